Source: an optimization exercise on an open RTL-to-GDS flow (aim: small area). Production flows keep margins and buffers that such runs may drop.
RTL that was checked went through simulation tests only; none was proved equivalent to the original.
The runs stand in the order in which they began. Some may have run side by side, so a run need not build on the results above it, and the first need not be the original design.
Not every run is shown, and edits may drop behaviour that the tests do not exercise.
No functional check of the RTL was part of runs 3, 5, 7, 8 and 16.
Power figures rest on the tool's default switching activity, not on a simulated workload.

**flow/design.v**
```verilog
module bfly_ctrl (
    input  logic clk,
    input  logic rst,
    input  logic valid,
    output logic compute,
    output logic rotate
);
    localparam int BLOCK      = 2 * 8;
    localparam int IDX_W      = $clog2(BLOCK);
    localparam int TWID_START = 8 + 8 / 2;
    logic [IDX_W-1:0] idx;    
    logic             last;   
    logic             upper;  
    logic             twid;   
    assign last  = (idx == IDX_W'(BLOCK - 1));
    assign upper = (idx >= IDX_W'(8));
    assign twid  = (idx >= IDX_W'(TWID_START));
    always_ff @(posedge clk or negedge rst) begin
        if (!rst) begin
            idx <= '0;
        end else if (valid) begin
            if (last) begin
                idx <= '0;  
            end else begin
                idx <= idx + 1'b1;
            end
        end
    end
    assign compute = valid && upper;
    assign rotate  = twid;
endmodule
module bfly_addsub (
    input  logic                                clk,
    input  logic                                rst,
    input  logic                                valid,
    input  logic                                compute,
    input  logic                                rotate,
    input  logic [4*2*9-1:0]  din,
    output logic [4*2*10-1:0] pair_sum,   
    output logic [4*2*10-1:0] pair_diff,  
    output logic                                pair_rotate,  
    output logic                                pair_valid    
);
    localparam int IW = 9;
    localparam int OW = 10;
    localparam int VW = 4 * 2 * IW;
    logic [VW-1:0]                      dly [0:8-1];  
    logic [VW-1:0]                      oldest;
    logic [4*2*OW-1:0]         sum_d;
    logic [4*2*OW-1:0]         diff_d;
    logic [4*2*OW-1:0]         sum_q;
    logic [4*2*OW-1:0]         diff_q;
    logic                               rot_q;
    logic                               vld_q;
    assign oldest = dly[8-1];
    always_ff @(posedge clk or negedge rst) begin
        if (!rst) begin
            for (int i = 0; i < 8; i++) begin
                dly[i] <= '0;
            end
        end else if (valid) begin
            dly[0] <= din;  
            for (int i = 1; i < 8; i++) begin
                dly[i] <= dly[i-1];
            end
        end
    end
    always_comb begin
        for (int l = 0; l < 4; l++) begin
            sum_d[l*2*OW+OW +: OW]  = OW'($signed(oldest[l*2*IW+IW +: IW])) + OW'($signed(din[l*2*IW+IW +: IW]));
            diff_d[l*2*OW+OW +: OW] = OW'($signed(oldest[l*2*IW+IW +: IW])) - OW'($signed(din[l*2*IW+IW +: IW]));
            sum_d[l*2*OW +: OW]     = OW'($signed(oldest[l*2*IW +: IW])) + OW'($signed(din[l*2*IW +: IW]));
            diff_d[l*2*OW +: OW]    = OW'($signed(oldest[l*2*IW +: IW])) - OW'($signed(din[l*2*IW +: IW]));
        end
    end
    always_ff @(posedge clk) begin
        if (compute) begin
            sum_q  <= sum_d;
            diff_q <= diff_d;
        end
    end
    always_ff @(posedge clk or negedge rst) begin
        if (!rst) begin
            vld_q <= 1'b0;
            rot_q <= 1'b0;
        end else begin
            vld_q <= compute;
            rot_q <= rotate;
        end
    end
    assign pair_sum    = sum_q;
    assign pair_diff   = diff_q;
    assign pair_rotate = rot_q;
    assign pair_valid  = vld_q;
endmodule
module bfly_rotate (
    input  logic                                clk,
    input  logic                                rst,
    input  logic [4*2*10-1:0] pair_sum,
    input  logic [4*2*10-1:0] pair_diff,
    input  logic                                pair_rotate,
    input  logic                                pair_valid,
    output logic [4*2*10-1:0] bfly_p,
    output logic [4*2*10-1:0] bfly_n,
    output logic                                out_valid
);
    localparam int OW = 10;
    logic [4*2*OW-1:0] n_d;
    always_comb begin
        for (int l = 0; l < 4; l++) begin
            if (pair_rotate) begin
                n_d[l*2*OW+OW +: OW] = pair_diff[l*2*OW +: OW];
                n_d[l*2*OW +: OW]    = -pair_diff[l*2*OW+OW +: OW];
            end else begin
                n_d[l*2*OW +: 2*OW]  = pair_diff[l*2*OW +: 2*OW];
            end
        end
    end
    always_ff @(posedge clk or negedge rst) begin
        if (!rst) begin
            bfly_p    <= '0;
            bfly_n    <= '0;
            out_valid <= 1'b0;
        end else begin
            out_valid <= pair_valid;  
            if (pair_valid) begin
                bfly_p <= pair_sum;
                bfly_n <= n_d;
            end
        end
    end
endmodule
module fft_stage0 (
    input  logic                                clk,
    input  logic                                rst,
    input  logic                                valid,
    input  logic [4*2*9-1:0]  din,
    output logic [4*2*10-1:0] bfly_p,
    output logic [4*2*10-1:0] bfly_n,
    output logic                                out_valid
);
    logic                                compute;
    logic                                rotate;
    logic [4*2*10-1:0] pair_sum;
    logic [4*2*10-1:0] pair_diff;
    logic                                pair_rotate;
    logic                                pair_valid;
    bfly_ctrl i_ctrl (
        .clk     (clk),
        .rst     (rst),
        .valid   (valid),
        .compute (compute),
        .rotate  (rotate)
    );
    bfly_addsub i_addsub (
        .clk         (clk),
        .rst         (rst),
        .valid       (valid),
        .compute     (compute),
        .rotate      (rotate),
        .din         (din),
        .pair_sum    (pair_sum),
        .pair_diff   (pair_diff),
        .pair_rotate (pair_rotate),
        .pair_valid  (pair_valid)
    );
    bfly_rotate i_rotate (
        .clk         (clk),
        .rst         (rst),
        .pair_sum    (pair_sum),
        .pair_diff   (pair_diff),
        .pair_rotate (pair_rotate),
        .pair_valid  (pair_valid),
        .bfly_p      (bfly_p),
        .bfly_n      (bfly_n),
        .out_valid   (out_valid)
    );
endmodule
```
**flow/run.sh**
```bash
#!/bin/bash
# synth_recipe.tcl (not shown) runs the flow's synth.tcl, then flattens the netlist and writes it again
# the make line also repeats each setting of config.mk as NAME=value (left out here)
make -C /OpenROAD-flow-scripts/flow DESIGN_CONFIG=/design/flow/config.mk WORK_HOME=/design/flow/orfs CLKGATE_MAP_FILE= SYNTH_SCRIPT=/design/flow/synth_recipe.tcl finish
```
**flow/config.mk**
```make
export PLATFORM = sky130hd
export DESIGN_NAME = fft_stage0
export DESIGN_NICKNAME = fft_stage0
export VERILOG_FILES = /design/flow/design.v
export SDC_FILE = /design/flow/constraint.sdc
export NUM_CORES = 4
export LEC_CHECK = 0
export CAP_MARGIN = 20
export CORE_MARGIN = 2
export CORE_UTILIZATION = 40
export SLEW_MARGIN = 20
```
**flow/constraint.sdc**
```tcl
create_clock -name core_clock -period 3.2 [get_ports {clk}]
set_input_delay 0.6400 -clock core_clock [delete_from_list [all_inputs] [get_ports {clk}]]
set_output_delay 0.6400 -clock core_clock [all_outputs]
set_load 0.01 [all_outputs]
```
==> results.yml, run 1 <==
power_and_ir_drop:
  powerDensity_nw_per_um2: 914
  p_leak_nw: 19.5
  max-vdd-ir-drop_v: 0.000480
clocking:
  clkTransAtPathRegs_ns: 0.06
  root_buffer: "clkbuf_16"
  cts_tree: "built"
  cts_max_level: 3
  cts_buffer_depth: 3
  post_cts_resized: 0
  insertion_delay_ns: 0.67
  clock-sinks: 895
  cts_made_buffers: 96
synthesis:
  synthArstFlopShare_pct: 83.0
  synthAdderAreaFrac_pct: 5.56
  synth_cell_types: 62
  synth_xor_area_share_pct: 3.06
  synth_comb_area_leader: "multiplexers"
  synth_seq_area_share_pct: 58.6
  synth_edf_count: 152
  synth-compound-area-share_pct: 4.97
  synthMuxAreaShare_pct: 20.4
  ys.flop_type: "dfrtp_1"
  yosys_warnings: 4
  ys_ff_latch: 895
  synth-simple-area-share_pct: 4.34
  syn_area_sq_um: 39500
  syn-num-nets: 3122
  syn_inst: 2881
  avgSynthCellArea_sq_um: 13.7
sta:
  post-route-period-util_pct: 78.6
  drv_slew: 0
  skew_ns: 0.0175
  max_freq_ghz: 0.398
  max-slew-margin-rel_pct: 48.8
  rsz0062_at_grt: "false"
  fin_setup_tns_ns: 0
  finalCriticalPeriod_ns: 2.51
  finalHoldViolCount: 0
  hold_ws_ns: 0.477
  tightest_slew_ns: 0.768
  setup_viol: 0
worst_setup_path:
  path_buf_inv: 2
  reg2reg_depth: 9
  crit_chain: "clkdlybuf4s50_1 > ha_1 > inv_1 > fa_1 > a21oi_1 > o221ai_1 > or3_1 > a31oi_1 > xnor2_1"
  crit_family: "compound AO/OA/AOI/OAI gates"
  start_kind: "primary input"
  cpPeakStageDelay_ns: 0.54
  cp.arrival_ns: 2.92
  r2r-start: "i_addsub.dly[7][9]$_DFFE_PN0P_"
  crit_fanout: 3
  reg2reg_slack_ns: 0.77
  endpoint_kind: "flip-flop"
  r2r_end: "i_addsub.diff_q[18]$_DFFE_PP_"
  required_ns: 3.61
  path_class: "primary input to flip-flop"
  slowest_stage: "clkdlybuf4s50_1"
flow_run:
  cap_violations: 0
grt:
  grt_max_degree: 146
  overflow: 0
  grt_pass1_vias: 23900
  grt_use_total_pct: 16.0
  grt_pass1_wl_um: 131000
  antenna_found_initial: 1
route:
  wl_per_cell_um: 17.7
  drc: 0
  first_iter_violations: 1200
  detail-route-antenna-nets: 0
  wirelength_um: 79500
  first_pass_iters: 5
  via_count: 22200
  viasPerCell: 4.95
hold_path:
  hp-class: "primary input to flip-flop"
  min_path_cells: 2
  holdCritStartpoint: "valid"
  hold_end: "i_addsub.dly[0][53]$_DFFE_PN0P_"
status:
  status: "finished clean"
layout:
  syn_to_final_growth_pct: 18.1
  drive_gt1_share_pct: 27.4
  fin_area_sq_um: 46700
  fin_util_pct: 47.6
  nFillCells: 8534
  diodes: 0
  nNetsFinal: 3364
floorplanning:
  dieArea_sq_um: 101000
  core_sq_um: 98100
  ios: 236
  dieHeight_um: 318
  initial_core_util_pct: 40.3
  fp.dieW_um: 318
  std_cell_rows: 115
placement:
  port_buffers: 235
  place.gp.congestion: 0.844
  place_hpwl_um: 55000
  placed_area_sq_um: 43400
[per-stage QoR]
| stage | setup WS (ns) | power (mW) | instances |
|---|---|---|---|
| 3_3_place_gp | 0.00732 | 31.2 | 4311 |
| 3_5_place_dp | 0.0348 | 31.6 | 4311 |
| 5_1_grt | 0.584 | 45.5 | 4493 |
| 6_report | 0.685 | 42.7 | 4493 |
| 2_1_floorplan | 0.348 | 26.1 | 2881 |
| 4_1_cts | 0.710 | 43.4 | 4493 |
[cell families after synthesis]
| kind of cell | after synthesis |
|---|---|
| flops | 895 |
| mux | 725 |
| simple gates | 362 |
| compound gates | 300 |
| buf+inv | 295 |
| fa+ha+maj | 166 |
| xor+xnor | 138 |
[Yosys cell counts (all sizes together) (5+ instances only)]
master     n  area share, %
o41ai      9           0.20
dfrtp    743             47
o21a      14           0.27
inv      160            1.5
nor2b     39           0.62
o21bai    15           0.28
or3        8           0.13
buf      100            1.2
xnor2     93            2.1
nor3      23           0.29
nand2     34           0.32
a21oi    125            1.6
or2       10           0.16
a31oi     13           0.21
nor2     187            1.8
mux2     644             18
mux2i     81            2.1
nand2b    13           0.21
nand3     22           0.28
edfxtp   152             12
xor2      45            1.0
o211ai     6           0.11
fa        16           0.81
o2111ai    6           0.13
o22ai      8           0.13
o21ai     50           0.63
o221ai     8           0.21
ha       150            4.7
a21o      10           0.19
a2111oi   10           0.41
clkbuf    35           0.33
o31a       5           0.11
[report_power, final]
part	switching [mW]	internal (mW)	total (mW)	leakage (nW)
registers	2.29	15.8	18.1	10.1
clock network	4.63	6.78	11.4	1.59
logic	6.35	6.85	13.2	7.74
total	13.3	29.4	42.7	19.5
[cells in the final DEF, fill, tap and decap left out, types with 45 or more instances in the layout]
cell type / instances
inv_1: 156
mux2_2: 644
o21ai_0: 47
ha_1: 150
a21oi_1: 123
clkdlybuf4s50_1: 233
clkbuf_16: 97
mux2i_1: 81
xnor2_1: 93
dfrtp_1: 741
xor2_1: 45
nor2_1: 187
edfxtp_1: 152
[worst max path at each step]
stage	from	end	slack (ns)	depth (start not counted)
after floorplan	valid	i_addsub.diff_q[0]$_DFFE_PP_	0.35	4
after global placement	din[9]	i_addsub.diff_q[18]$_DFFE_PP_	0.007	9
after detailed placement	din[9]	i_addsub.diff_q[18]$_DFFE_PP_	0.03	9
after global routing	din[9]	i_addsub.diff_q[18]$_DFFE_PP_	0.58	9
final	din[9]	i_addsub.diff_q[18]$_DFFE_PP_	0.69	9
after CTS	i_rotate.bfly_n[75]$_DFFE_PN0P_	bfly_n[75]	0.71	1
[metal layers]
layer  wire [um]  track usage (%)  vias to the layer above
met1       36200             21.2                    11200
li1            -                -                    10600
met3        4340             3.94                      110
met4        1480             4.49                        2
met2       37600             26.0                      369
met5          13                0                        -
[flip-flops by register name, summed over array words and instances, names as in the netlist]
name	count
i_addsub.vld_q	1
i_rotate.out_valid	1
i_addsub.rot_q	1
i_rotate.bfly_p	80
i_addsub.diff_q	80
i_addsub.dly	576
i_rotate.bfly_n	80
i_ctrl.idx	4
i_addsub.sum_q	72
[layout make-up]
type                    instances  area [sq um]  area share [%]
clock buffers                 128          2630            5.64
clock inverters                53           622            1.33
inverters                     160           601            1.29
multi-input cells            1691         15100            32.4
flip-flops and latches        895         23200            49.6
well taps                    1287          1610            3.45
repair buffers                279          2910            6.23
[timing repair]
item / 4_1_cts / 5_1_grt
hold endpoints to repair: 35 / 0
setup endpoints to repair: 0 / 0
setup buffers: 0 / 0
hold buffers: 1 / 0
==> run 2, diff against run 1 <==
==> flow/design.v (replaced) <==
module bfly_ctrl (
    input  logic clk,
    input  logic rst,
    input  logic valid,
    output logic compute,  
    output logic rotate    
);
    localparam int BLOCK = 2 * 8;
    localparam int IDX_W = $clog2(BLOCK);
    logic [IDX_W-1:0] idx;
    always_ff @(posedge clk or negedge rst) begin
        if (!rst) begin
            idx <= '0;
        end else if (valid) begin
            idx <= idx + 1'b1;
        end
    end
    assign compute = valid && idx[IDX_W-1];
    assign rotate  = idx[IDX_W-1] && idx[IDX_W-2];
endmodule
module bfly_addsub (
    input  logic                               clk,
    input  logic                               rst,
    input  logic                               valid,
    input  logic [4*2*9-1:0] din,
    output logic [4*2*9-1:0] pair_a,  
    output logic [4*2*9-1:0] pair_b   
);
    localparam int VW = 4 * 2 * 9;
    logic [VW-1:0] cur;                   
    logic [VW-1:0] dly [1:8];    
    logic [VW-1:0] old_q;
    logic          shift;                 
    logic          hold;                  
    always_ff @(posedge clk or negedge rst) begin
        if (!rst) begin
            shift <= 1'b0;
            hold  <= 1'b1;
        end else begin
            shift <= valid;
            hold  <= !valid;
        end
    end
    always_ff @(posedge clk) begin
        cur   <= din;
        old_q <= dly[8];
    end
    always_ff @(posedge clk) begin
        dly[1] <= ({VW{shift}} & cur) | ({VW{hold}} & dly[1]);
        for (int i = 2; i <= 8; i++) begin
            dly[i] <= ({VW{shift}} & dly[i-1]) | ({VW{hold}} & dly[i]);
        end
    end
    assign pair_a = old_q;
    assign pair_b = dly[1];
endmodule
module bfly_rotate (
    input  logic                                a_rot,  
    input  logic [4*2*9-1:0]  pair_a,
    input  logic [4*2*9-1:0]  pair_b,
    output logic [4*2*10-1:0] bfly_p,
    output logic [4*2*10-1:0] bfly_n
);
    localparam int IW = 9;
    localparam int OW = 10;
    for (genvar l = 0; l < 4; l++) begin : g_lane
        logic [OW-1:0] are, aim, bre, bim, d1, d2, pre, pim;
        assign are = OW'($signed(pair_a[l*2*IW+IW +: IW]));
        assign aim = OW'($signed(pair_a[l*2*IW    +: IW]));
        assign bre = OW'($signed(pair_b[l*2*IW+IW +: IW]));
        assign bim = OW'($signed(pair_b[l*2*IW    +: IW]));
        rca #(.W(OW)) i_pre (.x(are), .y(bre),  .ci(1'b0),   .s(pre));
        rca #(.W(OW)) i_pim (.x(aim), .y(bim),  .ci(1'b0),   .s(pim));
        rca #(.W(OW)) i_d1  (.x(are), .y(~bre), .ci(!a_rot), .s(d1));
        rca #(.W(OW)) i_d2  (.x(aim), .y(~bim), .ci(1'b1),   .s(d2));
        assign bfly_p[l*2*OW+OW +: OW] = pre;
        assign bfly_p[l*2*OW    +: OW] = pim;
        assign bfly_n[l*2*OW+OW +: OW] = a_rot ? d2  : d1;
        assign bfly_n[l*2*OW    +: OW] = a_rot ? ~d1 : d2;
    end
endmodule
module rca #(
    parameter int W = 10
) (
    input  logic [W-1:0] x,
    input  logic [W-1:0] y,
    input  logic         ci,
    output logic [W-1:0] s
);
    logic [W:0] c;
    assign c[0] = ci;
    for (genvar i = 0; i < W; i++) begin : g_bit
        assign s[i]   = x[i] ^ y[i] ^ c[i];
        assign c[i+1] = (x[i] & y[i]) | (c[i] & (x[i] ^ y[i]));
    end
endmodule
module fft_stage0 (
    input  logic                                clk,
    input  logic                                rst,
    input  logic                                valid,
    input  logic [4*2*9-1:0]  din,
    output logic [4*2*10-1:0] bfly_p,
    output logic [4*2*10-1:0] bfly_n,
    output logic                                out_valid
);
    logic                               compute;
    logic                               rotate;
    logic                               cmp_q;   
    logic                               rot_q;
    logic                               rot_qq;
    logic [4*2*9-1:0] pair_a;
    logic [4*2*9-1:0] pair_b;
    bfly_ctrl i_ctrl (
        .clk     (clk),
        .rst     (rst),
        .valid   (valid),
        .compute (compute),
        .rotate  (rotate)
    );
    bfly_addsub i_addsub (
        .clk    (clk),
        .rst    (rst),
        .valid  (valid),
        .din    (din),
        .pair_a (pair_a),
        .pair_b (pair_b)
    );
    always_ff @(posedge clk or negedge rst) begin
        if (!rst) begin
            cmp_q     <= 1'b0;
            out_valid <= 1'b0;
        end else begin
            cmp_q     <= compute;
            out_valid <= cmp_q;  
        end
    end
    always_ff @(posedge clk) begin
        rot_q  <= rotate;
        rot_qq <= rot_q;
    end
    bfly_rotate i_rotate (
        .a_rot  (rot_qq),
        .pair_a (pair_a),
        .pair_b (pair_b),
        .bfly_p (bfly_p),
        .bfly_n (bfly_n)
    );
endmodule
==> run 2 against run 1 <==
  * Now fails the layout checks on negative setup slack
  * Sequential share of layout area decreased by 3.5 points
  * Die area shrank 36%
  * Global-route usage increased by 0.35 points
  * First-iteration DRC count decreased by 30%
  * Synthesized area decreased by 36%
  * Clock skew is 0.0037 ns higher
  * Via count is 31% lower
  * Core utilization grew 3.9 points
  * Fmax decreased by 52%
  * Cell count shrank 31%
  * Synthesized cell count down 35%
  * Critical endpoint is now bfly_n[18]
  * Largest power group unchanged
==> results.yml, run 2 <==
synthesis:
  synth_top_area_cell: "dfxtp_1"
  synthAdderAreaFrac_pct: 11.7
  synthMuxAreaShare_pct: 1.81
  syn_inst: 1879
  avgSynthCellArea_sq_um: 13.4
  ys_ff_latch: 730
  post-synth-top-count-cell: "dfxtp_1"
  synth-simple-area-share_pct: 0.646
  syn-num-nets: 2107
  yosys_warnings: 4
  synthTopCellsByCount: "722 x dfxtp_1, 576 x a22o_1, 150 x inv_1"
  yosysTopAreaCellShare_pct: 57.4
  synth_edf_count: 0
  synth-compound-area-share_pct: 20.9
  synth_area_leaders: "dfxtp_1 57%, a22o_1 20%, fa_1 11%"
  synth_xor_area_share_pct: 0.104
  ys.flop_type: "dfxtp_1"
  synth_seq_area_share_pct: 58.2
  synthArstFlopShare_pct: 1.10
  synth_comb_area_leader: "compound AO/OA/AOI/OAI gates"
  syn_area_sq_um: 25200
  synth_cell_types: 23
floorplanning:
  ios: 236
  std_cell_rows: 91
  fp.dieW_um: 255
  core_sq_um: 61900
  dieHeight_um: 255
  initial_core_util_pct: 40.7
  dieArea_sq_um: 65000
grt:
  overflow: 0
  grt_pass1_vias: 15500
  grt_pass1_wl_um: 84200
  grt_max_degree: 79
  antenna_found_initial: 3
  grt_use_total_pct: 16.3
worst_setup_path:
  cp.arrival_ns: 4.64
  path_class: "flip-flop to primary output"
  crit_fanout: 2
  required_ns: 2.56
  r2r-start: "i_addsub.hold$_DFF_PN1_"
  reg2reg_slack_ns: 1.33
  r2r_end: "i_addsub.dly[6][12]$_DFF_P_"
  slowest_stage: "fa_2"
  endpoint_kind: "primary output"
  startpoint: "i_addsub.dly[1][9]$_DFF_P_"
  cp_common_cell: "fa_2"
  cpPeakStageDelay_ns: 0.56
  reg2reg_depth: 2
  crit_chain: "inv_2 > ha_4 > a21o_1 > fa_2 > fa_2 > fa_2 > fa_2 > fa_2 > fa_2 > inv_2 > fa_2 > inv_2 > fa_2 > nor2_2 > a21oi_2 > buf_2"
  start_kind: "flip-flop"
layout:
  final_cell_mix: "706 x dfxtp_1, 576 x a22o_1, 121 x buf_4, 117 x fa_2, 107 x inv_1"
  layout.cells.most_common: "dfxtp_1"
  syn_to_final_growth_pct: 26.5
  reg_top3: "i_addsub.dly x576, i_addsub.cur x72, i_addsub.old_q x72"
  largest_reg_flops: 576
  nNetsFinal: 2435
  drive_gt1_share_pct: 28.0
  diodes: 0
  regMostFlops: "i_addsub.dly"
status:
  status: "complete, but fails checks"
  so_faults: "negative setup slack"
sta:
  tightest_slew_ns: 0.913
  hold_ws_ns: 0.309
  drv_slew: 0
  setup_viol: 109
  finalCriticalPeriod_ns: 5.28
  skew_ns: 0.0213
  max-slew-margin-rel_pct: 39.1
  finalHoldViolCount: 0
  post-route-worst-setup-slack_ns: -2.08
  post-route-period-util_pct: 165
  max_freq_ghz: 0.189
  fin_setup_tns_ns: -124.54
  rsz0062_at_grt: "true"
clocking:
  cts_made_buffers: 77
  clkTransAtPathRegs_ns: 0.06
  cts_buffer_depth: 3
  cts_tree: "built"
  clock-sinks: 730
  insertion_delay_ns: 0.61
  cts_max_level: 3
  root_buffer: "clkbuf_16"
route:
  detail-route-antenna-nets: 0
  first_iter_violations: 842
  first_pass_iters: 4
  wl_per_cell_um: 17.3
  via_count: 15400
  viasPerCell: 4.96
  drc: 0
  wirelength_um: 53600
flow_run:
  cap_violations: 0
power_and_ir_drop:
  p_leak_nw: 13.5
  max-vdd-ir-drop_v: 0.000502
  powerDensity_nw_per_um2: 858
hold_path:
  hp-class: "primary input to async pin"
placement:
  port_buffers: 235
  pre_cts_ws_ns: -1.99
  place_hpwl_um: 35300
  place.gp.congestion: 0.795
run 2: cell families (layout without fill, tap and decap cells):
group                    after synthesis  after routing
flip-flops                           730            730
AO/OA/AOI/OAI                        616            616
buffers and inverters                292            678
adder cells (fa/ha/maj)              153            153
multiplexers                          45             45
AND/OR/NAND/NOR                       40             40
XOR/XNOR                               3              3
run 2: timing repair:
item	CTS	global route
endpoints found under the setup margin	142	128
pin swaps	23	16
resized for setup	644	41
hold buffers	0	0
cloned	0	1
setup buffers	9	12
run 2: how the worst max path moves through the flow:
stage,to
6_report,bfly_n[18]
5_1_grt,bfly_n[18]
4_1_cts,bfly_n[8]
3_5_place_dp,bfly_n[28]
3_3_place_gp,bfly_n[8]
2_1_floorplan,bfly_n[38]
run 2: power by group:
| group | internal [mW] | leakage (nW) | total [mW] | switching, mW |
|---|---|---|---|---|
| clock | 5.11 | 1.22 | 8.69 | 3.58 |
| sequential | 10.4 | 6.11 | 11.2 | 0.838 |
| combinational | 3.88 | 6.17 | 7.43 | 3.55 |
run 2: critical path, delay by kind of cell, from the launching register on:
kind,cells,cell delay (ns)
flops,1,0.34
buf+inv,4,0.29
compound gates,2,0.28
simple gates,1,0.04
fa+ha+maj,9,3.09
run 2: per-stage QoR:
| step | instance area, sq um | total power, mW | util [%] | cells |
|---|---|---|---|---|
| 2_1_floorplan | 25600 | 15.3 | - | 1879 |
| 3_3_place_gp | 29100 | 18.8 | 47.0 | 2946 |
| 3_5_place_dp | 29100 | 18.9 | 47.0 | 2946 |
| 4_1_cts | 31600 | 27.5 | 51.1 | 3092 |
| 5_1_grt | 31900 | 28.8 | 51.4 | 3102 |
| 6_report | 31900 | 27.3 | 51.4 | 3102 |
run 2: area by class of cell:
type | count | area [sq um]
Fill cell | 5361 | 30100
Sequential cell | 730 | 14700
Multi-Input combinational cell | 857 | 9480
Timing Repair Buffer | 390 | 3590
Clock buffer | 113 | 2230
Tap cell | 837 | 1050
Inverter | 151 | 567
Clock inverter | 24 | 250
run 2: metal layers:
layer / vias up / GRT usage [%] / routed length [um]
met5: - / 0 / 35
li1: 7374 / - / -
met1: 7623 / 22.1 / 25100
met4: 6 / 4.96 / 1230
met2: 292 / 25.2 / 24100
met3: 85 / 4.61 / 3190
==> run 3, diff against run 2 <==
--- a/flow/design.v
+++ b/flow/design.v
@@ -66,3 +66,4 @@
     for (genvar l = 0; l < 4; l++) begin : g_lane
-        logic [OW-1:0] are, aim, bre, bim, d1, d2, pre, pim;
+        logic [OW-1:0] are, aim, bre, bim, d1, d2;
+        logic [OW:0]   d1w;
         assign are = OW'($signed(pair_a[l*2*IW+IW +: IW]));
@@ -71,25 +72,9 @@
         assign bim = OW'($signed(pair_b[l*2*IW    +: IW]));
-        rca #(.W(OW)) i_pre (.x(are), .y(bre),  .ci(1'b0),   .s(pre));
-        rca #(.W(OW)) i_pim (.x(aim), .y(bim),  .ci(1'b0),   .s(pim));
-        rca #(.W(OW)) i_d1  (.x(are), .y(~bre), .ci(!a_rot), .s(d1));
-        rca #(.W(OW)) i_d2  (.x(aim), .y(~bim), .ci(1'b1),   .s(d2));
-        assign bfly_p[l*2*OW+OW +: OW] = pre;
-        assign bfly_p[l*2*OW    +: OW] = pim;
+        assign d1w = {are, 1'b1} + {~bre, !a_rot};
+        assign d1  = d1w[OW:1];
+        assign d2  = aim - bim;
+        assign bfly_p[l*2*OW+OW +: OW] = are + bre;
+        assign bfly_p[l*2*OW    +: OW] = aim + bim;
         assign bfly_n[l*2*OW+OW +: OW] = a_rot ? d2  : d1;
         assign bfly_n[l*2*OW    +: OW] = a_rot ? ~d1 : d2;
-    end
-endmodule
-module rca #(
-    parameter int W = 10
-) (
-    input  logic [W-1:0] x,
-    input  logic [W-1:0] y,
-    input  logic         ci,
-    output logic [W-1:0] s
-);
-    logic [W:0] c;
-    assign c[0] = ci;
-    for (genvar i = 0; i < W; i++) begin : g_bit
-        assign s[i]   = x[i] ^ y[i] ^ c[i];
-        assign c[i+1] = (x[i] & y[i]) | (c[i] & (x[i] ^ y[i]));
     end
==> run 3 against run 2 <==
  * Still fails the layout checks on negative setup slack
  * Register-to-register slack better by 0.06 ns
  * Cell count up 20%
  * Clock power up 7.5%
  * Sequential share of layout area down 5.7 points
  * Critical endpoint is now bfly_n[45]
==> results.yml, run 3 <==
status:
  status: "complete, but fails checks"
  so_faults: "negative setup slack"
layout:
  final_cell_mix: "677 x dfxtp_1, 576 x a22o_1, 221 x buf_4, 119 x inv_1, 111 x clkdlybuf4s50_1"
  largest_reg_flops: 576
  fin_area_sq_um: 36400
  fin_util_pct: 54.3
  layout.cells.non_filler: 3730
  reg_top3: "i_addsub.dly x576, i_addsub.cur x72, i_addsub.old_q x72"
  layout.cells.most_common: "dfxtp_1"
  drive_gt1_share_pct: 28.4
  regMostFlops: "i_addsub.dly"
  syn_to_final_growth_pct: 34.4
  nNetsFinal: 3026
placement:
  pre_cts_ws_ns: -0.179
  placed_area_sq_um: 31400
  place_hpwl_um: 41700
  port_buffers: 235
  dp.cells: 3498
  place.gp.congestion: 0.830
floorplanning:
  dieArea_sq_um: 69900
  fp.dieW_um: 264
  core_sq_um: 67200
  std_cell_rows: 95
  initial_core_util_pct: 40.4
  ios: 236
  dieHeight_um: 264
clocking:
  clock-sinks: 730
  root_buffer: "clkbuf_16"
  cts_max_level: 3
  cts_buffer_depth: 3
  cts_tree: "built"
  insertion_delay_ns: 0.61
  clkTransAtPathRegs_ns: 0.06
  cts_made_buffers: 79
  cts_hold_buf: 0
sta:
  post-route-worst-setup-slack_ns: -0.238
  rsz0062_at_grt: "true"
  fin_setup_tns_ns: -6.74
  post-route-period-util_pct: 107
  drv_slew: 0
  finalCriticalPeriod_ns: 3.44
  max-slew-margin-rel_pct: 57.7
  setup_viol: 55
  finalHoldViolCount: 0
  hold_ws_ns: 0.328
  tightest_slew_ns: 0.630
  max_freq_ghz: 0.291
  skew_ns: 0.0210
power_and_ir_drop:
  swShare_pct: 30.3
  p_clk_share_pct: 30.9
  powerDensity_nw_per_um2: 830
  seqPwrFrac_pct: 37.0
  pwr-share-comb_pct: 32.2
  p_switching_mw: 9.18
  p_int_mw: 21.1
  total_power_mw: 30.3
  max-vdd-ir-drop_v: 0.000443
  p_leak_nw: 16.0
grt:
  antenna_found_initial: 2
  grt_pass1_vias: 19000
  overflow: 0
  grt_max_degree: 127
  grt_use_total_pct: 17.4
  grt_pass1_wl_um: 100000
synthesis:
  syn-num-nets: 2609
  synth_seq_area_share_pct: 54.0
  yosysTopAreaCellShare_pct: 53.3
  ys.flop_type: "dfxtp_1"
  synthArstFlopShare_pct: 1.10
  synth_top_area_cell: "dfxtp_1"
  post-synth-top-count-cell: "dfxtp_1"
  synth_area_leaders: "dfxtp_1 53%, a22o_1 19%, ha_1 6.7%"
  ys_ff_latch: 730
  avgSynthCellArea_sq_um: 11.4
  synthTopCellsByCount: "722 x dfxtp_1, 576 x a22o_1, 150 x clkbuf_1"
  synth_edf_count: 0
  yosys_warnings: 4
  syn_inst: 2377
  syn_area_sq_um: 27100
  synth_cell_types: 52
worst_setup_path:
  path_class: "flip-flop to primary output"
  r2r-start: "i_addsub.hold$_DFF_PN1_"
  startpoint: "i_addsub.dly[1][45]$_DFF_P_"
  crit_fanout: 4
  cp.arrival_ns: 2.80
  required_ns: 2.56
  endpoint_kind: "primary output"
  start_kind: "flip-flop"
route:
  via_count: 19100
  first_pass_iters: 5
  viasPerCell: 5.12
  first_iter_violations: 939
  drc: 0
  wl_per_cell_um: 17.1
  detail-route-antenna-nets: 0
  wirelength_um: 63700
hold_path:
  hp-class: "primary input to async pin"
flow_run:
  cap_violations: 0
==> run 3: routing by layer <==
layer	GRT usage [%]	share of wire, %
met5	0	0
met4	5.22	1.8
met3	2.78	3.9
met2	28.1	46
met1	24.1	49
==> run 3: area by class of cell <==
| cell class | count | area (sq um) |
|---|---|---|
| Tap cell | 873 | 1090 |
| Inverter | 149 | 589 |
| Clock buffer | 112 | 2300 |
| Timing Repair Buffer | 506 | 4300 |
| Fill cell | 5610 | 30700 |
| Sequential cell | 730 | 14700 |
| Multi-Input combinational cell | 1328 | 13000 |
| Antenna cell | 1 | 2.50 |
| Clock inverter | 31 | 398 |
==> run 3: cell families after synthesis <==
logic type / Yosys count / share of synthesized area, %
AND/OR/NAND/NOR: 190 / 3.36
XOR/XNOR: 123 / 3.97
flip-flops: 730 / 54.0
AO/OA/AOI/OAI: 797 / 24.2
adder cells (fa/ha/maj): 157 / 7.58
buffers and inverters: 319 / 4.48
multiplexers: 61 / 2.33
==> run 3: power groups by stage <==
stage	Sequential, mW	Combinational, mW	Clock (mW)
after floorplan	11.1	4.67	0
after global placement	11.3	8.69	0
after detailed placement	11.3	8.79	0
after CTS	11.2	9.25	9.60
after global routing	11.3	10.5	9.95
final	11.2	9.73	9.34
==> run 3: final timing paths <==
| check | end | slack (ns) | cells after the start |
|---|---|---|---|
| max | bfly_n[45] | -0.24 | 11 |
| max reg2reg | i_addsub.dly[1][38]$_DFF_P_ | 1.39 | 2 |
| min in group core_clock | rot_qq$_DFF_P_ | 0.34 | 0 |
| min reg2reg | rot_qq$_DFF_P_ | 0.34 | 0 |
| min | i_addsub.shift$_DFF_PN0_ | 0.33 | 1 |
| max in group asynchronous | i_addsub.hold$_DFF_PN1_ | 2.56 | 1 |
==> run 3: critical path, cell delays in order (launching register included) <==
cell and delay, ns:
dfxtp_4 0.36, inv_4 0.04, ha_4 0.21, nor2b_4 0.13, o31a_1 0.30, buf_6 0.14, o211a_1 0.20, a211oi_2 0.28
buf_4 0.17, xnor2_2 0.06, mux2i_1 0.16, buf_2 0.16
==> run 3: timing repair <==
action / CTS / global route
pin swaps: 142 / 131
setup buffers: 67 / 42
setup endpoints to repair: 128 / 98
gates resized for setup: 703 / 165
==> run 4, diff against run 3 <==
==> flow/design.v (replaced) <==
module bfly_ctrl (
    input  logic clk,
    input  logic rst,
    input  logic valid,
    output logic compute,  
    output logic rotate    
);
    localparam int BLOCK = 2 * 8;
    localparam int IDX_W = $clog2(BLOCK);
    logic [IDX_W-1:0] idx;
    always_ff @(posedge clk or negedge rst) begin
        if (!rst) begin
            idx <= '0;
        end else if (valid) begin
            idx <= idx + 1'b1;
        end
    end
    assign compute = valid && idx[IDX_W-1];
    assign rotate  = idx[IDX_W-1] && idx[IDX_W-2];
endmodule
module bfly_addsub (
    input  logic                                clk,
    input  logic                                rst,
    input  logic                                valid,
    input  logic                                compute,  
    input  logic                                rotate,   
    input  logic [4*2*9-1:0]  din,
    output logic [4*2*10-1:0] bfly_p,
    output logic [4*2*10-1:0] bfly_n
);
    localparam int IW = 9;
    localparam int OW = 10;
    localparam int VW = 4 * 2 * IW;
    localparam int RW = 4 * 2 * 2 * OW;  
    localparam int KW = 2 * OW - IW;               
    logic [VW-1:0] cur;                   
    logic [VW-1:0] dly [1:8];    
    logic          fill_q;                
    logic          cmp_q;                 
    logic          hold_q;                
    logic          rot_q;
    always_ff @(posedge clk or negedge rst) begin
        if (!rst) begin
            fill_q <= 1'b0;
            cmp_q  <= 1'b0;
            hold_q <= 1'b1;
        end else begin
            fill_q <= valid && !compute;
            cmp_q  <= compute;
            hold_q <= !valid;
        end
    end
    always_ff @(posedge clk) begin
        cur   <= din;
        rot_q <= rotate;
    end
    logic [4*2*OW-1:0] p_d, n_d;
    for (genvar l = 0; l < 4; l++) begin : g_lane
        logic [OW-1:0] are, aim, bre, bim, d1, d2;
        logic [OW:0]   d1w;
        assign are = OW'($signed(dly[8][l*2*IW+IW +: IW]));
        assign aim = OW'($signed(dly[8][l*2*IW    +: IW]));
        assign bre = OW'($signed(cur[l*2*IW+IW +: IW]));
        assign bim = OW'($signed(cur[l*2*IW    +: IW]));
        assign d1w = {are, 1'b1} + {~bre, !rot_q};
        assign d1  = d1w[OW:1];
        assign d2  = aim - bim;
        assign p_d[l*2*OW+OW +: OW] = are + bre;
        assign p_d[l*2*OW    +: OW] = aim + bim;
        assign n_d[l*2*OW+OW +: OW] = rot_q ? d2  : d1;
        assign n_d[l*2*OW    +: OW] = rot_q ? ~d1 : d2;
    end
    logic [VW-1:0]                   res_lo;
    logic [4*2*KW-1:0]      res_hi_d, res_q;
    for (genvar j = 0; j < 2 * 4; j++) begin : g_part
        logic [2*OW-1:0] r;
        assign r = {n_d[j*OW +: OW], p_d[j*OW +: OW]};
        assign res_lo[j*IW +: IW]   = r[IW-1:0];
        assign res_hi_d[j*KW +: KW] = r[2*OW-1:IW];
        assign {bfly_n[j*OW +: OW], bfly_p[j*OW +: OW]} = {res_q[j*KW +: KW], dly[1][j*IW +: IW]};
    end
    always_ff @(posedge clk) begin
        dly[1] <= ({VW{cmp_q}} & res_lo) | ({VW{fill_q}} & cur) | ({VW{hold_q}} & dly[1]);
        for (int i = 2; i <= 8; i++) begin
            dly[i] <= ({VW{fill_q | cmp_q}} & dly[i-1]) | ({VW{hold_q}} & dly[i]);
        end
    end
    always_ff @(posedge clk) begin
        res_q <= res_hi_d;
    end
endmodule
module fft_stage0 (
    input  logic                                clk,
    input  logic                                rst,
    input  logic                                valid,
    input  logic [4*2*9-1:0]  din,
    output logic [4*2*10-1:0] bfly_p,
    output logic [4*2*10-1:0] bfly_n,
    output logic                                out_valid
);
    logic compute;
    logic rotate;
    logic cmp_q;   
    bfly_ctrl i_ctrl (
        .clk     (clk),
        .rst     (rst),
        .valid   (valid),
        .compute (compute),
        .rotate  (rotate)
    );
    bfly_addsub i_addsub (
        .clk     (clk),
        .rst     (rst),
        .valid   (valid),
        .compute (compute),
        .rotate  (rotate),
        .din     (din),
        .bfly_p  (bfly_p),
        .bfly_n  (bfly_n)
    );
    always_ff @(posedge clk or negedge rst) begin
        if (!rst) begin
            cmp_q     <= 1'b0;
            out_valid <= 1'b0;
        end else begin
            cmp_q     <= compute;
            out_valid <= cmp_q;  
        end
    end
endmodule
==> run 4 against run 3 <==
  * Now clean on timing, DRC and antenna
  * Global-route usage grew 0.49 points
  * Largest cell class unchanged
  * Clock skew shrank 0.0032 ns
  * Sequential share of layout area up 3.5 points
==> results.yml, run 4 <==
layout:
  reg_top3: "i_addsub.dly x576, i_addsub.res_q x88, i_addsub.cur x72"
  layout.cells.non_filler: 3716
  syn_to_final_growth_pct: 21.4
  fin_util_pct: 48.9
  final_cell_mix: "736 x dfxtp_1, 516 x a22o_1, 235 x clkdlybuf4s50_1, 145 x ha_1, 136 x inv_1"
  regMostFlops: "i_addsub.dly"
  drive_gt1_share_pct: 6.89
  nNetsFinal: 2947
  layout.cells.most_common: "dfxtp_1"
  largest_reg_flops: 576
  fin_area_sq_um: 34100
power_and_ir_drop:
  p_leak_nw: 14.4
  max-vdd-ir-drop_v: 0.000511
  powerDensity_nw_per_um2: 1200
sta:
  setup_viol: 0
  rsz0062_at_grt: "false"
  post-route-period-util_pct: 75.3
  skew_ns: 0.0178
  finalCriticalPeriod_ns: 2.41
  max-slew-margin-rel_pct: 39.8
  post-route-worst-setup-slack_ns: 0.791
  tightest_slew_ns: 0.902
  drv_slew: 0
  finalHoldViolCount: 0
  max_freq_ghz: 0.415
  fin_setup_tns_ns: 0
floorplanning:
  dieArea_sq_um: 72400
  dieHeight_um: 269
  initial_core_util_pct: 40.3
  core_sq_um: 69800
  std_cell_rows: 97
  ios: 236
  fp.dieW_um: 269
route:
  viasPerCell: 5.31
  drc: 0
  first_iter_violations: 1281
  first_pass_iters: 6
  wl_per_cell_um: 17.6
  wirelength_um: 65500
  detail-route-antenna-nets: 0
  via_count: 19700
synthesis:
  synth_edf_count: 0
  yosysTopAreaCellShare_pct: 52.5
  yosys_warnings: 4
  ys_ff_latch: 745
  synthArstFlopShare_pct: 1.07
  syn_inst: 2561
  synthTopCellsByCount: "737 x dfxtp_1, 516 x a22o_1, 179 x clkbuf_1"
  avgSynthCellArea_sq_um: 11.0
  post-synth-top-count-cell: "dfxtp_1"
  synth_cell_types: 63
  synth_seq_area_share_pct: 53.2
  synth_area_leaders: "dfxtp_1 53%, a22o_1 16%, ha_1 6.5%"
  syn-num-nets: 2793
  synth_top_area_cell: "dfxtp_1"
  ys.flop_type: "dfxtp_1"
  syn_area_sq_um: 28100
clocking:
  insertion_delay_ns: 0.61
  cts_max_level: 3
  root_buffer: "clkbuf_16"
  cts_tree: "built"
  post_cts_resized: 0
  cts_hold_buf: 0
  cts_made_buffers: 81
  clkTransAtPathRegs_ns: 0.06
  cts_setup_buffers: 0
  clock-sinks: 745
  cts_buffer_depth: 3
placement:
  place.gp.congestion: 0.848
  place_hpwl_um: 43600
  port_buffers: 235
  pre_cts_ws_ns: 0.814
  placed_area_sq_um: 31300
  dp.cells: 3572
worst_setup_path:
  reg2reg_depth: 8
  reg2reg_slack_ns: 0.79
  path_class: "flip-flop to flip-flop"
  r2r-start: "i_addsub.cur[45]$_DFF_P_"
  endpoint_kind: "flip-flop"
  startpoint: "i_addsub.cur[45]$_DFF_P_"
  crit_fanout: 6
  r2r_end: "i_addsub.res_q[65]$_DFF_P_"
  cp.arrival_ns: 2.91
  cp-endpoint: "i_addsub.res_q[65]$_DFF_P_"
  required_ns: 3.70
  start_kind: "flip-flop"
grt:
  grt_pass1_vias: 19400
  overflow: 0
  grt_max_degree: 81
  grt_use_total_pct: 17.9
  antenna_found_initial: 2
  grt_pass1_wl_um: 105000
hold_path:
  hp-class: "primary input to async pin"
flow_run:
  cap_violations: 0
status:
  status: "finished clean"
run 4: changes by cell type in the layout (fill, tap and decap cells not counted), moves of 53 or more:
| cell | delta |
|---|---|
| buf_4 | -202 |
| clkdlybuf4s50_1 | +124 |
| buf_2 | -69 |
| a22o_1 | -60 |
| dfxtp_1 | +59 |
| o21ai_0 | +57 |
| buf_6 | -53 |
run 4: logic make-up after synthesis:
kind of cell | share of synthesized area [%]
muxes | 1.94
adders and majority gates | 7.31
and+or+nand+nor | 5.82
DFF | 53.2
xor gates and xnor gates | 2.99
AOI/OAI and AO/OA | 24.2
buffers and inverters | 4.48
run 4: worst min path at each step:
stage                           startpoint                     endpoint  slack [ns]  cells past startpoint
2_1_floorplan                          rst     i_addsub.cmp_q$_DFF_PN0_        0.34                      0
3_3_place_gp   i_addsub.dly[4][50]$_DFF_P_  i_addsub.dly[5][50]$_DFF_P_        0.45                      1
3_5_place_dp    i_addsub.dly[5][0]$_DFF_P_   i_addsub.dly[6][0]$_DFF_P_        0.45                      1
4_1_cts                                rst          out_valid$_DFF_PN0_        0.32                      1
5_1_grt                                rst          out_valid$_DFF_PN0_        0.33                      1
6_report                               rst          out_valid$_DFF_PN0_        0.33                      1
run 4: power breakdown:
| part | internal (mW) | switching (mW) | total [mW] |
|---|---|---|---|
| registers | 13.7 | 2.97 | 16.7 |
| logic | 7.61 | 7.02 | 14.6 |
| clock network | 5.95 | 3.77 | 9.72 |
run 4: cell type report:
type / instances / area, sq um
Tap cell: 940 / 1180
Antenna cell: 2 / 5.00
Timing Repair Buffer: 267 / 2760
Fill cell: 6185 / 35700
Clock buffer: 106 / 2300
Multi-Input combinational cell: 1482 / 11900
Inverter: 138 / 518
Clock inverter: 36 / 497
Sequential cell: 745 / 15000
run 4: through the flow:
stage	hold slack, ns	power [mW]
after floorplan	0.344	25.8
after global placement	0.451	31.1
after detailed placement	0.454	31.4
after CTS	0.318	41.4
after global routing	0.333	43.7
final	0.335	41.0
run 4: layer usage:
metal	track usage [%]	wire, um	share of wire (%)
met5	0	9	0.014
met4	5.89	1450	2.2
met3	3.26	3240	4.9
met2	28.5	30000	46
met1	24.6	30800	47
run 4: critical path, stage by stage (launching register included):
cell	delay, ns
dfxtp_1	0.36
inv_1	0.06
ha_1	0.39
nor2b_1	0.35
o31a_1	0.30
o21ai_0	0.17
o21ai_1	0.28
o21ai_0	0.19
a21o_1	0.20
==> run 5, diff against run 4 <==
==> flow/design.v (replaced) <==
module bfly_ctrl (
    input  logic clk,
    input  logic rst,
    input  logic valid,
    output logic compute,  
    output logic rotate    
);
    localparam int BLOCK = 2 * 8;
    localparam int IDX_W = $clog2(BLOCK);
    logic [IDX_W-1:0] idx;
    always_ff @(posedge clk or negedge rst) begin
        if (!rst) begin
            idx <= '0;
        end else if (valid) begin
            idx <= idx + 1'b1;
        end
    end
    assign compute = valid && idx[IDX_W-1];
    assign rotate  = idx[IDX_W-1] && idx[IDX_W-2];
endmodule
module bfly_addsub (
    input  logic                               clk,
    input  logic                               rst,
    input  logic                               valid,
    input  logic [4*2*9-1:0] din,
    output logic [4*2*9-1:0] pair_a,  
    output logic [4*2*9-1:0] pair_b   
);
    localparam int VW = 4 * 2 * 9;
    logic [VW-1:0] cur;                   
    logic [VW-1:0] dly [1:8];    
    logic          shift;                 
    logic          hold;                  
    always_ff @(posedge clk or negedge rst) begin
        if (!rst) begin
            shift <= 1'b0;
            hold  <= 1'b1;
        end else begin
            shift <= valid;
            hold  <= !valid;
        end
    end
    always_ff @(posedge clk) begin
        cur <= din;
    end
    always_ff @(posedge clk) begin
        dly[1] <= ({VW{shift}} & cur) | ({VW{hold}} & dly[1]);
        for (int i = 2; i <= 8; i++) begin
            dly[i] <= ({VW{shift}} & dly[i-1]) | ({VW{hold}} & dly[i]);
        end
    end
    assign pair_a = dly[8];
    assign pair_b = cur;
endmodule
module bfly_rotate (
    input  logic                                clk,
    input  logic                                rot,    
    input  logic [4*2*9-1:0]  pair_a,
    input  logic [4*2*9-1:0]  pair_b,
    output logic [4*2*10-1:0] bfly_p,
    output logic [4*2*10-1:0] bfly_n
);
    localparam int IW = 9;
    localparam int OW = 10;
    logic [4*2*OW-1:0] p_d, n_d;
    for (genvar l = 0; l < 4; l++) begin : g_lane
        logic [OW-1:0] are, aim, bre, bim, d1, d2;
        logic [OW:0]   d1w;
        assign are = OW'($signed(pair_a[l*2*IW+IW +: IW]));
        assign aim = OW'($signed(pair_a[l*2*IW    +: IW]));
        assign bre = OW'($signed(pair_b[l*2*IW+IW +: IW]));
        assign bim = OW'($signed(pair_b[l*2*IW    +: IW]));
        assign d1w = {are, 1'b1} + {~bre, !rot};
        assign d1  = d1w[OW:1];
        assign d2  = aim - bim;
        assign p_d[l*2*OW+OW +: OW] = are + bre;
        assign p_d[l*2*OW    +: OW] = aim + bim;
        assign n_d[l*2*OW+OW +: OW] = rot ? d2  : d1;
        assign n_d[l*2*OW    +: OW] = rot ? ~d1 : d2;
    end
    always_ff @(posedge clk) begin
        bfly_p <= p_d;
        bfly_n <= n_d;
    end
endmodule
module fft_stage0 (
    input  logic                                clk,
    input  logic                                rst,
    input  logic                                valid,
    input  logic [4*2*9-1:0]  din,
    output logic [4*2*10-1:0] bfly_p,
    output logic [4*2*10-1:0] bfly_n,
    output logic                                out_valid
);
    logic                               compute;
    logic                               rotate;
    logic                               cmp_q;   
    logic                               rot_q;
    logic [4*2*9-1:0] pair_a;
    logic [4*2*9-1:0] pair_b;
    bfly_ctrl i_ctrl (
        .clk     (clk),
        .rst     (rst),
        .valid   (valid),
        .compute (compute),
        .rotate  (rotate)
    );
    bfly_addsub i_addsub (
        .clk    (clk),
        .rst    (rst),
        .valid  (valid),
        .din    (din),
        .pair_a (pair_a),
        .pair_b (pair_b)
    );
    always_ff @(posedge clk or negedge rst) begin
        if (!rst) begin
            cmp_q     <= 1'b0;
            out_valid <= 1'b0;
        end else begin
            cmp_q     <= compute;
            out_valid <= cmp_q;  
        end
    end
    always_ff @(posedge clk) begin
        rot_q <= rotate;
    end
    bfly_rotate i_rotate (
        .clk    (clk),
        .rot    (rot_q),
        .pair_a (pair_a),
        .pair_b (pair_b),
        .bfly_p (bfly_p),
        .bfly_n (bfly_n)
    );
endmodule
==> run 5 against run 4 <==
  * Largest cell class unchanged
  * Combinational power fell by 52%
  * Cell count fell by 0.46%
  * Synthesized cell count fell by 2.7%
  * Final area rose by 2.9%
  * Sequential share of layout area rose by 2.9 points
  * Sequential power fell by about 20%
  * Wire length fell by 3.8%
  * Clock-buffer cell count rose by 16
  * Setup slack improved by 0.012 ns
  * Still clean on timing, DRC and antenna
  * Clock power rose by 5%
==> results.yml, run 5 <==
route:
  first_pass_iters: 6
  via_count: 19000
  viasPerCell: 5.13
  detail-route-antenna-nets: 0
  wirelength_um: 63000
  wl_per_cell_um: 17.0
  first_iter_violations: 1123
  drc: 0
status:
  status: "finished clean"
layout:
  diodes: 0
  regMostFlops: "i_addsub.dly"
  nFillCells: 6272
  nNetsFinal: 2911
  layout.cells.most_common: "dfxtp_1"
  fin_area_sq_um: 35100
  reg_top3: "i_addsub.dly x576, i_rotate.bfly_n x80, i_rotate.bfly_p x80"
  largest_reg_flops: 576
  syn_to_final_growth_pct: 21.3
  final_cell_mix: "808 x dfxtp_1, 577 x a22o_1, 235 x clkdlybuf4s50_1, 162 x inv_1, 145 x ha_1"
  drive_gt1_share_pct: 7.64
synthesis:
  yosys_warnings: 5
  syn_inst: 2493
  post-synth-top-count-cell: "dfxtp_1"
  avgSynthCellArea_sq_um: 11.6
  ys_ff_latch: 817
  synth_top_area_cell: "dfxtp_1"
  synth_cell_types: 60
  synthTopCellsByCount: "809 x dfxtp_1, 577 x a22o_1, 162 x inv_1"
  syn-num-nets: 2725
  synth_seq_area_share_pct: 56.7
  synth_area_leaders: "dfxtp_1 56%, a22o_1 17%, ha_1 6.3%"
  syn_area_sq_um: 28900
  ys.flop_type: "dfxtp_1"
  synth_edf_count: 0
  yosysTopAreaCellShare_pct: 56.0
  synthArstFlopShare_pct: 0.979
clocking:
  cts_hold_buf: 0
  clock-sinks: 817
  cts_tree: "built"
  cts_setup_buffers: 0
  clkTransAtPathRegs_ns: 0.06
  root_buffer: "clkbuf_16"
  insertion_delay_ns: 0.62
  cts_max_level: 3
  post_cts_resized: 0
  cts_made_buffers: 85
  cts_buffer_depth: 3
power_and_ir_drop:
  total_power_mw: 30.6
  max-vdd-ir-drop_v: 0.000582
  powerDensity_nw_per_um2: 873
  p_leak_nw: 15.1
sta:
  tightest_slew_ns: 0.908
  finalHoldViolCount: 0
  finalCriticalPeriod_ns: 2.40
  skew_ns: 0.0195
  drv_slew: 0
  rsz0062_at_grt: "false"
  setup_viol: 0
  max_freq_ghz: 0.417
  post-route-worst-setup-slack_ns: 0.803
  fin_setup_tns_ns: 0
  max-slew-margin-rel_pct: 39.4
  post-route-period-util_pct: 74.9
floorplanning:
  dieArea_sq_um: 74500
  initial_core_util_pct: 40.5
  fp.dieW_um: 273
  core_sq_um: 71500
  ios: 236
  std_cell_rows: 98
  dieHeight_um: 273
worst_setup_path:
  required_ns: 3.76
  start_kind: "flip-flop"
  endpoint_kind: "flip-flop"
  cp.arrival_ns: 2.95
  crit_fanout: 5
  path_class: "flip-flop to flip-flop"
grt:
  grt_max_degree: 118
  grt_use_total_pct: 16.7
  grt_pass1_wl_um: 101000
  antenna_found_initial: 1
  overflow: 0
  grt_pass1_vias: 18800
placement:
  place_hpwl_um: 42600
  placed_area_sq_um: 32200
  place.gp.congestion: 0.870
  port_buffers: 235
  pre_cts_ws_ns: 0.824
flow_run:
  cap_violations: 0
hold_path:
  hp-class: "primary input to async pin"
## run 5: changes by cell type after synthesis, moves of 16 or more
cell      previous run  this run
a21o_1               2        19
inv_1              136       162
a22oi_1             36         0
dfxtp_1            737       809
nand3_1             40         8
clkbuf_1           179       149
nor3_1              38        15
o21a_1              24         8
a222oi_1            20         0
o21ai_0             85        45
a22o_1             516       577
nand2_1             62        32
a31oi_1             21         4
## run 5: layout make-up
type	instances	area, sq um	area share [%]
Clock buffer	122	2480	7.07
Clock inverter	35	448	1.28
Inverter	163	612	1.74
Multi-Input combinational cell	1347	11300	32.1
Sequential cell	817	16400	46.8
Tap cell	950	1190	3.39
Timing Repair Buffer	265	2680	7.63
## run 5: per-stage QoR
stage | std cells | utilization, % | hold WS, ns
global route | 3699 | 49.1 | 0.296
detailed placement | 3542 | 45.0 | 0.341
floorplan | 2493 | - | 0.331
CTS | 3699 | 49.1 | 0.264
finish | 3699 | 49.1 | 0.296
global placement | 3542 | 45.0 | 0.345
## run 5: path summary, 6_finish.rpt
| kind | startpoint | to | slack, ns | depth (start not counted) |
|---|---|---|---|---|
| worst max-delay path | i_addsub.cur[9]$_DFF_P_ | i_rotate.bfly_n[7]$_DFF_P_ | 0.80 | 8 |
| worst min-delay path | rst | i_ctrl.idx[0]$_DFFE_PN0P_ | 0.30 | 1 |
| worst max register to register | i_addsub.cur[9]$_DFF_P_ | i_rotate.bfly_n[7]$_DFF_P_ | 0.80 | 8 |
| worst min register to register | cmp_q$_DFF_PN0_ | out_valid$_DFF_PN0_ | 0.36 | 0 |
| max in group asynchronous | rst | i_addsub.hold$_DFF_PN1_ | 2.61 | 1 |
| min in group core_clock | cmp_q$_DFF_PN0_ | out_valid$_DFF_PN0_ | 0.36 | 0 |
## run 5: cells by family (layout without fill, tap and decap cells)
| logic type | after synthesis | count (layout) | synth area share (%) |
|---|---|---|---|
| AOI/OAI and AO/OA | 833 | 833 | 23.5 |
| xor gates and xnor gates | 108 | 108 | 3.27 |
| buffers and inverters | 329 | 585 | 4.35 |
| and+or+nand+nor | 202 | 202 | 3.41 |
| muxes | 47 | 47 | 1.72 |
| adders and majority gates | 157 | 157 | 7.10 |
| DFF | 817 | 817 | 56.7 |
## run 5: worst max-delay path, cell delays in order, from the launching register on
cell	delay, ns
dfxtp_1	0.35
inv_1	0.05
ha_1	0.37
nor2b_1	0.23
nor2_1	0.19
o221a_4	0.25
nor2_1	0.05
o41ai_1	0.58
mux2_2	0.27
## run 5: where the power goes
group | switching [mW] | internal, mW | leakage [nW]
clock network | 4.01 | 6.14 | 1.42
registers | 1.20 | 12.2 | 6.86
logic | 3.31 | 3.72 | 6.78
## run 5: layer usage
| metal | up-vias | share of wire, % | global-route usage (%) |
|---|---|---|---|
| met2 | 347 | 45 | 26.5 |
| met5 | - | 0 | 0 |
| met3 | 83 | 4.4 | 3.17 |
| met4 | 0 | 2.1 | 5.36 |
| li1 | 9373 | - | - |
| met1 | 9163 | 48 | 22.8 |
==> run 6, diff against run 5 <==
==> flow/design.v: back to that of run 4 <==
--- a/flow/config.mk
+++ b/flow/config.mk
@@ -9,3 +9,5 @@
 export CORE_MARGIN = 2
-export CORE_UTILIZATION = 40
+export CORE_UTILIZATION = 60
+export CTS_BUF_LIST = sky130_fd_sc_hd__clkbuf_4 sky130_fd_sc_hd__clkbuf_8
+export CTS_CLUSTER_SIZE = 30
 export SLEW_MARGIN = 20
==> run 6 against run 5 <==
  * Still clean
  * Core utilization is 23 points higher
  * First-iteration DRC count is 17% higher
  * Power is 30% higher
  * Critical path type unchanged
  * Critical endpoint is now i_addsub.res_q[87]$_DFF_P_
  * Highest routed layer is now met5
==> results.yml, run 6 <==
route:
  wl_met1_um: 29200
  route.met3.wl_um: 2990
  wl_met2_um: 28100
  detail-route-antenna-nets: 0
  via_count: 19900
  first_iter_violations: 1312
  viasPerCell: 5.78
  first_pass_iters: 6
  wirelength_um: 61800
  wl_per_cell_um: 18.0
  drc: 0
  dr.max_layer_used: "met5"
layout:
  largest_reg_flops: 576
  layout.cells.most_common: "dfxtp_1"
  drive_gt1_share_pct: 9.38
  nFillCells: 3423
  final_cell_mix: "736 x dfxtp_1, 516 x a22o_1, 235 x clkdlybuf4s50_1, 149 x clkbuf_8, 145 x ha_1"
  diodes: 0
  syn_to_final_growth_pct: 19.1
  fin_area_sq_um: 33500
  reg_top3: "i_addsub.dly x576, i_addsub.res_q x88, i_addsub.cur x72"
  nNetsFinal: 2975
  layout.cells.non_filler: 3444
  regMostFlops: "i_addsub.dly"
synthesis:
  yosysTopAreaCellShare_pct: 52.5
  avgSynthCellArea_sq_um: 11.0
  synthTopCellsByCount: "737 x dfxtp_1, 516 x a22o_1, 179 x clkbuf_1"
  syn_inst: 2561
  syn_area_sq_um: 28100
  synthArstFlopShare_pct: 1.07
  ys.flop_type: "dfxtp_1"
  synth_seq_area_share_pct: 53.2
  post-synth-top-count-cell: "dfxtp_1"
  synth_cell_types: 63
  synth_top_area_cell: "dfxtp_1"
  synth_area_leaders: "dfxtp_1 53%, a22o_1 16%, ha_1 6.5%"
  syn-num-nets: 2793
  ys_ff_latch: 745
  yosys_warnings: 4
  synth_edf_count: 0
grt:
  grt_pass1_wl_um: 99200
  grt_pass1_vias: 19300
  grt_use_total_pct: 25.2
  overflow: 0
  grt_max_degree: 125
  antenna_found_initial: 2
sta:
  tightest_slew_ns: 0.901
  max-slew-margin-rel_pct: 39.8
  finalHoldViolCount: 0
  setup_viol: 0
  drv_slew: 0
  max_freq_ghz: 0.415
  post-route-worst-setup-slack_ns: 0.791
  finalCriticalPeriod_ns: 2.41
  rsz0062_at_grt: "false"
  post-route-period-util_pct: 75.3
  skew_ns: 0.0207
  fin_setup_tns_ns: 0
placement:
  dp.cells: 3234
  pre_cts_ws_ns: 0.827
  place_hpwl_um: 41100
  place.gp.congestion: 0.891
  placed_area_sq_um: 30800
  port_buffers: 235
worst_setup_path:
  path_class: "flip-flop to flip-flop"
  endpoint_kind: "flip-flop"
  cpPeakStageDelay_ns: 0.35
  crit_fanout: 6
  slowest_stage: "dfxtp_1"
  required_ns: 3.82
  crit_chain: "inv_1 > ha_1 > nor2b_1 > o31a_1 > o41ai_2 > o221ai_1 > nor3b_1 > o22a_1"
  cp.arrival_ns: 3.03
  start_kind: "flip-flop"
  reg2reg_slack_ns: 0.79
power_and_ir_drop:
  p_leak_nw: 14.3
  swShare_pct: 33.9
  total_power_mw: 39.9
  p_switching_mw: 13.5
  max-vdd-ir-drop_v: 0.000832
  p_int_mw: 26.3
  pwr-share-comb_pct: 36.5
  seqPwrFrac_pct: 41.8
  powerDensity_nw_per_um2: 1190
  p_clk_share_pct: 21.7
floorplanning:
  initial_core_util_pct: 60.6
  ios: 236
  fp.dieW_um: 220
  core_sq_um: 46400
  dieHeight_um: 220
  dieArea_sq_um: 48600
  std_cell_rows: 79
clocking:
  cts_max_level: 3
  insertion_delay_ns: 0.70
  post_cts_resized: 0
  cts_hold_buf: 0
  cts_setup_buffers: 0
  cts_made_buffers: 114
  root_buffer: "clkbuf_8"
  cts_tree: "built"
  clkTransAtPathRegs_ns: 0.07
  clock-sinks: 745
  cts_buffer_depth: 3
flow_run:
  cap_violations: 0
status:
  status: "finished clean"
hold_path:
  hp-class: "primary input to async pin"
## run 6: per-stage QoR
| stage | hold WS (ns) | util (%) |
|---|---|---|
| after floorplan | 0.344 | - |
| after global placement | 0.451 | 66.5 |
| after detailed placement | 0.454 | 66.5 |
| after CTS | 0.223 | 72.2 |
| after global routing | 0.248 | 72.2 |
| final | 0.271 | 72.2 |
## run 6: worst max-delay path: cells and delay by family (launching register included)
kind | cells | cell delay, ns
and+or+nand+nor | 2 | 0.50
AOI/OAI and AO/OA | 4 | 1.11
adders and majority gates | 1 | 0.33
DFF | 1 | 0.35
buffers and inverters | 1 | 0.05
## run 6: layer usage
metal,up-vias,global-route usage [%]
met2,447,39.7
met3,120,5.53
met5,-,0
met4,4,8.61
li1,9759,-
met1,9575,34.4
## run 6: power groups by stage
stage / sequential, mW / combinational (mW) / clock, mW
after floorplan: 16.2 / 9.55 / 0
after global routing: 17.1 / 16.0 / 9.25
after CTS: 16.7 / 14.6 / 8.84
after global placement: 16.7 / 14.1 / 0
final: 16.6 / 14.6 / 8.65
after detailed placement: 16.8 / 14.5 / 0
## run 6: cells by family after synthesis
group                    synth area share (%)
AND/OR/NAND/NOR                          5.82
adder cells (fa/ha/maj)                  7.31
flip-flops                               53.2
XOR/XNOR                                 2.99
buffers and inverters                    4.48
multiplexers                             1.94
AO/OA/AOI/OAI                            24.2
## run 6: worst paths after layout
check                                       startpoint                          end  cells past startpoint
min in group core_clock                        din[50]     i_addsub.cur[50]$_DFF_P_                      1
hold / removal                                     rst          out_valid$_DFF_PN0_                      1
setup reg to reg              i_addsub.cur[63]$_DFF_P_   i_addsub.res_q[87]$_DFF_P_                      8
hold reg to reg            i_addsub.dly[3][56]$_DFF_P_  i_addsub.dly[4][56]$_DFF_P_                      1
setup / recovery              i_addsub.cur[63]$_DFF_P_   i_addsub.res_q[87]$_DFF_P_                      8
max in group asynchronous                          rst    i_addsub.fill_q$_DFF_PN0_                      1
## run 6: area by class of cell
| class | count | area, sq um | share of cell area, % |
|---|---|---|---|
| timing repair buffer | 262 | 2720 | 8.12 |
| inverter | 138 | 518 | 1.55 |
| sequential | 745 | 15000 | 44.7 |
| multi-input combinational | 1482 | 11900 | 35.5 |
| clock buffer | 182 | 2300 | 6.87 |
| clock inverter | 28 | 313 | 0.935 |
| tap | 607 | 759 | 2.27 |
==> run 7, diff against run 6 <==
--- a/flow/design.v
+++ b/flow/design.v
@@ -59,3 +59,2 @@
         logic [OW-1:0] are, aim, bre, bim, d1, d2;
-        logic [OW:0]   d1w;
         assign are = OW'($signed(dly[8][l*2*IW+IW +: IW]));
@@ -64,7 +63,6 @@
         assign bim = OW'($signed(cur[l*2*IW    +: IW]));
-        assign d1w = {are, 1'b1} + {~bre, !rot_q};
-        assign d1  = d1w[OW:1];
-        assign d2  = aim - bim;
-        assign p_d[l*2*OW+OW +: OW] = are + bre;
-        assign p_d[l*2*OW    +: OW] = aim + bim;
+        add10 i_d1 (.x(are), .y(~bre), .ci(!rot_q), .s(d1));
+        add10 i_d2 (.x(aim), .y(~bim), .ci(1'b1),   .s(d2));
+        add10 i_pr (.x(are), .y(bre),  .ci(1'b0),   .s(p_d[l*2*OW+OW +: OW]));
+        add10 i_pi (.x(aim), .y(bim),  .ci(1'b0),   .s(p_d[l*2*OW    +: OW]));
         assign n_d[l*2*OW+OW +: OW] = rot_q ? d2  : d1;
@@ -90,2 +88,29 @@
     end
+endmodule
+module add10 #(
+    parameter int W = 10,
+    parameter int L = W / 2
+) (
+    input  logic [W-1:0] x,
+    input  logic [W-1:0] y,
+    input  logic         ci,
+    output logic [W-1:0] s
+);
+    logic [L:0]   c;
+    logic [W-L:0] c0, c1;
+    logic [W-1:L] s0, s1;
+    assign c[0] = ci;
+    for (genvar i = 0; i < L; i++) begin : g_lo
+        assign s[i]   = x[i] ^ y[i] ^ c[i];
+        assign c[i+1] = (x[i] & y[i]) | (c[i] & (x[i] ^ y[i]));
+    end
+    assign c0[0] = 1'b0;
+    assign c1[0] = 1'b1;
+    for (genvar i = L; i < W; i++) begin : g_hi
+        assign s0[i]      = x[i] ^ y[i] ^ c0[i-L];
+        assign c0[i-L+1]  = (x[i] & y[i]) | (c0[i-L] & (x[i] ^ y[i]));
+        assign s1[i]      = x[i] ^ y[i] ^ c1[i-L];
+        assign c1[i-L+1]  = (x[i] & y[i]) | (c1[i-L] & (x[i] ^ y[i]));
+    end
+    assign s[W-1:L] = c[L] ? s1 : s0;
 endmodule
--- a/flow/config.mk
+++ b/flow/config.mk
@@ -9,5 +9,3 @@
 export CORE_MARGIN = 2
-export CORE_UTILIZATION = 60
-export CTS_BUF_LIST = sky130_fd_sc_hd__clkbuf_4 sky130_fd_sc_hd__clkbuf_8
-export CTS_CLUSTER_SIZE = 30
+export CORE_UTILIZATION = 40
 export SLEW_MARGIN = 20
==> run 7 against run 6 <==
  * The layout now fails its checks (negative setup slack)
  * Sequential power about the same
  * Die area up 39%
  * Combinational power down 5%
  * Largest cell class unchanged
==> results.yml, run 7 <==
status:
  status: "complete, but fails checks"
  so_faults: "negative setup slack"
worst_setup_path:
  crit_fanout: 3
  startpoint: "i_addsub.cur[9]$_DFF_P_"
  slowest_stage: "fa_2"
  cp_common_cell: "fa_2"
  cpPeakStageDelay_ns: 0.55
  start_kind: "flip-flop"
  reg2reg_depth: 15
  r2r_end: "i_addsub.res_q[20]$_DFF_P_"
  crit_chain: "inv_2 > ha_4 > a21o_1 > fa_2 > fa_2 > fa_2 > inv_2 > fa_2 > nand2_2 > o21ai_2 > fa_2 > inv_2 > fa_2 > fa_2 > mux2i_1"
  path_class: "flip-flop to flip-flop"
  endpoint_kind: "flip-flop"
  cp.arrival_ns: 4.08
  r2r-start: "i_addsub.cur[9]$_DFF_P_"
  cp-endpoint: "i_addsub.res_q[20]$_DFF_P_"
  reg2reg_slack_ns: -0.43
  required_ns: 3.65
clocking:
  clock-sinks: 745
  cts_made_buffers: 77
  root_buffer: "clkbuf_16"
  cts_tree: "built"
  cts_buffer_depth: 3
  cts_max_level: 3
  clkTransAtPathRegs_ns: 0.06
  insertion_delay_ns: 0.60
synthesis:
  avgSynthCellArea_sq_um: 12.7
  ys.flop_type: "dfxtp_1"
  ys_ff_latch: 745
  synth_area_leaders: "dfxtp_1 56%, a22o_1 17%, fa_1 9.5%"
  syn_inst: 2067
  synth_cell_types: 30
  yosysTopAreaCellShare_pct: 56.2
  syn-num-nets: 2315
  synth_seq_area_share_pct: 57.0
  synth_edf_count: 0
  yosys_warnings: 4
  synth_top_area_cell: "dfxtp_1"
  post-synth-top-count-cell: "dfxtp_1"
  synthArstFlopShare_pct: 1.07
  syn_area_sq_um: 26200
  synthTopCellsByCount: "737 x dfxtp_1, 504 x a22o_1, 193 x inv_1"
floorplanning:
  dieHeight_um: 260
  core_sq_um: 64700
  fp.dieW_um: 260
  dieArea_sq_um: 67700
  ios: 236
  std_cell_rows: 93
  initial_core_util_pct: 40.6
grt:
  antenna_found_initial: 1
  grt_pass1_wl_um: 93100
  grt_max_degree: 120
  grt_pass1_vias: 16700
  overflow: 0
  grt_use_total_pct: 17.3
sta:
  max-slew-margin-rel_pct: 53.2
  tightest_slew_ns: 0.702
  finalCriticalPeriod_ns: 3.63
  max_freq_ghz: 0.275
  hold_ws_ns: 0.349
  skew_ns: 0.0188
  drv_slew: 0
  rsz0062_at_grt: "true"
  finalHoldViolCount: 0
  setup_viol: 44
  fin_setup_tns_ns: -9.43
  post-route-period-util_pct: 113
  post-route-worst-setup-slack_ns: -0.430
layout:
  syn_to_final_growth_pct: 25.7
  largest_reg_flops: 576
  reg_top3: "i_addsub.dly x576, i_addsub.res_q x88, i_addsub.cur x72"
  final_cell_mix: "718 x dfxtp_1, 504 x a22o_1, 235 x clkdlybuf4s50_1, 139 x inv_1, 112 x fa_2"
  regMostFlops: "i_addsub.dly"
  drive_gt1_share_pct: 20.1
  nFillCells: 5644
  fin_area_sq_um: 33000
  nNetsFinal: 2596
  layout.cells.most_common: "dfxtp_1"
route:
  wl_per_cell_um: 18.1
  drc: 0
  first_iter_violations: 881
  via_count: 16300
  wirelength_um: 59100
  viasPerCell: 5.01
  first_pass_iters: 6
  detail-route-antenna-nets: 0
flow_run:
  cap_violations: 0
power_and_ir_drop:
  p_leak_nw: 13.5
  max-vdd-ir-drop_v: 0.000615
  powerDensity_nw_per_um2: 1200
  total_power_mw: 39.5
placement:
  placed_area_sq_um: 29800
  port_buffers: 235
  place_hpwl_um: 39300
  place.gp.congestion: 0.804
hold_path:
  hp-class: "primary input to async pin"
## run 7: cell count changes after synthesis, moves of 24 or more
cell	change
o21a_1	-24
a21oi_1	-53
inv_1	+57
buf_6	+51
nand3_1	-40
nor3_1	-38
nor2_1	-45
fa_1	+112
clkbuf_1	-105
nand2_1	-40
xnor2_1	-54
ha_1	-96
## run 7: how the worst min path moves through the flow
stage / endpoint / slack (ns) / cells after the start
2_1_floorplan: i_addsub.cmp_q$_DFF_PN0_ / 0.34 / 0
3_3_place_gp: i_addsub.dly[5][60]$_DFF_P_ / 0.45 / 1
3_5_place_dp: i_addsub.dly[8][68]$_DFF_P_ / 0.45 / 1
4_1_cts: out_valid$_DFF_PN0_ / 0.33 / 1
5_1_grt: i_ctrl.idx[2]$_DFFE_PN0P_ / 0.35 / 1
6_report: out_valid$_DFF_PN0_ / 0.35 / 1
## run 7: cells by family (layout without fill, tap and decap cells)
family,count (synthesis),count (layout),share of synthesized area (%)
buffers and inverters,343,683,6.45
muxes,54,54,2.12
other,0,1,0
DFF,745,745,57.0
AOI/OAI and AO/OA,678,678,21.0
adders and majority gates,173,173,11.8
xor gates and xnor gates,23,23,0.768
and+or+nand+nor,51,51,0.863
## run 7: per-stage QoR
stage / cells / worst slack, ns / util (%)
2_1_floorplan: 2067 / -0.296 / -
3_3_place_gp: 3099 / -0.459 / 46.1
3_5_place_dp: 3099 / -0.530 / 46.1
4_1_cts: 3250 / -0.440 / 50.7
5_1_grt: 3263 / -0.561 / 51.0
6_report: 3263 / -0.430 / 51.0
## run 7: power by group
group,switching (mW),total [mW],leakage [nW],internal [mW]
Clock,3.63,9.05,1.27,5.42
Combinational,6.24,13.8,5.95,7.60
Sequential,2.90,16.6,6.22,13.7
## run 7: cell type report
cell class | count | area (sq um) | share of cell area, %
diodes | 1 | 2.50 | 0.00759
clock inverters | 25 | 300 | 0.910
well taps | 855 | 1070 | 3.24
inverters | 195 | 732 | 2.22
flip-flops and latches | 745 | 15000 | 45.5
repair buffers | 350 | 3420 | 10.4
multi-input cells | 979 | 10200 | 30.9
clock buffers | 113 | 2270 | 6.90
## run 7: per-layer routing
| layer | part of all wire [%] | GRT usage, % | vias up |
|---|---|---|---|
| met5 | 0 | 0 | - |
| met4 | 2.4 | 6.02 | 0 |
| met3 | 4.4 | 3.30 | 91 |
| met2 | 47 | 27.8 | 307 |
| met1 | 47 | 23.4 | 8064 |
| li1 | - | - | 7876 |
## run 7: worst max-delay path, delay by kind of cell, from the launching register on
family          cells  cell delay (ns)
compound gates      2             0.25
fa+ha+maj           8             2.61
buf+inv             3             0.15
flops               1             0.33
mux                 1             0.08
simple gates        1             0.06
## run 7: repair_timing
action | CTS | global route
resized for setup | 127 | 28
setup buffers | 13 | 15
pin swaps | 55 | 23
setup endpoints to repair | 47 | 50
hold buffers | 0 | 0
==> run 8, diff against run 7 <==
==> flow/flow/run.sh (new file) <==
#!/bin/bash
# The standard layout, with the port buffers made from the smallest buffer
# cell. Each step's full output is in orfs/logs/; make's output in
# standard.log.
set -euo pipefail
bash standard.sh \
  "BUFFER_PORTS_ARGS=-buffer_cell sky130_fd_sc_hd__buf_1" \
  finish > standard.log 2>&1
==> flow/standard.sh (new file) <==
#!/bin/bash
# synth_recipe.tcl (not shown) runs the flow's synth.tcl, then flattens the netlist and writes it again
# the make line also repeats each setting of config.mk as NAME=value (left out here)
make -C /OpenROAD-flow-scripts/flow DESIGN_CONFIG=/design/flow/config.mk WORK_HOME=/design/flow/orfs CLKGATE_MAP_FILE= SYNTH_SCRIPT=/design/flow/synth_recipe.tcl "${@:-finish}"
removed: flow/run.sh
==> run 8 against run 7 <==
  * The layout still fails its checks (negative setup slack)
  * Sequential cell count unchanged
  * Combinational power decreased by 9%
  * Sequential share of layout area increased by 2.1 points
  * First-iteration DRC count increased by 1.0%
  * Non-clock buffer count decreased by 8
  * Synthesized cell count unchanged
  * Critical path depth increased by 1
  * Setup slack got worse by 0.089 ns
  * Largest power group unchanged
  * Highest routed layer unchanged
==> results.yml, run 8 <==
grt:
  grt_max_degree: 103
  grt_use_total_pct: 17.1
  antenna_found_initial: 1
  grt_pass1_wl_um: 91700
  overflow: 0
  grt_pass1_vias: 16500
worst_setup_path:
  reg2reg_slack_ns: -0.52
  cp_common_cell: "fa_2"
  crit_fanout: 3
  r2r-start: "i_addsub.cur[9]$_DFF_P_"
  endpoint_kind: "flip-flop"
  crit_chain: "inv_2 > ha_4 > a21o_1 > fa_2 > fa_2 > fa_2 > inv_2 > fa_2 > nand2_2 > o21ai_4 > fa_2 > inv_2 > fa_2 > fa_2 > nor2b_1 > a21oi_1"
  path_class: "flip-flop to flip-flop"
  reg2reg_depth: 16
  start_kind: "flip-flop"
  r2r_end: "i_addsub.res_q[9]$_DFF_P_"
  cp.arrival_ns: 4.24
  cpPeakStageDelay_ns: 0.55
  slowest_stage: "fa_2"
  required_ns: 3.72
power_and_ir_drop:
  powerDensity_nw_per_um2: 1220
  p_leak_nw: 12.8
  max-vdd-ir-drop_v: 0.000535
  total_power_mw: 38.4
clocking:
  root_buffer: "clkbuf_16"
  cts_buffer_depth: 3
  cts_tree: "built"
  insertion_delay_ns: 0.61
  clock-sinks: 745
  cts_made_buffers: 78
  cts_max_level: 3
  clkTransAtPathRegs_ns: 0.06
layout:
  seq_area_sq_um: 15000
  drive_gt1_share_pct: 19.6
  reg_top3: "i_addsub.dly x576, i_addsub.res_q x88, i_addsub.cur x72"
  nNetsFinal: 2589
  largest_reg_flops: 576
  layout.cells.most_common: "dfxtp_1"
  layout.cells.non_filler: 3254
  syn_to_final_growth_pct: 20.1
  multi_input_area_sq_um: 10100
  nFillCells: 5772
  fin_util_pct: 48.7
  regMostFlops: "i_addsub.dly"
  final_cell_mix: "718 x dfxtp_1, 504 x a22o_1, 235 x buf_1, 143 x inv_1, 110 x fa_2"
route:
  drc: 0
  wl_per_cell_um: 17.9
  first_pass_iters: 5
  viasPerCell: 4.99
  detail-route-antenna-nets: 0
  wirelength_um: 58300
  first_iter_violations: 890
  via_count: 16300
sta:
  finalHoldViolCount: 0
  fin_setup_tns_ns: -9.90
  setup_viol: 41
  finalCriticalPeriod_ns: 3.72
  post-route-period-util_pct: 116
  post-route-worst-setup-slack_ns: -0.519
  rsz0062_at_grt: "true"
  tightest_slew_ns: 1.05
  skew_ns: 0.0145
  max_freq_ghz: 0.269
  drv_slew: 0
  max-slew-margin-rel_pct: 29.7
synthesis:
  syn-num-nets: 2315
  ys.flop_type: "dfxtp_1"
  synth_top_area_cell: "dfxtp_1"
  synth_xor_area_share_pct: 0.768
  synth-compound-area-share_pct: 21.0
  synth_area_leaders: "dfxtp_1 56%, a22o_1 17%, fa_1 9.5%"
  ys_ff_latch: 745
  syn_inst: 2067
  synth_seq_area_share_pct: 57.0
  synthMuxAreaShare_pct: 2.12
  synth-simple-area-share_pct: 0.863
  synth_cell_types: 30
  yosysTopAreaCellShare_pct: 56.2
  synth_comb_area_leader: "compound AO/OA/AOI/OAI gates"
  syn_area_sq_um: 26200
  synthAdderAreaFrac_pct: 11.8
  synthTopCellsByCount: "737 x dfxtp_1, 504 x a22o_1, 193 x inv_1"
  synthArstFlopShare_pct: 1.07
  yosys_warnings: 4
  post-synth-top-count-cell: "dfxtp_1"
  avgSynthCellArea_sq_um: 12.7
  synth_edf_count: 0
placement:
  port_buffers: 235
  dp.cells: 3089
  place.gp.congestion: 0.827
  place_hpwl_um: 38600
hold_path:
  min_path_cells: 1
  hp-class: "primary input to flip-flop"
  hold_end: "i_addsub.cur[50]$_DFF_P_"
  holdCritStartpoint: "din[50]"
floorplanning:
  dieArea_sq_um: 67700
  fp.dieW_um: 260
  dieHeight_um: 260
  std_cell_rows: 93
  initial_core_util_pct: 40.6
  ios: 236
  core_sq_um: 64700
status:
  so_faults: "negative setup slack"
  status: "complete, but fails checks"
flow_run:
  cap_violations: 0
## run 8: cell count changes in the layout (fill, tap and decap cells not counted), sizes merged
cell / previous run / this run
clkdlybuf4s50: 235 / 0
buf: 115 / 341
clkinvlp: 1 / 6
inv: 200 / 198
clkbuf: 113 / 104
clkinv: 13 / 15
dlygate4sd3: 0 / 1
bufinv: 6 / 9
## run 8: worst max path at each step
stage / startpoint / endpoint / slack [ns] / cells past startpoint
global route: i_addsub.cur[63]$_DFF_P_ / i_addsub.res_q[75]$_DFF_P_ / -0.62 / 16
global placement: i_addsub.dly[8][0]$_DFF_P_ / i_addsub.res_q[9]$_DFF_P_ / -0.45 / 14
floorplan: i_addsub.cur[27]$_DFF_P_ / i_addsub.res_q[31]$_DFF_P_ / -0.30 / 16
finish: i_addsub.cur[9]$_DFF_P_ / i_addsub.res_q[9]$_DFF_P_ / -0.52 / 16
detailed placement: i_addsub.dly[8][36]$_DFF_P_ / i_addsub.res_q[53]$_DFF_P_ / -0.50 / 14
CTS: i_addsub.cur[9]$_DFF_P_ / i_addsub.res_q[9]$_DFF_P_ / -0.43 / 16
## run 8: critical path, delay by kind of cell (launching register included)
kind	cells	cell delay (ns)
fa+ha+maj	8	2.61
compound gates	3	0.40
flops	1	0.35
buf+inv	3	0.17
simple gates	2	0.13
## run 8: where the power goes
part / switching (mW) / total [mW] / leakage, nW / internal (mW)
logic: 6.25 / 12.6 / 5.28 / 6.30
registers: 2.82 / 16.5 / 6.22 / 13.7
clock network: 3.68 / 9.34 / 1.30 / 5.66
## run 8: kinds of logic after synthesis
kind of cell | count (synthesis)
multiplexers | 54
adder cells (fa/ha/maj) | 173
XOR/XNOR | 23
buffers and inverters | 343
flip-flops | 745
AO/OA/AOI/OAI | 678
AND/OR/NAND/NOR | 51
## run 8: cell type report
| type | count | share of cell area [%] |
|---|---|---|
| flip-flops and latches | 745 | 47.6 |
| multi-input cells | 979 | 32.2 |
| clock buffers | 104 | 7.12 |
| repair buffers | 342 | 6.03 |
| well taps | 855 | 3.39 |
| inverters | 195 | 2.32 |
| clock inverters | 33 | 1.36 |
| diodes | 1 | 0.00794 |
## run 8: timing repair
| item | 4_1_cts | 5_1_grt |
|---|---|---|
| setup endpoints to repair | 47 | 50 |
| resized for setup | 105 | 39 |
| hold endpoints to repair | 7 | 0 |
| setup buffers | 14 | 14 |
| pin swaps | 53 | 28 |
| hold buffers | 1 | 0 |
## run 8: metal layers
| metal | routed length (um) | global-route usage, % | up-vias | part of all wire, % |
|---|---|---|---|---|
| li1 | - | - | 7859 | - |
| met1 | 26900 | 23.0 | 7962 | 46 |
| met2 | 26800 | 27.0 | 320 | 46 |
| met3 | 2700 | 3.71 | 110 | 4.6 |
| met4 | 1870 | 6.38 | 0 | 3.2 |
| met5 | 0 | 0 | - | 0 |
## run 8: through the flow
step / hold WS [ns] / worst slack (ns) / area [sq um]
floorplan: 0.344 / -0.296 / 26500
global placement: 0.450 / -0.445 / 28300
detailed placement: 0.452 / -0.503 / 28300
CTS: 0.0778 / -0.432 / 31300
global route: 0.0869 / -0.617 / 31500
finish: 0.121 / -0.519 / 31500
==> run 9, diff against run 8 <==
--- a/flow/design.v
+++ b/flow/design.v
@@ -59,2 +59,3 @@
         logic [OW-1:0] are, aim, bre, bim, d1, d2;
+        logic [OW:0]   d1w;
         assign are = OW'($signed(dly[8][l*2*IW+IW +: IW]));
@@ -63,6 +64,7 @@
         assign bim = OW'($signed(cur[l*2*IW    +: IW]));
-        add10 i_d1 (.x(are), .y(~bre), .ci(!rot_q), .s(d1));
-        add10 i_d2 (.x(aim), .y(~bim), .ci(1'b1),   .s(d2));
-        add10 i_pr (.x(are), .y(bre),  .ci(1'b0),   .s(p_d[l*2*OW+OW +: OW]));
-        add10 i_pi (.x(aim), .y(bim),  .ci(1'b0),   .s(p_d[l*2*OW    +: OW]));
+        assign d1w = {are, 1'b1} + {~bre, !rot_q};
+        assign d1  = d1w[OW:1];
+        assign d2  = aim - bim;
+        assign p_d[l*2*OW+OW +: OW] = are + bre;
+        assign p_d[l*2*OW    +: OW] = aim + bim;
         assign n_d[l*2*OW+OW +: OW] = rot_q ? d2  : d1;
@@ -88,29 +90,2 @@
     end
-endmodule
-module add10 #(
-    parameter int W = 10,
-    parameter int L = W / 2
-) (
-    input  logic [W-1:0] x,
-    input  logic [W-1:0] y,
-    input  logic         ci,
-    output logic [W-1:0] s
-);
-    logic [L:0]   c;
-    logic [W-L:0] c0, c1;
-    logic [W-1:L] s0, s1;
-    assign c[0] = ci;
-    for (genvar i = 0; i < L; i++) begin : g_lo
-        assign s[i]   = x[i] ^ y[i] ^ c[i];
-        assign c[i+1] = (x[i] & y[i]) | (c[i] & (x[i] ^ y[i]));
-    end
-    assign c0[0] = 1'b0;
-    assign c1[0] = 1'b1;
-    for (genvar i = L; i < W; i++) begin : g_hi
-        assign s0[i]      = x[i] ^ y[i] ^ c0[i-L];
-        assign c0[i-L+1]  = (x[i] & y[i]) | (c0[i-L] & (x[i] ^ y[i]));
-        assign s1[i]      = x[i] ^ y[i] ^ c1[i-L];
-        assign c1[i-L+1]  = (x[i] & y[i]) | (c1[i-L] & (x[i] ^ y[i]));
-    end
-    assign s[W-1:L] = c[L] ? s1 : s0;
 endmodule
==> run 9 against run 8 <==
  * Now clean on timing, DRC and antenna
  * Clock-buffer cell count up 9
  * Sequential share of layout area down 1.7 points
  * Cell count is 14% higher
  * Sequential cell count is the same
  * Wire length is 11% higher
  * Core utilization shrank 2.0 points
  * Clock power grew 2.7%
  * Synthesized cell count grew 24%
  * Power rose by 3.0%
  * Clock skew fell by 0.0030 ns
  * Largest power group unchanged
==> results.yml, run 9 <==
status:
  status: "finished clean"
floorplanning:
  fp.dieW_um: 269
  dieHeight_um: 269
  core_sq_um: 69800
  ios: 236
  dieArea_sq_um: 72400
  std_cell_rows: 97
  initial_core_util_pct: 40.3
placement:
  dp.cells: 3571
  placed_area_sq_um: 29800
  place_hpwl_um: 43100
  port_buffers: 235
  place.gp.congestion: 0.823
  pre_cts_ws_ns: 0.727
route:
  wl_per_cell_um: 17.4
  detail-route-antenna-nets: 0
  first_iter_violations: 1229
  viasPerCell: 5.31
  first_pass_iters: 6
  drc: 0
  via_count: 19700
  wirelength_um: 64800
layout:
  reg_top3: "i_addsub.dly x576, i_addsub.res_q x88, i_addsub.cur x72"
  nFillCells: 6377
  multi_input_area_sq_um: 11900
  seq_area_sq_um: 15000
  final_cell_mix: "736 x dfxtp_1, 516 x a22o_1, 235 x buf_1, 145 x ha_1, 136 x inv_1"
  nNetsFinal: 2946
  fin_area_sq_um: 32600
  largest_reg_flops: 576
  syn_to_final_growth_pct: 16.1
  layout.cells.most_common: "dfxtp_1"
  layout.cells.non_filler: 3716
  drive_gt1_share_pct: 6.92
  regMostFlops: "i_addsub.dly"
grt:
  grt_max_degree: 113
  grt_pass1_vias: 19100
  grt_use_total_pct: 17.5
  grt_pass1_wl_um: 103000
  overflow: 0
  antenna_found_initial: 1
power_and_ir_drop:
  p_clk_share_pct: 24.2
  p_leak_nw: 13.7
  p_int_mw: 25.9
  powerDensity_nw_per_um2: 1210
  swShare_pct: 34.6
  seqPwrFrac_pct: 42.1
  max-vdd-ir-drop_v: 0.000484
  pwr-share-comb_pct: 33.7
  p_switching_mw: 13.7
sta:
  skew_ns: 0.0115
  post-route-period-util_pct: 77.1
  drv_slew: 0
  hold_ws_ns: 0.121
  post-route-worst-setup-slack_ns: 0.732
  tightest_slew_ns: 0.888
  fin_setup_tns_ns: 0
  finalCriticalPeriod_ns: 2.47
  max_freq_ghz: 0.405
  rsz0062_at_grt: "false"
  finalHoldViolCount: 0
  setup_viol: 0
  max-slew-margin-rel_pct: 40.7
clocking:
  cts_setup_buffers: 0
  cts_buffer_depth: 3
  clkTransAtPathRegs_ns: 0.06
  cts_made_buffers: 80
  root_buffer: "clkbuf_16"
  cts_max_level: 3
  clock-sinks: 745
  post_cts_resized: 0
  cts_tree: "built"
  insertion_delay_ns: 0.61
synthesis:
  post-synth-top-count-cell: "dfxtp_1"
  avgSynthCellArea_sq_um: 11.0
  synth_seq_area_share_pct: 53.2
  synthArstFlopShare_pct: 1.07
  syn_area_sq_um: 28100
  ys_ff_latch: 745
  synth_cell_types: 63
  ys.flop_type: "dfxtp_1"
  syn-num-nets: 2793
  synth_area_leaders: "dfxtp_1 53%, a22o_1 16%, ha_1 6.5%"
  synth_top_area_cell: "dfxtp_1"
  syn_inst: 2561
  yosysTopAreaCellShare_pct: 52.5
  synth_edf_count: 0
  yosys_warnings: 4
  synthTopCellsByCount: "737 x dfxtp_1, 516 x a22o_1, 179 x clkbuf_1"
worst_setup_path:
  endpoint_kind: "flip-flop"
  cp_common_cell: "o21ai_0"
  startpoint: "i_addsub.cur[45]$_DFF_P_"
  crit_chain: "inv_1 > ha_1 > nor2b_1 > o31a_1 > o21ai_0 > o21ai_1 > o21ai_0 > a21o_1"
  crit_family: "compound AO/OA/AOI/OAI gates"
  slowest_stage: "ha_1"
  path_class: "flip-flop to flip-flop"
  r2r-start: "i_addsub.cur[45]$_DFF_P_"
  required_ns: 3.70
  start_kind: "flip-flop"
  cp.arrival_ns: 2.97
  crit_fanout: 6
  reg2reg_slack_ns: 0.73
  cpPeakStageDelay_ns: 0.38
  path_buf_inv: 1
hold_path:
  hp-class: "primary input to flip-flop"
  holdCritStartpoint: "din[71]"
flow_run:
  cap_violations: 0
## run 9: layout make-up
class                   instances  area share (%)
diodes                          1         0.00767
clock buffers                 113            7.37
clock inverters                30            1.15
inverters                     138            1.59
multi-input cells            1482            36.4
flip-flops and latches        745            45.9
well taps                     940            3.61
repair buffers                267            3.95
## run 9: final timing paths
| check | endpoint | cells after the start |
|---|---|---|
| min reg2reg | i_addsub.dly[4][10]$_DFF_P_ | 1 |
| max reg2reg | i_addsub.res_q[65]$_DFF_P_ | 8 |
| min | i_addsub.cur[71]$_DFF_P_ | 1 |
| max | i_addsub.res_q[65]$_DFF_P_ | 8 |
| max in group asynchronous | i_addsub.fill_q$_DFF_PN0_ | 2 |
| min in group asynchronous | out_valid$_DFF_PN0_ | 2 |
## run 9: metal layers
layer / track usage [%] / part of all wire, % / routed length, um
met3: 3.09 / 4.5 / 2940
met1: 23.8 / 47 / 30700
met4: 6.11 / 2.5 / 1630
met5: 0 / 0.020 / 13
met2: 28.1 / 45 / 29500
## run 9: cell families after synthesis
group           synth area share [%]
flops                           53.2
compound gates                  24.2
buf+inv                         4.48
fa+ha+maj                       7.31
simple gates                    5.82
mux                             1.94
xor+xnor                        2.99
## run 9: stage by stage
step	power [mW]	utilization (%)
CTS	40.0	46.7
finish	39.5	46.7
detailed placement	30.1	42.7
global route	42.2	46.7
floorplan	25.8	-
global placement	29.7	42.7
## run 9: repair_timing
item,CTS,global route
hold endpoints to repair,7,0
endpoints found under the setup margin,0,0
hold buffers,1,0
## run 9: power by group through the flow
stage / clock (mW) / sequential (mW) / combinational [mW]
finish: 9.59 / 16.6 / 13.3
global route: 10.2 / 17.1 / 14.8
CTS: 9.85 / 16.7 / 13.5
detailed placement: 0 / 16.8 / 13.3
global placement: 0 / 16.7 / 13.0
floorplan: 0 / 16.2 / 9.55
==> run 10, diff against run 9 <==
==> flow/flow/run.sh (replaced) <==
#!/bin/bash
# The standard layout with two changes:
#  - the port buffers are made from the smallest buffer cell;
#  - the clock tree uses larger sink clusters and no dummy loads.
# Each step's full output is in orfs/logs/; make's output in standard.log.
set -euo pipefail
bash standard.sh \
  "BUFFER_PORTS_ARGS=-buffer_cell sky130_fd_sc_hd__buf_1" \
  "CTS_ARGS=-sink_clustering_enable -repair_clock_nets -dont_use_dummy_load -sink_clustering_size 16 -sink_clustering_max_diameter 60 -buf_list sky130_fd_sc_hd__clkbuf_8" \
  finish > standard.log 2>&1
==> run 10 against run 9 <==
  * Non-clock buffer count increased by 51
  * Synthesized cell count unchanged
  * Sequential cell count unchanged
  * Register-to-register slack about the same
  * Via count decreased by 0.48%
  * Hold slack got worse by 0.043 ns
  * Clock power decreased by 52%
  * Critical endpoint unchanged
  * Core utilization decreased by 2.0 points
  * Global-route usage decreased by 0.29 points
  * Die area unchanged
  * First-iteration DRC count decreased by 6.1%
  * Power decreased by 13%
==> results.yml, run 10 <==
status:
  status: "finished clean"
clocking:
  clkTransAtPathRegs_ns: 0.10
  cts_setup_buffers: 0
  cts_made_buffers: 61
  root_buffer: "clkbuf_8"
  cts_tree: "built"
  cts_buffer_depth: 3
  clock-sinks: 745
  cts_max_level: 2
  post_cts_resized: 0
  insertion_delay_ns: 0.68
synthesis:
  synth_area_leaders: "dfxtp_1 53%, a22o_1 16%, ha_1 6.5%"
  synthTopCellsByCount: "737 x dfxtp_1, 516 x a22o_1, 179 x clkbuf_1"
  syn_area_sq_um: 28100
  synth_cell_types: 63
  synth_top_area_cell: "dfxtp_1"
  yosysTopAreaCellShare_pct: 52.5
  ys.flop_type: "dfxtp_1"
  synth_seq_area_share_pct: 53.2
  synth_edf_count: 0
  yosys_warnings: 4
  synthArstFlopShare_pct: 1.07
  post-synth-top-count-cell: "dfxtp_1"
  syn-num-nets: 2793
  avgSynthCellArea_sq_um: 11.0
  ys_ff_latch: 745
  syn_inst: 2561
layout:
  nFillCells: 6533
  syn_to_final_growth_pct: 11.0
  reg_top3: "i_addsub.dly x576, i_addsub.res_q x88, i_addsub.cur x72"
  regMostFlops: "i_addsub.dly"
  final_cell_mix: "736 x dfxtp_1, 516 x a22o_1, 235 x buf_1, 145 x ha_1, 136 x inv_1"
  layout.cells.most_common: "dfxtp_1"
  largest_reg_flops: 576
  drive_gt1_share_pct: 4.41
  nNetsFinal: 2978
power_and_ir_drop:
  p_switching_mw: 12.8
  seqPwrFrac_pct: 48.1
  swShare_pct: 37.2
  p_clk_share_pct: 13.3
  max-vdd-ir-drop_v: 0.000460
  p_int_mw: 21.7
  pwr-share-comb_pct: 38.6
  powerDensity_nw_per_um2: 1110
  p_leak_nw: 13.0
placement:
  place_hpwl_um: 43100
  place.gp.congestion: 0.823
  pre_cts_ws_ns: 0.727
  port_buffers: 235
floorplanning:
  dieArea_sq_um: 72400
  core_sq_um: 69800
  fp.dieW_um: 269
  std_cell_rows: 97
  dieHeight_um: 269
  ios: 236
  initial_core_util_pct: 40.3
worst_setup_path:
  required_ns: 3.78
  crit_chain: "inv_1 > ha_1 > nor2b_1 > o31a_1 > o21ai_0 > o21ai_1 > o21ai_0 > a21o_1"
  endpoint_kind: "flip-flop"
  reg2reg_slack_ns: 0.73
  r2r_end: "i_addsub.res_q[65]$_DFF_P_"
  start_kind: "flip-flop"
  cpPeakStageDelay_ns: 0.39
  cp.arrival_ns: 3.05
  path_class: "flip-flop to flip-flop"
  crit_family: "compound AO/OA/AOI/OAI gates"
  cp_common_cell: "o21ai_0"
  path_buf_inv: 1
  crit_fanout: 6
  reg2reg_depth: 8
  slowest_stage: "ha_1"
  r2r-start: "i_addsub.cur[45]$_DFF_P_"
route:
  detail-route-antenna-nets: 0
  drc: 0
  via_count: 19600
  wl_per_cell_um: 17.4
  first_iter_violations: 1154
  viasPerCell: 5.33
  first_pass_iters: 5
  wirelength_um: 64100
sta:
  post-route-period-util_pct: 77.1
  finalCriticalPeriod_ns: 2.47
  finalHoldViolCount: 0
  post-route-worst-setup-slack_ns: 0.732
  skew_ns: 0.0604
  max_freq_ghz: 0.405
  tightest_slew_ns: 0.906
  max-slew-margin-rel_pct: 39.5
  drv_slew: 0
  fin_setup_tns_ns: 0
  rsz0062_at_grt: "false"
  setup_viol: 0
hold_path:
  hp-class: "primary input to flip-flop"
  min_path_cells: 1
  holdCritStartpoint: "din[0]"
  hold_end: "i_addsub.cur[0]$_DFF_P_"
grt:
  grt_max_degree: 113
  grt_pass1_vias: 19000
  grt_use_total_pct: 17.2
  overflow: 0
  antenna_found_initial: 2
  grt_pass1_wl_um: 102000
flow_run:
  cap_violations: 0
run 10: cell counts after synthesis:
No cell type changed its count.
run 10: cell families (layout without fill, tap and decap cells):
group                    count (synthesis)  count (layout)  share of synthesized area [%]
AO/OA/AOI/OAI                          862             862                           24.2
flip-flops                             745             745                           53.2
other                                    0               1                              0
adder cells (fa/ha/maj)                157             157                           7.31
multiplexers                            52              52                           1.94
AND/OR/NAND/NOR                        315             315                           5.82
XOR/XNOR                                96              96                           2.99
buffers and inverters                  334             517                           4.48
run 10: power groups by stage:
| stage | registers [mW] | clock network, mW | logic (mW) |
|---|---|---|---|
| final | 16.6 | 4.58 | 13.3 |
| after CTS | 16.6 | 4.79 | 13.5 |
| after global routing | 17.1 | 5.12 | 14.8 |
| after global placement | 16.7 | 0 | 13.0 |
| after floorplan | 16.2 | 0 | 9.55 |
| after detailed placement | 16.8 | 0 | 13.3 |
run 10: metal layers:
metal | global-route usage [%] | share of wire, % | vias up
met2 | 27.8 | 45 | 343
li1 | - | - | 9673
met1 | 23.7 | 48 | 9511
met5 | 0 | 0.020 | -
met4 | 5.20 | 2.4 | 2
met3 | 2.80 | 4.3 | 100
run 10: per-stage QoR:
step / area (sq um) / hold slack (ns) / instances / power, mW / utilization [%]
2_1_floorplan: 28100 / 0.344 / 2561 / 25.8 / -
3_3_place_gp: 29800 / 0.452 / 3571 / 29.7 / 42.7
3_5_place_dp: 29800 / 0.454 / 3571 / 30.1 / 42.7
4_1_cts: 31200 / 0.00517 / 3684 / 34.9 / 44.7
5_1_grt: 31200 / 0.0159 / 3685 / 37.1 / 44.7
6_report: 31200 / 0.0776 / 3685 / 34.5 / 44.7
run 10: final cells by class:
type	instances	area [sq um]	share of cell area, %
Antenna cell	1	2.50	0.00802
Clock buffer	61	840	2.69
Inverter	138	518	1.66
Multi-Input combinational cell	1482	11900	38.1
Sequential cell	745	15000	48.0
Tap cell	940	1180	3.77
Timing Repair Buffer	318	1800	5.77
run 10: how the worst max path moves through the flow:
stage / slack (ns) / from / depth (start not counted) / end
2_1_floorplan: 0.98 / i_addsub.cur[9]$_DFF_P_ / 8 / i_addsub.res_q[10]$_DFF_P_
3_3_place_gp: 0.79 / i_addsub.cur[45]$_DFF_P_ / 8 / i_addsub.res_q[65]$_DFF_P_
3_5_place_dp: 0.73 / i_addsub.cur[45]$_DFF_P_ / 8 / i_addsub.res_q[65]$_DFF_P_
6_report: 0.73 / i_addsub.cur[45]$_DFF_P_ / 8 / i_addsub.res_q[65]$_DFF_P_
4_1_cts: 0.71 / i_addsub.cur[45]$_DFF_P_ / 8 / i_addsub.res_q[65]$_DFF_P_
5_1_grt: 0.57 / i_addsub.cur[45]$_DFF_P_ / 8 / i_addsub.res_q[65]$_DFF_P_
run 10: worst register-to-register path, delay by kind of cell (launching register included):
| kind | cells | cell delay [ns] |
|---|---|---|
| compound gates | 5 | 1.19 |
| simple gates | 1 | 0.37 |
| flops | 1 | 0.37 |
| fa+ha+maj | 1 | 0.39 |
| buf+inv | 1 | 0.06 |
run 10: timing repair:
item / in CTS / in global routing
hold buffers: 52 / 0
setup endpoints to repair: 0 / 0
hold endpoints to repair: 58 / 0
==> run 11, diff against run 10 <==
--- a/flow/design.v
+++ b/flow/design.v
@@ -32,5 +32,8 @@
     localparam int OW = 10;
-    localparam int VW = 4 * 2 * IW;
-    localparam int RW = 4 * 2 * 2 * OW;  
-    localparam int KW = 2 * OW - IW;               
+    localparam int NP = 2 * 4;   
+    localparam int VW = NP * IW;
+    localparam int LO = 7;                
+    localparam int HI = IW - LO;          
+    localparam int SW = LO + (LO - 1) + 2 + 2 * HI;
+    localparam int KW = SW - IW;          
     logic [VW-1:0] cur;                   
@@ -40,3 +43,4 @@
     logic          hold_q;                
-    logic          rot_q;
+    logic          rot_q;                 
+    logic          rot_qq;                
     always_ff @(posedge clk or negedge rst) begin
@@ -53,32 +57,23 @@
     always_ff @(posedge clk) begin
-        cur   <= din;
-        rot_q <= rotate;
+        cur    <= din;
+        rot_q  <= rotate;
+        rot_qq <= rot_q;
     end
-    logic [4*2*OW-1:0] p_d, n_d;
-    for (genvar l = 0; l < 4; l++) begin : g_lane
-        logic [OW-1:0] are, aim, bre, bim, d1, d2;
-        logic [OW:0]   d1w;
-        assign are = OW'($signed(dly[8][l*2*IW+IW +: IW]));
-        assign aim = OW'($signed(dly[8][l*2*IW    +: IW]));
-        assign bre = OW'($signed(cur[l*2*IW+IW +: IW]));
-        assign bim = OW'($signed(cur[l*2*IW    +: IW]));
-        assign d1w = {are, 1'b1} + {~bre, !rot_q};
-        assign d1  = d1w[OW:1];
-        assign d2  = aim - bim;
-        assign p_d[l*2*OW+OW +: OW] = are + bre;
-        assign p_d[l*2*OW    +: OW] = aim + bim;
-        assign n_d[l*2*OW+OW +: OW] = rot_q ? d2  : d1;
-        assign n_d[l*2*OW    +: OW] = rot_q ? ~d1 : d2;
-    end
-    logic [VW-1:0]                   res_lo;
-    logic [4*2*KW-1:0]      res_hi_d, res_q;
-    for (genvar j = 0; j < 2 * 4; j++) begin : g_part
-        logic [2*OW-1:0] r;
-        assign r = {n_d[j*OW +: OW], p_d[j*OW +: OW]};
-        assign res_lo[j*IW +: IW]   = r[IW-1:0];
-        assign res_hi_d[j*KW +: KW] = r[2*OW-1:IW];
-        assign {bfly_n[j*OW +: OW], bfly_p[j*OW +: OW]} = {res_q[j*KW +: KW], dly[1][j*IW +: IW]};
+    logic [NP*SW-1:0] st_d;
+    logic [VW-1:0]    st_lo;
+    logic [NP*KW-1:0] st_hi_d, res_q;
+    for (genvar j = 0; j < NP; j++) begin : g_p1
+        logic [IW-1:0] a, b;
+        logic [LO-1:0] s, d;
+        logic          cs, cd, dci;
+        assign a   = dly[8][j*IW +: IW];
+        assign b   = cur[j*IW +: IW];
+        assign dci = (j % 2 == 1) ? !rot_q : 1'b1;
+        bfly_rca #(.W(LO)) i_s (.x(a[LO-1:0]), .y(b[LO-1:0]),  .ci(1'b0), .s(s), .co(cs));
+        bfly_rca #(.W(LO)) i_d (.x(a[LO-1:0]), .y(~b[LO-1:0]), .ci(dci),  .s(d), .co(cd));
+        assign st_lo[j*IW +: IW]   = {a[IW-1:LO], b[IW-1:LO], s[IW-2*HI-1:0]};
+        assign st_hi_d[j*KW +: KW] = {cs, cd, d[LO-1:1], s[LO-1:IW-2*HI]};
     end
     always_ff @(posedge clk) begin
-        dly[1] <= ({VW{cmp_q}} & res_lo) | ({VW{fill_q}} & cur) | ({VW{hold_q}} & dly[1]);
+        dly[1] <= ({VW{cmp_q}} & st_lo) | ({VW{fill_q}} & cur) | ({VW{hold_q}} & dly[1]);
         for (int i = 2; i <= 8; i++) begin
@@ -88,4 +83,41 @@
     always_ff @(posedge clk) begin
-        res_q <= res_hi_d;
+        res_q <= st_hi_d;
     end
+    logic [OW-1:0] sum [NP];
+    logic [OW-1:0] dif [NP];
+    for (genvar j = 0; j < NP; j++) begin : g_p2
+        logic [HI-1:0] ah, bh, sh, dh;
+        logic [LO-1:0] s, d;
+        logic          cs, cd, cs2, cd2;
+        assign {ah, bh, s[IW-2*HI-1:0]}         = dly[1][j*IW +: IW];
+        assign {cs, cd, d[LO-1:1], s[LO-1:IW-2*HI]} = res_q[j*KW +: KW];
+        assign d[0] = (j % 2 == 1 && rot_qq) ? !s[0] : s[0];
+        bfly_rca #(.W(HI)) i_s (.x(ah), .y(bh),  .ci(cs), .s(sh), .co(cs2));
+        bfly_rca #(.W(HI)) i_d (.x(ah), .y(~bh), .ci(cd), .s(dh), .co(cd2));
+        assign sum[j] = {ah[HI-1] ^ bh[HI-1] ^ cs2, sh, s};
+        assign dif[j] = {ah[HI-1] ^ !bh[HI-1] ^ cd2, dh, d};
+    end
+    for (genvar l = 0; l < 4; l++) begin : g_lane
+        assign bfly_p[l*2*OW+OW +: OW] = sum[2*l+1];
+        assign bfly_p[l*2*OW    +: OW] = sum[2*l];
+        assign bfly_n[l*2*OW+OW +: OW] = rot_qq ? dif[2*l]   : dif[2*l+1];
+        assign bfly_n[l*2*OW    +: OW] = rot_qq ? ~dif[2*l+1] : dif[2*l];
+    end
+endmodule
+module bfly_rca #(
+    parameter int W = 1
+) (
+    input  logic [W-1:0] x,
+    input  logic [W-1:0] y,
+    input  logic         ci,
+    output logic [W-1:0] s,
+    output logic         co
+);
+    logic [W:0] c;
+    assign c[0] = ci;
+    for (genvar i = 0; i < W; i++) begin : g_bit
+        assign s[i]   = x[i] ^ y[i] ^ c[i];
+        assign c[i+1] = (x[i] & y[i]) | (c[i] & (x[i] ^ y[i]));
+    end
+    assign co = c[W];
 endmodule
==> run 11 against run 10 <==
  * Clock power is 4.8% lower
  * Final area decreased by 7.6%
  * Critical path depth grew 4
  * First-iteration DRC count shrank 4.9%
  * Sequential share of layout area grew 3.5 points
  * Wire length down 17%
  * Power shrank 6.0%
  * Largest cell class unchanged
  * Largest power group unchanged
==> results.yml, run 11 <==
status:
  status: "finished clean"
synthesis:
  post-synth-top-count-cell: "dfxtp_1"
  synth_top_area_cell: "dfxtp_1"
  synth_area_leaders: "dfxtp_1 55%, a22o_1 17%, fa_1 10%"
  avgSynthCellArea_sq_um: 12.5
  synth_edf_count: 0
  synthTopCellsByCount: "730 x dfxtp_1, 504 x a22o_1, 339 x inv_1"
  synthArstFlopShare_pct: 1.08
  ys_ff_latch: 738
  synth_cell_types: 25
  synth_seq_area_share_pct: 56.1
  syn-num-nets: 2340
  yosys_warnings: 6
  syn_area_sq_um: 26400
  ys.flop_type: "dfxtp_1"
  syn_inst: 2112
  yosysTopAreaCellShare_pct: 55.4
route:
  wl_met1_um: 24400
  wl_per_cell_um: 16.9
  first_pass_iters: 5
  viasPerCell: 4.97
  first_iter_violations: 1098
  wl_met2_um: 25000
  dr.max_layer_used: "met5"
  drc: 0
  route.met3.wl_um: 2550
  via_count: 15700
  detail-route-antenna-nets: 0
  wirelength_um: 53200
floorplanning:
  dieHeight_um: 261
  core_sq_um: 65500
  ios: 236
  fp.dieW_um: 261
  dieArea_sq_um: 68100
  std_cell_rows: 94
  initial_core_util_pct: 40.3
clocking:
  insertion_delay_ns: 0.69
  clock-sinks: 738
  cts_max_level: 2
  cts_buffer_depth: 3
  cts_made_buffers: 57
  root_buffer: "clkbuf_8"
  clkTransAtPathRegs_ns: 0.09
  cts_tree: "built"
hold_path:
  hold_end: "i_addsub.cur[21]$_DFF_P_"
  min_path_cells: 1
  holdCritStartpoint: "din[21]"
  hp-class: "primary input to flip-flop"
sta:
  finalCriticalPeriod_ns: 3.11
  tightest_slew_ns: 0.812
  max_freq_ghz: 0.321
  finalHoldViolCount: 0
  setup_viol: 0
  max-slew-margin-rel_pct: 45.8
  drv_slew: 0
  skew_ns: 0.0905
  post-route-period-util_pct: 97.2
  fin_setup_tns_ns: 0
layout:
  syn_to_final_growth_pct: 9.23
  nFillCells: 6015
  largest_reg_flops: 576
  regMostFlops: "i_addsub.dly"
  layout.cells.most_common: "dfxtp_1"
  fin_area_sq_um: 28800
  final_cell_mix: "715 x dfxtp_1, 504 x a22o_1, 329 x inv_1, 231 x buf_1, 104 x fa_1"
  drive_gt1_share_pct: 9.00
  fin_util_pct: 44.0
  nNetsFinal: 2518
  reg_top3: "i_addsub.dly x576, i_addsub.res_q x80, i_addsub.cur x72"
power_and_ir_drop:
  p_int_mw: 20.7
  max-vdd-ir-drop_v: 0.000452
  swShare_pct: 36.1
  powerDensity_nw_per_um2: 1130
  pwr-share-comb_pct: 36.0
  seqPwrFrac_pct: 50.6
  p_clk_share_pct: 13.4
  p_switching_mw: 11.7
  p_leak_nw: 12.2
  total_power_mw: 32.4
placement:
  port_buffers: 235
  place.gp.congestion: 0.797
  place_hpwl_um: 35500
  placed_area_sq_um: 27500
worst_setup_path:
  cp.arrival_ns: 3.65
  endpoint_kind: "flip-flop"
  reg2reg_depth: 12
  path_class: "flip-flop to flip-flop"
  crit_fanout: 3
  required_ns: 3.74
  reg2reg_slack_ns: 0.09
  start_kind: "flip-flop"
  r2r_end: "i_addsub.res_q[17]$_DFF_P_"
  r2r-start: "i_addsub.cur[9]$_DFF_P_"
flow_run:
  cap_violations: 0
grt:
  grt_pass1_wl_um: 85800
  antenna_found_initial: 6
  grt_pass1_vias: 15800
  overflow: 0
  grt_max_degree: 127
  grt_use_total_pct: 15.6
run 11: changes by cell type after synthesis, sizes merged, moves of 67 or more:
cell	before	now
ha	145	17
clkbuf	179	56
buf	17	128
a21oi	71	4
fa	12	136
inv	136	339
run 11: worst max path at each step:
| stage | from | end | slack [ns] | cells after the start |
|---|---|---|---|---|
| 6_report | i_addsub.cur[9]$_DFF_P_ | i_addsub.res_q[17]$_DFF_P_ | 0.09 | 12 |
| 5_1_grt | i_addsub.cur[9]$_DFF_P_ | i_addsub.res_q[17]$_DFF_P_ | -0.01 | 12 |
| 4_1_cts | i_addsub.dly[1][70]$_DFF_P_ | bfly_n[68] | -0.01 | 6 |
| 3_5_place_dp | i_addsub.cur[63]$_DFF_P_ | i_addsub.res_q[77]$_DFF_P_ | -0.16 | 12 |
| 3_3_place_gp | i_addsub.cur[27]$_DFF_P_ | i_addsub.res_q[37]$_DFF_P_ | -0.06 | 12 |
| 2_1_floorplan | i_addsub.cur[27]$_DFF_P_ | i_addsub.res_q[37]$_DFF_P_ | 0.01 | 12 |
run 11: per-stage QoR:
step	worst slack, ns	hold slack, ns	cells
after floorplan	0.0100	0.331	2112
after global placement	-0.0614	0.329	3059
after detailed placement	-0.160	0.334	3059
after CTS	-0.0113	0.00127	3150
after global routing	-0.0145	0.0107	3154
final	0.0886	0.0723	3155
run 11: logic make-up (layout without fill, tap and decap cells):
kind of cell / Yosys count / after routing / share of synthesized area (%)
xor+xnor: 3 / 3 / 0.0996
flops: 738 / 738 / 56.1
other cells: 0 / 3 / 0
buf+inv: 523 / 699 / 9.52
fa+ha+maj: 153 / 153 / 11.1
compound gates: 608 / 608 / 19.8
simple gates: 10 / 10 / 0.180
mux: 77 / 77 / 3.11
run 11: cell type report:
type / count / area (sq um) / share of cell area, %
sequential: 738 / 14800 / 51.5
multi-input combinational: 851 / 9220 / 32.0
inverter: 339 / 1270 / 4.41
antenna: 3 / 7.51 / 0.0260
clock buffer: 57 / 785 / 2.72
tap: 864 / 1080 / 3.75
timing repair buffer: 303 / 1620 / 5.60
run 11: timing repair:
| item | 4_1_cts | 5_1_grt |
|---|---|---|
| hold buffers | 33 | 0 |
| pin swaps | 10 | 15 |
| hold endpoints to repair | 39 | 0 |
| setup endpoints to repair | 11 | 16 |
| setup buffers | 1 | 2 |
| resized for setup | 32 | 35 |
run 11: routing by layer:
metal | GRT usage [%] | up-vias
met5 | 0 | -
met4 | 4.62 | 4
li1 | - | 7570
met1 | 21.1 | 7795
met3 | 3.47 | 83
met2 | 25.1 | 238
run 11: critical path, cell delays in order (launching register included):
cell	delay (ns)
dfxtp_2	0.35
inv_1	0.07
ha_4	0.28
a21oi_2	0.07
fa_2	0.41
fa_2	0.36
fa_2	0.33
inv_1	0.08
fa_1	0.17
inv_1	0.05
fa_1	0.36
inv_1	0.08
fa_1	0.40
run 11: power by group through the flow:
stage | registers, mW | logic [mW] | clock network [mW]
final | 16.4 | 11.7 | 4.36
after global routing | 17.0 | 13.2 | 4.92
after CTS | 16.4 | 11.8 | 4.58
after detailed placement | 16.6 | 11.6 | 0
after global placement | 16.5 | 11.3 | 0
after floorplan | 15.5 | 9.05 | 0
==> run 12, diff against run 11 <==
==> flow/design.v (replaced) <==
module bfly_fa (
    input  logic x,
    input  logic y,
    input  logic ci,
    output logic s,
    output logic co
);
    assign s  = x ^ y ^ ci;
    assign co = (x & y) | (ci & (x ^ y));
endmodule
module bfly_ha (
    input  logic x,
    input  logic y,
    output logic s,
    output logic co
);
    assign s  = x ^ y;
    assign co = x & y;
endmodule
module fft_stage0 (
    input  logic                                clk,
    input  logic                                rst,
    input  logic                                valid,
    input  logic [4*2*9-1:0]  din,
    output logic [4*2*10-1:0] bfly_p,
    output logic [4*2*10-1:0] bfly_n,
    output logic                                out_valid
);
    localparam int IW    = 9;
    localparam int OW    = 10;
    localparam int NP    = 2 * 4;   
    localparam int VW    = NP * IW;
    localparam int BLOCK = 2 * 8;
    localparam int IDX_W = $clog2(BLOCK);
    localparam int LO    = 7;                
    localparam int HI    = IW - LO;          
    localparam int SW    = LO + (LO - 1) + 2 + 2 * HI;
    localparam int KW    = SW - IW;          
    logic [IDX_W-1:0] idx;      
    logic             compute;  
    logic             fill_q;   
    logic             cmp_q;    
    logic             hold_q;   
    logic             rot_q;    
    logic             rot_qq;   
    assign compute = valid && idx[IDX_W-1];
    always_ff @(posedge clk or negedge rst) begin
        if (!rst) begin
            idx       <= '0;
            fill_q    <= 1'b0;
            cmp_q     <= 1'b0;
            hold_q    <= 1'b1;
            out_valid <= 1'b0;
        end else begin
            if (valid) begin
                idx <= idx + 1'b1;
            end
            fill_q    <= valid && !compute;
            cmp_q     <= compute;
            hold_q    <= !valid;
            out_valid <= cmp_q;  
        end
    end
    always_ff @(posedge clk) begin
        rot_q  <= idx[IDX_W-1] && idx[IDX_W-2];
        rot_qq <= rot_q;
    end
    logic [VW-1:0] cur;                   
    logic [VW-1:0] dly [1:8];    
    logic [VW-1:0] st_lo;                 
    logic [NP*KW-1:0] st_hi_d, res_q;     
    always_ff @(posedge clk) begin
        cur <= din;
    end
    always_ff @(posedge clk) begin
        dly[1] <= ({VW{cmp_q}} & st_lo) | ({VW{fill_q}} & cur) | ({VW{hold_q}} & dly[1]);
        for (int i = 2; i <= 8; i++) begin
            dly[i] <= ({VW{fill_q | cmp_q}} & dly[i-1]) | ({VW{hold_q}} & dly[i]);
        end
    end
    always_ff @(posedge clk) begin
        res_q <= st_hi_d;
    end
    for (genvar j = 0; j < NP; j++) begin : g_p1
        logic [IW-1:0] a, b;
        logic [LO-1:0] s, d;
        logic [LO:0]   cs, cd;
        assign a = dly[8][j*IW +: IW];
        assign b = cur[j*IW +: IW];
        bfly_ha i_s0 (.x(a[0]), .y(b[0]), .s(s[0]), .co(cs[1]));
        if (j % 2 == 1) begin : g_re
            assign cd[1] = rot_q ? (a[0] & !b[0]) : (a[0] | !b[0]);
        end else begin : g_im
            assign cd[1] = a[0] | !b[0];
        end
        for (genvar i = 1; i < LO; i++) begin : g_bit
            bfly_fa i_s (.x(a[i]), .y(b[i]),  .ci(cs[i]), .s(s[i]), .co(cs[i+1]));
            bfly_fa i_d (.x(a[i]), .y(!b[i]), .ci(cd[i]), .s(d[i]), .co(cd[i+1]));
        end
        assign d[0] = 1'b0;  
        assign st_lo[j*IW +: IW]   = {b[IW-1:LO], a[IW-1:LO], s[IW-2*HI-1:0]};
        assign st_hi_d[j*KW +: KW] = {cs[LO], cd[LO], d[LO-1:1], s[LO-1:IW-2*HI]};
    end
    logic [OW-1:0] sum [NP];
    logic [OW-1:0] dif [NP];
    for (genvar j = 0; j < NP; j++) begin : g_p2
        logic [HI-1:0] ah, bh, sh, dh;
        logic [LO-1:0] s, d;
        logic [HI:0]   cs, cd;
        assign {bh, ah, s[IW-2*HI-1:0]}             = dly[1][j*IW +: IW];
        assign {cs[0], cd[0], d[LO-1:1], s[LO-1:IW-2*HI]} = res_q[j*KW +: KW];
        assign d[0] = (j % 2 == 1 && rot_qq) ? !s[0] : s[0];
        for (genvar i = 0; i < HI; i++) begin : g_bit
            bfly_fa i_s (.x(ah[i]), .y(bh[i]),  .ci(cs[i]), .s(sh[i]), .co(cs[i+1]));
            bfly_fa i_d (.x(ah[i]), .y(!bh[i]), .ci(cd[i]), .s(dh[i]), .co(cd[i+1]));
        end
        assign sum[j] = {ah[HI-1] ^ bh[HI-1] ^ cs[HI], sh, s};
        assign dif[j] = {ah[HI-1] ^ !bh[HI-1] ^ cd[HI], dh, d};
    end
    for (genvar l = 0; l < 4; l++) begin : g_lane
        assign bfly_p[l*2*OW+OW +: OW] = sum[2*l+1];
        assign bfly_p[l*2*OW    +: OW] = sum[2*l];
        assign bfly_n[l*2*OW+OW +: OW] = rot_qq ? dif[2*l]    : dif[2*l+1];
        assign bfly_n[l*2*OW    +: OW] = rot_qq ? ~dif[2*l+1] : dif[2*l];
    end
endmodule
--- a/flow/config.mk
+++ b/flow/config.mk
@@ -11 +11,2 @@
 export SLEW_MARGIN = 20
+export SYNTH_HIERARCHICAL = 1
==> run 12 against run 11 <==
  * Non-clock buffer count down 7
  * Critical path depth down 5
  * Largest cell class unchanged
  * Clock skew is 0.044 ns lower
  * Setup slack is essentially flat
  * Critical path type unchanged
  * Core utilization fell by 0.11 points
  * Still clean
  * Sequential share of layout area grew 1.2 points
  * Synthesized cell count fell by 8.8%
  * First-iteration DRC count is 14% lower
  * Clock-buffer cell count increased by 1
  * Largest power group unchanged
  * Sequential power barely moved
  * Clock power increased by 0.9%
==> results.yml, run 12 <==
status:
  status: "finished clean"
floorplanning:
  dieHeight_um: 259
  dieArea_sq_um: 66900
  std_cell_rows: 93
  fp.dieW_um: 259
  initial_core_util_pct: 40.4
  ios: 236
  core_sq_um: 64200
synthesis:
  synth-simple-area-share_pct: 0.338
  synth-compound-area-share_pct: 19.8
  synth_top_area_cell: "dfxtp_1"
  avgSynthCellArea_sq_um: 13.5
  synth_area_leaders: "dfxtp_1 56%, a22o_1 18%, fa_1 9.9%"
  syn-num-nets: 2138
  synth_comb_area_leader: "compound AO/OA/AOI/OAI gates"
  synthMuxAreaShare_pct: 3.32
  ys.flop_type: "dfxtp_1"
  post-synth-top-count-cell: "dfxtp_1"
  yosys_warnings: 10
  ys_ff_latch: 738
  synth_cell_types: 26
  syn_area_sq_um: 25900
  synthArstFlopShare_pct: 1.08
  syn_inst: 1926
  synth_xor_area_share_pct: 1.72
  synth_edf_count: 0
  synth_seq_area_share_pct: 57.1
  yosysTopAreaCellShare_pct: 56.3
  synthTopCellsByCount: "730 x dfxtp_1, 520 x a22o_1, 153 x inv_1"
  synthAdderAreaFrac_pct: 10.3
worst_setup_path:
  crit_fanout: 4
  slowest_stage: "fa_1"
  crit_chain: "ha_1 > fa_1 > fa_1 > fa_1 > fa_1 > fa_1 > fa_1"
  crit_family: "adder cells"
  path_class: "flip-flop to flip-flop"
  required_ns: 3.75
  cp.arrival_ns: 3.66
  endpoint_kind: "flip-flop"
  path_buf_inv: 0
  cp_common_cell: "fa_1"
  start_kind: "flip-flop"
  cpPeakStageDelay_ns: 0.43
sta:
  setup_viol: 0
  tightest_slew_ns: 0.947
  max-slew-margin-rel_pct: 36.8
  max_freq_ghz: 0.321
  finalCriticalPeriod_ns: 3.11
  drv_slew: 0
  finalHoldViolCount: 0
  hold_ws_ns: 0.0703
  post-route-period-util_pct: 97.2
  rsz0062_at_grt: "false"
  post-route-worst-setup-slack_ns: 0.0887
  skew_ns: 0.0467
grt:
  overflow: 0
  grt_use_total_pct: 15.4
  grt_max_degree: 101
  grt_pass1_wl_um: 83700
  antenna_found_initial: 2
  grt_pass1_vias: 15300
route:
  first_pass_iters: 5
  via_count: 15000
  viasPerCell: 5.10
  drc: 0
  detail-route-antenna-nets: 0
  wl_per_cell_um: 17.5
  first_iter_violations: 946
  wirelength_um: 51700
layout:
  layout.cells.most_common: "dfxtp_1"
  largest_reg_flops: 576
  final_cell_mix: "716 x dfxtp_1, 520 x a22o_1, 227 x buf_1, 152 x inv_1, 101 x fa_1"
  reg_top3: "dly x576, res_q x80, cur x72"
  fin_area_sq_um: 28200
  regMostFlops: "dly"
  syn_to_final_growth_pct: 8.71
  fin_util_pct: 43.9
  nNetsFinal: 2306
  drive_gt1_share_pct: 7.50
clocking:
  clock-sinks: 738
  insertion_delay_ns: 0.65
  cts_buffer_depth: 3
  cts_max_level: 2
  clkTransAtPathRegs_ns: 0.10
  root_buffer: "clkbuf_8"
  cts_made_buffers: 58
  cts_tree: "built"
placement:
  pre_cts_ws_ns: -0.143
  port_buffers: 235
  placed_area_sq_um: 27000
  place_hpwl_um: 34500
  place.gp.congestion: 0.783
hold_path:
  hp-class: "primary input to flip-flop"
power_and_ir_drop:
  max-vdd-ir-drop_v: 0.000622
  p_leak_nw: 11.9
  total_power_mw: 32.4
  powerDensity_nw_per_um2: 1150
flow_run:
  cap_violations: 0
==> run 12: cell count changes in the layout (fill, tap and decap cells not counted), moves of 7 or more <==
| cell | before | now |
|---|---|---|
| a22o_1 | 504 | 520 |
| a222oi_1 | 48 | 56 |
| mux2_2 | 41 | 0 |
| mux2_1 | 0 | 41 |
| dlygate4sd3_1 | 33 | 19 |
| inv_1 | 329 | 152 |
| a22oi_1 | 24 | 0 |
| o21ai_0 | 28 | 0 |
| inv_2 | 10 | 1 |
| xnor2_1 | 2 | 18 |
| dfxtp_2 | 13 | 6 |
==> run 12: path summary, 6_finish.rpt <==
check                                  start                  end  slack (ns)  depth (start not counted)
min reg2reg                dly[5][0]$_DFF_P_    dly[6][0]$_DFF_P_        0.41                          1
max reg2reg                  cur[27]$_DFF_P_    res_q[31]$_DFF_P_        0.09                          7
min                                   din[3]       cur[3]$_DFF_P_        0.07                          1
max in group asynchronous                rst      cmp_q$_DFF_PN0_        2.37                          2
min in group asynchronous                rst  out_valid$_DFF_PN0_        0.45                          2
max                          cur[27]$_DFF_P_    res_q[31]$_DFF_P_        0.09                          7
==> run 12: logic make-up (layout without fill, tap and decap cells) <==
logic type	Yosys count	count (layout)
other	0	1
buffers and inverters	341	507
adders and majority gates	137	137
and+or+nand+nor	18	18
xor gates and xnor gates	31	31
AOI/OAI and AO/OA	580	580
muxes	81	81
DFF	738	738
==> run 12: timing repair <==
action                     CTS  global route
resized for setup           41            21
setup endpoints to repair   23            18
setup buffers                2             2
hold buffers                19             0
cloned                       0             0
hold endpoints to repair    25             0
pin swaps                    2             5
==> run 12: per-module statistics from Yosys (local to each module, per instance) <==
module | cells inside | flip-flops and latches | cell area, sq um | times used
fft_stage0 | 1790 | 738 | 23300 | 1
bfly_fa | 1 | 0 | 20.0 | 128
bfly_ha | 1 | 0 | 12.5 | 8
==> run 12: per-stage QoR <==
stage	std cells	TNS, ns
2_1_floorplan	1926	0
3_3_place_gp	2866	-0.314
3_5_place_dp	2866	-0.597
4_1_cts	2945	-0.147
5_1_grt	2947	0
6_report	2948	0
==> run 12: routing by layer <==
layer | track usage [%] | wire, um | up-vias
met5 | 0 | 13 | -
met4 | 4.66 | 1190 | 2
met3 | 2.93 | 2560 | 81
met2 | 24.6 | 23600 | 287
met1 | 21.4 | 24400 | 7450
li1 | - | - | 7208
==> run 12: layout make-up <==
cell class | count | area, sq um
Inverter | 153 | 574
Multi-Input combinational cell | 847 | 9300
Sequential cell | 738 | 14900
Antenna cell | 1 | 2.50
Clock buffer | 58 | 798
Timing Repair Buffer | 296 | 1590
Tap cell | 855 | 1070
Fill cell | 5906 | 36000
==> run 12: where the power goes <==
| group | total, mW | internal (mW) | switching [mW] |
|---|---|---|---|
| clock network | 4.40 | 1.61 | 2.79 |
| logic | 11.4 | 5.93 | 5.49 |
| registers | 16.6 | 13.5 | 3.16 |
| total | 32.4 | 21.0 | 11.4 |
==> run 13, diff against run 12 <==
--- a/flow/config.mk
+++ b/flow/config.mk
@@ -9,3 +9,3 @@
 export CORE_MARGIN = 2
-export CORE_UTILIZATION = 40
+export CORE_UTILIZATION = 65
 export SLEW_MARGIN = 20
==> run 13 against run 12 <==
  * Power shrank 1.6%
  * Sequential share of layout area grew 1.3 points
  * Wire length shrank 7.5%
  * Die area shrank 38%
  * Combinational power is essentially flat
  * First-iteration DRC count grew 15%
  * Synthesized cell count is the same
  * Final area shrank 2.5%
  * Clock skew shrank 0.018 ns
  * Setup slack gained 0.0014 ns
  * Core utilization grew 26 points
  * Via count shrank 0.32%
  * Largest cell class unchanged
==> results.yml, run 13 <==
grt:
  antenna_found_initial: 0
  overflow: 0
  grt_pass1_wl_um: 78400
  grt_use_total_pct: 23.5
  grt_pass1_vias: 14700
  grt_max_degree: 134
floorplanning:
  fp.dieW_um: 204
  core_sq_um: 39500
  dieHeight_um: 204
  std_cell_rows: 73
  initial_core_util_pct: 65.6
  ios: 236
  dieArea_sq_um: 41500
synthesis:
  synth_area_leaders: "dfxtp_1 56%, a22o_1 18%, fa_1 9.9%"
  yosys_warnings: 10
  syn_area_sq_um: 25900
  synth_top_area_cell: "dfxtp_1"
  post-synth-top-count-cell: "dfxtp_1"
  synth_seq_area_share_pct: 57.1
  syn_inst: 1926
  synthArstFlopShare_pct: 1.08
  ys.flop_type: "dfxtp_1"
  synth_edf_count: 0
  yosysTopAreaCellShare_pct: 56.3
  synthTopCellsByCount: "730 x dfxtp_1, 520 x a22o_1, 153 x inv_1"
  syn-num-nets: 2138
  synth_cell_types: 26
  avgSynthCellArea_sq_um: 13.5
  ys_ff_latch: 738
placement:
  place_hpwl_um: 32100
  pre_cts_ws_ns: -0.108
  port_buffers: 235
  placed_area_sq_um: 26600
  place.gp.congestion: 0.787
clocking:
  clkTransAtPathRegs_ns: 0.10
  cts_tree: "built"
  insertion_delay_ns: 0.65
  cts_buffer_depth: 3
  clock-sinks: 738
  root_buffer: "clkbuf_8"
  cts_made_buffers: 53
  cts_max_level: 2
sta:
  skew_ns: 0.0292
  post-route-worst-setup-slack_ns: 0.0902
  hold_ws_ns: 0.0755
  max_freq_ghz: 0.322
  finalHoldViolCount: 0
  tightest_slew_ns: 0.861
  max-slew-margin-rel_pct: 42.6
  finalCriticalPeriod_ns: 3.11
  post-route-period-util_pct: 97.2
  setup_viol: 0
  drv_slew: 0
  rsz0062_at_grt: "false"
layout:
  nNetsFinal: 2280
  drive_gt1_share_pct: 6.53
  syn_to_final_growth_pct: 5.98
  fin_area_sq_um: 27500
  largest_reg_flops: 576
  regMostFlops: "dly"
  layout.cells.most_common: "dfxtp_1"
  fin_util_pct: 69.5
  diodes: 0
  reg_top3: "dly x576, res_q x80, cur x72"
  final_cell_mix: "721 x dfxtp_1, 520 x a22o_1, 230 x buf_1, 153 x inv_1, 106 x fa_1"
route:
  first_iter_violations: 1090
  detail-route-antenna-nets: 0
  wirelength_um: 47800
  drc: 0
  viasPerCell: 5.78
  via_count: 15000
  first_pass_iters: 6
  wl_per_cell_um: 18.5
worst_setup_path:
  required_ns: 2.56
  endpoint_kind: "primary output"
  slowest_stage: "fa_1"
  start_kind: "flip-flop"
  r2r-start: "rot_q$_DFF_P_"
  path_buf_inv: 3
  crit_chain: "inv_1 > fa_2 > fa_1 > inv_1 > mux2i_2 > buf_2"
  cp.arrival_ns: 2.47
  cpPeakStageDelay_ns: 0.58
  r2r_end: "res_q[77]$_DFF_P_"
  crit_fanout: 2
  reg2reg_slack_ns: 0.10
  path_class: "flip-flop to primary output"
  cp_common_cell: "inv_1"
  reg2reg_depth: 9
  crit_family: "adder cells"
hold_path:
  hold_end: "cur[16]$_DFF_P_"
  min_path_cells: 1
  hp-class: "primary input to flip-flop"
  holdCritStartpoint: "din[16]"
power_and_ir_drop:
  max-vdd-ir-drop_v: 0.000825
  powerDensity_nw_per_um2: 1160
  p_clk_share_pct: 13.0
  seqPwrFrac_pct: 52.0
  pwr-share-comb_pct: 35.0
  p_switching_mw: 11.2
  swShare_pct: 35.1
  p_int_mw: 20.7
  p_leak_nw: 11.8
flow_run:
  cap_violations: 0
status:
  status: "finished clean"
==> run 13: per-stage QoR <==
step / TNS [ns] / cells / total power [mW]
4_1_cts: 0 / 2590 / 32.2
6_report: 0 / 2591 / 31.9
3_5_place_dp: -0.287 / 2535 / 27.9
2_1_floorplan: 0 / 1926 / 24.5
3_3_place_gp: 0 / 2535 / 27.5
5_1_grt: 0 / 2591 / 34.3
==> run 13: cell families after synthesis <==
| logic type | count (synthesis) | share of synthesized area, % |
|---|---|---|
| adders and majority gates | 137 | 10.3 |
| muxes | 81 | 3.32 |
| and+or+nand+nor | 18 | 0.338 |
| xor gates and xnor gates | 31 | 1.72 |
| DFF | 738 | 57.1 |
| AOI/OAI and AO/OA | 580 | 19.8 |
| buffers and inverters | 341 | 7.36 |
==> run 13: layout make-up <==
class                      count  area [sq um]
multi-input combinational    847          9280
tap                          525           657
timing repair buffer         275          1400
clock buffer                  53           729
sequential                   738         14800
fill                        2921         12100
inverter                     153           574
==> run 13: modules after synthesis, one instance, submodules excluded <==
module	cells	copies in the design	area, sq um	flops+latches
bfly_ha	1	8	12.5	0
bfly_fa	1	128	20.0	0
fft_stage0	1790	1	23300	738
==> run 13: worst max path at each step <==
stage	end	cells past startpoint	startpoint	slack (ns)
2_1_floorplan	res_q[17]$_DFF_P_	9	rot_q$_DFF_P_	0.02
3_3_place_gp	res_q[17]$_DFF_P_	9	rot_q$_DFF_P_	0.01
3_5_place_dp	res_q[57]$_DFF_P_	9	rot_q$_DFF_P_	-0.11
4_1_cts	bfly_n[79]	6	dly[1][70]$_DFF_P_	0.002
5_1_grt	bfly_n[79]	6	dly[1][70]$_DFF_P_	0.002
6_report	bfly_n[28]	6	dly[1][25]$_DFF_P_	0.09
==> run 13: power groups by stage <==
stage                     Combinational, mW  Sequential [mW]  Clock [mW]
after floorplan                        8.86             15.7           0
after global routing                   12.5             17.2        4.65
final                                  11.2             16.6        4.15
after global placement                 10.8             16.7           0
after detailed placement               11.1             16.8           0
after CTS                              11.3             16.6        4.31
==> run 13: per-layer routing <==
metal,GRT usage [%],wire length (um),up-vias
met1,33.7,22300,7441
met4,6.49,910,0
met2,37.0,22400,307
met3,3.93,2250,66
met5,0,0,-
li1,-,-,7166
==> run 13: what timing repair did <==
item	CTS	global route
setup buffers	1	1
pin swaps	2	0
resized for setup	21	23
hold buffers	1	0
setup endpoints to repair	17	21
endpoints found under the hold margin	7	0
==> run 14, diff against run 13 <==
--- a/flow/config.mk
+++ b/flow/config.mk
@@ -9,3 +9,3 @@
 export CORE_MARGIN = 2
-export CORE_UTILIZATION = 65
+export CORE_UTILIZATION = 80
 export SLEW_MARGIN = 20
==> run 14 against run 13 <==
  * Still clean
  * Global-route usage increased by 5.9 points
  * Clock-buffer cell count decreased by 1
  * Hold slack gained 0.027 ns
  * Critical endpoint is now bfly_n[39]
  * Largest cell class unchanged
  * Highest routed layer unchanged
==> results.yml, run 14 <==
clocking:
  cts_tree: "built"
  cts_made_buffers: 52
  root_buffer: "clkbuf_8"
  clkTransAtPathRegs_ns: 0.10
  clock-sinks: 738
  insertion_delay_ns: 0.61
  cts_max_level: 2
  cts_buffer_depth: 3
placement:
  place_hpwl_um: 31800
  port_buffers: 235
  dp.cells: 2397
  place.gp.congestion: 0.805
sta:
  setup_viol: 0
  finalCriticalPeriod_ns: 3.14
  tightest_slew_ns: 0.935
  skew_ns: 0.0403
  post-route-period-util_pct: 98.1
  max-slew-margin-rel_pct: 37.7
  drv_slew: 0
  hold_ws_ns: 0.103
  max_freq_ghz: 0.318
  finalHoldViolCount: 0
synthesis:
  syn-num-nets: 2138
  avgSynthCellArea_sq_um: 13.5
  yosys_warnings: 10
  synth_edf_count: 0
  ys.flop_type: "dfxtp_1"
  synth_seq_area_share_pct: 57.1
  synthTopCellsByCount: "730 x dfxtp_1, 520 x a22o_1, 153 x inv_1"
  synth_area_leaders: "dfxtp_1 56%, a22o_1 18%, fa_1 9.9%"
  ys_ff_latch: 738
  synth_top_area_cell: "dfxtp_1"
  post-synth-top-count-cell: "dfxtp_1"
  yosysTopAreaCellShare_pct: 56.3
  synth_cell_types: 26
  syn_inst: 1926
  synthArstFlopShare_pct: 1.08
  syn_area_sq_um: 25900
floorplanning:
  ios: 236
  fp.dieW_um: 184
  initial_core_util_pct: 81.8
  std_cell_rows: 65
  core_sq_um: 31700
  dieArea_sq_um: 33900
  dieHeight_um: 184
worst_setup_path:
  crit_fanout: 2
  start_kind: "flip-flop"
  path_class: "flip-flop to primary output"
  reg2reg_slack_ns: 0.07
  endpoint_kind: "primary output"
  required_ns: 2.56
  cp.arrival_ns: 2.50
layout:
  reg_top3: "dly x576, res_q x80, cur x72"
  regMostFlops: "dly"
  drive_gt1_share_pct: 5.42
  multi_input_area_sq_um: 9260
  nFillCells: 1658
  syn_to_final_growth_pct: 4.47
  seq_area_sq_um: 14800
  largest_reg_flops: 576
  layout.cells.most_common: "dfxtp_1"
  final_cell_mix: "720 x dfxtp_1, 520 x a22o_1, 230 x buf_1, 153 x inv_1, 113 x fa_1"
  diodes: 0
  nNetsFinal: 2263
  layout.cells.non_filler: 2451
status:
  status: "finished clean"
grt:
  grt_max_degree: 106
  antenna_found_initial: 0
  grt_use_total_pct: 29.4
  grt_pass1_wl_um: 79100
  grt_pass1_vias: 15400
  overflow: 0
power_and_ir_drop:
  p_switching_mw: 11.4
  p_int_mw: 20.6
  p_clk_share_pct: 12.7
  seqPwrFrac_pct: 52.3
  pwr-share-comb_pct: 35.0
  max-vdd-ir-drop_v: 0.000823
  swShare_pct: 35.6
  p_leak_nw: 11.7
  powerDensity_nw_per_um2: 1180
route:
  detail-route-antenna-nets: 0
  first_iter_violations: 1285
  drc: 0
  first_pass_iters: 8
  wirelength_um: 49700
  viasPerCell: 6.26
  wl_per_cell_um: 20.3
  via_count: 15400
hold_path:
  hp-class: "primary input to flip-flop"
flow_run:
  cap_violations: 0
==> run 14: cell counts after synthesis <==
No cell type changed its count.
==> run 14: metrics by stage <==
stage | util, % | TNS (ns) | setup WS (ns) | power, mW | area (sq um)
after floorplan | - | 0 | 0.0201 | 24.5 | 25900
after detailed placement | 82.9 | -0.172 | -0.0645 | 27.8 | 26300
after CTS | 85.3 | 0 | 0.000838 | 32.0 | 27100
final | 85.4 | 0 | 0.0599 | 32.0 | 27100
after global placement | 82.9 | 0 | 0.0261 | 27.0 | 26300
after global routing | 85.4 | -0.00569 | -0.00569 | 34.0 | 27100
==> run 14: Yosys stat by module, one instance, submodules excluded <==
module / flip-flops and latches / cell area, sq um
bfly_fa: 0 / 20.0
bfly_ha: 0 / 12.5
fft_stage0: 738 / 23300
==> run 14: cell type report <==
| cell class | count | area share, % |
|---|---|---|
| Inverter | 153 | 2.12 |
| Tap cell | 402 | 1.86 |
| Timing Repair Buffer | 259 | 4.42 |
| Multi-Input combinational cell | 847 | 34.2 |
| Sequential cell | 738 | 54.8 |
| Clock buffer | 52 | 2.64 |
==> run 14: power groups by stage <==
| stage | Sequential (mW) | Combinational [mW] | Clock (mW) |
|---|---|---|---|
| floorplan | 15.7 | 8.86 | 0 |
| global placement | 16.5 | 10.4 | 0 |
| detailed placement | 16.8 | 11.0 | 0 |
| CTS | 16.7 | 11.2 | 4.12 |
| global route | 17.2 | 12.3 | 4.49 |
| finish | 16.7 | 11.2 | 4.07 |
==> run 14: worst max-delay path: stages (launching register included) <==
cell     delay [ns]
dfxtp_2        0.36
inv_1          0.06
fa_1           0.43
fa_1           0.42
xor3_1         0.25
mux2i_1        0.19
buf_2          0.17
==> run 14: kinds of logic after synthesis <==
family / Yosys count / synth area share, %
flip-flops: 738 / 57.1
AO/OA/AOI/OAI: 580 / 19.8
buffers and inverters: 341 / 7.36
adder cells (fa/ha/maj): 137 / 10.3
multiplexers: 81 / 3.32
XOR/XNOR: 31 / 1.72
AND/OR/NAND/NOR: 18 / 0.338
==> run 14: what timing repair did <==
action                     in CTS  in global routing
hold buffers                    1                  0
setup buffers                   0                  1
setup endpoints to repair      16                 21
hold endpoints to repair        7                  0
gates cloned                    0                  0
resized for setup              16                 21
==> run 14: final timing paths <==
check,startpoint,endpoint,depth (start not counted)
worst max-delay path,dly[1][34]$_DFF_P_,bfly_n[39],6
worst min-delay path,din[66],cur[66]$_DFF_P_,1
worst max register to register,cur[37]$_DFF_P_,res_q[47]$_DFF_P_,7
worst min register to register,cur[35]$_DFF_P_,dly[1][35]$_DFF_P_,1
max in group asynchronous,rst,cmp_q$_DFF_PN0_,2
min in group asynchronous,rst,idx[1]$_DFFE_PN0P_,2
==> run 14: metal layers <==
| layer | track usage [%] | vias up | wire length (um) | share of wire, % |
|---|---|---|---|---|
| met3 | 4.79 | 110 | 2770 | 5.6 |
| met5 | 0 | - | 0 | 0 |
| met4 | 9.70 | 0 | 1340 | 2.7 |
| li1 | - | 7108 | - | - |
| met2 | 49.2 | 449 | 24400 | 49 |
| met1 | 39.7 | 7688 | 21200 | 43 |
==> run 15, diff against run 14 <==
--- a/flow/design.v
+++ b/flow/design.v
@@ -116,4 +116,4 @@
         end
-        assign sum[j] = {ah[HI-1] ^ bh[HI-1] ^ cs[HI], sh, s};
-        assign dif[j] = {ah[HI-1] ^ !bh[HI-1] ^ cd[HI], dh, d};
+        assign sum[j] = {(ah[HI-1] & bh[HI-1])  | (!cs[HI-1] & (ah[HI-1] | bh[HI-1])),  sh, s};
+        assign dif[j] = {(ah[HI-1] & !bh[HI-1]) | (!cd[HI-1] & (ah[HI-1] | !bh[HI-1])), dh, d};
     end
--- a/flow/config.mk
+++ b/flow/config.mk
@@ -9,3 +9,3 @@
 export CORE_MARGIN = 2
-export CORE_UTILIZATION = 80
+export CORE_UTILIZATION = 65
 export SLEW_MARGIN = 20
==> run 15 against run 14 <==
  * Fmax increased by 1.4%
  * Cell count increased by 5.5%
  * Hold slack got worse by 0.032 ns
  * Core utilization decreased by 15 points
  * Critical path depth increased by 4
  * Largest power group unchanged
  * Highest routed layer is now met5
==> results.yml, run 15 <==
status:
  status: "finished clean"
floorplanning:
  std_cell_rows: 72
  dieHeight_um: 203
  initial_core_util_pct: 66.3
  core_sq_um: 38800
  fp.dieW_um: 203
  ios: 236
  dieArea_sq_um: 41200
placement:
  placed_area_sq_um: 26300
  dp.cells: 2530
  place_hpwl_um: 31800
  pre_cts_ws_ns: -0.0922
  place.gp.congestion: 0.808
  port_buffers: 235
power_and_ir_drop:
  p_leak_nw: 11.6
  swShare_pct: 35.1
  seqPwrFrac_pct: 53.0
  powerDensity_nw_per_um2: 1150
  max-vdd-ir-drop_v: 0.000649
  p_clk_share_pct: 13.2
  p_int_mw: 20.2
  p_switching_mw: 11.0
  pwr-share-comb_pct: 33.7
synthesis:
  yosys_warnings: 10
  ys.flop_type: "dfxtp_1"
  yosysTopAreaCellShare_pct: 56.8
  synth_seq_area_share_pct: 57.6
  post-synth-top-count-cell: "dfxtp_1"
  syn_area_sq_um: 25700
  synth_cell_types: 31
  synth_top_area_cell: "dfxtp_1"
  synthArstFlopShare_pct: 1.08
  synth_area_leaders: "dfxtp_1 57%, a22o_1 18%, fa_1 10%"
  syn-num-nets: 2146
  avgSynthCellArea_sq_um: 13.3
  ys_ff_latch: 738
  syn_inst: 1934
  synth_edf_count: 0
  synthTopCellsByCount: "730 x dfxtp_1, 520 x a22o_1, 164 x inv_1"
route:
  dr.max_layer_used: "met5"
  first_pass_iters: 9
  wl_met2_um: 22000
  viasPerCell: 5.84
  wl_met1_um: 22600
  via_count: 15100
  drc: 0
  detail-route-antenna-nets: 0
  route.met3.wl_um: 2230
  first_iter_violations: 991
  wirelength_um: 48100
  wl_per_cell_um: 18.6
hold_path:
  min_path_cells: 1
  hold_end: "cur[33]$_DFF_P_"
  holdCritStartpoint: "din[33]"
  hp-class: "primary input to flip-flop"
grt:
  grt_max_degree: 111
  overflow: 0
  grt_use_total_pct: 23.4
  antenna_found_initial: 3
  grt_pass1_vias: 14700
  grt_pass1_wl_um: 77100
sta:
  max_freq_ghz: 0.323
  max-slew-margin-rel_pct: 41.2
  finalCriticalPeriod_ns: 3.10
  rsz0062_at_grt: "true"
  drv_slew: 0
  post-route-period-util_pct: 96.8
  tightest_slew_ns: 0.882
  skew_ns: 0.0350
  post-route-worst-setup-slack_ns: 0.104
  setup_viol: 0
  finalHoldViolCount: 0
layout:
  regMostFlops: "dly"
  final_cell_mix: "718 x dfxtp_1, 520 x a22o_1, 233 x buf_1, 162 x inv_1, 104 x fa_1"
  layout.cells.non_filler: 2587
  layout.cells.most_common: "dfxtp_1"
  largest_reg_flops: 576
  reg_top3: "dly x576, res_q x80, cur x72"
  nNetsFinal: 2282
  fin_area_sq_um: 27200
  syn_to_final_growth_pct: 5.61
  drive_gt1_share_pct: 7.06
clocking:
  clock-sinks: 738
  cts_tree: "built"
  insertion_delay_ns: 0.63
  cts_made_buffers: 53
  root_buffer: "clkbuf_8"
  clkTransAtPathRegs_ns: 0.09
  cts_buffer_depth: 3
  cts_max_level: 2
worst_setup_path:
  cp.arrival_ns: 3.64
  endpoint_kind: "flip-flop"
  r2r_end: "res_q[37]$_DFF_P_"
  start_kind: "flip-flop"
  slowest_stage: "fa_1"
  reg2reg_depth: 10
  path_buf_inv: 1
  crit_family: "adder cells"
  crit_chain: "buf_12 > nand2_1 > nand2_1 > o21ai_1 > fa_2 > fa_1 > fa_2 > fa_1 > fa_1 > fa_1"
  r2r-start: "rot_q$_DFF_P_"
  cp_common_cell: "fa_1"
  required_ns: 3.74
  path_class: "flip-flop to flip-flop"
  crit_fanout: 7
  cpPeakStageDelay_ns: 0.43
  reg2reg_slack_ns: 0.10
flow_run:
  cap_violations: 0
## run 15: final cells by class
| class | count | area (sq um) |
|---|---|---|
| repair buffers | 264 | 1280 |
| clock buffers | 53 | 729 |
| multi-input cells | 848 | 9050 |
| fillers | 2837 | 11600 |
| inverters | 165 | 619 |
| diodes | 1 | 2.50 |
| flip-flops and latches | 738 | 14900 |
| well taps | 518 | 648 |
## run 15: timing repair
item	4_1_cts	5_1_grt
setup endpoints to repair	16	15
resized for setup	21	26
pin swaps	0	6
setup buffers	0	2
hold endpoints to repair	7	0
hold buffers	1	0
## run 15: Yosys stat by module, one instance, submodules excluded
| module | cells | copies in the design | area [sq um] | flip-flops and latches |
|---|---|---|---|---|
| fft_stage0 | 1798 | 1 | 23100 | 738 |
| bfly_fa | 1 | 128 | 20.0 | 0 |
| bfly_ha | 1 | 8 | 12.5 | 0 |
## run 15: how the worst max path moves through the flow
| stage | cells after the start | startpoint | slack [ns] | to |
|---|---|---|---|---|
| 2_1_floorplan | 9 | rot_q$_DFF_P_ | 0.16 | res_q[17]$_DFF_P_ |
| 3_3_place_gp | 10 | rot_q$_DFF_P_ | -0.02 | res_q[57]$_DFF_P_ |
| 3_5_place_dp | 10 | rot_q$_DFF_P_ | -0.09 | res_q[57]$_DFF_P_ |
| 4_1_cts | 5 | dly[1][34]$_DFF_P_ | -0.03 | bfly_n[38] |
| 5_1_grt | 10 | rot_q$_DFF_P_ | -0.004 | res_q[37]$_DFF_P_ |
| 6_report | 10 | rot_q$_DFF_P_ | 0.10 | res_q[37]$_DFF_P_ |
## run 15: metal layers
metal / vias to the layer above / GRT usage, %
li1: 7168 / -
met1: 7536 / 33.6
met2: 314 / 36.4
met3: 77 / 4.00
met4: 2 / 7.33
met5: - / 0
## run 15: stage by stage
stage          power [mW]  hold WS [ns]  setup TNS [ns]  utilization, %
2_1_floorplan        24.1         0.344               0               -
3_3_place_gp         26.7         0.420         -0.0421            67.8
3_5_place_dp         27.2         0.421          -0.259            67.8
4_1_cts              31.4       0.00473         -0.0335            69.8
5_1_grt              33.4        0.0177        -0.00400            70.0
6_report             31.2        0.0709               0            70.0
## run 15: power by group through the flow
stage | clock, mW | sequential, mW | combinational, mW
2_1_floorplan | 0 | 15.7 | 8.41
3_3_place_gp | 0 | 16.6 | 10.1
3_5_place_dp | 0 | 16.7 | 10.5
4_1_cts | 4.30 | 16.5 | 10.6
5_1_grt | 4.62 | 17.1 | 11.7
6_report | 4.13 | 16.5 | 10.5
## run 15: kinds of logic after synthesis
family | after synthesis | share of synthesized area (%)
simple gates | 18 | 0.340
fa+ha+maj | 148 | 10.8
mux | 77 | 3.19
xor+xnor | 3 | 0.102
flops | 738 | 57.6
compound gates | 602 | 20.5
buf+inv | 348 | 7.52
==> run 16, diff against run 15 <==
--- a/flow/design.v
+++ b/flow/design.v
@@ -34,3 +34,3 @@
     localparam int IDX_W = $clog2(BLOCK);
-    localparam int LO    = 7;                
+    localparam int LO    = 6;                
     localparam int HI    = IW - LO;          
--- a/flow/config.mk
+++ b/flow/config.mk
@@ -9,3 +9,3 @@
 export CORE_MARGIN = 2
-export CORE_UTILIZATION = 65
+export CORE_UTILIZATION = 80
 export SLEW_MARGIN = 20
==> run 16 against run 15 <==
  * The layout now fails its checks (negative setup slack)
  * Non-clock buffer count up 12
  * Core utilization increased by 16 points
  * Synthesized cell count shrank 1.3%
  * Fmax decreased by 5.6%
  * Highest routed layer unchanged
==> results.yml, run 16 <==
worst_setup_path:
  r2r_end: "res_q[77]$_DFF_P_"
  required_ns: 2.56
  path_class: "flip-flop to primary output"
  crit_fanout: 2
  cp.arrival_ns: 2.64
  r2r-start: "rot_q$_DFF_P_"
  start_kind: "flip-flop"
  reg2reg_slack_ns: 0.23
  endpoint_kind: "primary output"
  reg2reg_depth: 9
floorplanning:
  dieArea_sq_um: 33400
  initial_core_util_pct: 81.1
  std_cell_rows: 65
  ios: 236
  fp.dieW_um: 183
  core_sq_um: 31600
  dieHeight_um: 183
hold_path:
  holdCritStartpoint: "din[9]"
  hp-class: "primary input to flip-flop"
  min_path_cells: 1
  hold_end: "cur[9]$_DFF_P_"
grt:
  grt_use_met1_pct: 40.3
  antenna_found_initial: 7
  overflow: 0
  met3_usage_pct: 4.88
  grt_max_degree: 235
  grt_use_total_pct: 29.3
  grt_pass1_wl_um: 78700
  gr-usage-met2_pct: 48.4
  grt-busiest-layer: "met2"
  grt_pass1_vias: 15500
route:
  wl_per_cell_um: 19.7
  via_count: 15300
  first_iter_violations: 1297
  first_pass_iters: 5
  viasPerCell: 6.18
  wirelength_um: 48900
  detail-route-antenna-nets: 0
  drc: 0
sta:
  post-route-worst-setup-slack_ns: -0.0791
  max-slew-margin-rel_pct: 34.2
  skew_ns: 0.0486
  rsz0062_at_grt: "true"
  post-route-period-util_pct: 102
  max_freq_ghz: 0.305
  finalHoldViolCount: 0
  tightest_slew_ns: 0.987
  finalCriticalPeriod_ns: 3.28
  drv_slew: 0
  setup_viol: 7
clocking:
  cts_max_level: 2
  insertion_delay_ns: 0.60
  cts_buffer_depth: 3
  cts_made_buffers: 52
  clkTransAtPathRegs_ns: 0.10
  cts_tree: "built"
  root_buffer: "clkbuf_8"
  clock-sinks: 738
power_and_ir_drop:
  p_switching_mw: 11.5
  max-vdd-ir-drop_v: 0.00109
  powerDensity_nw_per_um2: 1180
  pwr-share-comb_pct: 35.9
  swShare_pct: 35.6
  p_leak_nw: 11.6
  p_int_mw: 20.7
  p_clk_share_pct: 12.7
  seqPwrFrac_pct: 51.4
layout:
  regMostFlops: "dly"
  fin_area_sq_um: 27200
  nNetsFinal: 2285
  largest_reg_flops: 576
  final_cell_mix: "710 x dfxtp_1, 528 x a22o_1, 214 x buf_1, 146 x inv_1, 95 x fa_1"
  syn_to_final_growth_pct: 6.16
  drive_gt1_share_pct: 9.08
  layout.cells.most_common: "dfxtp_1"
  reg_top3: "dly x576, res_q x80, cur x72"
synthesis:
  syn-num-nets: 2121
  yosys_warnings: 10
  synth_seq_area_share_pct: 57.9
  avgSynthCellArea_sq_um: 13.4
  synthTopCellsByCount: "730 x dfxtp_1, 528 x a22o_1, 153 x inv_1"
  synth_area_leaders: "dfxtp_1 57%, a22o_1 18%, fa_1 10%"
  syn_area_sq_um: 25600
  synth_top_area_cell: "dfxtp_1"
  ys_ff_latch: 738
  synth_edf_count: 0
  post-synth-top-count-cell: "dfxtp_1"
  ys.flop_type: "dfxtp_1"
  yosysTopAreaCellShare_pct: 57.1
  syn_inst: 1909
  synth_cell_types: 29
  synthArstFlopShare_pct: 1.08
status:
  status: "complete, but fails checks"
  so_faults: "negative setup slack"
placement:
  port_buffers: 235
  place.gp.congestion: 0.877
  place_hpwl_um: 31000
  pre_cts_ws_ns: 0.174
  placed_area_sq_um: 26000
flow_run:
  cap_violations: 0
[run 16: cell count changes after synthesis, moves of 9 or more]
cell    change
mux2_1     +20
mux2_2     -20
buf_2       +9
buf_4      -16
inv_1      -11
[run 16: cells by family after synthesis]
kind of cell	count (synthesis)	synth area share, %
flip-flops	738	57.9
AO/OA/AOI/OAI	602	20.5
buffers and inverters	323	7.03
adder cells (fa/ha/maj)	148	10.9
multiplexers	77	3.21
AND/OR/NAND/NOR	18	0.342
XOR/XNOR	3	0.103
[run 16: final cells by class]
cell class | instances | area (sq um)
diodes | 5 | 12.5
repair buffers | 276 | 1390
inverters | 157 | 589
well taps | 402 | 503
fillers | 1614 | 4380
clock buffers | 52 | 716
multi-input cells | 848 | 9080
flip-flops and latches | 738 | 14900
[run 16: power groups by stage]
stage | combinational [mW] | clock [mW] | sequential, mW
2_1_floorplan | 8.46 | 0 | 15.7
3_3_place_gp | 10.2 | 0 | 16.4
3_5_place_dp | 10.6 | 0 | 16.6
4_1_cts | 11.3 | 4.15 | 16.5
5_1_grt | 12.6 | 4.50 | 17.1
6_report | 11.5 | 4.08 | 16.6
[run 16: worst max-delay path by stage]
stage | start | endpoint | slack, ns
detailed placement | dly[1][24]$_DFF_P_ | bfly_n[38] | 0.17
floorplan | dly[1][6]$_DFF_P_ | bfly_n[18] | 0.47
CTS | dly[1][24]$_DFF_P_ | bfly_n[28] | -0.20
global placement | dly[1][24]$_DFF_P_ | bfly_n[38] | 0.25
finish | res_q[78]$_DFF_P_ | bfly_n[78] | -0.08
global route | dly[1][21]$_DFF_P_ | bfly_n[28] | -0.14
[run 16: routing by layer]
metal	vias up	routed length [um]
li1	7144	-
met1	7653	21200
met2	417	23800
met3	97	2670
met4	4	1220
met5	-	26
[run 16: metrics by stage]
stage | TNS [ns] | cells | utilization [%] | hold WS [ns] | power [mW]
final | -0.313 | 2478 | 86.1 | 0.115 | 32.2
after global routing | -1.08 | 2476 | 86.1 | 0.0847 | 34.2
after CTS | -1.38 | 2467 | 85.7 | 0.0799 | 32.0
after floorplan | 0 | 1909 | - | 0.344 | 24.1
after detailed placement | 0 | 2396 | 82.4 | 0.423 | 27.3
after global placement | 0 | 2396 | 82.4 | 0.419 | 26.6
[run 16: modules after synthesis (local to each module, per instance)]
module	flip-flops and latches	cells inside	times used	area [sq um]
bfly_fa	0	1	128	20.0
fft_stage0	738	1773	1	22900
bfly_ha	0	1	8	12.5
[run 16: what timing repair did]
| action | CTS | global route |
|---|---|---|
| pin swaps | 23 | 31 |
| hold buffers | 1 | 0 |
| setup endpoints to repair | 19 | 21 |
| endpoints found under the hold margin | 7 | 0 |
| gates cloned | 0 | 0 |
| setup buffers | 18 | 9 |
| resized for setup | 86 | 29 |
[run 16: worst max-delay path, stage by stage, from the launching register on]
cell	delay, ns
dfxtp_2	0.35
fa_2	0.38
fa_2	0.37
fa_1	0.53
mux2_4	0.29
buf_6	0.12
==> run 17, diff against run 16 <==
--- a/flow/design.v
+++ b/flow/design.v
@@ -34,3 +34,3 @@
     localparam int IDX_W = $clog2(BLOCK);
-    localparam int LO    = 6;                
+    localparam int LO    = 7;                
     localparam int HI    = IW - LO;          
==> run 17 against run 16 <==
  * Now clean on timing, DRC and antenna
  * Register-to-register slack worse by 0.18 ns
  * Global-route usage is 0.31 points higher
  * Via count is 0.73% higher
  * Synthesized cell count is 1.3% higher
  * Clock skew is 0.0045 ns lower
  * Setup slack better by 0.13 ns
  * Largest power group unchanged
  * Final area is 0.64% lower
  * Highest routed layer is now met4
  * Power is 1.9% lower
  * Hold slack worse by 0.023 ns
  * Die area is 0.55% higher
  * Clock-buffer cell count stayed put
==> results.yml, run 17 <==
grt:
  antenna_found_initial: 4
  grt_use_total_pct: 29.6
  grt_max_degree: 131
  grt_pass1_wl_um: 79400
  overflow: 0
  grt_pass1_vias: 15400
power_and_ir_drop:
  p_switching_mw: 11.3
  total_power_mw: 31.6
  swShare_pct: 35.7
  p_leak_nw: 11.5
  pwr-share-comb_pct: 34.1
  max-vdd-ir-drop_v: 0.000686
  p_int_mw: 20.3
  powerDensity_nw_per_um2: 1170
  p_clk_share_pct: 13.0
  seqPwrFrac_pct: 52.9
layout:
  nFillCells: 1616
  layout.cells.non_filler: 2470
  layout.cells.most_common: "dfxtp_1"
  multi_input_area_sq_um: 9050
  seq_area_sq_um: 14800
  fin_util_pct: 85.4
  largest_reg_flops: 576
  reg_top3: "dly x576, res_q x80, cur x72"
  fin_area_sq_um: 27000
  final_cell_mix: "720 x dfxtp_1, 520 x a22o_1, 233 x buf_1, 164 x inv_1, 106 x fa_1"
  regMostFlops: "dly"
  drive_gt1_share_pct: 6.64
  syn_to_final_growth_pct: 4.89
  nNetsFinal: 2278
floorplanning:
  dieArea_sq_um: 33600
  dieHeight_um: 183
  fp.dieW_um: 183
  ios: 236
  std_cell_rows: 65
  initial_core_util_pct: 81.4
  core_sq_um: 31600
route:
  first_iter_violations: 1371
  wl_per_cell_um: 20.3
  viasPerCell: 6.25
  first_pass_iters: 8
  via_count: 15400
  drc: 0
  detail-route-antenna-nets: 0
  wirelength_um: 50200
placement:
  port_buffers: 235
  place.gp.congestion: 0.841
  place_hpwl_um: 32900
  dp.cells: 2413
  placed_area_sq_um: 26200
clocking:
  root_buffer: "clkbuf_8"
  cts_tree: "built"
  clock-sinks: 738
  cts_setup_buffers: 0
  cts_made_buffers: 52
  cts_buffer_depth: 3
  clkTransAtPathRegs_ns: 0.10
  insertion_delay_ns: 0.63
  cts_max_level: 2
sta:
  finalHoldViolCount: 0
  max_freq_ghz: 0.318
  max-slew-margin-rel_pct: 42.0
  post-route-period-util_pct: 98.4
  skew_ns: 0.0441
  rsz0062_at_grt: "true"
  setup_viol: 0
  finalCriticalPeriod_ns: 3.15
  drv_slew: 0
  tightest_slew_ns: 0.869
worst_setup_path:
  reg2reg_slack_ns: 0.05
  endpoint_kind: "flip-flop"
  required_ns: 3.70
  start_kind: "flip-flop"
  cp.arrival_ns: 3.65
  path_class: "flip-flop to flip-flop"
  crit_fanout: 7
synthesis:
  ys_ff_latch: 738
  synth_cell_types: 31
  syn-num-nets: 2146
  synth_seq_area_share_pct: 57.6
  post-synth-top-count-cell: "dfxtp_1"
  synthArstFlopShare_pct: 1.08
  synth_edf_count: 0
  synth_top_area_cell: "dfxtp_1"
  yosys_warnings: 10
  yosysTopAreaCellShare_pct: 56.8
  avgSynthCellArea_sq_um: 13.3
  synth_area_leaders: "dfxtp_1 57%, a22o_1 18%, fa_1 10%"
  ys.flop_type: "dfxtp_1"
  syn_area_sq_um: 25700
  synthTopCellsByCount: "730 x dfxtp_1, 520 x a22o_1, 164 x inv_1"
  syn_inst: 1934
flow_run:
  cap_violations: 0
status:
  status: "finished clean"
hold_path:
  hp-class: "primary input to flip-flop"
==> run 17: changes by cell type after synthesis, sizes merged <==
| cell | previous run | this run |
|---|---|---|
| inv | 157 | 165 |
| a222oi | 48 | 56 |
| clkbuf | 21 | 28 |
| a22o | 528 | 520 |
| buf | 145 | 155 |
==> run 17: power groups by stage <==
stage	combinational [mW]	clock, mW	sequential [mW]
floorplan	8.41	0	15.7
global placement	9.95	0	16.5
detailed placement	10.5	0	16.8
CTS	10.7	4.17	16.7
global route	11.8	4.49	17.2
finish	10.8	4.09	16.7
==> run 17: area by class of cell <==
class / count / share of cell area, %
inverter: 165 / 2.29
tap: 402 / 1.86
clock buffer: 52 / 2.65
antenna: 4 / 0.0371
timing repair buffer: 261 / 4.66
multi-input combinational: 848 / 33.5
sequential: 738 / 55.0
==> run 17: path summary, 6_finish.rpt <==
kind	endpoint	from	cells past startpoint
max reg2reg	res_q[37]$_DFF_P_	rot_q$_DFF_P_	10
max in group asynchronous	hold_q$_DFF_PN1_	rst	2
max	res_q[37]$_DFF_P_	rot_q$_DFF_P_	10
min	cur[1]$_DFF_P_	din[1]	1
min in group asynchronous	out_valid$_DFF_PN0_	rst	2
min reg2reg	dly[1][26]$_DFF_P_	cur[26]$_DFF_P_	1
==> run 17: through the flow <==
step,setup slack (ns),setup TNS [ns],hold slack (ns)
after floorplan,0.155,0,0.344
after global placement,-0.0648,-0.155,0.418
after detailed placement,-0.163,-0.828,0.425
after CTS,-0.0198,-0.0198,0.0449
after global routing,-0.0269,-0.0275,0.0655
final,0.0509,0,0.0915
==> run 17: what timing repair did <==
item | CTS | global route
pin swaps | 0 | 3
hold endpoints to repair | 7 | 0
setup endpoints to repair | 16 | 15
gates resized for setup | 19 | 20
hold buffers | 1 | 0
==> run 17: cells by family after synthesis <==
family	synth area share, %
XOR/XNOR	0.102
buffers and inverters	7.52
adder cells (fa/ha/maj)	10.8
AND/OR/NAND/NOR	0.340
flip-flops	57.6
multiplexers	3.19
AO/OA/AOI/OAI	20.5
==> run 17: Yosys stat by module (local to each module, per instance) <==
module      cells  copies in the design  area, sq um
bfly_ha         1                     8         12.5
bfly_fa         1                   128         20.0
fft_stage0   1798                     1        23100
==> run 17: layer usage <==
metal | up-vias | routed length, um | GRT usage (%)
met3 | 98 | 2680 | 4.67
met1 | 7700 | 21600 | 40.7
met2 | 451 | 24300 | 47.8
met5 | - | 0 | 0
met4 | 0 | 1590 | 11.5
li1 | 7178 | - | -
==> run 17: worst max-delay path, stage by stage, from the launching register on <==
cell and delay (ns):
dfxtp_4 0.38, buf_12 0.13, nand2_1 0.05, nand2_1 0.07, o21ai_1 0.08, fa_2 0.34
fa_2 0.35, fa_2 0.42, fa_2 0.38, fa_1 0.39, fa_1 0.42
==> run 18, diff against run 17 <==
--- a/flow/config.mk
+++ b/flow/config.mk
@@ -7,6 +7,6 @@
 export LEC_CHECK = 0
-export CAP_MARGIN = 20
+export CAP_MARGIN = 10
 export CORE_MARGIN = 2
-export CORE_UTILIZATION = 80
-export SLEW_MARGIN = 20
+export CORE_UTILIZATION = 88
+export SLEW_MARGIN = 10
 export SYNTH_HIERARCHICAL = 1
==> run 18 against run 17 <==
  * The layout now fails its checks (negative setup slack)
  * Non-clock buffer count decreased by 8
  * Die area shrank 8.9%
  * Setup slack worse by 0.077 ns
  * Hold slack improved by 0.023 ns
  * Critical path type unchanged
  * Critical endpoint is now res_q[31]$_DFF_P_
  * Largest cell class unchanged
==> results.yml, run 18 <==
layout:
  layout.cells.most_common: "dfxtp_1"
  fin_util_pct: 93.3
  layout.cells.non_filler: 2441
  nNetsFinal: 2270
  regMostFlops: "dly"
  fin_area_sq_um: 26800
  reg_top3: "dly x576, res_q x80, cur x72"
  final_cell_mix: "720 x dfxtp_1, 520 x a22o_1, 233 x buf_1, 164 x inv_1, 100 x fa_1"
  syn_to_final_growth_pct: 4.30
  drive_gt1_share_pct: 6.57
  largest_reg_flops: 576
route:
  viasPerCell: 7.06
  via_count: 17200
  drc: 0
  detail-route-antenna-nets: 0
  first_pass_iters: 7
  first_iter_violations: 2579
  wirelength_um: 66700
  wl_per_cell_um: 27.3
placement:
  place.gp.congestion: 0.860
  pre_cts_ws_ns: -0.190
  place_hpwl_um: 35300
  placed_area_sq_um: 26000
  port_buffers: 235
  dp.cells: 2387
clocking:
  cts_buffer_depth: 3
  cts_setup_buffers: 0
  root_buffer: "clkbuf_8"
  cts_tree: "built"
  cts_max_level: 2
  clock-sinks: 738
  clkTransAtPathRegs_ns: 0.10
  insertion_delay_ns: 0.61
  cts_made_buffers: 52
power_and_ir_drop:
  p_leak_nw: 11.5
  powerDensity_nw_per_um2: 1240
  max-vdd-ir-drop_v: 0.000875
  total_power_mw: 33.2
synthesis:
  synth_edf_count: 0
  syn-num-nets: 2146
  syn_inst: 1934
  ys.flop_type: "dfxtp_1"
  synth_cell_types: 31
  avgSynthCellArea_sq_um: 13.3
  ys_ff_latch: 738
  synth_top_area_cell: "dfxtp_1"
  synth_seq_area_share_pct: 57.6
  synthArstFlopShare_pct: 1.08
  syn_area_sq_um: 25700
  synth_area_leaders: "dfxtp_1 57%, a22o_1 18%, fa_1 10%"
  yosysTopAreaCellShare_pct: 56.8
  post-synth-top-count-cell: "dfxtp_1"
  synthTopCellsByCount: "730 x dfxtp_1, 520 x a22o_1, 164 x inv_1"
  yosys_warnings: 10
sta:
  finalHoldViolCount: 0
  finalCriticalPeriod_ns: 3.23
  skew_ns: 0.0344
  rsz0062_at_grt: "true"
  post-route-period-util_pct: 101
  setup_viol: 2
  fin_setup_tns_ns: -0.0302
  post-route-worst-setup-slack_ns: -0.0260
  tightest_slew_ns: 1.19
  drv_slew: 0
  max_freq_ghz: 0.310
  max-slew-margin-rel_pct: 20.4
  hold_ws_ns: 0.115
hold_path:
  hp-class: "primary input to flip-flop"
grt:
  grt_pass1_wl_um: 96200
  antenna_found_initial: 1
  grt_pass1_vias: 17500
  grt_max_degree: 234
  grt_use_total_pct: 40.2
  overflow: 0
worst_setup_path:
  cp-endpoint: "res_q[31]$_DFF_P_"
  required_ns: 3.68
  r2r_end: "res_q[31]$_DFF_P_"
  endpoint_kind: "flip-flop"
  start_kind: "flip-flop"
  reg2reg_slack_ns: -0.03
  cp.arrival_ns: 3.71
  reg2reg_depth: 7
  crit_fanout: 4
  r2r-start: "cur[27]$_DFF_P_"
  path_class: "flip-flop to flip-flop"
  startpoint: "cur[27]$_DFF_P_"
floorplanning:
  core_sq_um: 28800
  std_cell_rows: 62
  dieArea_sq_um: 30600
  initial_core_util_pct: 89.4
  fp.dieW_um: 175
  dieHeight_um: 175
  ios: 236
status:
  status: "complete, but fails checks"
  so_faults: "negative setup slack"
flow_run:
  cap_violations: 0
run 18: cell counts after synthesis:
No cell type changed its count.
run 18: worst max-delay path, cell delays in order (launching register included):
cell     delay [ns]
dfxtp_1        0.37
ha_1           0.24
fa_2           0.39
fa_1           0.44
fa_1           0.44
fa_1           0.41
fa_1           0.40
fa_1           0.43
run 18: power breakdown:
part,switching (mW),leakage [nW],internal [mW]
Clock,2.77,0.374,1.46
Combinational,6.31,4.94,5.40
Sequential,3.84,6.15,13.4
run 18: cell type report:
cell class | count | area (sq um)
clock buffers | 52 | 716
flip-flops and latches | 738 | 14800
fillers | 868 | 1930
multi-input cells | 848 | 9070
diodes | 1 | 2.50
well taps | 384 | 480
repair buffers | 253 | 1120
inverters | 165 | 619
run 18: Yosys stat by module, one instance, submodules excluded:
| module | area, sq um | flops+latches |
|---|---|---|
| bfly_fa | 20.0 | 0 |
| bfly_ha | 12.5 | 0 |
| fft_stage0 | 23100 | 738 |
run 18: cells by family after synthesis:
group,count (synthesis),share of synthesized area (%)
multiplexers,77,3.19
AND/OR/NAND/NOR,18,0.340
flip-flops,738,57.6
buffers and inverters,348,7.52
AO/OA/AOI/OAI,602,20.5
XOR/XNOR,3,0.102
adder cells (fa/ha/maj),148,10.8
run 18: worst min-delay path by stage:
| stage | start | endpoint | slack (ns) | depth (start not counted) |
|---|---|---|---|---|
| 2_1_floorplan | rst | cmp_q$_DFF_PN0_ | 0.34 | 0 |
| 3_3_place_gp | cur[17]$_DFF_P_ | dly[1][17]$_DFF_P_ | 0.42 | 1 |
| 3_5_place_dp | cur[71]$_DFF_P_ | dly[1][71]$_DFF_P_ | 0.43 | 1 |
| 4_1_cts | din[61] | cur[61]$_DFF_P_ | 0.09 | 1 |
| 5_1_grt | din[60] | cur[60]$_DFF_P_ | 0.09 | 1 |
| 6_report | din[61] | cur[61]$_DFF_P_ | 0.11 | 1 |
run 18: what timing repair did:
item,in CTS,in global routing
hold buffers,1,0
endpoints found under the setup margin,17,20
resized for setup,27,19
endpoints found under the hold margin,7,0
run 18: layer usage:
layer / vias up / part of all wire (%) / GRT usage, %
met3: 369 / 9.4 / 7.07
met1: 8430 / 34 / 48.6
li1: 7144 / - / -
met4: 0 / 6.8 / 21.3
met2: 1288 / 50 / 69.4
met5: - / 0 / 0
==> run 19, diff against run 18 <==
--- a/flow/config.mk
+++ b/flow/config.mk
@@ -9,3 +9,3 @@
 export CORE_MARGIN = 2
-export CORE_UTILIZATION = 88
+export CORE_UTILIZATION = 80
 export SLEW_MARGIN = 10
==> run 19 against run 18 <==
  * The run now finishes clean
  * Wire length shrank 25%
  * Die area grew 9.8%
  * Clock power shrank 3%
  * Sequential share of layout area shrank 0.30 points
  * Final area grew 0.57%
  * Largest power group unchanged
==> results.yml, run 19 <==
worst_setup_path:
  startpoint: "rot_q$_DFF_P_"
  crit_fanout: 7
  r2r-start: "rot_q$_DFF_P_"
  reg2reg_depth: 10
  path_class: "flip-flop to flip-flop"
  start_kind: "flip-flop"
  cp-endpoint: "res_q[37]$_DFF_P_"
  crit_chain: "buf_12 > nand2_1 > nand2_1 > o21ai_1 > fa_2 > fa_2 > fa_2 > fa_2 > fa_1 > fa_1"
  reg2reg_slack_ns: 0.05
  cp.arrival_ns: 3.65
  required_ns: 3.70
  cp_common_cell: "fa_2"
  endpoint_kind: "flip-flop"
  r2r_end: "res_q[37]$_DFF_P_"
  slowest_stage: "fa_2"
  cpPeakStageDelay_ns: 0.42
layout:
  layout.cells.most_common: "dfxtp_1"
  largest_reg_flops: 576
  reg_top3: "dly x576, res_q x80, cur x72"
  drive_gt1_share_pct: 6.64
  nNetsFinal: 2278
  fin_util_pct: 85.4
  final_cell_mix: "720 x dfxtp_1, 520 x a22o_1, 233 x buf_1, 164 x inv_1, 106 x fa_1"
  syn_to_final_growth_pct: 4.89
  regMostFlops: "dly"
  layout.cells.non_filler: 2470
grt:
  grt_pass1_wl_um: 79400
  grt_max_degree: 131
  grt_use_total_pct: 29.6
  grt_pass1_vias: 15400
  met3_usage_pct: 4.67
  grt_use_met1_pct: 40.7
  antenna_found_initial: 4
  overflow: 0
  grt-busiest-layer: "met2"
  gr-usage-met2_pct: 47.8
power_and_ir_drop:
  powerDensity_nw_per_um2: 1170
  p_leak_nw: 11.5
  max-vdd-ir-drop_v: 0.000686
  total_power_mw: 31.6
sta:
  setup_viol: 0
  drv_slew: 0
  skew_ns: 0.0441
  max-slew-margin-rel_pct: 42.0
  post-route-worst-setup-slack_ns: 0.0509
  post-route-period-util_pct: 98.4
  tightest_slew_ns: 0.869
  finalCriticalPeriod_ns: 3.15
  rsz0062_at_grt: "true"
  max_freq_ghz: 0.318
  finalHoldViolCount: 0
  fin_setup_tns_ns: 0
clocking:
  cts_setup_buffers: 0
  root_buffer: "clkbuf_8"
  clock-sinks: 738
  insertion_delay_ns: 0.63
  cts_max_level: 2
  clkTransAtPathRegs_ns: 0.10
  cts_buffer_depth: 3
  cts_made_buffers: 52
  cts_tree: "built"
route:
  via_count: 15400
  first_pass_iters: 8
  first_iter_violations: 1371
  wirelength_um: 50200
  viasPerCell: 6.25
  drc: 0
  detail-route-antenna-nets: 0
  wl_per_cell_um: 20.3
status:
  status: "finished clean"
placement:
  pre_cts_ws_ns: -0.163
  place.gp.congestion: 0.841
  place_hpwl_um: 32900
  port_buffers: 235
  dp.cells: 2413
floorplanning:
  core_sq_um: 31600
  dieArea_sq_um: 33600
  std_cell_rows: 65
  fp.dieW_um: 183
  dieHeight_um: 183
  initial_core_util_pct: 81.4
  ios: 236
synthesis:
  synthTopCellsByCount: "730 x dfxtp_1, 520 x a22o_1, 164 x inv_1"
  synth_cell_types: 31
  syn_area_sq_um: 25700
  post-synth-top-count-cell: "dfxtp_1"
  yosys_warnings: 10
  ys.flop_type: "dfxtp_1"
  synth_top_area_cell: "dfxtp_1"
  yosysTopAreaCellShare_pct: 56.8
  synth_edf_count: 0
  syn_inst: 1934
  synth_area_leaders: "dfxtp_1 57%, a22o_1 18%, fa_1 10%"
  syn-num-nets: 2146
  synthArstFlopShare_pct: 1.08
  ys_ff_latch: 738
  avgSynthCellArea_sq_um: 13.3
  synth_seq_area_share_pct: 57.6
hold_path:
  hp-class: "primary input to flip-flop"
flow_run:
  cap_violations: 0
==> run 19: cell counts after synthesis <==
No cell type changed its count.
==> run 19: power breakdown <==
group / total (mW) / leakage, nW / switching [mW] / internal, mW
clock: 4.09 / 0.374 / 2.64 / 1.46
combinational: 10.8 / 5.01 / 5.37 / 5.39
sequential: 16.7 / 6.15 / 3.27 / 13.4
==> run 19: logic make-up after synthesis <==
group	Yosys count	share of synthesized area (%)
DFF	738	57.6
buffers and inverters	348	7.52
and+or+nand+nor	18	0.340
muxes	77	3.19
adders and majority gates	148	10.8
AOI/OAI and AO/OA	602	20.5
xor gates and xnor gates	3	0.102
==> run 19: Yosys stat by module, one instance, submodules excluded <==
module	flops+latches	cells inside	area, sq um
fft_stage0	738	1798	23100
bfly_ha	0	1	12.5
bfly_fa	0	1	20.0
==> run 19: critical path, delay by kind of cell (launching register included) <==
family                   cells  cell delay, ns
adder cells (fa/ha/maj)      6            2.30
AO/OA/AOI/OAI                1            0.08
buffers and inverters        1            0.13
AND/OR/NAND/NOR              2            0.12
flip-flops                   1            0.38
==> run 19: final cells by class <==
cell class	instances	area, sq um
Tap cell	402	503
Inverter	165	619
Antenna cell	4	10.0
Sequential cell	738	14800
Clock buffer	52	716
Fill cell	1616	4630
Timing Repair Buffer	261	1260
Multi-Input combinational cell	848	9050
==> run 19: worst min-delay path by stage <==
stage                    start                  to  slack [ns]  cells after the start
4_1_cts                din[66]     cur[66]$_DFF_P_        0.04                      1
6_report                din[1]      cur[1]$_DFF_P_        0.09                      1
3_5_place_dp   cur[44]$_DFF_P_  dly[1][44]$_DFF_P_        0.43                      1
3_3_place_gp   cur[35]$_DFF_P_  dly[1][35]$_DFF_P_        0.42                      1
5_1_grt                 din[1]      cur[1]$_DFF_P_        0.07                      1
2_1_floorplan              rst     cmp_q$_DFF_PN0_        0.34                      0
==> run 19: metrics by stage <==
step / hold WS (ns) / instance area, sq um
floorplan: 0.344 / 25700
global placement: 0.418 / 26200
detailed placement: 0.425 / 26200
CTS: 0.0449 / 26900
global route: 0.0655 / 27000
finish: 0.0915 / 27000
==> run 19: timing repair <==
item	in CTS	in global routing
hold buffers	1	0
gates resized for setup	19	20
endpoints found under the hold margin	7	0
endpoints found under the setup margin	16	15
pin swaps	0	3
==> run 19: per-layer routing <==
metal  vias up  wire (um)
met1      7700      21600
met3        98       2680
met4         0       1590
li1       7178          -
met5         -          0
met2       451      24300
==> run 20, diff against run 19 <==
--- a/flow/flow/run.sh
+++ b/flow/flow/run.sh
@@ -8,3 +8,3 @@
   "BUFFER_PORTS_ARGS=-buffer_cell sky130_fd_sc_hd__buf_1" \
-  "CTS_ARGS=-sink_clustering_enable -repair_clock_nets -dont_use_dummy_load -sink_clustering_size 16 -sink_clustering_max_diameter 60 -buf_list sky130_fd_sc_hd__clkbuf_8" \
+  "CTS_ARGS=-sink_clustering_enable -repair_clock_nets -dont_use_dummy_load -sink_clustering_size 16 -sink_clustering_max_diameter 60 -buf_list {sky130_fd_sc_hd__clkbuf_8 sky130_fd_sc_hd__clkbuf_16}" \
   finish > standard.log 2>&1
--- a/flow/config.mk
+++ b/flow/config.mk
@@ -7,6 +7,6 @@
 export LEC_CHECK = 0
-export CAP_MARGIN = 10
+export CAP_MARGIN = 20
 export CORE_MARGIN = 2
-export CORE_UTILIZATION = 80
-export SLEW_MARGIN = 10
+export CORE_UTILIZATION = 88
+export SLEW_MARGIN = 20
 export SYNTH_HIERARCHICAL = 1
==> run 20 against run 19 <==
  * Now fails the layout checks on negative setup slack
  * Clock power up 48%
  * Setup slack worse by 0.37 ns
  * Cell count down 0.85%
  * Sequential share of layout area down 1.1 points
  * Wire length up 74%
  * Register-to-register slack worse by 0.15 ns
  * Via count up 26%
  * Fmax down 11%
  * Final area up 2.0%
  * Clock-buffer cell count unchanged
  * Largest cell class unchanged
  * Largest power group unchanged
==> results.yml, run 20 <==
floorplanning:
  fp.dieW_um: 175
  ios: 236
  core_sq_um: 28800
  dieArea_sq_um: 30600
  dieHeight_um: 175
  initial_core_util_pct: 89.4
  std_cell_rows: 62
sta:
  max-slew-margin-rel_pct: 26.0
  post-route-period-util_pct: 110
  finalHoldViolCount: 0
  post-route-worst-setup-slack_ns: -0.321
  fin_setup_tns_ns: -0.980
  hold_ws_ns: 0.139
  skew_ns: 0.0250
  setup_viol: 13
  tightest_slew_ns: 1.11
  finalCriticalPeriod_ns: 3.52
  max_freq_ghz: 0.284
  drv_slew: 0
  rsz0062_at_grt: "true"
synthesis:
  synth_top_area_cell: "dfxtp_1"
  ys.flop_type: "dfxtp_1"
  syn-num-nets: 2146
  synth_comb_area_leader: "compound AO/OA/AOI/OAI gates"
  yosys_warnings: 10
  syn_inst: 1934
  yosysTopAreaCellShare_pct: 56.8
  synthTopCellsByCount: "730 x dfxtp_1, 520 x a22o_1, 164 x inv_1"
  synth_cell_types: 31
  syn_area_sq_um: 25700
  synth-compound-area-share_pct: 20.5
  synth_seq_area_share_pct: 57.6
  post-synth-top-count-cell: "dfxtp_1"
  synth_edf_count: 0
  avgSynthCellArea_sq_um: 13.3
  ys_ff_latch: 738
  synthMuxAreaShare_pct: 3.19
  synth-simple-area-share_pct: 0.340
  synth_xor_area_share_pct: 0.102
  synthAdderAreaFrac_pct: 10.8
  synthArstFlopShare_pct: 1.08
  synth_area_leaders: "dfxtp_1 57%, a22o_1 18%, fa_1 10%"
layout:
  reg_top3: "dly x576, res_q x80, cur x72"
  fin_util_pct: 95.7
  nFillCells: 588
  regMostFlops: "dly"
  nNetsFinal: 2271
  largest_reg_flops: 576
  fin_area_sq_um: 27500
  syn_to_final_growth_pct: 6.95
  layout.cells.most_common: "dfxtp_1"
  final_cell_mix: "719 x dfxtp_1, 520 x a22o_1, 232 x buf_1, 164 x inv_1, 83 x fa_1"
  layout.cells.non_filler: 2449
  drive_gt1_share_pct: 7.92
placement:
  port_buffers: 235
  pre_cts_ws_ns: -0.190
  place.gp.congestion: 0.860
  place_hpwl_um: 35300
  dp.cells: 2387
  placed_area_sq_um: 26000
clocking:
  cts_buffer_depth: 3
  insertion_delay_ns: 0.59
  clock-sinks: 738
  cts_made_buffers: 52
  clkTransAtPathRegs_ns: 0.08
  cts_tree: "built"
  cts_max_level: 2
  root_buffer: "clkbuf_16"
route:
  wl_met2_um: 38900
  detail-route-antenna-nets: 0
  via_count: 19400
  route.met3.wl_um: 11700
  first_pass_iters: 7
  wirelength_um: 87300
  wl_per_cell_um: 35.6
  dr.max_layer_used: "met5"
  first_iter_violations: 4053
  viasPerCell: 7.94
  drc: 0
  wl_met1_um: 26100
worst_setup_path:
  path_class: "flip-flop to primary output"
  reg2reg_depth: 10
  start_kind: "flip-flop"
  r2r_end: "res_q[57]$_DFF_P_"
  required_ns: 2.56
  crit_fanout: 4
  cp.arrival_ns: 2.88
  reg2reg_slack_ns: -0.10
  r2r-start: "rot_q$_DFF_P_"
  endpoint_kind: "primary output"
grt:
  antenna_found_initial: 14
  grt_use_total_pct: 51.6
  grt_max_degree: 234
  overflow: 0
  grt_pass1_wl_um: 118000
  grt_pass1_vias: 19300
hold_path:
  hp-class: "primary input to flip-flop"
  hold_end: "cur[15]$_DFF_P_"
  min_path_cells: 1
  holdCritStartpoint: "din[15]"
power_and_ir_drop:
  powerDensity_nw_per_um2: 1360
  p_switching_mw: 15.4
  p_int_mw: 22.0
  p_leak_nw: 11.7
  pwr-share-comb_pct: 35.7
  total_power_mw: 37.4
  max-vdd-ir-drop_v: 0.000960
  p_clk_share_pct: 16.2
  seqPwrFrac_pct: 48.1
  swShare_pct: 41.2
status:
  so_faults: "negative setup slack"
  status: "complete, but fails checks"
flow_run:
  cap_violations: 0
## run 20: cell types whose count changed in the layout (fill, tap and decap cells not counted), moves of 4 or more
cell | before | now
clkbuf_16 | 0 | 52
diode_2 | 4 | 8
fa_1 | 106 | 83
clkbuf_8 | 52 | 0
buf_12 | 14 | 8
fa_2 | 22 | 45
## run 20: what timing repair did
action,4_1_cts,5_1_grt
hold buffers,1,0
gates resized for setup,26,46
setup buffers,0,1
pin swaps,2,5
endpoints found under the setup margin,16,35
hold endpoints to repair,7,0
## run 20: area by class of cell
cell class / count / area (sq um) / share of cell area (%)
flip-flops and latches: 738 / 14800 / 53.9
multi-input cells: 848 / 9130 / 33.2
repair buffers: 254 / 1130 / 4.12
diodes: 8 / 20.0 / 0.0727
clock buffers: 52 / 1300 / 4.73
inverters: 165 / 619 / 2.25
well taps: 384 / 480 / 1.75
## run 20: layer usage
layer,vias up,GRT usage (%)
li1,7150,-
met1,9062,57.9
met2,2301,81.5
met3,912,17.6
met4,8,39.8
met5,-,0.321
## run 20: critical path: stages (launching register included)
cell,delay [ns]
dfxtp_2,0.40
inv_1,0.09
fa_1,0.47
fa_1,0.64
mux2i_2,0.45
clkbuf_2,0.23
## run 20: modules after synthesis, one instance, submodules excluded
module      area, sq um  times used
bfly_fa            20.0         128
fft_stage0        23100           1
bfly_ha            12.5           8
## run 20: worst max-delay path by stage
stage	startpoint	slack (ns)	to
floorplan	rot_q$_DFF_P_	0.16	res_q[17]$_DFF_P_
finish	dly[1][34]$_DFF_P_	-0.32	bfly_n[28]
CTS	rot_q$_DFF_P_	-0.05	res_q[77]$_DFF_P_
detailed placement	rot_q$_DFF_P_	-0.19	res_q[57]$_DFF_P_
global placement	rot_q$_DFF_P_	0.003	res_q[57]$_DFF_P_
global route	dly[1][34]$_DFF_P_	-0.33	bfly_n[28]
## run 20: cells by family after synthesis
group / count (synthesis)
compound gates: 602
xor+xnor: 3
buf+inv: 348
fa+ha+maj: 148
flops: 738
mux: 77
simple gates: 18
## run 20: power by group through the flow
stage / Sequential, mW / Combinational (mW) / Clock, mW
2_1_floorplan: 15.7 / 8.41 / 0
3_3_place_gp: 16.5 / 9.68 / 0
3_5_place_dp: 16.9 / 10.5 / 0
4_1_cts: 17.1 / 11.4 / 5.79
5_1_grt: 18.1 / 13.8 / 6.28
6_report: 18.0 / 13.4 / 6.04
==> run 21, diff against run 20 <==
--- a/flow/flow/run.sh
+++ b/flow/flow/run.sh
@@ -8,3 +8,3 @@
   "BUFFER_PORTS_ARGS=-buffer_cell sky130_fd_sc_hd__buf_1" \
-  "CTS_ARGS=-sink_clustering_enable -repair_clock_nets -dont_use_dummy_load -sink_clustering_size 16 -sink_clustering_max_diameter 60 -buf_list {sky130_fd_sc_hd__clkbuf_8 sky130_fd_sc_hd__clkbuf_16}" \
+  "CTS_ARGS=-sink_clustering_enable -repair_clock_nets -dont_use_dummy_load -sink_clustering_size 16 -sink_clustering_max_diameter 60 -buf_list sky130_fd_sc_hd__clkbuf_8" \
   finish > standard.log 2>&1
--- a/flow/config.mk
+++ b/flow/config.mk
@@ -9,3 +9,3 @@
 export CORE_MARGIN = 2
-export CORE_UTILIZATION = 88
+export CORE_UTILIZATION = 84
 export SLEW_MARGIN = 20
==> run 21 against run 20 <==
  * Now clean on timing, DRC and antenna
  * Setup slack better by 0.37 ns
  * Cell count up 0.61%
  * Largest cell class unchanged
  * Core utilization shrank 6.8 points
  * Synthesized cell count stayed put
  * Register-to-register slack better by 0.15 ns
  * Fmax up 12%
==> results.yml, run 21 <==
status:
  status: "finished clean"
hold_path:
  hp-class: "primary input to flip-flop"
  hold_end: "cur[37]$_DFF_P_"
  min_path_cells: 1
  holdCritStartpoint: "din[37]"
sta:
  setup_viol: 0
  max_freq_ghz: 0.317
  fin_setup_tns_ns: 0
  rsz0062_at_grt: "false"
  hold_ws_ns: 0.109
  post-route-worst-setup-slack_ns: 0.0458
  post-route-period-util_pct: 98.6
  finalHoldViolCount: 0
  skew_ns: 0.0584
  drv_slew: 0
  tightest_slew_ns: 0.972
  finalCriticalPeriod_ns: 3.15
  max-slew-margin-rel_pct: 35.2
grt:
  grt_pass1_wl_um: 81800
  grt_pass1_vias: 15700
  antenna_found_initial: 3
  grt_max_degree: 139
  overflow: 0
  grt_use_total_pct: 32.6
clocking:
  clkTransAtPathRegs_ns: 0.10
  insertion_delay_ns: 0.61
  cts_tree: "built"
  clock-sinks: 738
  cts_setup_buffers: 0
  cts_max_level: 2
  root_buffer: "clkbuf_8"
  cts_made_buffers: 52
  cts_buffer_depth: 3
layout:
  fin_area_sq_um: 27000
  final_cell_mix: "718 x dfxtp_1, 520 x a22o_1, 233 x buf_1, 164 x inv_1, 110 x fa_1"
  layout.cells.non_filler: 2464
  syn_to_final_growth_pct: 4.73
  drive_gt1_share_pct: 6.63
  reg_top3: "dly x576, res_q x80, cur x72"
  regMostFlops: "dly"
  layout.cells.most_common: "dfxtp_1"
  nFillCells: 1357
  fin_util_pct: 88.8
  nNetsFinal: 2280
  largest_reg_flops: 576
synthesis:
  synthArstFlopShare_pct: 1.08
  synth_area_leaders: "dfxtp_1 57%, a22o_1 18%, fa_1 10%"
  synth_top_area_cell: "dfxtp_1"
  syn-num-nets: 2146
  synthTopCellsByCount: "730 x dfxtp_1, 520 x a22o_1, 164 x inv_1"
  synth_edf_count: 0
  post-synth-top-count-cell: "dfxtp_1"
  synth_seq_area_share_pct: 57.6
  ys.flop_type: "dfxtp_1"
  avgSynthCellArea_sq_um: 13.3
  yosys_warnings: 10
  yosysTopAreaCellShare_pct: 56.8
  ys_ff_latch: 738
  synth_cell_types: 31
  syn_area_sq_um: 25700
  syn_inst: 1934
floorplanning:
  core_sq_um: 30300
  initial_core_util_pct: 84.8
  ios: 236
  dieHeight_um: 179
  dieArea_sq_um: 32100
  fp.dieW_um: 179
  std_cell_rows: 64
flow_run:
  cap_violations: 0
placement:
  port_buffers: 235
  place.gp.congestion: 0.864
  dp.cells: 2409
  placed_area_sq_um: 26200
  pre_cts_ws_ns: -0.0995
  place_hpwl_um: 33200
worst_setup_path:
  r2r-start: "cur[45]$_DFF_P_"
  cp.arrival_ns: 3.63
  start_kind: "flip-flop"
  reg2reg_depth: 7
  r2r_end: "res_q[51]$_DFF_P_"
  crit_fanout: 4
  reg2reg_slack_ns: 0.05
  required_ns: 3.68
  endpoint_kind: "flip-flop"
  path_class: "flip-flop to flip-flop"
route:
  drc: 0
  wirelength_um: 52700
  first_iter_violations: 1558
  viasPerCell: 6.38
  detail-route-antenna-nets: 0
  via_count: 15700
  wl_per_cell_um: 21.4
  first_pass_iters: 6
power_and_ir_drop:
  powerDensity_nw_per_um2: 1180
  p_leak_nw: 11.5
  total_power_mw: 31.8
  max-vdd-ir-drop_v: 0.000873
[run 21: cell counts after synthesis]
No cell type changed its count.
[run 21: worst max-delay path, stage by stage, from the launching register on]
cell     delay [ns]
dfxtp_1        0.36
ha_1           0.22
fa_1           0.41
fa_1           0.44
fa_1           0.41
fa_2           0.35
fa_1           0.39
fa_1           0.45
[run 21: worst max path at each step]
stage | from | to | depth (start not counted)
after floorplan | rot_q$_DFF_P_ | res_q[17]$_DFF_P_ | 9
final | cur[45]$_DFF_P_ | res_q[51]$_DFF_P_ | 7
after CTS | rot_q$_DFF_P_ | res_q[37]$_DFF_P_ | 10
after global routing | dly[1][70]$_DFF_P_ | bfly_n[78] | 5
after global placement | rot_q$_DFF_P_ | res_q[57]$_DFF_P_ | 10
after detailed placement | rot_q$_DFF_P_ | res_q[77]$_DFF_P_ | 10
[run 21: Yosys stat by module, one instance, submodules excluded]
module / copies in the design / flip-flops and latches / cells inside / cell area (sq um)
fft_stage0: 1 / 738 / 1798 / 23100
bfly_ha: 8 / 0 / 1 / 12.5
bfly_fa: 128 / 0 / 1 / 20.0
[run 21: routing by layer]
| layer | track usage (%) | part of all wire (%) | vias up | wire (um) |
|---|---|---|---|---|
| li1 | - | - | 7161 | - |
| met1 | 44.1 | 41 | 7851 | 21800 |
| met2 | 53.4 | 49 | 586 | 26000 |
| met3 | 5.45 | 6.2 | 129 | 3280 |
| met4 | 12.3 | 3.1 | 2 | 1610 |
| met5 | 0 | 0.025 | - | 13 |
[run 21: power by group]
part / internal (mW) / total [mW] / switching, mW
combinational: 5.36 / 11.0 / 5.59
clock: 1.46 / 4.09 / 2.64
sequential: 13.4 / 16.7 / 3.30
[run 21: final cells by class]
| class | count | area (sq um) | share of cell area [%] |
|---|---|---|---|
| tap | 396 | 495 | 1.84 |
| sequential | 738 | 14800 | 55.1 |
| timing repair buffer | 263 | 1240 | 4.59 |
| multi-input combinational | 848 | 9040 | 33.5 |
| inverter | 165 | 619 | 2.30 |
| clock buffer | 52 | 716 | 2.65 |
| antenna | 2 | 5.00 | 0.0186 |
[run 21: cell families (layout without fill, tap and decap cells)]
| family | Yosys count | count (layout) | share of synthesized area, % |
|---|---|---|---|
| adder cells (fa/ha/maj) | 148 | 148 | 10.8 |
| AND/OR/NAND/NOR | 18 | 18 | 0.340 |
| AO/OA/AOI/OAI | 602 | 602 | 20.5 |
| buffers and inverters | 348 | 480 | 7.52 |
| other | 0 | 2 | 0 |
| multiplexers | 77 | 77 | 3.19 |
| flip-flops | 738 | 738 | 57.6 |
| XOR/XNOR | 3 | 3 | 0.102 |
[run 21: what timing repair did]
action,4_1_cts,5_1_grt
setup endpoints to repair,14,18
endpoints found under the hold margin,7,0
resized for setup,19,19
hold buffers,1,0

re-timing with driven ports:
In the flow no input, the clock included, has a driving cell. The finished layouts below were timed again as built, in two steps.
Step 1 sets driving cells, clkbuf_16 on the clock port and buf_2 on the other inputs (assumed; they add their load-dependent delay and slew).
Step 2 moves the port delays by t, midway between the first and last clock arrival at a register: inputs arrive t later, outputs are due t later. That takes back most of the time a late clock gives input paths.
a / b / c = no drivers / after step 1 / after step 2; a / b = the first two.
run	shift t [ns]	setup slack, ns	pins driven straight from the clock port
run 1	0.722	0.685 / 0.680 / -0.042	1
run 2	0.659	-2.077 / -2.138 / -1.479	1
run 3	0.656	-0.238 / -0.298 / 0.358	1
run 4	0.669	0.791 / 0.791 / 0.791	1
run 5	0.671	0.803 / 0.800 / 0.803	1
run 6	0.748	0.791 / 0.763 / 0.791	1
run 7	0.655	-0.430 / -0.430 / -0.430	1
run 8	0.653	-0.519 / -0.519 / -0.519	1
run 9	0.659	0.732 / 0.732 / 0.732	1
run 10	0.720	0.732 / 0.732 / 0.732	1
run 11	0.696	0.089 / 0.078 / 0.089	1
run 12	0.690	0.089 / 0.061 / 0.089	1
run 13	0.690	0.090 / 0.036 / 0.096	1
run 14	0.645	0.060 / 0.010 / 0.066	1
run 15	0.682	0.104 / 0.073 / 0.104	1
run 16	0.637	-0.079 / -0.133 / 0.227	1
run 17	0.662	0.051 / 0.036 / 0.051	1
run 18	0.645	-0.026 / -0.026 / -0.026	1
run 19	0.662	0.051 / 0.036 / 0.051	1
run 20	0.633	-0.321 / -0.375 / -0.103	1
run 21	0.631	0.046 / 0.019 / 0.046	1
Met with ideal ports but missed after step 2: setup timing in run 1. For run 1, which loses most, drivers alone change the setup slack by -0.005 ns; drivers and shift together by -0.727 ns.
